From an optimization exercise on the open Yosys and OpenROAD flow, aimed at small area, a short achievable clock period and few clock cycles; shortcuts taken in it are not production practice. At most, simulation tests tie the RTL to the original design; equivalence was not proved. Order is by start time. A run may have started before the one above it ended, and the first run may already hold edits. Some runs may be left out. An edit can pass the tests and still lose a function that they never use. For runs 2 and 4, only the layout was checked, not whether the RTL still works. Power and IR drop assume default switching activity.

### design/flow/config.mk
export PLATFORM = sky130hd
export DESIGN_NAME = multi_mode_task_scheduler
export DESIGN_NICKNAME = multi_mode_task_scheduler
export VERILOG_FILES = /design/flow/design.v
export SDC_FILE = /design/flow/constraint.sdc
export NUM_CORES = 4
export LEC_CHECK = 0
export CAP_MARGIN = 20
export CORE_MARGIN = 2
export CORE_UTILIZATION = 25
export PLACE_DENSITY = 0.35
export SLEW_MARGIN = 20
### design/flow/constraint.sdc
create_clock -name core_clock -period 9.0 [get_ports {clk_i}]
set_input_delay 1.8000 -clock core_clock [delete_from_list [all_inputs] [get_ports {clk_i}]]
set_output_delay 1.8000 -clock core_clock [all_outputs]
set_load 0.01 [all_outputs]
### design/flow/design.v
`default_nettype none
package mmts_pkg;
  localparam int unsigned TIME_W        = 16;
  localparam int unsigned ID_W          = 8;
  localparam int unsigned SLICE_W       = 8;
  localparam int unsigned MODE_W        = 2;
  localparam int unsigned QUANT_W       = 8;
  localparam int unsigned CFG_IDX_W     = 1;
  localparam int unsigned CFG_DATA_W    = 8;
  localparam int unsigned DEF_MAX_TASKS = 16;
endpackage
`default_nettype wire
`default_nettype none
module multi_mode_task_scheduler #(
  parameter int unsigned MAX_TASKS = 16
) (
  input  wire          clk_i,
  input  wire          rst_ni,
  input  wire          cfg_we_i,
  input  wire [0:0]    cfg_index_i,
  input  wire [7:0]    cfg_wdata_i,
  input  wire          in_valid_i,
  output logic         in_ready_o,
  input  wire          operation_i,
  input  wire [7:0]    task_id_i,
  input  wire [15:0]   arrival_time_i,
  input  wire [15:0]   burst_length_i,
  output logic         out_valid_o,
  input  wire          out_ready_i,
  output logic [15:0]  current_time_o,
  output logic         load_rejected_o,
  output logic         running_valid_o,
  output logic [7:0]   running_id_o,
  output logic         finished_o,
  output logic [15:0]  turnaround_time_o,
  output logic [15:0]  waiting_time_o,
  output logic [15:0]  response_time_o,
  output logic         all_done_o
);
  localparam int N = 16;
  logic [1:0]   mode_q;
  logic [7:0]   quantum_q;
  logic [15:0]  time_q;
  logic [7:0]   slice_q;
  logic         exp_q;                             
  logic [15:0]  act_rem_q;                         
  logic [N-1:0] used_q, inq_q, run_q;              
  logic [N-1:0] joined_q, started_q, arrived_q;    
  logic [N*8-1:0]  id_q;
  logic [N*16-1:0] arr_q, rm_q, first_q;
  logic [N*17-1:0] ab_q;                           
  logic [N*N-1:0] b_q, s_q, q_q;
  logic         in_v_q, in_op_q;
  logic [7:0]   in_id_q;
  logic [15:0]  in_arr_q;
  logic [15:0]  z_q;      
  logic         s1_v_q, s1_tinc_q, s1_rej_q, s1_runv_q, s1_fin_q, s1_alld_q;
  logic [3:0]   s1_last_q;
  logic         out_valid_q;
  logic s2_free, s1_free, ex_go, acc, tick, load;
  assign s2_free     = !out_valid_q || out_ready_i;
  assign s1_free     = !s1_v_q || s2_free;
  assign ex_go       = in_v_q && s1_free;
  assign in_ready_o  = !in_v_q || s1_free;
  assign out_valid_o = out_valid_q;
  assign acc  = in_valid_i && in_ready_o;
  assign tick = ex_go && in_op_q;
  assign load = ex_go && !in_op_q;
  function automatic logic is_pred(input logic [15:0] z, input logic [15:0] r);
    logic [15:0] y;
    logic        ok;
    y  = ~r;
    ok = !(z[0] ^ y[0]);
    for (int p = 0; p < 15; p++) begin
      ok = ok && ((z[p+1] ^ y[p+1]) == (z[p] | y[p]));
    end
    is_pred = ok;
  endfunction
  logic [N-1:0] rlt, req;
  always_comb begin
    for (int i = 0; i < N; i++) begin
      rlt[i] = z_q <= rm_q[i*16 +: 16];
      req[i] = is_pred(z_q, rm_q[i*16 +: 16]);
    end
  end
  logic         is_srtf, is_rr, act_v, expire, anyq, anyw, r_wins, keep_run;
  logic         newsel, preempt, selv, fin;
  logic [N-1:0] cand, x_rr, x_p, x_all, vset, win, sel, inq_next, run_next, brow, live;
  logic [15:0]  rm_w, time_p1;
  assign is_srtf = (mode_q == 2'd1);
  assign is_rr   = (mode_q == 2'd2);
  assign act_v   = |run_q;
  assign expire  = is_rr && exp_q && act_v;
  assign anyq    = |inq_q;
  assign cand    = used_q & ~joined_q & arrived_q;
  assign x_rr    = expire ? run_q : '0;
  assign vset    = (is_rr && anyq) ? inq_q : is_rr ? cand : (inq_q | cand);
  logic [N-1:0]   mm [N];
  logic [N*N-1:0] se;
  always_comb begin
    brow = '0;
    for (int i = 0; i < N; i++) begin
      mm[i][i] = 1'b1;
      for (int j = i + 1; j < N; j++) begin
        if (run_q[i])      se[i*N+j] = rlt[j] || (req[j] && b_q[i*N+j]);
        else if (run_q[j]) se[i*N+j] = !(rlt[i] || (req[i] && !b_q[i*N+j]));
        else               se[i*N+j] = s_q[i*N+j];
        mm[i][j] = is_srtf ? s_q[i*N+j] : (is_rr && anyq) ? q_q[i*N+j] : b_q[i*N+j];
        mm[j][i] = !mm[i][j];
        brow[j] = brow[j] | (run_q[i] && b_q[i*N+j]);
        brow[i] = brow[i] | (run_q[j] && !b_q[i*N+j]);
      end
    end
    for (int i = 0; i < N; i++) begin
      win[i] = vset[i] && (&(~vset | mm[i]));
    end
  end
  assign live     = rlt | (req & brow);            
  assign anyw     = |win;
  assign r_wins   = !anyw || |(win & live);
  assign keep_run = act_v && (is_srtf ? r_wins : is_rr ? (!expire || !anyw) : 1'b1);
  assign sel      = keep_run ? run_q : win;
  assign newsel   = (!keep_run && anyw) || (expire && !anyw);
  assign preempt  = is_srtf && act_v && !r_wins;
  assign x_p      = preempt ? run_q : '0;
  assign x_all    = x_rr | x_p;
  assign selv     = keep_run || anyw;
  always_comb begin
    rm_w = '0;
    for (int i = 0; i < N; i++) begin
      rm_w = rm_w | (win[i] ? rm_q[i*16 +: 16] : 16'd0);
    end
  end
  logic [15:0] act_rem_d;
  assign act_rem_d = (tick && selv) ? (keep_run ? z_q - 16'd1 : rm_w) : act_rem_q;
  assign fin      = keep_run ? (z_q == 16'd1) : (anyw && rm_w == 16'd0);
  assign inq_next = (inq_q | cand | x_all) & ~sel;
  assign run_next = fin ? '0 : sel;
  assign time_p1  = (time_q != 16'hFFFF) ? time_q + 16'd1 : time_q;
  logic alld_tick, alld_now;
  assign alld_tick = &(~used_q | ((joined_q | cand) & ~inq_next & ~run_next));
  assign alld_now  = &(~used_q | (joined_q & ~inq_q & ~run_q));
  logic [15:0]  arr_x;
  logic [N-1:0] ale;
  assign arr_x = in_op_q ? time_p1 : in_arr_q;
  always_comb begin
    for (int i = 0; i < N; i++) begin
      ale[i] = arr_q[i*16 +: 16] <= arr_x;
    end
  end
  logic         reject, ld_en, arr_now;
  logic [N-1:0] newslot;
  assign reject  = used_q[N-1] || (z_q == 16'd0);
  assign ld_en   = load && !reject;
  assign newslot = ~used_q & {used_q[N-2:0], 1'b1};
  assign arr_now = in_arr_q <= time_q;
  logic [7:0] quantum_d, q_eff_d, slice_inc, slice_d;
  assign quantum_d = (cfg_we_i && cfg_index_i == 1'b1) ? cfg_wdata_i : quantum_q;
  assign q_eff_d   = (quantum_d == 8'd0) ? 8'd1 : quantum_d;
  assign slice_inc = (slice_q != 8'hFF) ? slice_q + 8'd1 : slice_q;
  assign slice_d   = (tick && selv) ? (newsel ? 8'd1 : slice_inc) : slice_q;
  always_ff @(posedge clk_i or negedge rst_ni) begin
    if (!rst_ni) begin
      mode_q      <= 2'd0;
      quantum_q   <= 8'd1;
      time_q      <= '0;
      used_q      <= '0;
      inq_q       <= '0;
      run_q       <= '0;
      in_v_q      <= 1'b0;
      s1_v_q      <= 1'b0;
      out_valid_q <= 1'b0;
    end else begin
      if (cfg_we_i && cfg_index_i == 1'b0) mode_q <= cfg_wdata_i[1:0];
      quantum_q <= quantum_d;
      if (tick) begin
        time_q <= time_p1;
        inq_q  <= inq_next;
        run_q  <= run_next;
      end
      if (ld_en) begin
        used_q <= used_q | newslot;
      end
      in_v_q      <= acc || (in_v_q && !s1_free);
      s1_v_q      <= ex_go || (s1_v_q && !s2_free);
      out_valid_q <= (s1_v_q && s2_free) || (out_valid_q && !out_ready_i);
    end
  end
  always_ff @(posedge clk_i) begin
    if (acc) begin
      in_op_q  <= operation_i;
      in_id_q  <= task_id_i;
      in_arr_q <= arrival_time_i;
    end
    slice_q <= slice_d;
    exp_q   <= (tick && selv) ? (newsel ? (q_eff_d == 8'd1) : (slice_inc >= q_eff_d))
                              : (slice_q >= q_eff_d);
    act_rem_q <= act_rem_d;
    z_q       <= (acc ? operation_i : in_op_q) ? act_rem_d : acc ? burst_length_i : z_q;
    for (int i = 0; i < N; i++) begin
      if ((ld_en && newslot[i]) || (tick && run_q[i])) begin
        rm_q[i*16 +: 16] <= z_q - 16'd1;
      end
      if (ld_en && newslot[i]) begin
        id_q[i*8 +: 8]      <= in_id_q;
        arr_q[i*16 +: 16]   <= in_arr_q;
        ab_q[i*17 +: 17]    <= {1'b0, in_arr_q} + {1'b0, z_q};
        joined_q[i]  <= 1'b0;
        started_q[i] <= 1'b0;
        arrived_q[i] <= arr_now;
      end
      if (tick) begin
        arrived_q[i] <= ale[i];
        joined_q[i]  <= joined_q[i] | cand[i];
        if (sel[i]) begin
          started_q[i] <= 1'b1;
          if (!started_q[i]) first_q[i*16 +: 16] <= time_q;
        end
      end
    end
    for (int i = 0; i < N; i++) begin
      for (int j = i + 1; j < N; j++) begin
        if (ld_en && newslot[j]) begin
          b_q[i*N+j] <= ale[i];
          s_q[i*N+j] <= !(rlt[i] || (req[i] && !ale[i]));
        end
        if (tick) begin
          if (run_q[i] || run_q[j]) s_q[i*N+j] <= se[i*N+j];
          q_q[i*N+j] <= !x_all[i] && (x_all[j] || (cand[i] ? (cand[j] && b_q[i*N+j])
                                                            : (cand[j] || q_q[i*N+j])));
        end
      end
    end
  end
  always_ff @(posedge clk_i) begin
    if (ex_go) begin
      s1_tinc_q <= in_op_q && (time_q != 16'hFFFF);
      s1_rej_q  <= !in_op_q && reject;
      s1_runv_q <= in_op_q && selv;
      s1_fin_q  <= in_op_q && fin;
      s1_alld_q <= in_op_q ? alld_tick : (reject && alld_now);
      s1_last_q <= 4'd0;
      for (int i = 0; i < N; i++) begin
        if (sel[i]) s1_last_q <= 4'(i);
      end
    end
  end
  logic [7:0]  id_l;
  logic [15:0] arr_l, first_l, ta, wt, rt;
  logic [16:0] ab_l, wt17;
  always_comb begin
    id_l = '0; arr_l = '0; ab_l = '0; first_l = '0;
    for (int i = 0; i < N; i++) begin
      if (s1_last_q == 4'(i)) begin
        id_l    = id_q[i*8 +: 8];
        arr_l   = arr_q[i*16 +: 16];
        ab_l    = ab_q[i*17 +: 17];
        first_l = first_q[i*16 +: 16];
      end
    end
  end
  assign ta = time_q - arr_l;
  assign wt17 = {1'b0, time_q} - ab_l;
  assign wt = wt17[16] ? 16'd0 : wt17[15:0];
  assign rt = first_l - arr_l;
  always_ff @(posedge clk_i) begin
    if (s1_v_q && s2_free) begin
      current_time_o    <= time_q - {15'd0, s1_tinc_q};
      load_rejected_o   <= s1_rej_q;
      running_valid_o   <= s1_runv_q;
      running_id_o      <= s1_runv_q ? id_l : 8'd0;
      finished_o        <= s1_fin_q;
      turnaround_time_o <= s1_fin_q ? ta : 16'd0;
      waiting_time_o    <= s1_fin_q ? wt : 16'd0;
      response_time_o   <= s1_fin_q ? rt : 16'd0;
      all_done_o        <= s1_alld_q;
    end
  end
endmodule
`default_nettype wire
### design/flow/run.sh
#!/bin/bash
# synth_recipe.tcl (not shown) runs the flow's synth.tcl, then flattens the netlist and writes it again
# the make line also repeats each setting of config.mk as NAME=value (left out here)
make -C /OpenROAD-flow-scripts/flow DESIGN_CONFIG=/design/flow/config.mk WORK_HOME=/design/flow/orfs CLKGATE_MAP_FILE= SYNTH_SCRIPT=/design/flow/synth_recipe.tcl finish
==> results of run 1 <==
-- registers in the layout, summed over array words and instances, names as in the netlist, 120 cells and up --
register  cells
ab_q        272
arr_q       256
b_q         120
first_q     256
id_q        128
q_q         120
rm_q        256
s_q         120
-- power by group through the flow --
stage                     Clock, W  Sequential, W  Combinational [W]
after detailed placement         0         0.0118             0.0194
after global routing       0.00983         0.0117             0.0209
final                      0.00935         0.0117             0.0197
after floorplan                  0         0.0115             0.0100
after CTS                  0.00953         0.0117             0.0195
after global placement           0         0.0118             0.0195
-- cell type report --
class,count,area [um^2],area share [%]
Antenna cell,38,95.09,0.07664
Clock buffer,295,6088,4.907
Clock inverter,125,1192,0.9610
Inverter,487,1863,1.502
Multi-Input combinational cell,6912,48990,39.49
Sequential cell,1804,53470,43.09
Tap cell,5520,6907,5.566
Timing Repair Buffer,650,5466,4.406
-- through the flow --
stage          std cells  instance area, um^2  setup WS, ns  utilization, %
5_1_grt            15800               124000        0.6122           29.55
2_1_floorplan       9702               105600         1.747               -
3_3_place_gp       15370               116600         1.193           27.79
6_report           15830               124100         1.031           29.57
3_5_place_dp       15370               116700         1.261           27.81
4_1_cts            15790               124000         1.249           29.54
-- worst max-delay path, stage by stage (launching register included) --
cell and delay [ns]:
dfrtp_1 0.47, or4_1 0.72, nor4_4 0.97, buf_12 0.31
mux2i_2 0.83, o22ai_1 0.19, nor4_1 0.79, buf_4 0.27
and3_1 0.27, buf_4 0.29, and4bb_1 0.26, nand3_2 0.24
a211o_1 0.29, buf_4 0.24, a22o_1 0.35, nand2_1 0.32
nor2_2 0.39, buf_4 0.34
-- path summary, 6_finish.rpt --
check / from / to / slack (ns)
setup reg to reg: inq_q[8]$_DFFE_PN0P_ / first_q[111]$_DFFE_PP_ / 1.03
min in group asynchronous: rst_ni / quantum_q[4]$_DFF_PN0_ / 0.78
hold / removal: s1_rej_q$_DFFE_PP_ / load_rejected_o$_DFFE_PP_ / 0.42
max in group asynchronous: rst_ni / mode_q[1]$_DFFE_PN0P_ / 6.87
setup / recovery: inq_q[8]$_DFFE_PN0P_ / first_q[111]$_DFFE_PP_ / 1.03
hold reg to reg: s1_rej_q$_DFFE_PP_ / load_rejected_o$_DFFE_PP_ / 0.42
-- Yosys cell counts, drive strengths merged, types with 77 or more instances --
library cell	number	share of area (%)
xnor2	249	2.1
nand3	265	1.3
buf	127	0.75
nor3	77	0.38
nand2	830	3.0
o21a	91	0.65
clkbuf	372	1.3
a22oi	209	1.5
edfxtp	1693	48
o21ai	764	3.6
mux2i	373	3.6
mux2	110	1.2
nor2b	97	0.58
nor4	129	0.82
nor2	472	1.7
o22ai	103	0.62
ha	852	10
a21oi	662	3.2
a21o	175	1.2
nand4	228	1.4
nand2b	86	0.51
inv	481	1.7
a211oi	80	0.58
a31oi	107	0.64
-- metal layers --
layer	share of wire [%]	GRT usage, %	routed length [um]
met5	0.024	0	149
met4	7.1	17.11	44710
met3	7.8	5.907	49270
met2	45	45.54	283300
met1	40	36.39	255900
-- logic make-up after synthesis --
group | after synthesis | synth area share, %
XOR/XNOR | 314 | 2.615
flip-flops | 1804 | 50.83
other | 1 | 0.003566
AO/OA/AOI/OAI | 2702 | 16.46
buffers and inverters | 986 | 3.815
multiplexers | 483 | 4.729
adder cells (fa/ha/maj) | 856 | 10.21
AND/OR/NAND/NOR | 2437 | 11.34
==> results by group, run 1 <==
Run status
  • Outcome: finished clean

STA
  • Unrepaired setup endpoints after global routing: no
  • Pins Over Slew Limit: 0
  • Peak Freq: 125.5 MHz
  • Worst slew pin tran: 1.369 ns
  • Min Tclk post-route: 7.969 ns
  • Worst slew margin: 7.759%
  • Setup TNS: 0 ns
  • Fin crit share: 88.54%
  • Final setup violation count: 0
  • Skew final: 0.08911 ns
  • Hold WS: 0.4174 ns
  • Hold Fails Final Rpt: 0

GRT
  • Grt total ovfl: 0
  • Initial antenna violation count: 64
  • Vias in the first global route: 85290
  • Overall global routing resource usage: 28.86%
  • First-pass GRT wire length: 828600 um
  • Largest net degree at the start of global routing: 109

CTS
  • Worst-Skew Late Latency: 0.99 ns
  • Resize count post-CTS: 0
  • Clk sinks: 1804
  • CTS Buffer Depth: 4
  • CTS H-tree lvls: 4
  • Clk root buf: clkbuf_16
  • TritonCTS clock tree: built
  • Clk slew on worst S/H paths: 0.06 ns
  • Inserted Clock Buffers: 227
  • Hold_buf cts: 0
  • Setup Fix Bufs, Post-CTS: 0

Power and ir drop
  • Combinational share of power: 48.4%
  • Clock power frac: 22.9%
  • Worst VDD drop: 0.1647 mV
  • Total power: 0.04079 W
  • Pint: 0.02207 W
  • P_sw: 0.01872 W
  • Flop pwr share: 28.7%
  • Net Sw Frac: 45.90%
  • PwrDens: 328.8 nW/um^2
  • Leakage Power: 46.22 nW

Detailed routing
  • ANT nets after route: 0
  • Wire per inst: 40.01 um
  • Number of remaining DRC errors: 0
  • Vias per inst: 5.621
  • Drt pass-1 iters: 8
  • Routed vias: 88990
  • First DRT Iteration DRCs: 11070
  • Drt total wl: 633400 um

Floorplan
  • Die height: 652.5 um
  • Starting density of the core: 25.06%
  • I/O pin total: 133
  • Die ar.: 425800 um^2
  • Core Rows: 238
  • Die Wd: 652.5 um
  • Core area: 419600 um^2

Placement
  • Detailed Place HPWL: 456100 um
  • RePlAce Congestion: 1.038
  • Port Buffers: 132

Worst setup path
  • WS Path Type: reg2reg
  • Worst Reg-to-Reg Cells: 17
  • Crit path required time: 9.64 ns
  • Setup crit start kind: flop
  • Critical path peak fanout: 17
  • CP endpoint kind: flop
  • CP Data Arrival Time: 8.61 ns

Layout
  • Most frequent cells in the layout: edfxtp_1 (1693), ha_1 (852), nand2_1 (824)
  • Most common cell after layout, fill and taps aside: edfxtp_1
  • Nets@finish: 10990
  • Synth-to-layout area growth: 18.00%
  • # fillers: 43120
  • Share of cells above drive strength 1: 12.27%

Yosys
  • Ys flop type: edfxtp_1
  • Syn avg cell area: 10.97 um^2
  • Fraction of registers with async set/reset: 4.268%
  • Ys Warns: 2
  • Mapped cell area: 105100 um^2
  • Netlist cell types: 112
  • Gate Count Post-Synth: 9583
  • Post-synth EDFFs: 1693
  • FF+latch count, synth: 1804
  • Sequential share of the synthesized area: 50.83%

Job
  • Max-cap violation count: 0

Hold path
  • Hold Path Depth: 0
  • Type of the worst min-delay path: reg2reg
Testbench counts, summed over its fixed seeds: cycles 11,053.
==> inputs of run 2 (changes only) <==
--- a/design/flow/design.v
+++ b/design/flow/design.v
@@ -45,6 +45,7 @@
   logic         exp_q;                             
   logic [15:0]  act_rem_q;                         
-  logic [N-1:0] used_q, inq_q, run_q;              
-  logic [N-1:0] joined_q, started_q, arrived_q;    
+  logic [N-1:0] used_q, inq_q, run_q, cand_q;      
+  logic         anyq_q;                            
+  logic [N-1:0] joined_q, started_q;               
   logic [N*8-1:0]  id_q;
   logic [N*16-1:0] arr_q, rm_q, first_q;
@@ -53,11 +54,11 @@
   logic         in_v_q, in_op_q;
   logic [7:0]   in_id_q;
-  logic [15:0]  in_arr_q;
+  logic [15:0]  x_q;      
   logic [15:0]  z_q;      
   logic         s1_v_q, s1_tinc_q, s1_rej_q, s1_runv_q, s1_fin_q, s1_alld_q;
   logic [3:0]   s1_last_q;
-  logic         out_valid_q;
+  logic         s2_v_q, out_valid_q;
   logic s2_free, s1_free, ex_go, acc, tick, load;
-  assign s2_free     = !out_valid_q || out_ready_i;
+  assign s2_free     = !s2_v_q || !out_valid_q || out_ready_i;
   assign s1_free     = !s1_v_q || s2_free;
   assign ex_go       = in_v_q && s1_free;
@@ -67,4 +68,25 @@
   assign tick = ex_go && in_op_q;
   assign load = ex_go && !in_op_q;
+  function automatic logic le16(input logic [15:0] a, input logic [15:0] b);
+    logic [15:0] g, e;
+    logic [7:0]  g1, e1;
+    logic [3:0]  g2, e2;
+    logic [1:0]  g3, e3;
+    g = ~a & b;
+    e = ~(a ^ b);
+    for (int k = 0; k < 8; k++) begin
+      g1[k] = g[2*k+1] | (e[2*k+1] & g[2*k]);
+      e1[k] = e[2*k+1] & e[2*k];
+    end
+    for (int k = 0; k < 4; k++) begin
+      g2[k] = g1[2*k+1] | (e1[2*k+1] & g1[2*k]);
+      e2[k] = e1[2*k+1] & e1[2*k];
+    end
+    for (int k = 0; k < 2; k++) begin
+      g3[k] = g2[2*k+1] | (e2[2*k+1] & g2[2*k]);
+      e3[k] = e2[2*k+1] & e2[2*k];
+    end
+    le16 = g3[1] | (e3[1] & (g3[0] | e3[0]));
+  endfunction
   function automatic logic is_pred(input logic [15:0] z, input logic [15:0] r);
     logic [15:0] y;
@@ -80,5 +102,5 @@
   always_comb begin
     for (int i = 0; i < N; i++) begin
-      rlt[i] = z_q <= rm_q[i*16 +: 16];
+      rlt[i] = le16(z_q, rm_q[i*16 +: 16]);
       req[i] = is_pred(z_q, rm_q[i*16 +: 16]);
     end
@@ -92,6 +114,6 @@
   assign act_v   = |run_q;
   assign expire  = is_rr && exp_q && act_v;
-  assign anyq    = |inq_q;
-  assign cand    = used_q & ~joined_q & arrived_q;
+  assign anyq    = anyq_q;
+  assign cand    = cand_q;
   assign x_rr    = expire ? run_q : '0;
   assign vset    = (is_rr && anyq) ? inq_q : is_rr ? cand : (inq_q | cand);
@@ -138,13 +160,17 @@
   assign run_next = fin ? '0 : sel;
   assign time_p1  = (time_q != 16'hFFFF) ? time_q + 16'd1 : time_q;
-  logic alld_tick, alld_now;
-  assign alld_tick = &(~used_q | ((joined_q | cand) & ~inq_next & ~run_next));
-  assign alld_now  = &(~used_q | (joined_q & ~inq_q & ~run_q));
-  logic [15:0]  arr_x;
+  logic [15:0] time_d, time_p1_d;
+  assign time_d    = tick ? time_p1 : time_q;
+  assign time_p1_d = (time_d != 16'hFFFF) ? time_d + 16'd1 : time_d;
+  logic         alld_tick, alld_now, alive_one;
+  logic [N-1:0] alive;
+  assign alive     = used_q & (~joined_q | inq_q | run_q);
+  assign alld_now  = (alive == '0);
+  assign alive_one = $onehot(alive);
+  assign alld_tick = alld_now || (alive_one && |(alive & sel) && fin);
   logic [N-1:0] ale;
-  assign arr_x = in_op_q ? time_p1 : in_arr_q;
   always_comb begin
     for (int i = 0; i < N; i++) begin
-      ale[i] = arr_q[i*16 +: 16] <= arr_x;
+      ale[i] = le16(arr_q[i*16 +: 16], x_q);
     end
   end
@@ -154,5 +180,5 @@
   assign ld_en   = load && !reject;
   assign newslot = ~used_q & {used_q[N-2:0], 1'b1};
-  assign arr_now = in_arr_q <= time_q;
+  assign arr_now = le16(x_q, time_q);
   logic [7:0] quantum_d, q_eff_d, slice_inc, slice_d;
   assign quantum_d = (cfg_we_i && cfg_index_i == 1'b1) ? cfg_wdata_i : quantum_q;
@@ -167,7 +193,10 @@
       used_q      <= '0;
       inq_q       <= '0;
+      anyq_q      <= 1'b0;
       run_q       <= '0;
+      cand_q      <= '0;
       in_v_q      <= 1'b0;
       s1_v_q      <= 1'b0;
+      s2_v_q      <= 1'b0;
       out_valid_q <= 1'b0;
     end else begin
@@ -177,5 +206,10 @@
         time_q <= time_p1;
         inq_q  <= inq_next;
+        anyq_q <= |inq_next;
         run_q  <= run_next;
+        cand_q <= used_q & ~(joined_q | cand_q) & ale;
+      end
+      if (ld_en) begin
+        cand_q <= cand_q | (newslot & {N{arr_now}});
       end
       if (ld_en) begin
@@ -184,5 +218,6 @@
       in_v_q      <= acc || (in_v_q && !s1_free);
       s1_v_q      <= ex_go || (s1_v_q && !s2_free);
-      out_valid_q <= (s1_v_q && s2_free) || (out_valid_q && !out_ready_i);
+      s2_v_q      <= (s1_v_q && s2_free) || (s2_v_q && out_valid_q && !out_ready_i);
+      out_valid_q <= s2_v_q || (out_valid_q && !out_ready_i);
     end
   end
@@ -191,5 +226,4 @@
       in_op_q  <= operation_i;
       in_id_q  <= task_id_i;
-      in_arr_q <= arrival_time_i;
     end
     slice_q <= slice_d;
@@ -198,4 +232,5 @@
     act_rem_q <= act_rem_d;
     z_q       <= (acc ? operation_i : in_op_q) ? act_rem_d : acc ? burst_length_i : z_q;
+    x_q       <= (acc ? operation_i : in_op_q) ? time_p1_d : acc ? arrival_time_i : x_q;
     for (int i = 0; i < N; i++) begin
       if ((ld_en && newslot[i]) || (tick && run_q[i])) begin
@@ -204,12 +239,10 @@
       if (ld_en && newslot[i]) begin
         id_q[i*8 +: 8]      <= in_id_q;
-        arr_q[i*16 +: 16]   <= in_arr_q;
-        ab_q[i*17 +: 17]    <= {1'b0, in_arr_q} + {1'b0, z_q};
+        arr_q[i*16 +: 16]   <= x_q;
+        ab_q[i*17 +: 17]    <= {1'b0, x_q} + {1'b0, z_q};
         joined_q[i]  <= 1'b0;
         started_q[i] <= 1'b0;
-        arrived_q[i] <= arr_now;
       end
       if (tick) begin
-        arrived_q[i] <= ale[i];
         joined_q[i]  <= joined_q[i] | cand[i];
         if (sel[i]) begin
@@ -246,7 +279,14 @@
     end
   end
+  logic        s2_tinc_q, s2_rej_q, s2_runv_q, s2_fin_q, s2_alld_q;
+  logic [15:0] s2_time_q, s2_arr_q, s2_first_q;
+  logic [16:0] s2_ab_q;
+  logic [7:0]  s2_id_q;
+  logic        s3_free, s2_go;
+  assign s3_free = !out_valid_q || out_ready_i;
+  assign s2_go   = s1_v_q && (!s2_v_q || s3_free);
   logic [7:0]  id_l;
-  logic [15:0] arr_l, first_l, ta, wt, rt;
-  logic [16:0] ab_l, wt17;
+  logic [15:0] arr_l, first_l;
+  logic [16:0] ab_l;
   always_comb begin
     id_l = '0; arr_l = '0; ab_l = '0; first_l = '0;
@@ -260,19 +300,35 @@
     end
   end
-  assign ta = time_q - arr_l;
-  assign wt17 = {1'b0, time_q} - ab_l;
+  always_ff @(posedge clk_i) begin
+    if (s2_go) begin
+      s2_tinc_q  <= s1_tinc_q;
+      s2_rej_q   <= s1_rej_q;
+      s2_runv_q  <= s1_runv_q;
+      s2_fin_q   <= s1_fin_q;
+      s2_alld_q  <= s1_alld_q;
+      s2_time_q  <= time_q;
+      s2_id_q    <= id_l;
+      s2_arr_q   <= arr_l;
+      s2_ab_q    <= ab_l;
+      s2_first_q <= first_l;
+    end
+  end
+  logic [15:0] ta, wt, rt;
+  logic [16:0] wt17;
+  assign ta = s2_time_q - s2_arr_q;
+  assign wt17 = {1'b0, s2_time_q} - s2_ab_q;
   assign wt = wt17[16] ? 16'd0 : wt17[15:0];
-  assign rt = first_l - arr_l;
+  assign rt = s2_first_q - s2_arr_q;
   always_ff @(posedge clk_i) begin
-    if (s1_v_q && s2_free) begin
-      current_time_o    <= time_q - {15'd0, s1_tinc_q};
-      load_rejected_o   <= s1_rej_q;
-      running_valid_o   <= s1_runv_q;
-      running_id_o      <= s1_runv_q ? id_l : 8'd0;
-      finished_o        <= s1_fin_q;
-      turnaround_time_o <= s1_fin_q ? ta : 16'd0;
-      waiting_time_o    <= s1_fin_q ? wt : 16'd0;
-      response_time_o   <= s1_fin_q ? rt : 16'd0;
-      all_done_o        <= s1_alld_q;
+    if (s2_v_q && s3_free) begin
+      current_time_o    <= s2_time_q - {15'd0, s2_tinc_q};
+      load_rejected_o   <= s2_rej_q;
+      running_valid_o   <= s2_runv_q;
+      running_id_o      <= s2_runv_q ? s2_id_q : 8'd0;
+      finished_o        <= s2_fin_q;
+      turnaround_time_o <= s2_fin_q ? ta : 16'd0;
+      waiting_time_o    <= s2_fin_q ? wt : 16'd0;
+      response_time_o   <= s2_fin_q ? rt : 16'd0;
+      all_done_o        <= s2_alld_q;
     end
   end
--- a/design/flow/config.mk
+++ b/design/flow/config.mk
@@ -10,3 +10,4 @@
 export CORE_UTILIZATION = 25
 export PLACE_DENSITY = 0.35
+export SETUP_SLACK_MARGIN = 3.2
 export SLEW_MARGIN = 20
==> run 2 against run 1 <==
Effect of this change: largest cell class unchanged; clock power increased by 8%; highest routed layer unchanged; total power increased by 8.2%; cell area increased by 0.36%; non-clock buffer count decreased by 31; worst setup slack improved by 2.0 ns; final cell count decreased by 2.8%; combinational power increased by 7%; critical path depth decreased by 2; flip-flop and latch count increased by 80.
==> results by group, run 2 <==
GRT
  • First-pass GRT wire length: 780000 um (-5.9%)
  • Initial antenna violation count: 83 (+30%)
  • Vias in the first global route: 82520 (-3.2%)
  • Largest net degree at the start of global routing: 147 (+35%)
  • Grt total ovfl: 0 (unchanged)
  • Overall global routing resource usage: 27.00% (-1.9 points)

Hold path
  • Type of the worst min-delay path: reg2reg

STA
  • Worst slew margin: 17.43% (+9.7 points)
  • Setup TNS: 0 ns (unchanged)
  • Hold Fails Final Rpt: 0 (unchanged)
  • Min Tclk post-route: 5.987 ns (-1.982 ns)
  • Skew final: 0.1178 ns (+0.02865 ns)
  • Unrepaired setup endpoints after global routing: yes
  • Peak Freq: 167.0 MHz (+33%)
  • Worst slew pin tran: 1.204 ns (-0.1650 ns)
  • Pins Over Slew Limit: 0 (unchanged)
  • Fin crit share: 66.52% (-22 points)
  • Final setup violation count: 0 (unchanged)

Worst setup path
  • Crit-path cells: buf_4, buf_4, mux2i_1, a221o_2, o22ai_1, nor4_1, nand2_2, o22a_1, o2111a_1, a21oi_1, nor3_4, mux2i_1, o221ai_1, nor3_1, o21ai_1
  • Setup crit start kind: flop
  • CP endpoint kind: flop
  • CP Data Arrival Time: 6.69 ns (-1.92 ns)
  • Crit path required time: 9.71 ns (+0.07 ns)
  • Critical path peak fanout: 11 (-6)
  • WS Path Type: reg2reg
  • Largest stage delay, worst path: 0.91 ns (-0.06 ns)
  • Top cell family by delay on the critical path: compound AO/OA/AOI/OAI gates
  • Buffers & Inverters on Critical Path: 2 (-3)
  • CP max stage cell: mux2i_1

Power and ir drop
  • Leakage Power: 46.52 nW (+0.66%)
  • Worst VDD drop: 0.2207 mV (+34%)
  • Total power: 0.04414 W (+8.2%)
  • PwrDens: 354.5 nW/um^2 (+7.8%)

Layout
  • Most frequent cells in the layout: edfxtp_1 (1755), nand2_1 (744), inv_1 (719)
  • Nets@finish: 10470 (-4.7%)
  • Synth-to-layout area growth: 19.35%
  • Max reg flops: 272 (unchanged)
  • Biggest register: ab_q
  • Share of cells above drive strength 1: 12.09% (-0.19 points)
  • # fillers: 42410 (-1.7%)
  • Most common cell after layout, fill and taps aside: edfxtp_1

CTS
  • CTS H-tree lvls: 4 (unchanged)
  • CTS Buffer Depth: 4 (unchanged)
  • Hold_buf cts: 0 (unchanged)
  • Clk sinks: 1884 (+4.4%)
  • TritonCTS clock tree: built
  • Worst-Skew Late Latency: 1.02 ns (+0.03 ns)
  • Clk slew on worst S/H paths: 0.06 ns (about the same)
  • Inserted Clock Buffers: 239 (+5.3%)
  • Clk root buf: clkbuf_16

Floorplan
  • Starting density of the core: 25.08% (about the same)
  • Die ar.: 422500 um^2 (-0.77%)
  • I/O pin total: 133 (unchanged)
  • Die height: 650.0 um (-0.39%)
  • Die Wd: 650.0 um (-0.39%)
  • Core Rows: 237 (-0.42%)
  • Core area: 416000 um^2 (-0.84%)

Job
  • Max-cap violation count: 0 (unchanged)

Yosys
  • Ys Warns: 2 (unchanged)
  • Synth top cells by count: edfxtp_1 (1755), inv_1 (750), nand2_1 (750), ha_1 (618), o21ai_0 (563)
  • Top-area cell type share of the netlist area: 50.51% (+2.2 points)
  • Syn avg cell area: 11.35 um^2 (+3.4%)
  • Synth area leader: edfxtp_1
  • Ys flop type: edfxtp_1
  • Most frequent cell after synthesis: edfxtp_1
  • Area contributors post-synth: edfxtp_1 (51%), ha_1 (7.4%), fa_1 (2.7%), o21ai_0 (2.7%), inv_1 (2.7%)
  • Netlist cell types: 101 (-9.8%)
  • Fraction of registers with async set/reset: 5.042% (+0.77 points)
  • Sequential share of the synthesized area: 53.45% (+2.6 points)
  • Mapped cell area: 104300 um^2 (-0.78%)
  • Gate Count Post-Synth: 9194 (-4.1%)
  • FF+latch count, synth: 1884 (+4.4%)
  • Post-synth EDFFs: 1755 (+3.7%)

Detailed routing
  • ANT nets after route: 0 (unchanged)
  • Routed vias: 85700 (-3.7%)
  • Number of remaining DRC errors: 0 (unchanged)
  • First DRT Iteration DRCs: 11130 (+0.57%)
  • Wire per inst: 38.39 um (-4.1%)
  • Vias per inst: 5.570 (-0.91%)
  • Drt total wl: 590600 um (-6.7%)
  • Drt pass-1 iters: 6 (-2)

Run status
  • Outcome: finished clean

Placement
  • RePlAce Congestion: 1.012 (-2.5%)
  • Detailed Place HPWL: 421800 um (-7.5%)
  • Port Buffers: 132 (unchanged)
## run 2: cell count changes after synthesis, moves of 79 or more
| cell | before | now |
|---|---|---|
| a21oi_1 | 660 | 516 |
| o21ai_0 | 752 | 563 |
| inv_1 | 479 | 750 |
| nand2_1 | 829 | 750 |
| fa_1 | 4 | 142 |
| xnor2_1 | 249 | 64 |
| nand3_1 | 263 | 153 |
| mux2i_1 | 373 | 144 |
| ha_1 | 852 | 618 |
| a221o_1 | 8 | 115 |
| nor4bb_1 | 2 | 116 |
| nand4_1 | 228 | 130 |
| mux2_2 | 109 | 22 |
## run 2: report_power, final
group / leakage, nW / total (W) / internal (W) / switching (W)
clock network: 3.91 / 0.0101 / 0.00585 / 0.00427
logic: 24.9 / 0.0211 / 0.00621 / 0.0149
registers: 17.7 / 0.0129 / 0.0118 / 0.00110
total: 46.5 / 0.0441 / 0.0238 / 0.0203
## run 2: cell families after synthesis
| kind of cell | synth area share (%) |
|---|---|
| AOI/OAI and AO/OA | 17.69 |
| xor gates and xnor gates | 1.570 |
| adders and majority gates | 10.14 |
| buffers and inverters | 4.847 |
| DFF | 53.45 |
| muxes | 1.619 |
| other | 0.003594 |
| and+or+nand+nor | 10.68 |
## run 2: cell type report
type                       instances  area [um^2]  share of cell area [%]
clock inverter                   149         1627                   1.306
multi-input combinational       6147        45310                   36.39
tap                             5497         6878                   5.524
sequential                      1884        55800                   44.82
antenna                           28        70.07                 0.05627
clock buffer                     294         6371                   5.117
inverter                         768         2974                   2.388
timing repair buffer             619         5483                   4.403
## run 2: per-layer routing
metal | GRT usage, % | wire length (um) | up-vias
li1 | - | - | 35810
met1 | 37.27 | 259000 | 44660
met2 | 41.35 | 257200 | 4221
met3 | 4.895 | 44020 | 987
met4 | 11.44 | 30130 | 18
met5 | 0.1698 | 208 | -
## run 2: path summary, 6_finish.rpt
check	startpoint	end	slack, ns	depth (start not counted)
worst max-delay path	mode_q[0]$_DFFE_PN0P_	s1_alld_q$_DFFE_PP_	3.01	15
worst min-delay path	s2_rej_q$_DFFE_PP_	load_rejected_o$_DFFE_PP_	0.42	0
worst max register to register	mode_q[0]$_DFFE_PN0P_	s1_alld_q$_DFFE_PP_	3.01	15
worst min register to register	s2_rej_q$_DFFE_PP_	load_rejected_o$_DFFE_PP_	0.42	0
max in group asynchronous	rst_ni	run_q[0]$_DFFE_PN0P_	6.57	2
min in group asynchronous	rst_ni	quantum_q[2]$_DFF_PN0_	0.78	1
## run 2: repair_timing
action	CTS	global route
setup buffers	56	10
hold endpoints to repair	0	0
endpoints found under the setup margin	480	277
gates resized for setup	111	60
cloned	5	2
pin swaps	8	6
## run 2: metrics by stage
| step | area [um^2] | instances | util [%] | hold slack, ns | setup slack (ns) |
|---|---|---|---|---|---|
| 2_1_floorplan | 104800 | 9313 | - | 0.4003 | 3.306 |
| 3_3_place_gp | 114800 | 14840 | 27.60 | 0.4065 | 1.224 |
| 3_5_place_dp | 114900 | 14840 | 27.62 | 0.4089 | 1.349 |
| 4_1_cts | 124000 | 15350 | 29.82 | 0.4226 | 3.172 |
| 5_1_grt | 124500 | 15370 | 29.92 | 0.4255 | 3.139 |
| 6_report | 124500 | 15390 | 29.93 | 0.4237 | 3.013 |
==> inputs of run 3 (changes only) <==
==> design/flow/design.v: back to that of run 1 <==
--- a/design/flow/config.mk
+++ b/design/flow/config.mk
@@ -10,4 +10,4 @@
 export CORE_UTILIZATION = 25
 export PLACE_DENSITY = 0.35
-export SETUP_SLACK_MARGIN = 3.2
+export SETUP_SLACK_MARGIN = 2.5
 export SLEW_MARGIN = 20
==> run 3 against run 2 <==
Effect of this change: clock skew down 0.026 ns; cell area is 1.7% higher; worst setup slack lost 0.60 ns; clock-buffer cell count fell by 16; non-clock buffer count is 139 higher; critical path type unchanged; first-iteration DRC count rose by 1.9%; via count is 4.9% higher; still clean; global-route usage rose by 1.8 points; register-to-register slack worse by 0.60 ns; core utilization grew 0.26 points; die area is 0.78% higher.
==> results by group, run 3 <==
Worst setup path
  • Largest stage delay, worst path: 0.92 ns (about the same)
  • Top cell family by delay on the critical path: simple AND/OR/NAND/NOR gates
  • CP Launch Point: inq_q[0]$_DFFE_PN0P_
  • CP Data Arrival Time: 7.38 ns (+0.69 ns)
  • R2R setup slack: 2.41 ns (-0.60 ns)
  • Buffers & Inverters on Critical Path: 6 (+4)
  • Setup crit start kind: flop
  • WS Path Type: reg2reg
  • CP max stage cell: mux2i_1
  • Critical path peak fanout: 18 (+7)
  • Crit path required time: 9.79 ns (+0.08 ns)
  • CP most frequent cell: buf_4
  • CP endpoint kind: flop
  • Critical R2R Launch: inq_q[0]$_DFFE_PN0P_
  • Crit-path cells: nor4_1, buf_4, nand4_1, buf_4, mux2i_1, o2bb2ai_1, nor4b_2, nand3_1, buf_4, nand2_1, nor4_2, nand3_2, nor4b_4, nand4_1, buf_4, o41ai_4, buf_4, buf_4, and2_1, o21ai_0, a31o_2, o31ai_2

Layout
  • Max reg flops: 272 (unchanged)
  • Sequential Area: 53480 um^2 (-4.2%)
  • Most common cell after layout, fill and taps aside: edfxtp_1
  • Share of cells above drive strength 1: 14.85% (+2.8 points)
  • # fillers: 43010 (+1.4%)
  • Nets@finish: 11110 (+6.0%)
  • Footprint of the multi-input gates: 50100 um^2 (+11%)
  • Most frequent cells in the layout: edfxtp_1 (1693), ha_1 (852), nand2_1 (818)
  • Synth-to-layout area growth: 20.45%
  • Non-Filler Instances: 15950 (+3.7%)
  • Biggest register: ab_q

Hold path
  • Origin of the worst min-delay path: s1_rej_q$_DFFE_PP_
  • Type of the worst min-delay path: reg2reg

Yosys
  • Sequential share of the synthesized area: 50.83% (-2.6 points)
  • Syn avg cell area: 10.97 um^2 (-3.3%)
  • Most frequent cell after synthesis: edfxtp_1
  • Ys Warns: 2 (unchanged)
  • Gate Count Post-Synth: 9583 (+4.2%)
  • Top-area cell type share of the netlist area: 48.35% (-2.2 points)
  • Ys flop type: edfxtp_1
  • FF+latch count, synth: 1804 (-4.2%)
  • Netlist cell types: 112 (+11%)
  • Post-synth EDFFs: 1693 (-3.5%)
  • Synth area leader: edfxtp_1
  • Area contributors post-synth: edfxtp_1 (48%), ha_1 (10%), o21ai_0 (3.6%), mux2i_1 (3.6%), a21oi_1 (3.1%)
  • Mapped cell area: 105100 um^2 (+0.79%)
  • Synth top cells by count: edfxtp_1 (1693), ha_1 (852), nand2_1 (829), o21ai_0 (752), a21oi_1 (660)
  • Fraction of registers with async set/reset: 4.268% (-0.77 points)

CTS
  • Hold_buf cts: 0 (unchanged)
  • Inserted Clock Buffers: 228 (-4.6%)
  • Clk sinks: 1804 (-4.2%)
  • Clk slew on worst S/H paths: 0.06 ns (about the same)
  • CTS Buffer Depth: 4 (unchanged)
  • Worst-Skew Late Latency: 1.01 ns (about the same)
  • Clk root buf: clkbuf_16
  • TritonCTS clock tree: built
  • CTS H-tree lvls: 4 (unchanged)

STA
  • Final setup violation count: 0 (unchanged)
  • Worst slew margin: 14.95% (-2.5 points)
  • Peak Freq: 151.8 MHz (-9.1%)
  • Skew final: 0.09212 ns (-0.02565 ns)
  • Unrepaired setup endpoints after global routing: yes
  • Worst slew pin tran: 1.274 ns (+0.07022 ns)
  • Setup TNS: 0 ns (unchanged)
  • Min Tclk post-route: 6.587 ns (+0.5998 ns)
  • Pins Over Slew Limit: 0 (unchanged)
  • Fin crit share: 73.18% (+6.7 points)
  • Hold Fails Final Rpt: 0 (unchanged)

Detailed routing
  • Drt total wl: 633600 um (+7.3%)
  • Number of remaining DRC errors: 0 (unchanged)
  • First DRT Iteration DRCs: 11340 (+1.9%)
  • Drt pass-1 iters: 8 (+2)
  • Vias per inst: 5.639 (+1.2%)
  • ANT nets after route: 0 (unchanged)
  • Routed vias: 89930 (+4.9%)
  • Wire per inst: 39.73 um (+3.5%)

GRT
  • Grt total ovfl: 0 (unchanged)
  • Vias in the first global route: 85630 (+3.8%)
  • Largest net degree at the start of global routing: 105 (-29%)
  • Overall global routing resource usage: 28.76% (+1.8 points)
  • First-pass GRT wire length: 826500 um (+6.0%)
  • Initial antenna violation count: 71 (-14%)

Floorplan
  • Die height: 652.5 um (+0.39%)
  • Core area: 419600 um^2 (+0.85%)
  • Die Wd: 652.5 um (+0.39%)
  • I/O pin total: 133 (unchanged)
  • Die ar.: 425800 um^2 (+0.78%)
  • Starting density of the core: 25.06% (about the same)
  • Core Rows: 238 (+0.42%)

Run status
  • Outcome: finished clean

Placement
  • RePlAce Congestion: 1.037 (+2.5%)
  • Cell count after placement: 15380 (+3.6%)
  • Port Buffers: 132 (unchanged)
  • Detailed Place HPWL: 450600 um (+6.8%)

Power and ir drop
  • Worst VDD drop: 0.2472 mV (+12%)
  • Leakage Power: 47.28 nW (+1.6%)
  • Total power: 0.04188 W (-5.1%)
  • PwrDens: 330.7 nW/um^2 (-6.7%)

Job
  • Max-cap violation count: 0 (unchanged)
-- run 3: path summary, 6_finish.rpt --
| path | cells past startpoint | to |
|---|---|---|
| max reg2reg | 22 | s1_alld_q$_DFFE_PP_ |
| max in group asynchronous | 2 | mode_q[0]$_DFFE_PN0P_ |
| min | 0 | load_rejected_o$_DFFE_PP_ |
| min in group asynchronous | 1 | quantum_q[2]$_DFF_PN0_ |
| max | 22 | s1_alld_q$_DFFE_PP_ |
| min reg2reg | 0 | load_rejected_o$_DFFE_PP_ |
-- run 3: area by class of cell --
cell class,instances,area share (%)
clock inverters,137,1.138
inverters,487,1.477
multi-input cells,6916,39.56
diodes,49,0.09682
clock buffers,278,4.767
well taps,5520,5.453
flip-flops and latches,1804,42.22
repair buffers,758,5.290
-- run 3: kinds of logic after synthesis --
group,synth area share (%)
XOR/XNOR,2.615
other,0.003566
AND/OR/NAND/NOR,11.34
adder cells (fa/ha/maj),10.21
AO/OA/AOI/OAI,16.46
buffers and inverters,3.815
flip-flops,50.83
multiplexers,4.729
-- run 3: stage by stage --
step                worst slack (ns)  utilization (%)  instance area [um^2]  hold WS (ns)
finish                         2.413            30.19                126700        0.3977
global route                   2.423            30.17                126600        0.3894
CTS                            2.409            29.83                125200        0.3696
detailed placement             1.255            27.82                116700        0.4182
global placement               1.310            27.78                116600        0.4085
floorplan                      2.741                -                105600        0.4003
-- run 3: timing repair --
item	in CTS	in global routing
setup buffers	43	51
pin swaps	11	41
gates resized for setup	104	214
endpoints found under the setup margin	523	310
hold endpoints to repair	0	0
cloned	8	4
-- run 3: per-layer routing --
metal / global-route usage, % / part of all wire (%)
met1: 36.95 / 41
met2: 45.68 / 45
met3: 5.169 / 7.2
met4: 15.73 / 6.3
met5: 0.4301 / 0.0046
-- run 3: power by group --
part           switching [W]  total (W)  leakage, nW  internal, W
Sequential          0.000877     0.0116         16.6       0.0108
Combinational         0.0142     0.0207         27.1      0.00648
Clock                0.00409    0.00958         3.64      0.00549
Testbench counts for the RTL of run 3, summed over its fixed seeds: cycles 11,053.
==> inputs of run 4 (changes only) <==
--- a/design/flow/design.v
+++ b/design/flow/design.v
@@ -45,6 +45,8 @@
   logic         exp_q;                             
   logic [15:0]  act_rem_q;                         
-  logic [N-1:0] used_q, inq_q, run_q;              
-  logic [N-1:0] joined_q, started_q, arrived_q;    
+  logic [N-1:0] used_q, inq_q, run_q, cand_q;      
+  logic         anyq_q;                            
+  logic [N-1:0] joined_q, started_q;               
+  logic [N-1:0] rmz_q;                             
   logic [N*8-1:0]  id_q;
   logic [N*16-1:0] arr_q, rm_q, first_q;
@@ -53,11 +55,11 @@
   logic         in_v_q, in_op_q;
   logic [7:0]   in_id_q;
-  logic [15:0]  in_arr_q;
+  logic [15:0]  x_q;      
   logic [15:0]  z_q;      
   logic         s1_v_q, s1_tinc_q, s1_rej_q, s1_runv_q, s1_fin_q, s1_alld_q;
   logic [3:0]   s1_last_q;
-  logic         out_valid_q;
+  logic         s2_v_q, out_valid_q;
   logic s2_free, s1_free, ex_go, acc, tick, load;
-  assign s2_free     = !out_valid_q || out_ready_i;
+  assign s2_free     = !s2_v_q || !out_valid_q || out_ready_i;
   assign s1_free     = !s1_v_q || s2_free;
   assign ex_go       = in_v_q && s1_free;
@@ -67,4 +69,25 @@
   assign tick = ex_go && in_op_q;
   assign load = ex_go && !in_op_q;
+  function automatic logic le16(input logic [15:0] a, input logic [15:0] b);
+    logic [15:0] g, e;
+    logic [7:0]  g1, e1;
+    logic [3:0]  g2, e2;
+    logic [1:0]  g3, e3;
+    g = ~a & b;
+    e = ~(a ^ b);
+    for (int k = 0; k < 8; k++) begin
+      g1[k] = g[2*k+1] | (e[2*k+1] & g[2*k]);
+      e1[k] = e[2*k+1] & e[2*k];
+    end
+    for (int k = 0; k < 4; k++) begin
+      g2[k] = g1[2*k+1] | (e1[2*k+1] & g1[2*k]);
+      e2[k] = e1[2*k+1] & e1[2*k];
+    end
+    for (int k = 0; k < 2; k++) begin
+      g3[k] = g2[2*k+1] | (e2[2*k+1] & g2[2*k]);
+      e3[k] = e2[2*k+1] & e2[2*k];
+    end
+    le16 = g3[1] | (e3[1] & (g3[0] | e3[0]));
+  endfunction
   function automatic logic is_pred(input logic [15:0] z, input logic [15:0] r);
     logic [15:0] y;
@@ -80,5 +103,5 @@
   always_comb begin
     for (int i = 0; i < N; i++) begin
-      rlt[i] = z_q <= rm_q[i*16 +: 16];
+      rlt[i] = le16(z_q, rm_q[i*16 +: 16]);
       req[i] = is_pred(z_q, rm_q[i*16 +: 16]);
     end
@@ -92,6 +115,6 @@
   assign act_v   = |run_q;
   assign expire  = is_rr && exp_q && act_v;
-  assign anyq    = |inq_q;
-  assign cand    = used_q & ~joined_q & arrived_q;
+  assign anyq    = anyq_q;
+  assign cand    = cand_q;
   assign x_rr    = expire ? run_q : '0;
   assign vset    = (is_rr && anyq) ? inq_q : is_rr ? cand : (inq_q | cand);
@@ -117,6 +140,6 @@
   end
   assign live     = rlt | (req & brow);            
-  assign anyw     = |win;
-  assign r_wins   = !anyw || |(win & live);
+  assign anyw     = |vset;                         
+  assign r_wins   = &(~vset | live);               
   assign keep_run = act_v && (is_srtf ? r_wins : is_rr ? (!expire || !anyw) : 1'b1);
   assign sel      = keep_run ? run_q : win;
@@ -134,17 +157,30 @@
   logic [15:0] act_rem_d;
   assign act_rem_d = (tick && selv) ? (keep_run ? z_q - 16'd1 : rm_w) : act_rem_q;
-  assign fin      = keep_run ? (z_q == 16'd1) : (anyw && rm_w == 16'd0);
+  assign fin      = keep_run ? (z_q == 16'd1) : |(win & rmz_q);
   assign inq_next = (inq_q | cand | x_all) & ~sel;
   assign run_next = fin ? '0 : sel;
   assign time_p1  = (time_q != 16'hFFFF) ? time_q + 16'd1 : time_q;
-  logic alld_tick, alld_now;
-  assign alld_tick = &(~used_q | ((joined_q | cand) & ~inq_next & ~run_next));
-  assign alld_now  = &(~used_q | (joined_q & ~inq_q & ~run_q));
-  logic [15:0]  arr_x;
+  logic [15:0] time_d, time_p1_d;
+  assign time_d    = tick ? time_p1 : time_q;
+  assign time_p1_d = (time_d != 16'hFFFF) ? time_d + 16'd1 : time_d;
+  logic         alld_tick, alld_now, alive_one;
+  logic [N-1:0] alive;
+  assign alive     = used_q & (~joined_q | inq_q | run_q);
+  assign alld_now  = (alive == '0);
+  always_comb begin
+    logic seen, two;
+    seen = 1'b0;
+    two  = 1'b0;
+    for (int i = 0; i < N; i++) begin
+      two  = two | (seen & alive[i]);
+      seen = seen | alive[i];
+    end
+    alive_one = seen & !two;
+  end
+  assign alld_tick = alld_now || (alive_one && |(alive & sel) && fin);
   logic [N-1:0] ale;
-  assign arr_x = in_op_q ? time_p1 : in_arr_q;
   always_comb begin
     for (int i = 0; i < N; i++) begin
-      ale[i] = arr_q[i*16 +: 16] <= arr_x;
+      ale[i] = le16(arr_q[i*16 +: 16], x_q);
     end
   end
@@ -154,5 +190,5 @@
   assign ld_en   = load && !reject;
   assign newslot = ~used_q & {used_q[N-2:0], 1'b1};
-  assign arr_now = in_arr_q <= time_q;
+  assign arr_now = le16(x_q, time_q);
   logic [7:0] quantum_d, q_eff_d, slice_inc, slice_d;
   assign quantum_d = (cfg_we_i && cfg_index_i == 1'b1) ? cfg_wdata_i : quantum_q;
@@ -167,7 +203,10 @@
       used_q      <= '0;
       inq_q       <= '0;
+      anyq_q      <= 1'b0;
       run_q       <= '0;
+      cand_q      <= '0;
       in_v_q      <= 1'b0;
       s1_v_q      <= 1'b0;
+      s2_v_q      <= 1'b0;
       out_valid_q <= 1'b0;
     end else begin
@@ -177,5 +216,10 @@
         time_q <= time_p1;
         inq_q  <= inq_next;
+        anyq_q <= |inq_next;
         run_q  <= run_next;
+        cand_q <= used_q & ~(joined_q | cand_q) & ale;
+      end
+      if (ld_en) begin
+        cand_q <= cand_q | (newslot & {N{arr_now}});
       end
       if (ld_en) begin
@@ -184,5 +228,6 @@
       in_v_q      <= acc || (in_v_q && !s1_free);
       s1_v_q      <= ex_go || (s1_v_q && !s2_free);
-      out_valid_q <= (s1_v_q && s2_free) || (out_valid_q && !out_ready_i);
+      s2_v_q      <= (s1_v_q && s2_free) || (s2_v_q && out_valid_q && !out_ready_i);
+      out_valid_q <= s2_v_q || (out_valid_q && !out_ready_i);
     end
   end
@@ -191,5 +236,4 @@
       in_op_q  <= operation_i;
       in_id_q  <= task_id_i;
-      in_arr_q <= arrival_time_i;
     end
     slice_q <= slice_d;
@@ -198,18 +242,18 @@
     act_rem_q <= act_rem_d;
     z_q       <= (acc ? operation_i : in_op_q) ? act_rem_d : acc ? burst_length_i : z_q;
+    x_q       <= (acc ? operation_i : in_op_q) ? time_p1_d : acc ? arrival_time_i : x_q;
     for (int i = 0; i < N; i++) begin
       if ((ld_en && newslot[i]) || (tick && run_q[i])) begin
         rm_q[i*16 +: 16] <= z_q - 16'd1;
+        rmz_q[i]         <= (z_q == 16'd1);
       end
       if (ld_en && newslot[i]) begin
         id_q[i*8 +: 8]      <= in_id_q;
-        arr_q[i*16 +: 16]   <= in_arr_q;
-        ab_q[i*17 +: 17]    <= {1'b0, in_arr_q} + {1'b0, z_q};
+        arr_q[i*16 +: 16]   <= x_q;
+        ab_q[i*17 +: 17]    <= {1'b0, x_q} + {1'b0, z_q};
         joined_q[i]  <= 1'b0;
         started_q[i] <= 1'b0;
-        arrived_q[i] <= arr_now;
       end
       if (tick) begin
-        arrived_q[i] <= ale[i];
         joined_q[i]  <= joined_q[i] | cand[i];
         if (sel[i]) begin
@@ -246,7 +290,14 @@
     end
   end
+  logic        s2_tinc_q, s2_rej_q, s2_runv_q, s2_fin_q, s2_alld_q;
+  logic [15:0] s2_time_q, s2_arr_q, s2_first_q;
+  logic [16:0] s2_ab_q;
+  logic [7:0]  s2_id_q;
+  logic        s3_free, s2_go;
+  assign s3_free = !out_valid_q || out_ready_i;
+  assign s2_go   = s1_v_q && (!s2_v_q || s3_free);
   logic [7:0]  id_l;
-  logic [15:0] arr_l, first_l, ta, wt, rt;
-  logic [16:0] ab_l, wt17;
+  logic [15:0] arr_l, first_l;
+  logic [16:0] ab_l;
   always_comb begin
     id_l = '0; arr_l = '0; ab_l = '0; first_l = '0;
@@ -260,19 +311,35 @@
     end
   end
-  assign ta = time_q - arr_l;
-  assign wt17 = {1'b0, time_q} - ab_l;
+  always_ff @(posedge clk_i) begin
+    if (s2_go) begin
+      s2_tinc_q  <= s1_tinc_q;
+      s2_rej_q   <= s1_rej_q;
+      s2_runv_q  <= s1_runv_q;
+      s2_fin_q   <= s1_fin_q;
+      s2_alld_q  <= s1_alld_q;
+      s2_time_q  <= time_q;
+      s2_id_q    <= id_l;
+      s2_arr_q   <= arr_l;
+      s2_ab_q    <= ab_l;
+      s2_first_q <= first_l;
+    end
+  end
+  logic [15:0] ta, wt, rt;
+  logic [16:0] wt17;
+  assign ta = s2_time_q - s2_arr_q;
+  assign wt17 = {1'b0, s2_time_q} - s2_ab_q;
   assign wt = wt17[16] ? 16'd0 : wt17[15:0];
-  assign rt = first_l - arr_l;
+  assign rt = s2_first_q - s2_arr_q;
   always_ff @(posedge clk_i) begin
-    if (s1_v_q && s2_free) begin
-      current_time_o    <= time_q - {15'd0, s1_tinc_q};
-      load_rejected_o   <= s1_rej_q;
-      running_valid_o   <= s1_runv_q;
-      running_id_o      <= s1_runv_q ? id_l : 8'd0;
-      finished_o        <= s1_fin_q;
-      turnaround_time_o <= s1_fin_q ? ta : 16'd0;
-      waiting_time_o    <= s1_fin_q ? wt : 16'd0;
-      response_time_o   <= s1_fin_q ? rt : 16'd0;
-      all_done_o        <= s1_alld_q;
+    if (s2_v_q && s3_free) begin
+      current_time_o    <= s2_time_q - {15'd0, s2_tinc_q};
+      load_rejected_o   <= s2_rej_q;
+      running_valid_o   <= s2_runv_q;
+      running_id_o      <= s2_runv_q ? s2_id_q : 8'd0;
+      finished_o        <= s2_fin_q;
+      turnaround_time_o <= s2_fin_q ? ta : 16'd0;
+      waiting_time_o    <= s2_fin_q ? wt : 16'd0;
+      response_time_o   <= s2_fin_q ? rt : 16'd0;
+      all_done_o        <= s2_alld_q;
     end
   end
--- a/design/flow/config.mk
+++ b/design/flow/config.mk
@@ -10,4 +10,4 @@
 export CORE_UTILIZATION = 25
 export PLACE_DENSITY = 0.35
-export SETUP_SLACK_MARGIN = 2.5
+export SETUP_SLACK_MARGIN = 4.0
 export SLEW_MARGIN = 20
==> run 4 against run 3 <==
Effect of this change: combinational power is 15% lower; sequential share of layout area up 1.8 points; worst setup slack better by 0.92 ns; largest cell class unchanged.
==> results by group, run 4 <==
Layout
  • Sequential Area: 56260 um^2 (+5.2%)
  • Share of cells above drive strength 1: 16.25% (+1.4 points)
  • Synth-to-layout area growth: 23.33%
  • Max reg flops: 272 (unchanged)
  • # fillers: 41770 (-2.9%)
  • Nets@finish: 10590 (-4.6%)
  • Biggest register: ab_q
  • Most common cell after layout, fill and taps aside: edfxtp_1
  • Footprint of the multi-input gates: 45910 um^2 (-8.4%)
  • Most frequent cells in the layout: edfxtp_1 (1771), nand2_1 (732), inv_1 (711)

Worst setup path
  • R2R setup slack: 3.34 ns (+0.92 ns)
  • Crit path required time: 9.88 ns (+0.09 ns)
  • Buffers & Inverters on Critical Path: 9 (+3)
  • CP most frequent cell: buf_4
  • CP Data Arrival Time: 6.54 ns (-0.84 ns)
  • Worst r2r dst: anyq_q$_DFFE_PN0P_
  • Critical path peak fanout: 14 (-4)
  • Crit path depth: 19 (-14%)
  • Top cell family by delay on the critical path: buffers and inverters
  • Critical R2R Launch: run_q[2]$_DFFE_PN0P_
  • Worst Reg-to-Reg Cells: 19 (-14%)
  • CP Launch Point: run_q[2]$_DFFE_PN0P_
  • CP max stage cell: clkinv_1
  • Setup crit start kind: flop
  • CP endpoint kind: flop
  • WS Path Type: reg2reg
  • Largest stage delay, worst path: 0.95 ns (+0.03 ns)
  • Crit-path cells: buf_4, clkinv_1, buf_4, o22ai_1, nor4_2, o211ai_1, and4_4, nand3b_1, buf_6, o31ai_4, buf_4, buf_12, buf_12, mux2i_4, buf_4, buf_6, a22oi_1, and4_1, a41oi_2

Floorplan
  • I/O pin total: 133 (unchanged)
  • Die height: 648.0 um (-0.70%)
  • Starting density of the core: 25.10% (+0.037 points)
  • Die ar.: 419900 um^2 (-1.4%)
  • Core area: 413100 um^2 (-1.5%)
  • Die Wd: 648.0 um (-0.70%)
  • Core Rows: 236 (-0.84%)

STA
  • Setup TNS: 0 ns (unchanged)
  • Setup ws final: 3.336 ns (+0.9229 ns)
  • Final setup violation count: 0 (unchanged)
  • Skew final: 0.08809 ns (-0.004030 ns)
  • Unrepaired setup endpoints after global routing: yes
  • Fin crit share: 62.93% (-10 points)
  • Hold WS: 0.4353 ns (+0.03761 ns)
  • Worst slew pin tran: 1.192 ns (-0.08259 ns)
  • Hold Fails Final Rpt: 0 (unchanged)
  • Pins Over Slew Limit: 0 (unchanged)
  • Peak Freq: 176.6 MHz (+16%)
  • Min Tclk post-route: 5.664 ns (-0.9229 ns)
  • Worst slew margin: 20.06% (+5.1 points)

Detailed routing
  • DR top layer: met5
  • Drt pass-1 iters: 10 (+2)
  • First DRT Iteration DRCs: 11010 (-2.9%)
  • Wire per inst: 37.44 um (-5.8%)
  • Vias per inst: 5.554 (-1.5%)
  • Routed vias: 86010 (-4.4%)
  • Drt total wl: 579800 um (-8.5%)
  • Number of remaining DRC errors: 0 (unchanged)
  • DRT met1 WL: 242500 um (-7.6%)
  • Routed wire length on met2: 256000 um (-10%)
  • ANT nets after route: 0 (unchanged)
  • Met3 wire len: 49060 um (+8.2%)

Placement
  • Setup slack at placement: 2.175 ns (+0.9199 ns)
  • Detailed Place HPWL: 397300 um (-12%)
  • Port Buffers: 132 (unchanged)
  • RePlAce Congestion: 1.030 (-0.68%)

GRT
  • Grt total ovfl: 0 (unchanged)
  • Overall global routing resource usage: 26.72% (-2.0 points)
  • First-pass GRT wire length: 763200 um (-7.7%)
  • Vias in the first global route: 82870 (-3.2%)
  • Initial antenna violation count: 54 (-24%)
  • Largest net degree at the start of global routing: 102 (-2.9%)

Yosys
  • Sequential share of the synthesized area: 54.24% (+3.4 points)
  • Fraction of registers with async set/reset: 5.000% (+0.73 points)
  • Ys Warns: 2 (unchanged)
  • Syn avg cell area: 11.36 um^2 (+3.5%)
  • Post-synth EDFFs: 1771 (+4.6%)
  • Area contributors post-synth: edfxtp_1 (51%), ha_1 (7.4%), nand2_1 (2.7%), o21ai_0 (2.7%), inv_1 (2.7%)
  • Netlist cell types: 104 (-7.1%)
  • FF+latch count, synth: 1900 (+5.3%)
  • Mapped cell area: 103700 um^2 (-1.4%)
  • Synth area leader: edfxtp_1
  • Synth top cells by count: edfxtp_1 (1771), nand2_1 (755), inv_1 (748), ha_1 (613), o21ai_0 (562)
  • Top-area cell type share of the netlist area: 51.29% (+2.9 points)
  • Most frequent cell after synthesis: edfxtp_1
  • Gate Count Post-Synth: 9126 (-4.8%)
  • Ys flop type: edfxtp_1

CTS
  • Clk slew on worst S/H paths: 0.06 ns (about the same)
  • CTS Buffer Depth: 4 (unchanged)
  • Hold_buf cts: 0 (unchanged)
  • Clk sinks: 1900 (+5.3%)
  • CTS H-tree lvls: 4 (unchanged)
  • Clk root buf: clkbuf_16
  • TritonCTS clock tree: built
  • Inserted Clock Buffers: 235 (+3.1%)
  • Worst-Skew Late Latency: 0.98 ns (-0.03 ns)

Job
  • Max-cap violation count: 0 (unchanged)

Hold path
  • Type of the worst min-delay path: reg2reg
  • Hold Path Depth: 0 (unchanged)
  • WHS Endpoint: s2_fin_q$_DFFE_PP_
  • Origin of the worst min-delay path: s1_fin_q$_DFFE_PP_

Power and ir drop
  • Worst VDD drop: 0.1878 mV (-24%)
  • Leakage Power: 47.52 nW (+0.50%)
  • PwrDens: 308.2 nW/um^2 (-6.8%)

Run status
  • Outcome: finished clean
==> run 4: routing by layer <==
layer / vias up / global-route usage [%]
met4: 10 / 12.61
met5: - / 0
met1: 44170 / 35.08
met2: 4750 / 41.56
met3: 1247 / 6.024
li1: 35830 / -
==> run 4: where the power goes <==
group	total [W]	leakage [nW]	switching, W	internal, W
Sequential	0.0121	17.9	0.000711	0.0114
Combinational	0.0176	25.9	0.0119	0.00563
Clock	0.00970	3.71	0.00418	0.00552
Total	0.0394	47.5	0.0168	0.0226
==> run 4: metrics by stage <==
step                      area, um^2  utilization, %  cells  total power, W
after floorplan               104400               -   9245         0.01991
after global placement        114400           27.70  14770         0.02808
after detailed placement      114600           27.74  14780         0.02809
after CTS                     125300           30.32  15370         0.03883
after global routing          127800           30.94  15460         0.04078
final                         127900           30.95  15490         0.03941
==> run 4: area by class of cell <==
cell class / count / area share, %
Sequential cell: 1900 / 44.00
Multi-Input combinational cell: 6094 / 35.90
Timing Repair Buffer: 799 / 6.437
Tap cell: 5474 / 5.357
Clock buffer: 304 / 4.994
Inverter: 761 / 2.319
Clock inverter: 123 / 0.9179
Antenna cell: 28 / 0.05480
Timing Repair inverter: 2 / 0.01370
==> run 4: worst max path at each step <==
stage | endpoint | slack (ns)
3_3_place_gp | x_q[5]$_DFFE_PP_ | 2.21
4_1_cts | s1_alld_q$_DFFE_PP_ | 3.59
5_1_grt | anyq_q$_DFFE_PN0P_ | 3.31
6_report | anyq_q$_DFFE_PN0P_ | 3.34
3_5_place_dp | first_q[1]$_DFFE_PP_ | 2.17
2_1_floorplan | z_q[13]$_DFFE_PP_ | 3.59
==> run 4: worst register-to-register path, cell delays in order, from the launching register on <==
cell,delay [ns]
dfrtp_1,0.32
buf_4,0.24
clkinv_1,0.95
buf_4,0.59
o22ai_1,0.38
nor4_2,0.12
o211ai_1,0.46
and4_4,0.36
nand3b_1,0.10
buf_6,0.15
o31ai_4,0.32
buf_4,0.19
buf_12,0.12
buf_12,0.14
mux2i_4,0.35
buf_4,0.17
buf_6,0.10
a22oi_1,0.06
and4_1,0.27
a41oi_2,0.22
==> run 4: timing repair <==
item | CTS | global route
pin swaps | 61 | 78
resized for setup | 325 | 402
setup buffers | 149 | 75
setup endpoints to repair | 750 | 672
gates cloned | 16 | 12
==> run 4: kinds of logic (layout without fill, tap and decap cells) <==
group,count (synthesis),in the layout,synth area share (%)
XOR/XNOR,189,189,1.597
other,1,148,0.003617
multiplexers,188,188,2.025
AO/OA/AOI/OAI,2762,2762,18.01
AND/OR/NAND/NOR,2085,2088,9.477
flip-flops,1900,1900,54.24
buffers and inverters,1254,1989,4.678
adder cells (fa/ha/maj),747,747,9.966
==> inputs of run 5 (changes only) <==
--- a/design/flow/design.v
+++ b/design/flow/design.v
@@ -58,8 +58,8 @@
   logic [15:0]  z_q;      
   logic         s1_v_q, s1_tinc_q, s1_rej_q, s1_runv_q, s1_fin_q, s1_alld_q;
-  logic [3:0]   s1_last_q;
-  logic         s2_v_q, out_valid_q;
+  logic [N-1:0] s1_last_q;                        
+  logic         out_valid_q;
   logic s2_free, s1_free, ex_go, acc, tick, load;
-  assign s2_free     = !s2_v_q || !out_valid_q || out_ready_i;
+  assign s2_free     = !out_valid_q || out_ready_i;
   assign s1_free     = !s1_v_q || s2_free;
   assign ex_go       = in_v_q && s1_free;
@@ -208,5 +208,4 @@
       in_v_q      <= 1'b0;
       s1_v_q      <= 1'b0;
-      s2_v_q      <= 1'b0;
       out_valid_q <= 1'b0;
     end else begin
@@ -228,6 +227,5 @@
       in_v_q      <= acc || (in_v_q && !s1_free);
       s1_v_q      <= ex_go || (s1_v_q && !s2_free);
-      s2_v_q      <= (s1_v_q && s2_free) || (s2_v_q && out_valid_q && !out_ready_i);
-      out_valid_q <= s2_v_q || (out_valid_q && !out_ready_i);
+      out_valid_q <= (s1_v_q && s2_free) || (out_valid_q && !out_ready_i);
     end
   end
@@ -284,62 +282,34 @@
       s1_fin_q  <= in_op_q && fin;
       s1_alld_q <= in_op_q ? alld_tick : (reject && alld_now);
-      s1_last_q <= 4'd0;
-      for (int i = 0; i < N; i++) begin
-        if (sel[i]) s1_last_q <= 4'(i);
-      end
+      s1_last_q <= in_op_q ? sel : '0;
     end
   end
-  logic        s2_tinc_q, s2_rej_q, s2_runv_q, s2_fin_q, s2_alld_q;
-  logic [15:0] s2_time_q, s2_arr_q, s2_first_q;
-  logic [16:0] s2_ab_q;
-  logic [7:0]  s2_id_q;
-  logic        s3_free, s2_go;
-  assign s3_free = !out_valid_q || out_ready_i;
-  assign s2_go   = s1_v_q && (!s2_v_q || s3_free);
   logic [7:0]  id_l;
-  logic [15:0] arr_l, first_l;
-  logic [16:0] ab_l;
+  logic [15:0] arr_l, first_l, ta, wt, rt;
+  logic [16:0] ab_l, wt17;
   always_comb begin
     id_l = '0; arr_l = '0; ab_l = '0; first_l = '0;
     for (int i = 0; i < N; i++) begin
-      if (s1_last_q == 4'(i)) begin
-        id_l    = id_q[i*8 +: 8];
-        arr_l   = arr_q[i*16 +: 16];
-        ab_l    = ab_q[i*17 +: 17];
-        first_l = first_q[i*16 +: 16];
-      end
-    end
-  end
-  always_ff @(posedge clk_i) begin
-    if (s2_go) begin
-      s2_tinc_q  <= s1_tinc_q;
-      s2_rej_q   <= s1_rej_q;
-      s2_runv_q  <= s1_runv_q;
-      s2_fin_q   <= s1_fin_q;
-      s2_alld_q  <= s1_alld_q;
-      s2_time_q  <= time_q;
-      s2_id_q    <= id_l;
-      s2_arr_q   <= arr_l;
-      s2_ab_q    <= ab_l;
-      s2_first_q <= first_l;
+      id_l    = id_l    | (s1_last_q[i] ? id_q[i*8 +: 8]      : 8'd0);
+      arr_l   = arr_l   | (s1_last_q[i] ? arr_q[i*16 +: 16]   : 16'd0);
+      ab_l    = ab_l    | (s1_last_q[i] ? ab_q[i*17 +: 17]    : 17'd0);
+      first_l = first_l | (s1_last_q[i] ? first_q[i*16 +: 16] : 16'd0);
     end
   end
-  logic [15:0] ta, wt, rt;
-  logic [16:0] wt17;
-  assign ta = s2_time_q - s2_arr_q;
-  assign wt17 = {1'b0, s2_time_q} - s2_ab_q;
+  assign ta = time_q - arr_l;
+  assign wt17 = {1'b0, time_q} - ab_l;
   assign wt = wt17[16] ? 16'd0 : wt17[15:0];
-  assign rt = s2_first_q - s2_arr_q;
+  assign rt = first_l - arr_l;
   always_ff @(posedge clk_i) begin
-    if (s2_v_q && s3_free) begin
-      current_time_o    <= s2_time_q - {15'd0, s2_tinc_q};
-      load_rejected_o   <= s2_rej_q;
-      running_valid_o   <= s2_runv_q;
-      running_id_o      <= s2_runv_q ? s2_id_q : 8'd0;
-      finished_o        <= s2_fin_q;
-      turnaround_time_o <= s2_fin_q ? ta : 16'd0;
-      waiting_time_o    <= s2_fin_q ? wt : 16'd0;
-      response_time_o   <= s2_fin_q ? rt : 16'd0;
-      all_done_o        <= s2_alld_q;
+    if (s1_v_q && s2_free) begin
+      current_time_o    <= time_q - {15'd0, s1_tinc_q};
+      load_rejected_o   <= s1_rej_q;
+      running_valid_o   <= s1_runv_q;
+      running_id_o      <= id_l;
+      finished_o        <= s1_fin_q;
+      turnaround_time_o <= s1_fin_q ? ta : 16'd0;
+      waiting_time_o    <= s1_fin_q ? wt : 16'd0;
+      response_time_o   <= s1_fin_q ? rt : 16'd0;
+      all_done_o        <= s1_alld_q;
     end
   end
--- a/design/flow/config.mk
+++ b/design/flow/config.mk
@@ -9,4 +9,6 @@
 export CORE_MARGIN = 2
 export CORE_UTILIZATION = 25
+export CTS_CLUSTER_DIAMETER = 100
+export CTS_CLUSTER_SIZE = 18
 export PLACE_DENSITY = 0.35
 export SETUP_SLACK_MARGIN = 4.0
==> run 5 against run 4 <==
Effect of this change: maximum frequency up 5.3%; global-route usage hardly changed; wire length shrank 2.6%; critical path depth down 7; clock skew shrank 0.037 ns; total power shrank 13%; register-to-register slack gained 0.29 ns; die area decreased by 3.0%; critical endpoint is now z_q[8]$_DFFE_PP_; first-iteration DRC count decreased by 7.9%; non-clock buffer count up 31; highest routed layer unchanged; still clean on timing, DRC and antenna.
==> results by group, run 5 <==
Hold path
  • WHS Endpoint: load_rejected_o$_DFFE_PP_
  • Type of the worst min-delay path: reg2reg
  • Hold Path Depth: 0 (unchanged)
  • Origin of the worst min-delay path: s1_rej_q$_DFFE_PP_

GRT
  • First-pass GRT wire length: 737100 um (-3.4%)
  • Overall global routing resource usage: 26.67% (-0.048 points)
  • Grt total ovfl: 0 (unchanged)
  • Initial antenna violation count: 43 (-20%)
  • Largest net degree at the start of global routing: 89 (-13%)
  • Vias in the first global route: 78480 (-5.3%)

Detailed routing
  • Drt pass-1 iters: 7 (-3)
  • Wire per inst: 38.47 um (+2.8%)
  • Routed vias: 81720 (-5.0%)
  • ANT nets after route: 0 (unchanged)
  • First DRT Iteration DRCs: 10140 (-7.9%)
  • Drt total wl: 564900 um (-2.6%)
  • Number of remaining DRC errors: 0 (unchanged)
  • Vias per inst: 5.565 (+0.20%)

Job
  • Max-cap violation count: 0 (unchanged)

STA
  • Hold Fails Final Rpt: 0 (unchanged)
  • Peak Freq: 186.0 MHz (+5.3%)
  • Skew final: 0.05152 ns (-0.03657 ns)
  • Fin crit share: 59.75% (-3.2 points)
  • Worst slew pin tran: 1.245 ns (+0.05370 ns)
  • Setup ws final: 3.623 ns (+0.2866 ns)
  • Final setup violation count: 0 (unchanged)
  • Unrepaired setup endpoints after global routing: yes
  • Worst slew margin: 16.97% (-3.1 points)
  • Min Tclk post-route: 5.377 ns (-0.2866 ns)
  • Hold WS: 0.4577 ns (+0.02241 ns)
  • Pins Over Slew Limit: 0 (unchanged)
  • Setup TNS: 0 ns (unchanged)

Yosys
  • Netlist cell types: 114 (+9.6%)
  • Mapped cell area: 100500 um^2 (-3.1%)
  • Area contributors post-synth: edfxtp_1 (51%), ha_1 (7.6%), a21oi_1 (2.6%), fa_1 (2.6%), inv_1 (2.5%)
  • Post-synth EDFFs: 1705 (-3.7%)
  • Gate Count Post-Synth: 8695 (-4.7%)
  • Ys Warns: 2 (unchanged)
  • Fraction of registers with async set/reset: 5.128% (+0.13 points)
  • Syn avg cell area: 11.56 um^2 (+1.7%)
  • Synth top cells by count: edfxtp_1 (1705), inv_1 (682), nand2_1 (648), ha_1 (613), a21oi_1 (532)
  • Ys flop type: edfxtp_1
  • FF+latch count, synth: 1833 (-3.5%)
  • Sequential share of the synthesized area: 53.96% (-0.28 points)
  • Synth area leader: edfxtp_1
  • Most frequent cell after synthesis: edfxtp_1
  • Top-area cell type share of the netlist area: 50.94% (-0.35 points)

Worst setup path
  • WS Path Type: reg2reg
  • Crit path required time: 9.64 ns (-0.24 ns)
  • CP Launch Point: anyq_q$_DFFE_PN0P_
  • Critical R2R Launch: anyq_q$_DFFE_PN0P_
  • Worst r2r dst: z_q[8]$_DFFE_PP_
  • R2R setup slack: 3.62 ns (+0.29 ns)
  • Setup crit start kind: flop
  • CP Data Arrival Time: 6.02 ns (-0.52 ns)
  • CP endpoint kind: flop
  • Critical path peak fanout: 16 (+2)
  • Worst Reg-to-Reg Cells: 12 (-7)

Placement
  • Cell count after placement: 14160 (-4.2%)
  • RePlAce Congestion: 0.9955 (-3.3%)
  • Detailed Place HPWL: 386000 um (-2.9%)
  • Setup slack at placement: 1.927 ns (-0.2476 ns)
  • Port Buffers: 132 (unchanged)

Layout
  • Synth-to-layout area growth: 21.09%
  • Max reg flops: 272 (unchanged)
  • Most frequent cells in the layout: edfxtp_1 (1705), inv_1 (650), nand2_1 (629)
  • Nets@finish: 10130 (-4.4%)
  • Share of cells above drive strength 1: 15.94% (-0.31 points)
  • Biggest register: ab_q
  • Non-Filler Instances: 14680 (-5.2%)
  • Most common cell after layout, fill and taps aside: edfxtp_1

Power and ir drop
  • PwrDens: 282.4 nW/um^2 (-8.4%)
  • Worst VDD drop: 0.1524 mV (-19%)
  • Leakage Power: 45.30 nW (-4.7%)

Floorplan
  • Die Wd: 638.0 um (-1.5%)
  • Core Rows: 232 (-1.7%)
  • Starting density of the core: 25.14% (+0.046 points)
  • Die ar.: 407100 um^2 (-3.0%)
  • Die height: 638.0 um (-1.5%)
  • I/O pin total: 133 (unchanged)
  • Core area: 399700 um^2 (-3.2%)

CTS
  • CTS H-tree lvls: 4 (unchanged)
  • TritonCTS clock tree: built
  • CTS Buffer Depth: 4 (unchanged)
  • Worst-Skew Late Latency: 0.91 ns (-0.07 ns)
  • Clk sinks: 1833 (-3.5%)
  • Clk root buf: clkbuf_16
  • Hold_buf cts: 0 (unchanged)
  • Clk slew on worst S/H paths: 0.09 ns (+0.03 ns)
  • Inserted Clock Buffers: 141 (-40%)

Run status
  • Outcome: finished clean
==> run 5: what timing repair did <==
action / in CTS / in global routing
setup buffers: 155 / 98
resized for setup: 419 / 340
pin swaps: 52 / 92
cloned: 19 / 12
setup endpoints to repair: 777 / 612
==> run 5: report_power, final <==
| group | internal (W) | leakage, nW | total, W | switching [W] |
|---|---|---|---|---|
| sequential | 0.0109 | 17.2 | 0.0117 | 0.000722 |
| clock | 0.00323 | 2.14 | 0.00682 | 0.00359 |
| combinational | 0.00494 | 26.0 | 0.0159 | 0.0109 |
==> run 5: metal layers <==
layer | vias up | wire, um | track usage, %
met1 | 42680 | 236800 | 35.64
met3 | 967 | 43750 | 4.535
met4 | 12 | 26380 | 10.77
met2 | 4085 | 257900 | 42.72
met5 | - | 79 | 0
li1 | 33980 | - | -
==> run 5: area by class of cell <==
type	instances	area, um^2
Tap cell	5265	6588
Fill cell	40470	278000
Inverter	698	2715
Antenna cell	15	37.54
Clock inverter	47	499.2
Sequential cell	1833	54250
Clock buffer	174	3895
Timing Repair Buffer	830	8671
Multi-Input combinational cell	5822	45040
==> run 5: kinds of logic (layout without fill, tap and decap cells) <==
group           Yosys count  count (layout)  synth area share, %
compound gates         2541            2541                17.26
mux                     285             285                2.929
fa+ha+maj               746             746                10.27
buf+inv                1168            1749                4.604
other cells               1             135             0.003731
simple gates           1919            1928                9.208
flops                  1833            1833                53.96
xor+xnor                202             202                1.760
==> run 5: worst max path at each step <==
stage               slack, ns                endpoint  cells past startpoint
floorplan                3.82  first_q[224]$_DFFE_PP_                     15
global placement         2.18     s1_alld_q$_DFFE_PP_                     18
detailed placement       1.93     s1_alld_q$_DFFE_PP_                     18
CTS                      3.60     s1_alld_q$_DFFE_PP_                     20
global route             3.67      anyq_q$_DFFE_PN0P_                     21
finish                   3.62        z_q[8]$_DFFE_PP_                     12
==> run 5: critical path, stage by stage (launching register included) <==
cell and delay [ns]:
dfrtp_2 0.75, nand3b_4 0.60, mux2i_1 0.27, o21ai_0 0.81, a22oi_1 0.17, and4_1 0.26, buf_4 0.25, buf_4 0.27
a22o_1 0.20, a221oi_1 0.65, a41oi_1 0.25, mux2_2 0.33, mux2_2 0.26
==> run 5: metrics by stage <==
stage | area, um^2 | util, % | power [W]
2_1_floorplan | 101100 | - | 0.01843
3_3_place_gp | 110800 | 27.71 | 0.02583
3_5_place_dp | 110900 | 27.75 | 0.02589
4_1_cts | 119000 | 29.77 | 0.03359
5_1_grt | 121700 | 30.44 | 0.03542
6_report | 121700 | 30.45 | 0.03436
Testbench counts for the RTL of run 5, summed over its fixed seeds: cycles 11,053.
==> inputs of run 6 (changes only) <==
--- a/design/flow/config.mk
+++ b/design/flow/config.mk
@@ -9,6 +9,4 @@
 export CORE_MARGIN = 2
 export CORE_UTILIZATION = 25
-export CTS_CLUSTER_DIAMETER = 100
-export CTS_CLUSTER_SIZE = 18
 export PLACE_DENSITY = 0.35
 export SETUP_SLACK_MARGIN = 4.0
==> run 6 against run 5 <==
Effect of this change: still clean on timing, DRC and antenna; combinational power is essentially flat; via count is 0.87% higher; area after synthesis stayed put; largest cell class unchanged.
==> results by group, run 6 <==
STA
  • Worst slew margin: 18.55% (+1.6 points)
  • Setup TNS: 0 ns (unchanged)
  • Hold Fails Final Rpt: 0 (unchanged)
  • Fin crit share: 59.77% (about the same)
  • Worst slew pin tran: 1.222 ns (-0.02378 ns)
  • Hold WS: 0.4033 ns (-0.05438 ns)
  • Pins Over Slew Limit: 0 (unchanged)
  • Final setup violation count: 0 (unchanged)
  • Unrepaired setup endpoints after global routing: yes
  • Peak Freq: 185.9 MHz (about the same)
  • Min Tclk post-route: 5.379 ns (+0.001840 ns)
  • Skew final: 0.08100 ns (+0.02948 ns)

GRT
  • Overall global routing resource usage: 26.80% (+0.14 points)
  • Largest net degree at the start of global routing: 89 (unchanged)
  • Initial antenna violation count: 47 (+9.3%)
  • First-pass GRT wire length: 741600 um (+0.62%)
  • Vias in the first global route: 79520 (+1.3%)
  • Grt total ovfl: 0 (unchanged)

Placement
  • Port Buffers: 132 (unchanged)
  • RePlAce Congestion: 0.9955 (unchanged)
  • Detailed Place HPWL: 386000 um (unchanged)
  • Placed cell areas: 110900 um^2 (unchanged)
  • Cell count after placement: 14160 (unchanged)

Detailed routing
  • ANT nets after route: 0 (unchanged)
  • Routed vias: 82440 (+0.87%)
  • Drt pass-1 iters: 8 (+1)
  • Wire per inst: 38.11 um (-0.94%)
  • Vias per inst: 5.545 (-0.37%)
  • First DRT Iteration DRCs: 10040 (-0.99%)
  • Drt total wl: 566600 um (+0.29%)
  • Number of remaining DRC errors: 0 (unchanged)

Power and ir drop
  • Leakage Power: 46.62 nW (+2.9%)
  • Worst VDD drop: 0.1795 mV (+18%)
  • PwrDens: 295.7 nW/um^2 (+4.7%)

Worst setup path
  • Largest stage delay, worst path: 0.60 ns (-0.21 ns)
  • R2R setup slack: 3.62 ns (about the same)
  • Setup crit start kind: flop
  • Worst Reg-to-Reg Cells: 18 (+6)
  • CP max stage cell: dfrtp_4
  • Crit-path cells: buf_4, or3b_1, buf_4, a21oi_4, nor2_2, a222oi_1, o2111ai_1, nor4_4, buf_4, buf_6, buf_4, a22o_1, a221oi_1, nand3_1, nor3_2, a21oi_1, mux2_4, mux2_4
  • Critical path peak fanout: 15 (-1)
  • Top cell family by delay on the critical path: compound AO/OA/AOI/OAI gates
  • Buffers & Inverters on Critical Path: 5 (+3)
  • Critical R2R Launch: mode_q[1]$_DFFE_PN0P_
  • Crit path required time: 9.67 ns (+0.03 ns)
  • Worst r2r dst: z_q[0]$_DFFE_PP_
  • CP endpoint kind: flop
  • CP most frequent cell: buf_4
  • CP Data Arrival Time: 6.05 ns (+0.03 ns)
  • WS Path Type: reg2reg

Yosys
  • Simple-gate share of the synthesized area: 9.208% (unchanged)
  • Synth top cells by count: edfxtp_1 (1705), inv_1 (682), nand2_1 (648), ha_1 (613), a21oi_1 (532)
  • Synth area leader: edfxtp_1
  • Adder-Cell Fraction of Synth Area: 10.27% (unchanged)
  • Post-synthesis compound-gate area fraction: 17.26% (unchanged)
  • Ys flop type: edfxtp_1
  • FF+latch count, synth: 1833 (unchanged)
  • Syn avg cell area: 11.56 um^2 (unchanged)
  • Sequential share of the synthesized area: 53.96% (unchanged)
  • Fraction of registers with async set/reset: 5.128% (unchanged)
  • Largest family of logic cells by synthesized area: compound AO/OA/AOI/OAI gates
  • Mapped cell area: 100500 um^2 (unchanged)
  • Area contributors post-synth: edfxtp_1 (51%), ha_1 (7.6%), a21oi_1 (2.6%), fa_1 (2.6%), inv_1 (2.5%)
  • Post-synthesis mux area share: 2.929% (unchanged)
  • Most frequent cell after synthesis: edfxtp_1
  • Netlist cell types: 114 (unchanged)
  • XOR/XNOR share of the synthesized area: 1.760% (unchanged)
  • Gate Count Post-Synth: 8695 (unchanged)
  • Ys Warns: 2 (unchanged)
  • Post-synth EDFFs: 1705 (unchanged)
  • Top-area cell type share of the netlist area: 50.94% (unchanged)

Layout
  • Synth-to-layout area growth: 23.62%
  • Nets@finish: 10200 (+0.73%)
  • Most common cell after layout, fill and taps aside: edfxtp_1
  • Most frequent cells in the layout: edfxtp_1 (1705), inv_1 (651), nand2_1 (630)
  • Design area: 124200 um^2 (+2.1%)
  • Non-Filler Instances: 14870 (+1.2%)
  • Share of cells above drive strength 1: 16.52% (+0.58 points)
  • # fillers: 40360 (-0.27%)
  • Biggest register: ab_q
  • Max reg flops: 272 (unchanged)

Floorplan
  • Die height: 638.0 um (unchanged)
  • Starting density of the core: 25.14% (unchanged)
  • Core area: 399700 um^2 (unchanged)
  • Die Wd: 638.0 um (unchanged)
  • Die ar.: 407100 um^2 (unchanged)
  • I/O pin total: 133 (unchanged)
  • Core Rows: 232 (unchanged)

Hold path
  • Type of the worst min-delay path: reg2reg
  • Hold Path Depth: 0 (unchanged)
  • Origin of the worst min-delay path: s1_rej_q$_DFFE_PP_
  • WHS Endpoint: load_rejected_o$_DFFE_PP_

Job
  • Max-cap violation count: 0 (unchanged)

CTS
  • Inserted Clock Buffers: 227 (+61%)
  • CTS H-tree lvls: 4 (unchanged)
  • Clk root buf: clkbuf_16
  • Hold_buf cts: 0 (unchanged)
  • Clk slew on worst S/H paths: 0.06 ns (-0.03 ns)
  • CTS Buffer Depth: 4 (unchanged)
  • TritonCTS clock tree: built
  • Clk sinks: 1833 (unchanged)
  • Worst-Skew Late Latency: 0.98 ns (+0.07 ns)

Run status
  • Outcome: finished clean
-- run 6: changes by cell type in the layout (fill, tap and decap cells not counted), moves of 8 or more --
cell,delta
mux2_4,+23
a21oi_1,+23
buf_6,-8
clkbuf_1,+28
clkinv_2,+39
clkinv_1,+44
a21oi_2,-19
bufinv_16,+14
clkbuf_16,+77
inv_8,-9
mux2_2,-23
-- run 6: worst max path at each step --
stage,depth (start not counted),to,start,slack (ns)
floorplan,15,first_q[224]$_DFFE_PP_,z_q[1]$_DFFE_PP_,3.82
global placement,18,s1_alld_q$_DFFE_PP_,z_q[14]$_DFFE_PP_,2.18
detailed placement,18,s1_alld_q$_DFFE_PP_,z_q[14]$_DFFE_PP_,1.93
CTS,16,s1_alld_q$_DFFE_PP_,mode_q[0]$_DFFE_PN0P_,3.61
global route,20,s1_alld_q$_DFFE_PP_,z_q[6]$_DFFE_PP_,3.59
finish,18,z_q[0]$_DFFE_PP_,mode_q[1]$_DFFE_PN0P_,3.62
-- run 6: per-layer routing --
layer	share of wire (%)	track usage, %	vias up
met3	8.0	4.935	1071
li1	-	-	34280
met1	42	35.42	42880
met2	45	42.90	4195
met4	5.0	11.36	14
met5	0.019	0	-
-- run 6: per-stage QoR --
step | util (%) | total power (W) | setup slack (ns)
2_1_floorplan | - | 0.01843 | 3.819
3_3_place_gp | 27.71 | 0.02583 | 2.176
5_1_grt | 31.07 | 0.03782 | 3.585
6_report | 31.08 | 0.03673 | 3.621
4_1_cts | 30.59 | 0.03614 | 3.609
3_5_place_dp | 27.75 | 0.02589 | 1.927
-- run 6: layout make-up --
cell class	count	area [um^2]	share of cell area, %
Antenna cell	16	40.04	0.03223
Clock buffer	288	6096	4.906
Clock inverter	127	1080	0.8691
Inverter	698	2719	2.188
Multi-Input combinational cell	5823	44900	36.14
Sequential cell	1833	54260	43.67
Tap cell	5265	6588	5.302
Timing Repair Buffer	817	8563	6.892
-- run 6: timing repair --
item,CTS,global route
endpoints found under the setup margin,778,629
cloned,23,11
setup buffers,166,73
gates resized for setup,478,264
pin swaps,42,73
-- run 6: kinds of logic after synthesis --
group / after synthesis
other cells: 1
compound gates: 2541
xor+xnor: 202
buf+inv: 1168
fa+ha+maj: 746
simple gates: 1919
flops: 1833
mux: 285
-- run 6: worst register-to-register path, delay by kind of cell, from the launching register on --
family | cells | cell delay [ns]
AOI/OAI and AO/OA | 6 | 1.57
DFF | 1 | 0.60
buffers and inverters | 5 | 1.14
muxes | 2 | 0.54
and+or+nand+nor | 5 | 1.24
-- run 6: where the power goes --
part           leakage (nW)  internal (W)  switching, W
registers              17.2        0.0109      0.000718
logic                  25.9       0.00488        0.0109
clock network          3.51       0.00524       0.00402
total                  46.6        0.0211        0.0157
==> inputs of run 7 (changes only) <==
--- a/design/flow/design.v
+++ b/design/flow/design.v
@@ -155,9 +155,30 @@
     end
   end
-  logic [15:0] act_rem_d;
-  assign act_rem_d = (tick && selv) ? (keep_run ? z_q - 16'd1 : rm_w) : act_rem_q;
-  assign fin      = keep_run ? (z_q == 16'd1) : |(win & rmz_q);
-  assign inq_next = (inq_q | cand | x_all) & ~sel;
-  assign run_next = fin ? '0 : sel;
+  logic         fin_k, fin_w, anyq_next, two_vw;
+  logic [N-1:0] vw;
+  logic [15:0]  act_rem_d, z_d, z_k, z_n, z_other;
+  logic         next_op;
+  assign fin_k    = (z_q == 16'd1);
+  assign fin_w    = |(win & rmz_q);
+  assign fin      = keep_run ? fin_k : fin_w;
+  assign vw       = inq_q | cand | x_rr | ((is_srtf && act_v) ? run_q : '0);
+  assign inq_next = keep_run ? (inq_q | cand) : (vw & ~win);
+  always_comb begin
+    logic seen;
+    seen   = 1'b0;
+    two_vw = 1'b0;
+    for (int i = 0; i < N; i++) begin
+      two_vw = two_vw | (seen & vw[i]);
+      seen   = seen | vw[i];
+    end
+  end
+  assign anyq_next = keep_run ? |(inq_q | cand) : (anyw ? two_vw : |vw);
+  assign run_next  = keep_run ? (fin_k ? '0 : run_q) : (fin_w ? '0 : win);
+  assign act_rem_d = !tick ? act_rem_q : keep_run ? z_q - 16'd1 : rm_w;
+  assign next_op   = acc ? operation_i : in_op_q;
+  assign z_other   = acc ? burst_length_i : z_q;
+  assign z_k       = !next_op ? z_other : tick ? z_q - 16'd1 : act_rem_q;
+  assign z_n       = !next_op ? z_other : tick ? rm_w : act_rem_q;
+  assign z_d       = keep_run ? z_k : z_n;
   assign time_p1  = (time_q != 16'hFFFF) ? time_q + 16'd1 : time_q;
   logic [15:0] time_d, time_p1_d;
@@ -178,5 +199,6 @@
     alive_one = seen & !two;
   end
-  assign alld_tick = alld_now || (alive_one && |(alive & sel) && fin);
+  assign alld_tick = alld_now || (alive_one && (keep_run ? (|(alive & run_q) && fin_k)
+                                                        : (|(alive & win) && fin_w)));
   logic [N-1:0] ale;
   always_comb begin
@@ -215,5 +237,5 @@
         time_q <= time_p1;
         inq_q  <= inq_next;
-        anyq_q <= |inq_next;
+        anyq_q <= anyq_next;
         run_q  <= run_next;
         cand_q <= used_q & ~(joined_q | cand_q) & ale;
@@ -239,5 +261,5 @@
                               : (slice_q >= q_eff_d);
     act_rem_q <= act_rem_d;
-    z_q       <= (acc ? operation_i : in_op_q) ? act_rem_d : acc ? burst_length_i : z_q;
+    z_q       <= z_d;
     x_q       <= (acc ? operation_i : in_op_q) ? time_p1_d : acc ? arrival_time_i : x_q;
     for (int i = 0; i < N; i++) begin
--- a/design/flow/config.mk
+++ b/design/flow/config.mk
@@ -9,4 +9,6 @@
 export CORE_MARGIN = 2
 export CORE_UTILIZATION = 25
+export CTS_CLUSTER_DIAMETER = 100
+export CTS_CLUSTER_SIZE = 18
 export PLACE_DENSITY = 0.35
 export SETUP_SLACK_MARGIN = 4.0
==> run 7 against run 6 <==
Effect of this change: flip-flop and latch count unchanged; critical path type unchanged; core utilization is 1.6 points lower; via count increased by 1.4%; die area rose by 1.9%; largest cell class unchanged; clock-buffer cell count down 111; final cell count decreased by 0.85%; clock power shrank 22%.
==> results by group, run 7 <==
Power and ir drop
  • Leakage Power: 44.10 nW (-5.4%)
  • PwrDens: 215.6 nW/um^2 (-27%)
  • Worst VDD drop: 0.1269 mV (-29%)

Layout
  • Most common cell after layout, fill and taps aside: edfxtp_1
  • Layout Utilization: 29.48% (-1.6 points)
  • Most frequent cells in the layout: edfxtp_1 (1705), inv_1 (665), ha_1 (609)
  • Share of cells above drive strength 1: 12.41% (-4.1 points)
  • Biggest register: ab_q
  • Synth-to-layout area growth: 17.63%
  • Nets@finish: 9982 (-2.1%)
  • Max reg flops: 272 (unchanged)

Hold path
  • Hold Path Depth: 0 (unchanged)
  • Origin of the worst min-delay path: s1_rej_q$_DFFE_PP_
  • Type of the worst min-delay path: reg2reg
  • WHS Endpoint: load_rejected_o$_DFFE_PP_

Placement
  • RePlAce Congestion: 0.9979 (+0.24%)
  • Detailed Place HPWL: 410000 um (+6.2%)
  • Port Buffers: 132 (unchanged)

Worst setup path
  • Crit path required time: 9.63 ns (-0.04 ns)
  • WS Path Type: reg2reg
  • Top cell family by delay on the critical path: buffers and inverters
  • Crit-path cells: buf_4, clkinv_2, buf_4, o211ai_1, nor3_1, nand3_1, a21oi_1, a22oi_2, nand4_2, o31ai_4, buf_12, buf_12, nand3_4, buf_6, buf_12, buf_16, mux2i_4, nor3_4, buf_12, clkbuf_16
  • Critical path peak fanout: 11 (-4)
  • Worst r2r dst: first_q[224]$_DFFE_PP_
  • Worst Reg-to-Reg Cells: 20 (+2)
  • CP most frequent cell: buf_12
  • CP max stage cell: clkinv_2
  • Largest stage delay, worst path: 0.56 ns (-0.04 ns)
  • R2R setup slack: 3.53 ns (-0.09 ns)
  • Critical R2R Launch: run_q[13]$_DFFE_PN0P_
  • Setup crit start kind: flop
  • CP Data Arrival Time: 6.10 ns (+0.05 ns)
  • CP endpoint kind: flop
  • Buffers & Inverters on Critical Path: 10 (+5)

STA
  • Peak Freq: 182.8 MHz (-1.7%)
  • Worst slew margin: 18.16% (-0.39 points)
  • Hold Fails Final Rpt: 0 (unchanged)
  • Skew final: 0.08348 ns (+0.002476 ns)
  • Min Tclk post-route: 5.470 ns (+0.09114 ns)
  • Fin crit share: 60.78% (+1.0 points)
  • Pins Over Slew Limit: 0 (unchanged)
  • Hold WS: 0.4295 ns (+0.02619 ns)
  • Unrepaired setup endpoints after global routing: yes
  • Final setup violation count: 0 (unchanged)
  • Setup TNS: 0 ns (unchanged)
  • Worst slew pin tran: 1.223 ns (+0.001372 ns)

Yosys
  • Netlist cell types: 124 (+8.8%)
  • Synth top cells by count: edfxtp_1 (1705), inv_1 (695), ha_1 (613), a21oi_1 (573), nand2_1 (492)
  • Area contributors post-synth: edfxtp_1 (50%), ha_1 (7.5%), a21oi_1 (2.8%), a22oi_1 (2.7%), fa_1 (2.6%)
  • Syn avg cell area: 11.69 um^2 (+1.1%)
  • Synth area leader: edfxtp_1
  • Post-synth EDFFs: 1705 (unchanged)
  • Mapped cell area: 102400 um^2 (+1.9%)
  • Ys flop type: edfxtp_1
  • Top-area cell type share of the netlist area: 49.99% (-0.96 points)
  • Most frequent cell after synthesis: edfxtp_1
  • Gate Count Post-Synth: 8764 (+0.79%)
  • Sequential share of the synthesized area: 52.95% (-1.0 points)
  • Ys Warns: 2 (unchanged)
  • Fraction of registers with async set/reset: 5.128% (unchanged)
  • FF+latch count, synth: 1833 (unchanged)

CTS
  • Clk sinks: 1833 (unchanged)
  • Inserted Clock Buffers: 148 (-35%)
  • CTS H-tree lvls: 4 (unchanged)
  • Clk root buf: clkbuf_16
  • CTS Buffer Depth: 4 (unchanged)
  • Clk slew on worst S/H paths: 0.09 ns (+0.03 ns)
  • Worst-Skew Late Latency: 0.93 ns (-0.05 ns)
  • Hold_buf cts: 0 (unchanged)
  • TritonCTS clock tree: built

Detailed routing
  • Drt pass-1 iters: 7 (-1)
  • Vias per inst: 5.673 (+2.3%)
  • Wire per inst: 39.98 um (+4.9%)
  • Routed vias: 83610 (+1.4%)
  • ANT nets after route: 0 (unchanged)
  • Number of remaining DRC errors: 0 (unchanged)
  • First DRT Iteration DRCs: 10540 (+5.0%)
  • Drt total wl: 589300 um (+4.0%)

Floorplan
  • Die Wd: 644.1 um (+0.95%)
  • I/O pin total: 133 (unchanged)
  • Die ar.: 414800 um^2 (+1.9%)
  • Die height: 644.1 um (+0.95%)
  • Starting density of the core: 25.06% (-0.083 points)
  • Core area: 408700 um^2 (+2.2%)
  • Core Rows: 235 (+1.3%)

GRT
  • Initial antenna violation count: 44 (-6.4%)
  • Largest net degree at the start of global routing: 121 (+36%)
  • First-pass GRT wire length: 775000 um (+4.5%)
  • Grt total ovfl: 0 (unchanged)
  • Vias in the first global route: 80380 (+1.1%)
  • Overall global routing resource usage: 27.45% (+0.65 points)

Run status
  • Outcome: finished clean

Job
  • Max-cap violation count: 0 (unchanged)
## run 7: power breakdown
group,internal (W),switching (W),total [W]
Combinational,0.00246,0.00575,0.00821
Sequential,0.0102,0.000356,0.0106
Clock,0.00343,0.00375,0.00718
Total,0.0161,0.00986,0.0260
## run 7: final cells by class
cell class / count / area [um^2]
multi-input cells: 5817 / 45120
flip-flops and latches: 1833 / 54310
inverters: 714 / 2796
clock inverters: 64 / 835.8
diodes: 16 / 40.04
fillers: 41960 / 288200
clock buffers: 177 / 3900
repair buffers: 668 / 6659
well taps: 5451 / 6820
## run 7: repair_timing
item / in CTS / in global routing
cloned: 11 / 5
setup endpoints to repair: 858 / 540
pin swaps: 34 / 40
hold endpoints to repair: 0 / 0
setup buffers: 96 / 29
gates resized for setup: 264 / 119
## run 7: stage by stage
step / total power, W / worst slack [ns] / area [um^2] / cells
3_5_place_dp: 0.01839 / 2.184 / 112400 / 14340
2_1_floorplan: 0.01440 / 4.016 / 103000 / 8883
5_1_grt: 0.02672 / 3.549 / 120500 / 14730
3_3_place_gp: 0.01839 / 2.222 / 112300 / 14340
6_report: 0.02598 / 3.530 / 120500 / 14740
4_1_cts: 0.02583 / 3.674 / 119400 / 14690
## run 7: logic make-up after synthesis
logic type	count (synthesis)	share of synthesized area, %
DFF	1833	52.95
muxes	184	1.827
buffers and inverters	1236	5.039
adders and majority gates	749	10.11
other	1	0.003661
and+or+nand+nor	1794	9.423
xor gates and xnor gates	199	1.702
AOI/OAI and AO/OA	2768	18.95
## run 7: layer usage
metal	vias to the layer above	track usage, %	part of all wire [%]
met5	-	0	0.025
met4	20	12.09	5.3
met3	1007	4.826	7.3
met2	4168	42.10	44
met1	43930	37.77	44
li1	34490	-	-
## run 7: worst max path at each step
stage                                     start                endpoint  slack [ns]  cells past startpoint
after floorplan                 z_q[11]$_DFF_P_  first_q[144]$_DFFE_PP_        4.02                     13
after global placement           z_q[1]$_DFF_P_    first_q[1]$_DFFE_PP_        2.22                     14
after detailed placement         z_q[8]$_DFF_P_    first_q[6]$_DFFE_PP_        2.18                     14
after CTS                      x_q[1]$_DFFE_PP_     ab_q[133]$_DFFE_PP_        3.67                     14
after global routing             z_q[2]$_DFF_P_  first_q[227]$_DFFE_PP_        3.55                     25
final                     run_q[13]$_DFFE_PN0P_  first_q[224]$_DFFE_PP_        3.53                     20
Testbench counts for the RTL of run 7, summed over its fixed seeds: cycles 11,053.
==> inputs of run 8 (changes only) <==
--- a/design/flow/config.mk
+++ b/design/flow/config.mk
@@ -8,8 +8,8 @@
 export CAP_MARGIN = 20
 export CORE_MARGIN = 2
-export CORE_UTILIZATION = 25
+export CORE_UTILIZATION = 30
 export CTS_CLUSTER_DIAMETER = 100
 export CTS_CLUSTER_SIZE = 18
-export PLACE_DENSITY = 0.35
+export PLACE_DENSITY = 0.45
 export SETUP_SLACK_MARGIN = 4.0
 export SLEW_MARGIN = 20
==> run 8 against run 7 <==
Effect of this change: critical path type unchanged; via count up 0.36%; clock skew is 0.0088 ns lower; still clean; die area shrank 17%; worst setup slack better by 0.088 ns; wire length down 10%; total power decreased by 4.4%; critical path depth unchanged; synthesized cell count did not move; sequential power about the same.
==> results by group, run 8 <==
CTS
  • Clk sinks: 1833 (unchanged)
  • Clk root buf: clkbuf_16
  • CTS H-tree lvls: 4 (unchanged)
  • Worst-Skew Late Latency: 0.92 ns (about the same)
  • CTS Buffer Depth: 4 (unchanged)
  • Inserted Clock Buffers: 139 (-6.1%)
  • Clk slew on worst S/H paths: 0.09 ns (about the same)
  • TritonCTS clock tree: built
  • Hold_buf cts: 0 (unchanged)

Layout
  • Share of cells above drive strength 1: 11.84% (-0.57 points)
  • Most common cell after layout, fill and taps aside: edfxtp_1
  • Non-Filler Instances: 13780 (-6.5%)
  • Biggest register: ab_q
  • Nets@finish: 9933 (-0.49%)
  • Max reg flops: 272 (unchanged)
  • Synth-to-layout area growth: 15.87%
  • Most frequent cells in the layout: edfxtp_1 (1705), inv_1 (658), ha_1 (604)
  • Layout Utilization: 34.93% (+5.4 points)

Yosys
  • Adder-Cell Fraction of Synth Area: 10.11% (unchanged)
  • Post-synthesis compound-gate area fraction: 18.95% (unchanged)
  • Synth area leader: edfxtp_1
  • Top-area cell type share of the netlist area: 49.99% (unchanged)
  • Syn avg cell area: 11.69 um^2 (unchanged)
  • Post-synth EDFFs: 1705 (unchanged)
  • Synth top cells by count: edfxtp_1 (1705), inv_1 (695), ha_1 (613), a21oi_1 (573), nand2_1 (492)
  • Ys Warns: 2 (unchanged)
  • Most frequent cell after synthesis: edfxtp_1
  • Simple-gate share of the synthesized area: 9.423% (unchanged)
  • Gate Count Post-Synth: 8764 (unchanged)
  • Fraction of registers with async set/reset: 5.128% (unchanged)
  • Area contributors post-synth: edfxtp_1 (50%), ha_1 (7.5%), a21oi_1 (2.8%), a22oi_1 (2.7%), fa_1 (2.6%)
  • Ys flop type: edfxtp_1
  • XOR/XNOR share of the synthesized area: 1.702% (unchanged)
  • Largest family of logic cells by synthesized area: compound AO/OA/AOI/OAI gates
  • Sequential share of the synthesized area: 52.95% (unchanged)
  • Netlist cell types: 124 (unchanged)
  • Mapped cell area: 102400 um^2 (unchanged)
  • FF+latch count, synth: 1833 (unchanged)
  • Post-synthesis mux area share: 1.827% (unchanged)

Worst setup path
  • WS Path Type: reg2reg
  • Crit-path cells: buf_4, clkinv_4, buf_4, o22ai_1, nor4_1, nand2_1, a211oi_2, a211oi_2, nand4_4, o31ai_4, buf_4, nand3_4, buf_12, buf_12, buf_8, buf_8, buf_8, mux2i_4, nor3_4, clkbuf_16
  • CP max stage cell: buf_4
  • Largest stage delay, worst path: 0.53 ns (-0.03 ns)
  • CP endpoint kind: flop
  • Critical path peak fanout: 38 (+27)
  • Buffers & Inverters on Critical Path: 10 (unchanged)
  • CP Data Arrival Time: 5.98 ns (-0.12 ns)
  • Top cell family by delay on the critical path: buffers and inverters
  • Crit path required time: 9.60 ns (-0.03 ns)
  • Setup crit start kind: flop

Power and ir drop
  • Pint: 0.01569 W (-2.6%)
  • Net Sw Frac: 36.80% (-1.2 points)
  • Total power: 0.02483 W (-4.4%)
  • PwrDens: 209.2 nW/um^2 (-3.0%)
  • Combinational share of power: 31.1% (-0.5 points)
  • Flop pwr share: 42.4% (+1.7 points)
  • P_sw: 0.009138 W (-7.4%)
  • Clock power frac: 26.5% (-1.1 points)
  • Worst VDD drop: 0.1601 mV (+26%)
  • Leakage Power: 43.61 nW (-1.1%)

GRT
  • Initial antenna violation count: 41 (-6.8%)
  • First-pass GRT wire length: 704400 um (-9.1%)
  • Largest net degree at the start of global routing: 116 (-4.1%)
  • Vias in the first global route: 79890 (-0.60%)
  • Grt total ovfl: 0 (unchanged)
  • Overall global routing resource usage: 29.43% (+2.0 points)

STA
  • Min Tclk post-route: 5.382 ns (-0.08795 ns)
  • Setup TNS: 0 ns (unchanged)
  • Worst slew pin tran: 1.349 ns (+0.1255 ns)
  • Pins Over Slew Limit: 0 (unchanged)
  • Fin crit share: 59.80% (-0.98 points)
  • Hold Fails Final Rpt: 0 (unchanged)
  • Setup ws final: 3.618 ns (+0.08795 ns)
  • Unrepaired setup endpoints after global routing: yes
  • Peak Freq: 185.8 MHz (+1.6%)
  • Final setup violation count: 0 (unchanged)
  • Worst slew margin: 10.10% (-8.1 points)
  • Skew final: 0.07469 ns (-0.008787 ns)

Detailed routing
  • ANT nets after route: 0 (unchanged)
  • Drt pass-1 iters: 9 (+2)
  • Vias per inst: 6.091 (+7.4%)
  • Routed vias: 83920 (+0.36%)
  • First DRT Iteration DRCs: 11590 (+9.9%)
  • Drt total wl: 528600 um (-10%)
  • Number of remaining DRC errors: 0 (unchanged)
  • Wire per inst: 38.36 um (-4.0%)

Placement
  • Port Buffers: 132 (unchanged)
  • Detailed Place HPWL: 362200 um (-12%)
  • Setup slack at placement: 2.391 ns (+0.2065 ns)
  • RePlAce Congestion: 1.039 (+4.1%)
  • Cell count after placement: 13370 (-6.8%)

Hold path
  • Type of the worst min-delay path: reg2reg

Floorplan
  • Core area: 339800 um^2 (-17%)
  • Starting density of the core: 30.14% (+5.1 points)
  • Die ar.: 346100 um^2 (-17%)
  • Die height: 588.3 um (-8.7%)
  • Die Wd: 588.3 um (-8.7%)
  • Core Rows: 214 (-8.9%)
  • I/O pin total: 133 (unchanged)

Run status
  • Outcome: finished clean

Job
  • Max-cap violation count: 0 (unchanged)
run 8: cell counts after synthesis:
Identical to the previous run, type by type.
run 8: worst register-to-register path, delay by kind of cell (launching register included):
family	cells	cell delay (ns)
AO/OA/AOI/OAI	4	1.19
AND/OR/NAND/NOR	5	0.96
flip-flops	1	0.33
multiplexers	1	0.20
buffers and inverters	10	2.46
run 8: power groups by stage:
| stage | registers, W | logic [W] | clock network [W] |
|---|---|---|---|
| after detailed placement | 0.0107 | 0.00713 | 0 |
| after global routing | 0.0106 | 0.00810 | 0.00691 |
| after global placement | 0.0107 | 0.00707 | 0 |
| after floorplan | 0.0107 | 0.00366 | 0 |
| final | 0.0105 | 0.00773 | 0.00658 |
| after CTS | 0.0105 | 0.00745 | 0.00666 |
run 8: routing by layer:
metal | routed length [um] | global-route usage (%)
met1 | 216300 | 39.07
met2 | 228000 | 44.22
met3 | 53650 | 8.071
met4 | 30270 | 14.00
met5 | 441 | 0.5337
run 8: per-stage QoR:
stage | hold slack (ns) | instance area (um^2)
floorplan | 0.4003 | 103000
global placement | 0.4009 | 110700
finish | 0.4193 | 118700
CTS | 0.4250 | 117800
detailed placement | 0.4090 | 110800
global route | 0.4345 | 118600
run 8: final timing paths:
kind / start / endpoint / slack (ns) / cells after the start
min in group asynchronous: rst_ni / anyq_q$_DFFE_PN0P_ / 0.94 / 1
max reg2reg: run_q[5]$_DFFE_PN0P_ / first_q[155]$_DFFE_PP_ / 3.62 / 20
max: run_q[5]$_DFFE_PN0P_ / first_q[155]$_DFFE_PP_ / 3.62 / 20
min: s1_rej_q$_DFFE_PP_ / load_rejected_o$_DFFE_PP_ / 0.42 / 0
max in group asynchronous: rst_ni / mode_q[1]$_DFFE_PN0P_ / 6.44 / 2
min reg2reg: s1_rej_q$_DFFE_PP_ / load_rejected_o$_DFFE_PP_ / 0.42 / 0
run 8: kinds of logic (layout without fill, tap and decap cells):
kind of cell / after synthesis / count (layout)
AOI/OAI and AO/OA: 2768 / 2768
adders and majority gates: 749 / 749
xor gates and xnor gates: 199 / 199
and+or+nand+nor: 1794 / 1796
buffers and inverters: 1236 / 1565
DFF: 1833 / 1833
other: 1 / 148
muxes: 184 / 184
run 8: cell type report:
type / instances / area, um^2
Tap cell: 4536 / 5675
Antenna cell: 28 / 70.07
Fill cell: 33440 / 221100
Clock buffer: 179 / 3765
Timing Repair Buffer: 629 / 6465
Sequential cell: 1833 / 54290
Clock inverter: 43 / 464.2
Inverter: 714 / 2789
Multi-Input combinational cell: 5816 / 45150
run 8: timing repair:
action                     4_1_cts  5_1_grt
pin swaps                       65       35
setup endpoints to repair      666      428
resized for setup              277      113
cloned                          10        6
setup buffers                  125       20
==> inputs of run 9 (changes only) <==
--- a/design/flow/design.v
+++ b/design/flow/design.v
@@ -287,8 +287,11 @@
         if (ld_en && newslot[j]) begin
           b_q[i*N+j] <= ale[i];
-          s_q[i*N+j] <= !(rlt[i] || (req[i] && !ale[i]));
+        end
+        if ((ld_en && newslot[j]) || (tick && (run_q[i] || run_q[j]))) begin
+          s_q[i*N+j] <= (!in_op_q) ? !(rlt[i] || (req[i] && !ale[i])) :
+                        run_q[i]   ? (rlt[j] || (req[j] && b_q[i*N+j])) :
+                                     !(rlt[i] || (req[i] && !b_q[i*N+j]));
         end
         if (tick) begin
-          if (run_q[i] || run_q[j]) s_q[i*N+j] <= se[i*N+j];
           q_q[i*N+j] <= !x_all[i] && (x_all[j] || (cand[i] ? (cand[j] && b_q[i*N+j])
                                                             : (cand[j] || q_q[i*N+j])));
--- a/design/flow/config.mk
+++ b/design/flow/config.mk
@@ -8,8 +8,8 @@
 export CAP_MARGIN = 20
 export CORE_MARGIN = 2
-export CORE_UTILIZATION = 30
+export CORE_UTILIZATION = 25
 export CTS_CLUSTER_DIAMETER = 100
 export CTS_CLUSTER_SIZE = 18
-export PLACE_DENSITY = 0.45
+export PLACE_DENSITY = 0.35
 export SETUP_SLACK_MARGIN = 4.0
 export SLEW_MARGIN = 20
==> run 9 against run 8 <==
Effect of this change: still clean on timing, DRC and antenna; via count fell by 4.8%; first-iteration DRC count decreased by 17%; clock-buffer cell count shrank 2; critical path type unchanged; largest cell class unchanged; largest power group unchanged.
==> results by group, run 9 <==
Floorplan
  • Starting density of the core: 25.09% (-5.1 points)
  • Die ar.: 405400 um^2 (+17%)
  • Core area: 398800 um^2 (+17%)
  • Core Rows: 232 (+8.4%)
  • Die Wd: 636.7 um (+8.2%)
  • I/O pin total: 133 (unchanged)
  • Die height: 636.7 um (+8.2%)

Layout
  • Max reg flops: 272 (unchanged)
  • Layout Utilization: 29.71% (-5.2 points)
  • Share of cells above drive strength 1: 13.61% (+1.8 points)
  • Design area: 118500 um^2 (-0.14%)
  • Synth-to-layout area growth: 18.41%
  • Nets@finish: 9745 (-1.9%)
  • Biggest register: ab_q
  • Most common cell after layout, fill and taps aside: edfxtp_1
  • Most frequent cells in the layout: edfxtp_1 (1705), inv_1 (646), nand2_1 (613)

Yosys
  • Mapped cell area: 100100 um^2 (-2.3%)
  • Most frequent cell after synthesis: edfxtp_1
  • Synth top cells by count: edfxtp_1 (1705), inv_1 (689), nand2_1 (627), ha_1 (613), a21oi_1 (557)
  • Netlist cell types: 108 (-13%)
  • Fraction of registers with async set/reset: 5.128% (unchanged)
  • Top-area cell type share of the netlist area: 51.16% (+1.2 points)
  • Syn avg cell area: 11.67 um^2 (-0.14%)
  • Area contributors post-synth: edfxtp_1 (51%), ha_1 (7.7%), a21oi_1 (2.8%), fa_1 (2.6%), inv_1 (2.6%)
  • Post-synth EDFFs: 1705 (unchanged)
  • Ys flop type: edfxtp_1
  • Ys Warns: 2 (unchanged)
  • Sequential share of the synthesized area: 54.19% (+1.2 points)
  • FF+latch count, synth: 1833 (unchanged)
  • Synth area leader: edfxtp_1
  • Gate Count Post-Synth: 8576 (-2.1%)

Power and ir drop
  • Total power: 0.02615 W (+5.3%)
  • P_sw: 0.009872 W (+8.0%)
  • Flop pwr share: 41.5% (-0.9 points)
  • Pint: 0.01628 W (+3.7%)
  • Clock power frac: 26.3% (-0.2 points)
  • PwrDens: 220.7 nW/um^2 (+5.5%)
  • Net Sw Frac: 37.75% (+0.95 points)
  • Worst VDD drop: 0.1212 mV (-24%)
  • Combinational share of power: 32.2% (+1.1 points)
  • Leakage Power: 44.19 nW (+1.3%)

Worst setup path
  • CP max stage cell: fa_2
  • Largest stage delay, worst path: 0.60 ns (+0.07 ns)
  • Crit path required time: 9.60 ns (about the same)
  • Critical path peak fanout: 8 (-79%)
  • Crit-path cells: clkinvlp_4, ha_4, fa_2, or4b_4, nor3_4, nand4_1, buf_6, a31oi_4, nor3_4, a211oi_4, nand4_1, nor3_4, buf_6, buf_12, buf_8, o21ai_4, buf_12, buf_12, buf_6, buf_6, mux2_4, nor3b_4, buf_12, buf_12
  • CP Data Arrival Time: 6.11 ns (+0.13 ns)
  • CP most frequent cell: buf_12
  • CP endpoint kind: flop
  • WS Path Type: reg2reg
  • Setup crit start kind: flop

Placement
  • Placed cell areas: 109500 um^2 (-1.1%)
  • RePlAce Congestion: 1.018 (-2.0%)
  • Setup slack at placement: 2.337 ns (-0.05431 ns)
  • Port Buffers: 132 (unchanged)
  • Detailed Place HPWL: 376000 um (+3.8%)

STA
  • Unrepaired setup endpoints after global routing: yes
  • Worst slew pin tran: 1.267 ns (-0.08185 ns)
  • Worst slew margin: 15.24% (+5.1 points)
  • Pins Over Slew Limit: 0 (unchanged)
  • Fin crit share: 61.15% (+1.3 points)
  • Hold Fails Final Rpt: 0 (unchanged)
  • Setup ws final: 3.496 ns (-0.1214 ns)
  • Setup TNS: 0 ns (unchanged)
  • Skew final: 0.08709 ns (+0.01240 ns)
  • Final setup violation count: 0 (unchanged)
  • Peak Freq: 181.7 MHz (-2.2%)
  • Min Tclk post-route: 5.504 ns (+0.1214 ns)

GRT
  • First-pass GRT wire length: 723400 um (+2.7%)
  • Largest net degree at the start of global routing: 114 (-1.7%)
  • Grt total ovfl: 0 (unchanged)
  • Initial antenna violation count: 50 (+22%)
  • Overall global routing resource usage: 26.06% (-3.4 points)
  • Vias in the first global route: 77670 (-2.8%)

Job
  • Max-cap violation count: 0 (unchanged)

CTS
  • CTS Buffer Depth: 4 (unchanged)
  • Clk root buf: clkbuf_16
  • Worst-Skew Late Latency: 0.92 ns (about the same)
  • Clk sinks: 1833 (unchanged)
  • CTS H-tree lvls: 4 (unchanged)
  • Inserted Clock Buffers: 140 (+0.72%)
  • Clk slew on worst S/H paths: 0.09 ns (about the same)
  • Hold_buf cts: 0 (unchanged)
  • TritonCTS clock tree: built

Detailed routing
  • Drt pass-1 iters: 10 (+1)
  • ANT nets after route: 0 (unchanged)
  • Drt total wl: 546700 um (+3.4%)
  • Routed vias: 79900 (-4.8%)
  • Vias per inst: 5.581 (-8.4%)
  • Wire per inst: 38.19 um (-0.46%)
  • Number of remaining DRC errors: 0 (unchanged)
  • First DRT Iteration DRCs: 9658 (-17%)

Run status
  • Outcome: finished clean

Hold path
  • Type of the worst min-delay path: reg2reg
## run 9: logic make-up (layout without fill, tap and decap cells)
logic type,count (synthesis),after routing,synth area share [%]
AOI/OAI and AO/OA,2467,2467,16.94
and+or+nand+nor,1970,1975,10.11
DFF,1833,1833,54.19
buffers and inverters,1173,1623,4.797
adders and majority gates,749,749,10.34
xor gates and xnor gates,204,204,1.785
muxes,180,180,1.833
other,0,21,0
## run 9: worst paths after layout
kind,from,to,slack (ns),cells past startpoint
setup / recovery,z_q[14]$_DFF_P_,first_q[197]$_DFFE_PP_,3.50,24
hold / removal,s1_rej_q$_DFFE_PP_,load_rejected_o$_DFFE_PP_,0.42,0
setup reg to reg,z_q[14]$_DFF_P_,first_q[197]$_DFFE_PP_,3.50,24
hold reg to reg,s1_rej_q$_DFFE_PP_,load_rejected_o$_DFFE_PP_,0.42,0
max in group asynchronous,rst_ni,anyq_q$_DFFE_PN0P_,6.72,2
min in group asynchronous,rst_ni,time_q[10]$_DFF_PN0_,0.84,1
## run 9: worst max-delay path, delay by kind of cell (launching register included)
kind / cells / cell delay (ns)
multiplexers: 1 / 0.20
adder cells (fa/ha/maj): 2 / 0.83
buffers and inverters: 11 / 1.55
AO/OA/AOI/OAI: 3 / 0.57
flip-flops: 1 / 0.37
AND/OR/NAND/NOR: 7 / 1.63
## run 9: per-stage QoR
step                hold slack, ns  std cells
global route                0.4319      14300
global placement            0.4099      13860
finish                      0.4208      14320
detailed placement          0.4061      13870
floorplan                   0.4003       8576
CTS                         0.4220      14240
## run 9: layout make-up
type	instances	area (um^2)
antenna	21	52.55
clock buffer	177	3769
clock inverter	51	664.4
fill	40910	280300
inverter	697	2745
multi-input combinational	5575	43200
sequential	1833	54300
tap	5265	6588
timing repair buffer	696	7176
timing repair inverter	2	17.52
## run 9: timing repair
item	in CTS	in global routing
gates resized for setup	303	216
setup buffers	119	52
gates cloned	19	7
endpoints found under the setup margin	861	497
pin swaps	36	61
## run 9: power groups by stage
stage / Combinational, W / Sequential (W) / Clock, W
after floorplan: 0.00401 / 0.0109 / 0
after global routing: 0.00888 / 0.0109 / 0.00727
after detailed placement: 0.00779 / 0.0110 / 0
after global placement: 0.00772 / 0.0110 / 0
after CTS: 0.00814 / 0.0108 / 0.00704
final: 0.00842 / 0.0108 / 0.00688
## run 9: routing by layer
metal,vias to the layer above,wire length (um),GRT usage [%]
li1,33300,-,-
met1,41900,231400,34.52
met2,3790,248500,41.65
met3,901,39760,4.816
met4,20,26950,11.00
met5,-,121,0
Testbench counts for the RTL of run 9, summed over its fixed seeds: cycles 11,053.
==> inputs of run 10 (changes only) <==
--- a/design/flow/config.mk
+++ b/design/flow/config.mk
@@ -8,8 +8,8 @@
 export CAP_MARGIN = 20
 export CORE_MARGIN = 2
-export CORE_UTILIZATION = 25
+export CORE_UTILIZATION = 30
 export CTS_CLUSTER_DIAMETER = 100
 export CTS_CLUSTER_SIZE = 18
-export PLACE_DENSITY = 0.35
+export PLACE_DENSITY = 0.45
 export SETUP_SLACK_MARGIN = 4.0
 export SLEW_MARGIN = 20
==> run 10 against run 9 <==
Effect of this change: highest routed layer unchanged; total power fell by 0.55%; global-route usage rose by 3.9 points; non-clock buffer count fell by 1; still clean on timing, DRC and antenna; register-to-register slack improved by 0.24 ns; critical path depth fell by 3; synthesized cell count did not move; largest cell class unchanged; flip-flop and latch count did not move; wire length fell by 3.3%; cell area fell by 1.4%; worst hold slack improved by 0.014 ns.
==> results by group, run 10 <==
Floorplan
  • Die Wd: 581.6 um (-8.7%)
  • Core area: 332900 um^2 (-17%)
  • I/O pin total: 133 (unchanged)
  • Die height: 581.6 um (-8.7%)
  • Starting density of the core: 30.07% (+5.0 points)
  • Die ar.: 338300 um^2 (-17%)
  • Core Rows: 212 (-8.6%)

Hold path
  • Hold Path Depth: 0 (unchanged)
  • Type of the worst min-delay path: reg2reg
  • WHS Endpoint: all_done_o$_DFFE_PP_
  • Origin of the worst min-delay path: s1_alld_q$_DFFE_PP_

GRT
  • Grt met3 use: 5.635% (+0.82 points)
  • Largest net degree at the start of global routing: 100 (-12%)
  • Met1 usage: 40.71% (+6.2 points)
  • GR peak layer: met2
  • Vias in the first global route: 77070 (-0.78%)
  • GRT met2 Usage: 46.16% (+4.5 points)
  • First-pass GRT wire length: 696900 um (-3.7%)
  • Grt total ovfl: 0 (unchanged)
  • Initial antenna violation count: 35 (-30%)
  • Overall global routing resource usage: 30.01% (+3.9 points)

Layout
  • Synth-to-layout area growth: 16.72%
  • Biggest register: ab_q
  • # fillers: 32650 (-20%)
  • Max reg flops: 272 (unchanged)
  • Layout Utilization: 35.09% (+5.4 points)
  • Share of cells above drive strength 1: 12.96% (-0.65 points)
  • Most common cell after layout, fill and taps aside: edfxtp_1
  • Nets@finish: 9749 (+0.041%)
  • Most frequent cells in the layout: edfxtp_1 (1705), inv_1 (642), nand2_1 (614)

Detailed routing
  • Routed vias: 81230 (+1.7%)
  • Wire per inst: 39.36 um (+3.1%)
  • First DRT Iteration DRCs: 11510 (+19%)
  • Drt total wl: 528600 um (-3.3%)
  • Drt pass-1 iters: 7 (-3)
  • ANT nets after route: 0 (unchanged)
  • Vias per inst: 6.049 (+8.4%)
  • Number of remaining DRC errors: 0 (unchanged)

Yosys
  • Syn avg cell area: 11.67 um^2 (unchanged)
  • Most frequent cell after synthesis: edfxtp_1
  • Fraction of registers with async set/reset: 5.128% (unchanged)
  • Gate Count Post-Synth: 8576 (unchanged)
  • FF+latch count, synth: 1833 (unchanged)
  • Ys Warns: 2 (unchanged)
  • Ys flop type: edfxtp_1
  • Top-area cell type share of the netlist area: 51.16% (unchanged)
  • Area contributors post-synth: edfxtp_1 (51%), ha_1 (7.7%), a21oi_1 (2.8%), fa_1 (2.6%), inv_1 (2.6%)
  • Mapped cell area: 100100 um^2 (unchanged)
  • Post-synth EDFFs: 1705 (unchanged)
  • Synth top cells by count: edfxtp_1 (1705), inv_1 (689), nand2_1 (627), ha_1 (613), a21oi_1 (557)
  • Synth area leader: edfxtp_1
  • Netlist cell types: 108 (unchanged)
  • Sequential share of the synthesized area: 54.19% (unchanged)

STA
  • Final setup violation count: 0 (unchanged)
  • Peak Freq: 190.0 MHz (+4.6%)
  • Setup ws final: 3.737 ns (+0.2405 ns)
  • Unrepaired setup endpoints after global routing: yes
  • Min Tclk post-route: 5.263 ns (-0.2405 ns)
  • Hold Fails Final Rpt: 0 (unchanged)
  • Skew final: 0.08465 ns (-0.002438 ns)
  • Setup TNS: 0 ns (unchanged)
  • Fin crit share: 58.48% (-2.7 points)
  • Pins Over Slew Limit: 0 (unchanged)
  • Worst slew pin tran: 1.219 ns (-0.04748 ns)
  • Worst slew margin: 18.72% (+3.5 points)
  • Hold WS: 0.4353 ns (+0.01445 ns)

Worst setup path
  • Critical R2R Launch: z_q[0]$_DFF_P_
  • CP Data Arrival Time: 5.85 ns (-0.26 ns)
  • CP endpoint kind: flop
  • Crit-path cells: clkinvlp_4, buf_12, ha_1, inv_1, fa_1, nor3_4, nand4_1, a2111o_1, a31o_1, a32o_2, a221o_1, nor3_4, buf_12, buf_6, o21ai_4, buf_12, buf_16, mux2i_4, nor3_4, buf_12, buf_12
  • Worst Reg-to-Reg Cells: 21 (-13%)
  • Critical path peak fanout: 9 (+1)
  • CP max stage cell: a2111o_1
  • R2R setup slack: 3.74 ns (+0.24 ns)
  • Worst r2r dst: first_q[11]$_DFFE_PP_
  • Crit path required time: 9.59 ns (about the same)
  • CP most frequent cell: buf_12
  • Largest stage delay, worst path: 0.47 ns (-0.13 ns)
  • Setup crit start kind: flop
  • WS Path Type: reg2reg

Power and ir drop
  • Total power: 0.02601 W (-0.55%)
  • PwrDens: 222.6 nW/um^2 (+0.89%)
  • Leakage Power: 44.00 nW (-0.44%)
  • Worst VDD drop: 0.1316 mV (+8.6%)

CTS
  • TritonCTS clock tree: built
  • Clk root buf: clkbuf_16
  • Hold_buf cts: 0 (unchanged)
  • Worst-Skew Late Latency: 0.90 ns (-0.02 ns)
  • Inserted Clock Buffers: 139 (-0.71%)
  • CTS H-tree lvls: 4 (unchanged)
  • Clk sinks: 1833 (unchanged)
  • CTS Buffer Depth: 4 (unchanged)
  • Clk slew on worst S/H paths: 0.08 ns (about the same)

Run status
  • Outcome: finished clean

Placement
  • RePlAce Congestion: 1.003 (-1.4%)
  • Setup slack at placement: 1.979 ns (-0.3579 ns)
  • Port Buffers: 132 (unchanged)
  • Detailed Place HPWL: 355800 um (-5.4%)

Job
  • Max-cap violation count: 0 (unchanged)
-- run 10: worst max-delay path by stage --
stage                               start                endpoint  slack, ns  cells after the start
final                      z_q[0]$_DFF_P_   first_q[11]$_DFFE_PP_       3.74                     21
after global routing      z_q[14]$_DFF_P_    first_q[0]$_DFFE_PP_       3.72                     23
after CTS                 z_q[14]$_DFF_P_    first_q[0]$_DFFE_PP_       3.82                     24
after detailed placement      out_ready_i        x_q[9]$_DFFE_PP_       1.98                     16
after global placement        out_ready_i        x_q[9]$_DFFE_PP_       2.04                     16
after floorplan           z_q[15]$_DFF_P_  first_q[192]$_DFFE_PP_       4.02                     12
-- run 10: per-layer routing --
layer,vias up,wire length (um)
li1,33250,-
met1,42100,217600
met4,14,30380
met3,1034,48630
met5,-,100
met2,4827,231900
-- run 10: per-stage QoR --
step                std cells  instance area [um^2]
finish                  13430                116800
CTS                     13340                115200
global placement        12970                108200
detailed placement      12980                108300
global route            13420                116800
floorplan                8576                100300
-- run 10: cell type report --
cell class                      instances  area, um^2  share of cell area (%)
Antenna cell                            8       20.02                 0.01714
Clock buffer                          183        3812                   3.263
Clock inverter                         42       620.6                  0.5312
Inverter                              697        2770                   2.371
Multi-Input combinational cell       5581       42820                   36.65
Sequential cell                      1833       54300                   46.48
Tap cell                             4387        5489                   4.699
Timing Repair Buffer                  695        6973                   5.969
Timing Repair inverter                  2       17.52                 0.01499
-- run 10: logic make-up (layout without fill, tap and decap cells) --
kind of cell | count (synthesis) | count (layout) | share of synthesized area [%]
AOI/OAI and AO/OA | 2467 | 2469 | 16.94
xor gates and xnor gates | 204 | 204 | 1.785
adders and majority gates | 749 | 749 | 10.34
buffers and inverters | 1173 | 1619 | 4.797
DFF | 1833 | 1833 | 54.19
muxes | 180 | 180 | 1.833
other | 0 | 8 | 0
and+or+nand+nor | 1970 | 1979 | 10.11
-- run 10: timing repair --
item / in CTS / in global routing
setup buffers: 127 / 64
pin swaps: 33 / 30
setup endpoints to repair: 1193 / 681
resized for setup: 241 / 184
gates cloned: 13 / 15
-- run 10: power breakdown --
part	internal (W)	leakage [nW]	switching (W)	total [W]
combinational	0.00261	25.0	0.00574	0.00836
sequential	0.0103	16.8	0.000513	0.0109
clock	0.00331	2.14	0.00348	0.00679
-- run 10: critical path, delay by kind of cell (launching register included) --
kind	cells	cell delay, ns
DFF	1	0.37
adders and majority gates	2	0.62
and+or+nand+nor	4	0.80
AOI/OAI and AO/OA	5	1.57
muxes	1	0.19
buffers and inverters	9	1.39
==> inputs of run 11 (changes only) <==
--- a/design/flow/config.mk
+++ b/design/flow/config.mk
@@ -8,8 +8,8 @@
 export CAP_MARGIN = 20
 export CORE_MARGIN = 2
-export CORE_UTILIZATION = 30
+export CORE_UTILIZATION = 35
 export CTS_CLUSTER_DIAMETER = 100
 export CTS_CLUSTER_SIZE = 18
-export PLACE_DENSITY = 0.45
+export PLACE_DENSITY = 0.55
 export SETUP_SLACK_MARGIN = 4.0
 export SLEW_MARGIN = 20
==> run 11 against run 10 <==
Effect of this change: still clean; global-route usage increased by 0.74 points; sequential share of layout area is 1.3 points higher; first-iteration DRC count increased by 0.60%; flip-flop and latch count stayed put; worst setup slack gained 0.0079 ns; maximum frequency up 0.15%; sequential power barely moved; die area shrank 14%; register-to-register slack is essentially flat; core utilization up 4.8 points.
==> results by group, run 11 <==
Run status
  • Outcome: finished clean

Floorplan
  • Core area: 284700 um^2 (-14%)
  • Core Rows: 196 (-7.5%)
  • I/O pin total: 133 (unchanged)
  • Die ar.: 290300 um^2 (-14%)
  • Die Wd: 538.8 um (-7.4%)
  • Starting density of the core: 35.15% (+5.1 points)
  • Die height: 538.8 um (-7.4%)

Detailed routing
  • DR top layer: met5
  • Met3 wire len: 50570 um (+4.0%)
  • Drt total wl: 463600 um (-12%)
  • Routed wire length on met2: 203500 um (-12%)
  • First DRT Iteration DRCs: 11580 (+0.60%)
  • Routed vias: 80430 (-0.98%)
  • Number of remaining DRC errors: 0 (unchanged)
  • Drt pass-1 iters: 8 (+1)
  • Wire per inst: 36.63 um (-7.0%)
  • DRT met1 WL: 180000 um (-17%)
  • ANT nets after route: 0 (unchanged)
  • Vias per inst: 6.355 (+5.1%)

Worst setup path
  • Setup crit start kind: flop
  • Largest stage delay, worst path: 0.50 ns (+0.03 ns)
  • Critical path peak fanout: 8 (-1)
  • WS Path Type: reg2reg
  • Top cell family by delay on the critical path: simple AND/OR/NAND/NOR gates
  • Crit path required time: 9.67 ns (+0.08 ns)
  • Buffers & Inverters on Critical Path: 9 (unchanged)
  • CP max stage cell: or4_4
  • CP endpoint kind: flop
  • CP most frequent cell: buf_12
  • Crit-path cells: clkinvlp_4, buf_12, ha_4, inv_2, fa_1, or4_4, nor3_4, nand4_1, nor2_4, a211oi_2, a211oi_2, nand4_1, buf_4, nor3_4, buf_12, o21ai_4, clkbuf_16, buf_12, mux2i_4, nor3_4, buf_12, buf_12
  • CP Data Arrival Time: 5.92 ns (+0.07 ns)

Yosys
  • Synth top cells by count: edfxtp_1 (1705), inv_1 (689), nand2_1 (627), ha_1 (613), a21oi_1 (557)
  • Fraction of registers with async set/reset: 5.128% (unchanged)
  • Top-area cell type share of the netlist area: 51.16% (unchanged)
  • FF+latch count, synth: 1833 (unchanged)
  • Most frequent cell after synthesis: edfxtp_1
  • Netlist cell types: 108 (unchanged)
  • Post-synth EDFFs: 1705 (unchanged)
  • Syn avg cell area: 11.67 um^2 (unchanged)
  • Ys Warns: 2 (unchanged)
  • Synth area leader: edfxtp_1
  • Sequential share of the synthesized area: 54.19% (unchanged)
  • Mapped cell area: 100100 um^2 (unchanged)
  • Gate Count Post-Synth: 8576 (unchanged)
  • Ys flop type: edfxtp_1
  • Area contributors post-synth: edfxtp_1 (51%), ha_1 (7.7%), a21oi_1 (2.8%), fa_1 (2.6%), inv_1 (2.6%)

GRT
  • Grt total ovfl: 0 (unchanged)
  • First-pass GRT wire length: 627100 um (-10%)
  • Largest net degree at the start of global routing: 120 (+20%)
  • Initial antenna violation count: 30 (-14%)
  • Overall global routing resource usage: 30.74% (+0.74 points)
  • Vias in the first global route: 75710 (-1.8%)

Placement
  • Port Buffers: 132 (unchanged)
  • Setup slack at placement: 2.045 ns (+0.06583 ns)
  • Detailed Place HPWL: 313400 um (-12%)
  • RePlAce Congestion: 1.053 (+4.9%)

Layout
  • Synth-to-layout area growth: 13.40%
  • Nets@finish: 9603 (-1.5%)
  • Share of cells above drive strength 1: 10.35% (-2.6 points)
  • Most common cell after layout, fill and taps aside: edfxtp_1
  • Max reg flops: 272 (unchanged)
  • Biggest register: ab_q
  • Most frequent cells in the layout: edfxtp_1 (1705), inv_1 (656), nand2_1 (616)

STA
  • Peak Freq: 190.3 MHz (+0.15%)
  • Unrepaired setup endpoints after global routing: yes
  • Min Tclk post-route: 5.255 ns (-0.007850 ns)
  • Setup ws final: 3.745 ns (+0.007850 ns)
  • Final setup violation count: 0 (unchanged)
  • Fin crit share: 58.39% (-0.087 points)
  • Pins Over Slew Limit: 0 (unchanged)
  • Skew final: 0.09408 ns (+0.009435 ns)
  • Hold Fails Final Rpt: 0 (unchanged)
  • Worst slew pin tran: 1.278 ns (+0.05918 ns)
  • Hold WS: 0.4897 ns (+0.05442 ns)
  • Worst slew margin: 14.77% (-3.9 points)
  • Setup TNS: 0 ns (unchanged)

CTS
  • Clk sinks: 1833 (unchanged)
  • CTS Buffer Depth: 4 (unchanged)
  • CTS H-tree lvls: 3 (-1)
  • TritonCTS clock tree: built
  • Worst-Skew Late Latency: 0.97 ns (+0.07 ns)
  • Clk slew on worst S/H paths: 0.08 ns (about the same)
  • Clk root buf: clkbuf_16
  • Inserted Clock Buffers: 124 (-11%)

Hold path
  • Type of the worst min-delay path: reg2reg

Power and ir drop
  • Leakage Power: 42.91 nW (-2.5%)
  • Worst VDD drop: 0.1680 mV (+28%)
  • PwrDens: 216.9 nW/um^2 (-2.6%)

Job
  • Max-cap violation count: 0 (unchanged)
[run 11: cell counts after synthesis]
Identical to the previous run, type by type.
[run 11: logic make-up (layout without fill, tap and decap cells)]
kind of cell,Yosys count,in the layout,share of synthesized area (%)
buf+inv,1173,1470,4.797
flops,1833,1833,54.19
simple gates,1970,1976,10.11
fa+ha+maj,749,749,10.34
other cells,0,14,0
compound gates,2467,2468,16.94
mux,180,180,1.833
xor+xnor,204,204,1.785
[run 11: what timing repair did]
item                                    CTS  global route
endpoints found under the hold margin     0             0
endpoints found under the setup margin  866           676
hold buffers                              0             0
pin swaps                                28            36
setup buffers                            98            20
resized for setup                       207            83
cloned                                   14             5
[run 11: layout make-up]
| type | count | area (um^2) |
|---|---|---|
| clock buffers | 178 | 3421 |
| repair inverters | 2 | 17.52 |
| clock inverters | 25 | 246.5 |
| repair buffers | 568 | 5578 |
| fillers | 26890 | 171200 |
| flip-flops and latches | 1833 | 54280 |
| inverters | 697 | 2718 |
| diodes | 14 | 35.03 |
| well taps | 3762 | 4707 |
| multi-input cells | 5577 | 42490 |
[run 11: worst reg2reg max path, stage by stage, from the launching register on]
cell and delay (ns):
dfxtp_2 0.36, clkinvlp_4 0.21, buf_12 0.23, ha_4 0.16
inv_2 0.04, fa_1 0.40, or4_4 0.50, nor3_4 0.14
nand4_1 0.31, nor2_4 0.24, a211oi_2 0.11, a211oi_2 0.44
nand4_1 0.14, buf_4 0.18, nor3_4 0.15, buf_12 0.14
o21ai_4 0.13, clkbuf_16 0.22, buf_12 0.14, mux2i_4 0.20
nor3_4 0.26, buf_12 0.16, buf_12 0.14
[run 11: per-layer routing]
| metal | GRT usage, % | vias up |
|---|---|---|
| met5 | 0.1973 | - |
| met4 | 15.86 | 32 |
| met3 | 7.358 | 1200 |
| met2 | 47.35 | 5396 |
| met1 | 40.15 | 40840 |
| li1 | - | 32960 |
[run 11: power breakdown]
group	switching [W]	internal [W]	total, W	leakage [nW]
combinational	0.00550	0.00248	0.00798	24.3
sequential	0.000424	0.0103	0.0108	16.8
clock	0.00320	0.00267	0.00586	1.77
total	0.00912	0.0155	0.0246	42.9
[run 11: worst paths after layout]
kind / from / end / slack (ns) / cells past startpoint
worst max register to register: z_q[4]$_DFF_P_ / first_q[90]$_DFFE_PP_ / 3.74 / 22
min in group asynchronous: rst_ni / in_v_q$_DFF_PN0_ / 0.84 / 1
worst max-delay path: z_q[4]$_DFF_P_ / first_q[90]$_DFFE_PP_ / 3.74 / 22
max in group asynchronous: rst_ni / cand_q[13]$_DFFE_PN0P_ / 6.67 / 2
worst min register to register: started_q[1]$_DFF_P_ / started_q[1]$_DFF_P_ / 0.49 / 2
worst min-delay path: started_q[1]$_DFF_P_ / started_q[1]$_DFF_P_ / 0.49 / 2
[run 11: stage by stage]
| step | cell area (um^2) | util [%] | power [W] | std cells |
|---|---|---|---|---|
| 2_1_floorplan | 100300 | - | 0.01489 | 8576 |
| 3_3_place_gp | 106900 | 37.56 | 0.01821 | 12300 |
| 3_5_place_dp | 107100 | 37.61 | 0.01832 | 12300 |
| 4_1_cts | 112700 | 39.60 | 0.02426 | 12620 |
| 5_1_grt | 113500 | 39.85 | 0.02527 | 12640 |
| 6_report | 113500 | 39.86 | 0.02461 | 12660 |
==> inputs of run 12 (changes only) <==
--- a/design/flow/config.mk
+++ b/design/flow/config.mk
@@ -8,8 +8,8 @@
 export CAP_MARGIN = 20
 export CORE_MARGIN = 2
-export CORE_UTILIZATION = 35
+export CORE_UTILIZATION = 30
 export CTS_CLUSTER_DIAMETER = 100
 export CTS_CLUSTER_SIZE = 18
-export PLACE_DENSITY = 0.55
-export SETUP_SLACK_MARGIN = 4.0
+export PLACE_DENSITY = 0.45
+export SETUP_SLACK_MARGIN = 4.5
 export SLEW_MARGIN = 20
==> run 12 against run 11 <==
Effect of this change: still clean; core utilization shrank 3.6 points; total power increased by 5.7%; maximum frequency rose by 1.1%; sequential power hardly changed; largest cell class unchanged.
==> results by group, run 12 <==
Worst setup path
  • Setup crit start kind: flop
  • Crit path required time: 9.57 ns (-0.10 ns)
  • CP Data Arrival Time: 5.77 ns (-0.15 ns)
  • Worst Reg-to-Reg Cells: 22 (unchanged)
  • Critical R2R Launch: z_q[2]$_DFF_P_
  • Critical path peak fanout: 16 (+8)
  • R2R setup slack: 3.80 ns (+0.06 ns)
  • Worst r2r dst: first_q[225]$_DFFE_PP_
  • WS Path Type: reg2reg
  • CP endpoint kind: flop

Floorplan
  • I/O pin total: 133 (unchanged)
  • Die Wd: 581.6 um (+8.0%)
  • Die ar.: 338300 um^2 (+17%)
  • Die height: 581.6 um (+8.0%)
  • Core area: 332900 um^2 (+17%)
  • Core Rows: 212 (+8.2%)
  • Starting density of the core: 30.07% (-5.1 points)

CTS
  • Hold_buf cts: 0 (unchanged)
  • Clk slew on worst S/H paths: 0.09 ns (about the same)
  • Clk sinks: 1833 (unchanged)
  • Clk root buf: clkbuf_16
  • Inserted Clock Buffers: 136 (+9.7%)
  • CTS Buffer Depth: 4 (unchanged)
  • TritonCTS clock tree: built
  • CTS H-tree lvls: 4 (+1)
  • Worst-Skew Late Latency: 0.90 ns (-0.07 ns)

Hold path
  • Origin of the worst min-delay path: s1_alld_q$_DFFE_PP_
  • Hold Path Depth: 0 (-2)
  • WHS Endpoint: all_done_o$_DFFE_PP_
  • Type of the worst min-delay path: reg2reg

GRT
  • Largest net degree at the start of global routing: 122 (+1.7%)
  • Overall global routing resource usage: 30.22% (-0.53 points)
  • Vias in the first global route: 78470 (+3.7%)
  • Grt total ovfl: 0 (unchanged)
  • Initial antenna violation count: 45 (+50%)
  • First-pass GRT wire length: 701600 um (+12%)

Power and ir drop
  • Total power: 0.02603 W (+5.7%)
  • P_sw: 0.009793 W (+7.3%)
  • Worst VDD drop: 0.1370 mV (-18%)
  • Leakage Power: 45.18 nW (+5.3%)
  • Flop pwr share: 41.5% (-2.3 points)
  • Clock power frac: 24.8% (+1.0 points)
  • Net Sw Frac: 37.62% (+0.56 points)
  • PwrDens: 215.5 nW/um^2 (-0.64%)
  • Pint: 0.01624 W (+4.8%)
  • Combinational share of power: 33.8% (+1.4 points)

STA
  • Setup ws final: 3.801 ns (+0.05605 ns)
  • Peak Freq: 192.3 MHz (+1.1%)
  • Hold Fails Final Rpt: 0 (unchanged)
  • Skew final: 0.07626 ns (-0.01783 ns)
  • Worst slew pin tran: 1.303 ns (+0.02477 ns)
  • Setup TNS: 0 ns (unchanged)
  • Min Tclk post-route: 5.199 ns (-0.05605 ns)
  • Worst slew margin: 12.94% (-1.8 points)
  • Unrepaired setup endpoints after global routing: yes
  • Final setup violation count: 0 (unchanged)
  • Fin crit share: 57.77% (-0.62 points)
  • Pins Over Slew Limit: 0 (unchanged)

Placement
  • Port Buffers: 132 (unchanged)
  • Placed cell areas: 108300 um^2 (+1.1%)
  • Cell count after placement: 12960 (+5.4%)
  • Setup slack at placement: 1.802 ns (-0.2429 ns)
  • RePlAce Congestion: 1.030 (-2.2%)
  • Detailed Place HPWL: 351800 um (+12%)

Layout
  • Most common cell after layout, fill and taps aside: edfxtp_1
  • Synth-to-layout area growth: 20.69%
  • Nets@finish: 9920 (+3.3%)
  • Biggest register: ab_q
  • # fillers: 32340 (+20%)
  • Max reg flops: 272 (unchanged)
  • Design area: 120800 um^2 (+6.4%)
  • Share of cells above drive strength 1: 17.24% (+6.9 points)
  • Non-Filler Instances: 13610 (+7.5%)
  • Most frequent cells in the layout: edfxtp_1 (1705), inv_1 (641), nand2_1 (606), ha_1 (606), buf_4 (461)

Detailed routing
  • Drt total wl: 527600 um (+14%)
  • First DRT Iteration DRCs: 11280 (-2.6%)
  • Number of remaining DRC errors: 0 (unchanged)
  • Drt pass-1 iters: 8 (unchanged)
  • Routed vias: 82110 (+2.1%)
  • Vias per inst: 6.035 (-5.0%)
  • ANT nets after route: 0 (unchanged)
  • Wire per inst: 38.78 um (+5.9%)

Yosys
  • Top-area cell type share of the netlist area: 51.16% (unchanged)
  • Netlist cell types: 108 (unchanged)
  • Most frequent cell after synthesis: edfxtp_1
  • Synth area leader: edfxtp_1
  • Post-synth EDFFs: 1705 (unchanged)
  • Syn avg cell area: 11.67 um^2 (unchanged)
  • Fraction of registers with async set/reset: 5.128% (unchanged)
  • Synth top cells by count: edfxtp_1 (1705), inv_1 (689), nand2_1 (627), ha_1 (613), a21oi_1 (557)
  • Ys Warns: 2 (unchanged)
  • Gate Count Post-Synth: 8576 (unchanged)
  • Area contributors post-synth: edfxtp_1 (51%), ha_1 (7.7%), a21oi_1 (2.8%), fa_1 (2.6%), inv_1 (2.6%)
  • Ys flop type: edfxtp_1
  • FF+latch count, synth: 1833 (unchanged)
  • Mapped cell area: 100100 um^2 (unchanged)
  • Sequential share of the synthesized area: 54.19% (unchanged)

Job
  • Max-cap violation count: 0 (unchanged)

Run status
  • Outcome: finished clean
run 12: cell types whose count changed in the layout (fill, tap and decap cells not counted), moves of 37 or more:
cell	change
nor2_1	-37
buf_4	+113
a21oi_2	+105
buf_12	+61
a21oi_1	-121
buf_6	+79
run 12: worst max-delay path by stage:
stage | from | cells after the start | to
after CTS | z_q[4]$_DFF_P_ | 21 | first_q[209]$_DFFE_PP_
after global placement | out_ready_i | 16 | x_q[9]$_DFFE_PP_
after detailed placement | out_ready_i | 16 | x_q[9]$_DFFE_PP_
after floorplan | z_q[0]$_DFF_P_ | 17 | first_q[0]$_DFFE_PP_
after global routing | z_q[6]$_DFF_P_ | 21 | first_q[249]$_DFFE_PP_
final | z_q[2]$_DFF_P_ | 22 | first_q[225]$_DFFE_PP_
run 12: power by group through the flow:
| stage | Sequential (W) | Combinational, W | Clock [W] |
|---|---|---|---|
| after floorplan | 0.0109 | 0.00403 | 0 |
| after global placement | 0.0110 | 0.00754 | 0 |
| after detailed placement | 0.0110 | 0.00761 | 0 |
| after CTS | 0.0108 | 0.00830 | 0.00654 |
| after global routing | 0.0108 | 0.00916 | 0.00679 |
| final | 0.0108 | 0.00879 | 0.00645 |
run 12: timing repair:
item                                     CTS  global route
setup buffers                            266            86
endpoints found under the hold margin      0             0
endpoints found under the setup margin  1900          1029
resized for setup                        679           287
gates cloned                              46             4
pin swaps                                 98           107
run 12: final cells by class:
class	instances	area, um^2	area share (%)
Antenna cell	14	35.03	0.02900
Timing Repair inverter	5	35.03	0.02900
Tap cell	4387	5489	4.544
Clock inverter	37	380.4	0.3149
Multi-Input combinational cell	5583	44580	36.90
Timing Repair Buffer	864	9403	7.784
Clock buffer	186	3771	3.122
Inverter	697	2800	2.318
Sequential cell	1833	54300	44.96
run 12: cell families (layout without fill, tap and decap cells):
logic type                 count (synthesis)  count (layout)  synth area share [%]
AOI/OAI and AO/OA                       2467            2468                 16.94
xor gates and xnor gates                 204             204                 1.785
adders and majority gates                749             749                 10.34
buffers and inverters                   1173            1789                 4.797
DFF                                     1833            1833                 54.19
muxes                                    180             180                 1.833
other                                      0              14                     0
and+or+nand+nor                         1970            1982                 10.11
run 12: critical path: stages (launching register included):
cell	delay [ns]
dfxtp_4	0.40
clkinvlp_4	0.09
buf_4	0.20
buf_4	0.18
ha_1	0.19
inv_1	0.07
fa_1	0.41
or4_4	0.53
nor3_4	0.25
nand4_1	0.24
nor2_2	0.23
a21oi_2	0.09
a211oi_2	0.19
nand4_1	0.18
nor3_4	0.27
buf_12	0.15
o21ai_4	0.10
clkbuf_16	0.20
buf_4	0.13
buf_8	0.12
mux2i_4	0.19
nor3_4	0.17
buf_12	0.22
run 12: per-stage QoR:
stage               util, %  hold slack (ns)
global route          36.28           0.4515
finish                36.29           0.4405
global placement      32.49           0.4039
floorplan                 -           0.4003
CTS                   35.62           0.4372
detailed placement    32.53           0.4167
run 12: per-layer routing:
metal / GRT usage, % / share of wire, % / wire length (um) / up-vias
li1: - / - / - / 33640
met1: 39.45 / 40 / 210800 / 42520
met2: 46.95 / 44 / 233900 / 4774
met3: 6.030 / 9.1 / 47860 / 1150
met4: 16.50 / 6.6 / 34830 / 30
met5: 0.2693 / 0.059 / 311 / -
==> inputs of run 13 (changes only) <==
--- a/design/flow/config.mk
+++ b/design/flow/config.mk
@@ -8,8 +8,8 @@
 export CAP_MARGIN = 20
 export CORE_MARGIN = 2
-export CORE_UTILIZATION = 30
+export CORE_UTILIZATION = 38
 export CTS_CLUSTER_DIAMETER = 100
 export CTS_CLUSTER_SIZE = 18
-export PLACE_DENSITY = 0.45
+export PLACE_DENSITY = 0.6
 export SETUP_SLACK_MARGIN = 4.5
 export SLEW_MARGIN = 20
==> run 13 against run 12 <==
Effect of this change: area after synthesis is the same; largest power group unchanged; largest cell class unchanged; register-to-register slack gained 0.13 ns; clock skew grew 0.0032 ns; die area shrank 21%; sequential power is essentially flat.
==> results by group, run 13 <==
STA
  • Hold Fails Final Rpt: 0 (unchanged)
  • Unrepaired setup endpoints after global routing: yes
  • Skew final: 0.07945 ns (+0.003194 ns)
  • Worst slew pin tran: 1.250 ns (-0.05305 ns)
  • Worst slew margin: 16.57% (+3.6 points)
  • Pins Over Slew Limit: 0 (unchanged)
  • Peak Freq: 197.1 MHz (+2.5%)
  • Fin crit share: 56.38% (-1.4 points)
  • Final setup violation count: 0 (unchanged)
  • Min Tclk post-route: 5.074 ns (-0.1253 ns)
  • Setup ws final: 3.926 ns (+0.1253 ns)
  • Setup TNS: 0 ns (unchanged)

Yosys
  • Synth area leader: edfxtp_1
  • Gate Count Post-Synth: 8576 (unchanged)
  • Netlist cell types: 108 (unchanged)
  • Synth top cells by count: edfxtp_1 (1705), inv_1 (689), nand2_1 (627), ha_1 (613), a21oi_1 (557)
  • Area contributors post-synth: edfxtp_1 (51%), ha_1 (7.7%), a21oi_1 (2.8%), fa_1 (2.6%), inv_1 (2.6%)
  • Syn avg cell area: 11.67 um^2 (unchanged)
  • Most frequent cell after synthesis: edfxtp_1
  • FF+latch count, synth: 1833 (unchanged)
  • Fraction of registers with async set/reset: 5.128% (unchanged)
  • Post-synth EDFFs: 1705 (unchanged)
  • Sequential share of the synthesized area: 54.19% (unchanged)
  • Top-area cell type share of the netlist area: 51.16% (unchanged)
  • Ys flop type: edfxtp_1
  • Mapped cell area: 100100 um^2 (unchanged)
  • Ys Warns: 2 (unchanged)

GRT
  • Overall global routing resource usage: 36.07% (+5.9 points)
  • First-pass GRT wire length: 663000 um (-5.5%)
  • Grt met3 use: 11.15% (+5.1 points)
  • Initial antenna violation count: 46 (+2.2%)
  • GRT met2 Usage: 52.32% (+5.4 points)
  • Vias in the first global route: 78490 (+0.022%)
  • Met1 usage: 46.65% (+7.2 points)
  • GR peak layer: met2
  • Largest net degree at the start of global routing: 94 (-23%)
  • Grt total ovfl: 0 (unchanged)

CTS
  • Worst-Skew Late Latency: 0.89 ns (about the same)
  • Hold_buf cts: 0 (unchanged)
  • CTS H-tree lvls: 4 (unchanged)
  • Inserted Clock Buffers: 131 (-3.7%)
  • CTS Buffer Depth: 3 (-1)
  • TritonCTS clock tree: built
  • Clk sinks: 1833 (unchanged)
  • Clk root buf: clkbuf_16
  • Clk slew on worst S/H paths: 0.09 ns (about the same)

Power and ir drop
  • Combinational share of power: 33.8% (about the same)
  • Leakage Power: 44.72 nW (-1.0%)
  • P_sw: 0.009812 W (+0.19%)
  • PwrDens: 218.7 nW/um^2 (+1.5%)
  • Flop pwr share: 41.7% (+0.2 points)
  • Pint: 0.01612 W (-0.72%)
  • Clock power frac: 24.6% (-0.2 points)
  • Worst VDD drop: 0.2355 mV (+72%)
  • Net Sw Frac: 37.84% (+0.21 points)

Layout
  • Most frequent cells in the layout: edfxtp_1 (1705), inv_1 (638), nand2_1 (609)
  • Nets@finish: 9818 (-1.0%)
  • Share of cells above drive strength 1: 15.99% (-1.2 points)
  • Biggest register: ab_q
  • # fillers: 23870 (-26%)
  • Footprint of the multi-input gates: 44400 um^2 (-0.39%)
  • Max reg flops: 272 (unchanged)
  • Synth-to-layout area growth: 18.47%
  • Most common cell after layout, fill and taps aside: edfxtp_1
  • Layout Utilization: 45.21% (+8.9 points)
  • Sequential Area: 54300 um^2 (about the same)

Floorplan
  • Die Wd: 517.2 um (-11%)
  • Die ar.: 267500 um^2 (-21%)
  • I/O pin total: 133 (unchanged)
  • Starting density of the core: 38.16% (+8.1 points)
  • Core Rows: 188 (-11%)
  • Core area: 262300 um^2 (-21%)
  • Die height: 517.2 um (-11%)

Detailed routing
  • Routed vias: 83470 (+1.7%)
  • Number of remaining DRC errors: 0 (unchanged)
  • Drt pass-1 iters: 7 (-1)
  • Vias per inst: 6.610 (+9.5%)
  • ANT nets after route: 0 (unchanged)
  • First DRT Iteration DRCs: 13230 (+17%)
  • Drt total wl: 497500 um (-5.7%)
  • Wire per inst: 39.40 um (+1.6%)

Hold path
  • Hold Path Depth: 2 (+2)
  • Type of the worst min-delay path: reg2reg
  • Origin of the worst min-delay path: started_q[4]$_DFF_P_
  • WHS Endpoint: started_q[4]$_DFF_P_

Placement
  • Detailed Place HPWL: 319700 um (-9.1%)
  • Setup slack at placement: 2.050 ns (+0.2483 ns)
  • Port Buffers: 132 (unchanged)
  • RePlAce Congestion: 1.049 (+1.9%)

Worst setup path
  • CP Data Arrival Time: 5.66 ns (-0.11 ns)
  • CP endpoint kind: flop
  • Critical R2R Launch: run_q[2]$_DFFE_PN0P_
  • Crit path required time: 9.59 ns (+0.02 ns)
  • Setup crit start kind: flop
  • Worst Reg-to-Reg Cells: 18 (-18%)
  • WS Path Type: reg2reg
  • Critical path peak fanout: 34 (+18)
  • R2R setup slack: 3.93 ns (+0.13 ns)
  • Worst r2r dst: first_q[187]$_DFFE_PP_

Run status
  • Outcome: finished clean

Job
  • Max-cap violation count: 0 (unchanged)
==> run 13: timing repair <==
item	4_1_cts	5_1_grt
gates resized for setup	526	330
gates cloned	40	8
setup buffers	234	62
endpoints found under the setup margin	1788	779
pin swaps	117	85
==> run 13: cell type report <==
cell class | count | share of cell area, %
inverter | 697 | 2.378
clock inverter | 42 | 0.6542
tap | 3515 | 3.709
antenna | 15 | 0.03166
clock buffer | 170 | 2.905
multi-input combinational | 5583 | 37.45
sequential | 1833 | 45.80
timing repair inverter | 5 | 0.02743
timing repair buffer | 767 | 7.051
==> run 13: critical path, stage by stage, from the launching register on <==
cell and delay (ns):
dfrtp_2 0.85, buf_4 0.61, inv_1 0.41, o22ai_1 0.32, nor4_1 0.09, nand2_1 0.26
a21oi_2 0.10, a211oi_2 0.20, nand4_1 0.11, buf_4 0.17, nor3_4 0.26, o21ai_4 0.10
buf_12 0.16, buf_12 0.13, buf_8 0.12, buf_6 0.11, mux2i_4 0.19, nor3_4 0.31
clkbuf_16 0.25
==> run 13: worst max-delay path by stage <==
stage | startpoint | endpoint | slack (ns) | depth (start not counted)
CTS | z_q[2]$_DFF_P_ | first_q[29]$_DFFE_PP_ | 4.14 | 22
detailed placement | out_ready_i | x_q[9]$_DFFE_PP_ | 2.05 | 16
floorplan | z_q[0]$_DFF_P_ | first_q[0]$_DFFE_PP_ | 4.30 | 17
finish | run_q[2]$_DFFE_PN0P_ | first_q[187]$_DFFE_PP_ | 3.93 | 18
global placement | out_ready_i | x_q[9]$_DFFE_PP_ | 2.08 | 16
global route | z_q[0]$_DFF_P_ | first_q[182]$_DFFE_PP_ | 3.90 | 23
==> run 13: stage by stage <==
stage | instance area (um^2) | hold WS [ns] | instances | power, W
floorplan | 100500 | 0.4003 | 8576 | 0.01491
global placement | 106900 | 0.4729 | 12050 | 0.01834
detailed placement | 107000 | 0.4755 | 12060 | 0.01845
CTS | 116400 | 0.4859 | 12540 | 0.02529
global route | 118500 | 0.5179 | 12610 | 0.02652
finish | 118600 | 0.4854 | 12630 | 0.02593
==> run 13: layer usage <==
metal / vias up / part of all wire (%)
met5: - / 0.079
met4: 41 / 8.1
met3: 1638 / 12
met2: 6328 / 42
met1: 42050 / 38
li1: 33410 / -
==> run 13: cells by family after synthesis <==
| kind of cell | count (synthesis) | synth area share (%) |
|---|---|---|
| xor+xnor | 204 | 1.785 |
| buf+inv | 1173 | 4.797 |
| mux | 180 | 1.833 |
| simple gates | 1970 | 10.11 |
| fa+ha+maj | 749 | 10.34 |
| flops | 1833 | 54.19 |
| compound gates | 2467 | 16.94 |
==> run 13: power by group through the flow <==
stage,combinational [W],clock [W],sequential [W]
3_5_place_dp,0.00743,0,0.0110
4_1_cts,0.00813,0.00639,0.0108
2_1_floorplan,0.00403,0,0.0109
6_report,0.00876,0.00637,0.0108
5_1_grt,0.00904,0.00667,0.0108
3_3_place_gp,0.00733,0,0.0110
==> inputs of run 14 (changes only) <==
--- a/design/flow/config.mk
+++ b/design/flow/config.mk
@@ -8,8 +8,8 @@
 export CAP_MARGIN = 20
 export CORE_MARGIN = 2
-export CORE_UTILIZATION = 38
+export CORE_UTILIZATION = 42
 export CTS_CLUSTER_DIAMETER = 100
 export CTS_CLUSTER_SIZE = 18
-export PLACE_DENSITY = 0.6
-export SETUP_SLACK_MARGIN = 4.5
+export PLACE_DENSITY = 0.65
+export SETUP_SLACK_MARGIN = 4.0
 export SLEW_MARGIN = 20
==> run 14 against run 13 <==
Effect of this change: area after synthesis unchanged; largest power group unchanged; cell area decreased by 5.2%; via count decreased by 2.9%; critical endpoint is now act_rem_q[1]$_DFFE_PP_; clock-buffer cell count decreased by 2; maximum frequency decreased by 2.9%; core utilization increased by 2.2 points; critical path depth decreased by 4; wire length decreased by 11%; clock skew decreased by 0.0038 ns; die area decreased by 9.5%.
==> results by group, run 14 <==
Run status
  • Outcome: finished clean

CTS
  • Inserted Clock Buffers: 121 (-7.6%)
  • Clk slew on worst S/H paths: 0.09 ns (about the same)
  • CTS Buffer Depth: 3 (unchanged)
  • TritonCTS clock tree: built
  • Clk sinks: 1833 (unchanged)
  • Hold_buf cts: 0 (unchanged)
  • Worst-Skew Late Latency: 0.87 ns (-0.02 ns)
  • Clk root buf: clkbuf_16
  • CTS H-tree lvls: 3 (-1)

Power and ir drop
  • Flop pwr share: 44.3% (+2.6 points)
  • Net Sw Frac: 37.20% (-0.63 points)
  • Worst VDD drop: 0.1955 mV (-17%)
  • Combinational share of power: 32.2% (-1.6 points)
  • Pint: 0.01535 W (-4.7%)
  • Leakage Power: 42.69 nW (-4.5%)
  • P_sw: 0.009097 W (-7.3%)
  • PwrDens: 217.5 nW/um^2 (-0.55%)
  • Clock power frac: 23.5% (-1.1 points)

STA
  • Hold Fails Final Rpt: 0 (unchanged)
  • Pins Over Slew Limit: 0 (unchanged)
  • Worst slew pin tran: 1.341 ns (+0.09119 ns)
  • Worst slew margin: 10.36% (-6.2 points)
  • Unrepaired setup endpoints after global routing: yes
  • Setup TNS: 0 ns (unchanged)
  • Fin crit share: 58.09% (+1.7 points)
  • Skew final: 0.07562 ns (-0.003828 ns)
  • Min Tclk post-route: 5.228 ns (+0.1539 ns)
  • Final setup violation count: 0 (unchanged)
  • Peak Freq: 191.3 MHz (-2.9%)

Worst setup path
  • CP endpoint kind: flop
  • CP most frequent cell: nand2_1
  • Setup crit start kind: flop
  • Crit-path cells: buf_8, buf_4, mux2i_1, a221oi_1, a22oi_1, nand2_1, nor4_4, buf_6, nand2_1, o21ai_0, a221oi_2, nand3_1, or3_1, and2_1
  • WS Path Type: reg2reg
  • Critical path peak fanout: 42 (+24%)
  • Critical R2R Launch: mode_q[0]$_DFFE_PN0P_
  • Worst Reg-to-Reg Cells: 14 (-4)
  • R2R setup slack: 3.77 ns (-0.15 ns)
  • Top cell family by delay on the critical path: compound AO/OA/AOI/OAI gates
  • Largest stage delay, worst path: 0.83 ns (-0.02 ns)
  • Buffers & Inverters on Critical Path: 3 (-5)
  • Worst r2r dst: act_rem_q[1]$_DFFE_PP_
  • Crit path required time: 9.62 ns (+0.03 ns)
  • CP Data Arrival Time: 5.85 ns (+0.19 ns)
  • CP max stage cell: a221oi_1

Detailed routing
  • Vias per inst: 6.718 (+1.6%)
  • Wire per inst: 36.89 um (-6.4%)
  • Number of remaining DRC errors: 0 (unchanged)
  • First DRT Iteration DRCs: 13260 (+0.21%)
  • ANT nets after route: 0 (unchanged)
  • Drt total wl: 444900 um (-11%)
  • Routed vias: 81030 (-2.9%)
  • Drt pass-1 iters: 8 (+1)

Yosys
  • Sequential share of the synthesized area: 54.19% (unchanged)
  • FF+latch count, synth: 1833 (unchanged)
  • Ys Warns: 2 (unchanged)
  • Syn avg cell area: 11.67 um^2 (unchanged)
  • Area contributors post-synth: edfxtp_1 (51%), ha_1 (7.7%), a21oi_1 (2.8%), fa_1 (2.6%), inv_1 (2.6%)
  • Synth area leader: edfxtp_1
  • Mapped cell area: 100100 um^2 (unchanged)
  • Ys flop type: edfxtp_1
  • Synth top cells by count: edfxtp_1 (1705), inv_1 (689), nand2_1 (627), ha_1 (613), a21oi_1 (557)
  • Gate Count Post-Synth: 8576 (unchanged)
  • Netlist cell types: 108 (unchanged)
  • Post-synth EDFFs: 1705 (unchanged)
  • Fraction of registers with async set/reset: 5.128% (unchanged)
  • Top-area cell type share of the netlist area: 51.16% (unchanged)
  • Most frequent cell after synthesis: edfxtp_1

Layout
  • Layout Utilization: 47.36% (+2.2 points)
  • Max reg flops: 272 (unchanged)
  • Synth-to-layout area growth: 12.34%
  • Biggest register: ab_q
  • Most frequent cells in the layout: edfxtp_1 (1705), inv_1 (650), nand2_1 (618)
  • Most common cell after layout, fill and taps aside: edfxtp_1
  • Nets@finish: 9601 (-2.2%)
  • Share of cells above drive strength 1: 10.48% (-5.5 points)

GRT
  • Initial antenna violation count: 21 (-54%)
  • Largest net degree at the start of global routing: 136 (+45%)
  • First-pass GRT wire length: 605600 um (-8.7%)
  • GRT met2 Usage: 52.31% (about the same)
  • Grt met3 use: 10.08% (-1.1 points)
  • Grt total ovfl: 0 (unchanged)
  • Vias in the first global route: 76180 (-2.9%)
  • GR peak layer: met2
  • Met1 usage: 46.00% (-0.65 points)
  • Overall global routing resource usage: 35.46% (-0.62 points)

Floorplan
  • Core area: 237400 um^2 (-9.5%)
  • Die height: 492.2 um (-4.8%)
  • Starting density of the core: 42.16% (+4.0 points)
  • Die ar.: 242200 um^2 (-9.5%)
  • Core Rows: 179 (-4.8%)
  • Die Wd: 492.2 um (-4.8%)
  • I/O pin total: 133 (unchanged)

Placement
  • Port Buffers: 132 (unchanged)
  • RePlAce Congestion: 1.066 (+1.6%)
  • Detailed Place HPWL: 297400 um (-7.0%)

Hold path
  • Hold Path Depth: 0 (-2)
  • WHS Endpoint: running_valid_o$_DFFE_PP_
  • Origin of the worst min-delay path: s1_runv_q$_DFFE_PP_
  • Type of the worst min-delay path: reg2reg

Job
  • Max-cap violation count: 0 (unchanged)
[run 14: cell families after synthesis]
group,Yosys count,share of synthesized area (%)
and+or+nand+nor,1970,10.11
AOI/OAI and AO/OA,2467,16.94
DFF,1833,54.19
xor gates and xnor gates,204,1.785
adders and majority gates,749,10.34
muxes,180,1.833
buffers and inverters,1173,4.797
[run 14: metrics by stage]
step	power [W]	cell area [um^2]	hold slack, ns	cells	setup WS (ns)
after floorplan	0.01489	100300	0.4003	8576	4.018
after global placement	0.01803	106000	0.4184	11680	2.310
after detailed placement	0.01817	106100	0.4185	11680	2.276
after CTS	0.02391	111200	0.4255	11980	3.974
after global routing	0.02505	112400	0.4271	12050	3.943
final	0.02445	112400	0.4247	12060	3.772
[run 14: worst max path at each step]
| stage | from | end | slack, ns | depth (start not counted) |
|---|---|---|---|---|
| floorplan | z_q[15]$_DFF_P_ | first_q[192]$_DFFE_PP_ | 4.02 | 12 |
| global placement | z_q[2]$_DFF_P_ | first_q[98]$_DFFE_PP_ | 2.31 | 15 |
| detailed placement | z_q[2]$_DFF_P_ | first_q[146]$_DFFE_PP_ | 2.28 | 15 |
| CTS | mode_q[1]$_DFFE_PN0P_ | first_q[228]$_DFFE_PP_ | 3.97 | 13 |
| global route | z_q[10]$_DFF_P_ | first_q[133]$_DFFE_PP_ | 3.94 | 19 |
| finish | mode_q[0]$_DFFE_PN0P_ | act_rem_q[1]$_DFFE_PP_ | 3.77 | 14 |
[run 14: per-layer routing]
metal  wire length (um)  share of wire (%)
met1             162900                 37
met2             189700                 43
met3              57550                 13
met4              34710                7.8
met5                113              0.025
[run 14: area by class of cell]
cell class	instances	area (um^2)
Sequential cell	1833	54290
Antenna cell	12	30.03
Clock inverter	36	426.7
Timing Repair inverter	2	17.52
Tap cell	3167	3963
Clock buffer	168	3208
Inverter	697	2745
Timing Repair Buffer	570	5391
Fill cell	21240	125000
Multi-Input combinational cell	5576	42370
[run 14: power groups by stage]
stage,Sequential [W],Clock (W),Combinational (W)
CTS,0.0108,0.00574,0.00736
detailed placement,0.0110,0,0.00715
global route,0.0108,0.00601,0.00819
floorplan,0.0109,0,0.00401
global placement,0.0110,0,0.00703
finish,0.0108,0.00574,0.00788
[run 14: what timing repair did]
item / 4_1_cts / 5_1_grt
endpoints found under the setup margin: 1206 / 637
resized for setup: 99 / 122
gates cloned: 8 / 5
pin swaps: 30 / 11
setup buffers: 87 / 61

-- static timing again, ports no longer ideal --
How much do the figures lean on ideal ports? The routed layouts below were timed once more, with nothing changed but the port constraints. Step 1 assumes that a clkbuf_16 drives the clock port and a buf_2 every other input. Step 2 times the ports against the registers' clock, not the clock port: input delays grow and output delays shrink by t, the midpoint of the rising clock arrivals with the driver on. Three values: no drivers, after step 1, after step 2; two values: the first two.
run	t, ns	setup WS [ns]	worst setup path at the end	latest minus earliest clock arrival (ns)	pins driven straight from the clock port
run 1	1.056	1.031 / 1.031 / 1.031	register to register	0.089 / 0.089	1
run 2	1.063	3.013 / 3.013 / 2.558	input to register	0.118 / 0.118	1
run 3	1.075	2.413 / 2.413 / 2.413	register to register	0.092 / 0.093	1
run 4	1.057	3.336 / 3.336 / 3.254	input to register	0.094 / 0.094	1
run 5	0.998	3.623 / 3.623 / 3.060	input to register	0.054 / 0.054	1
run 6	1.044	3.621 / 3.621 / 3.078	input to register	0.083 / 0.083	1
run 7	0.993	3.530 / 3.530 / 3.246	input to register	0.083 / 0.083	1
run 8	0.991	3.618 / 3.618 / 2.993	input to register	0.075 / 0.074	1
run 9	0.993	3.496 / 3.496 / 3.268	input to register	0.088 / 0.087	1
run 10	0.970	3.737 / 3.737 / 3.260	input to register	0.085 / 0.085	1
run 11	1.023	3.745 / 3.745 / 3.137	input to register	0.096 / 0.096	1
run 12	0.976	3.801 / 3.801 / 3.597	input to register	0.077 / 0.077	1
run 13	0.956	3.926 / 3.926 / 3.640	input to register	0.080 / 0.080	1
run 14	0.931	3.772 / 3.772 / 3.315	input to register	0.081 / 0.080	1
After both steps every run listed still meets setup and hold. The setup slack of run 8, which loses most, moves by 0.000 ns with the drivers and by -0.625 ns with both steps.
